Background: an optimization exercise with open tools, aiming at small area. Do not read the settings as production practice. RTL that was checked went through simulation tests only; none was proved equivalent to the original. The runs stand in the order in which they began. Some may have run side by side, so a run need not build on the results above it, and the first need not be the original design. Not every run is shown, and edits may drop behaviour that the tests do not exercise. Only the layout flow was run in runs 12 to 15; the RTL was not checked for function there. Power is estimated from default activity; no workload was simulated.

`config.mk`:
```
export PLATFORM = sky130hd
export DESIGN_NAME = cfg_commit_ctrl
export DESIGN_NICKNAME = cfg_commit_ctrl
export VERILOG_FILES = /design/flow/design.v
export SDC_FILE = /design/flow/constraint.sdc
export NUM_CORES = 4
export LEC_CHECK = 0
export CAP_MARGIN = 20
export CORE_MARGIN = 2
export CORE_UTILIZATION = 40
export SLEW_MARGIN = 20
```
`design.v`:
```
package efi_cfg_pkg;
    localparam int unsigned NUM_REGS = 16;
    localparam int unsigned REG_W    = 16;
    localparam int unsigned ADDR_W   = 4;
    localparam int unsigned BUSY_W   = 6;
    localparam int unsigned REG_MODE      = 0;
    localparam int unsigned REG_TOOTH_CNT = 1;
    localparam int unsigned REG_TOOTH_W   = 2;
    localparam int unsigned REG_MISSING   = 3;
    localparam int unsigned REG_TRIG_OFS  = 4;
    localparam int unsigned REG_QPR       = 5;
    localparam int unsigned REG_PHASE_A   = 6;
    localparam int unsigned REG_PHASE_B   = 7;
    localparam int unsigned REG_PHASE_C   = 8;
    localparam int unsigned REG_PHASE_D   = 9;
    localparam int unsigned REG_TIMING    = 10;
    localparam int unsigned REG_DWELL     = 11;
    localparam int unsigned REG_INJ_A_PW  = 12;
    localparam int unsigned REG_INJ_B_PW  = 13;
    typedef enum logic [2:0] {
        ERR_NONE    = 3'd0,
        ERR_ZERO    = 3'd1,
        ERR_MISSING = 3'd2,
        ERR_GEOM    = 3'd3,
        ERR_TIMEOUT = 3'd4,
        ERR_ABORT   = 3'd5
    } err_code_e;
    typedef enum logic [1:0] {
        ST_IDLE      = 2'd0,
        ST_VALIDATE  = 2'd1,
        ST_WAIT_SAFE = 2'd2,
        ST_COMMIT    = 2'd3
    } state_e;
    function automatic logic [REG_W-1:0] reg_default(input int unsigned idx);
        logic [REG_W-1:0] val;
        case (idx)
            REG_MODE:      val = 16'h0017;
            REG_TOOTH_CNT: val = 16'd60;
            REG_TOOTH_W:   val = 16'd128;
            REG_MISSING:   val = 16'd2;
            REG_QPR:       val = 16'd7680;
            REG_PHASE_B:   val = 16'd2560;
            REG_PHASE_C:   val = 16'd5120;
            REG_TIMING:    val = 16'd427;
            REG_DWELL:     val = 16'd960;
            REG_INJ_A_PW:  val = 16'd2000;
            default:       val = 16'd0;
        endcase
        reg_default = val;
    endfunction
    function automatic logic [NUM_REGS*REG_W-1:0] default_bank();
        logic [NUM_REGS*REG_W-1:0] bank;
        for (int unsigned i = 0; i < NUM_REGS; i++) begin
            bank[i*REG_W +: REG_W] = reg_default(i);
        end
        default_bank = bank;
    endfunction
endpackage
module cfg_geom_check
(
    input  logic [15:0] tooth_cnt,
    input  logic [15:0] tooth_w,
    input  logic [15:0] missing,
    input  logic [15:0] qpr,
    output logic        ok,
    output logic [2:0]  code
);
    logic [31:0] rev_counts;
    assign rev_counts = 32'(tooth_cnt) * 32'(tooth_w);
    always_comb begin
        code = efi_cfg_pkg::ERR_NONE;
        if (tooth_cnt == 16'd0 || qpr == 16'd0) begin
            code = efi_cfg_pkg::ERR_ZERO;
        end else if (missing >= tooth_cnt) begin
            code = efi_cfg_pkg::ERR_MISSING;
        end else if (rev_counts != 32'(qpr)) begin
            code = efi_cfg_pkg::ERR_GEOM;
        end
        ok = (code == efi_cfg_pkg::ERR_NONE);
    end
endmodule
module cfg_commit_ctrl
#(
    parameter int unsigned NREGS       = efi_cfg_pkg::NUM_REGS,
    parameter int unsigned TIMEOUT_CYC = 1000000
) (
    input  logic                   clk,
    input  logic                   rst_n,
    input  logic                   wr_en,
    input  logic [3:0]             wr_addr,
    input  logic [15:0]            wr_data,
    input  logic                   commit_req,
    input  logic                   abort,
    input  logic                   synced,
    input  logic                   trigger,
    input  logic [5:0]             outputs_busy,
    output logic [NREGS*16-1:0]    active_regs,
    output logic                   shadow_dirty,
    output logic                   commit_pending,
    output logic                   commit_done,
    output logic                   commit_err,
    output logic [2:0]             err_code
);
    localparam int unsigned BANK_W = NREGS * efi_cfg_pkg::REG_W;
    localparam int unsigned CNT_W  = (TIMEOUT_CYC > 2) ? $clog2(TIMEOUT_CYC) : 1;
    localparam logic [CNT_W-1:0]  TMO_LAST = CNT_W'(TIMEOUT_CYC - 1);
    localparam logic [BANK_W-1:0] DEF_BANK = BANK_W'(efi_cfg_pkg::default_bank());
    efi_cfg_pkg::state_e            state;
    efi_cfg_pkg::state_e            state_nxt;
    logic [BANK_W-1:0] shadow;
    logic [CNT_W-1:0]  tmo_cnt;
    logic              geom_ok;
    logic [2:0]        geom_code;
    logic              safe;
    logic              tmo_hit;
    logic              do_copy;
    logic              set_err;
    logic              clr_err;
    efi_cfg_pkg::err_code_e         err_nxt;
    cfg_geom_check u_geom (
        .tooth_cnt (shadow[efi_cfg_pkg::REG_TOOTH_CNT*efi_cfg_pkg::REG_W +: efi_cfg_pkg::REG_W]),
        .tooth_w   (shadow[efi_cfg_pkg::REG_TOOTH_W*efi_cfg_pkg::REG_W +: efi_cfg_pkg::REG_W]),
        .missing   (shadow[efi_cfg_pkg::REG_MISSING*efi_cfg_pkg::REG_W +: efi_cfg_pkg::REG_W]),
        .qpr       (shadow[efi_cfg_pkg::REG_QPR*efi_cfg_pkg::REG_W +: efi_cfg_pkg::REG_W]),
        .ok        (geom_ok),
        .code      (geom_code)
    );
    assign safe    = !synced || (trigger && (outputs_busy == 6'd0));
    assign tmo_hit = (tmo_cnt == TMO_LAST);
    always_ff @(posedge clk) begin
        if (!rst_n) begin
            state <= efi_cfg_pkg::ST_IDLE;
        end else begin
            state <= state_nxt;
        end
    end
    always_comb begin
        state_nxt = state;
        unique case (state)
            efi_cfg_pkg::ST_IDLE: begin
                if (commit_req && !abort) state_nxt = efi_cfg_pkg::ST_VALIDATE;
            end
            efi_cfg_pkg::ST_VALIDATE: begin
                if (abort || !geom_ok) state_nxt = efi_cfg_pkg::ST_IDLE;
                else                   state_nxt = efi_cfg_pkg::ST_WAIT_SAFE;
            end
            efi_cfg_pkg::ST_WAIT_SAFE: begin
                if (abort)        state_nxt = efi_cfg_pkg::ST_IDLE;
                else if (safe)    state_nxt = efi_cfg_pkg::ST_COMMIT;
                else if (tmo_hit) state_nxt = efi_cfg_pkg::ST_IDLE;
            end
            efi_cfg_pkg::ST_COMMIT: begin
                state_nxt = efi_cfg_pkg::ST_IDLE;
            end
            default: state_nxt = efi_cfg_pkg::ST_IDLE;
        endcase
    end
    always_comb begin
        do_copy = 1'b0;
        set_err = 1'b0;
        clr_err = 1'b0;
        err_nxt = efi_cfg_pkg::ERR_NONE;
        unique case (state)
            efi_cfg_pkg::ST_IDLE: begin
                clr_err = commit_req && !abort;
            end
            efi_cfg_pkg::ST_VALIDATE: begin
                if (abort) begin
                    set_err = 1'b1;
                    err_nxt = efi_cfg_pkg::ERR_ABORT;
                end else if (!geom_ok) begin
                    set_err = 1'b1;
                    err_nxt = efi_cfg_pkg::err_code_e'(geom_code);
                end
            end
            efi_cfg_pkg::ST_WAIT_SAFE: begin
                if (abort) begin
                    set_err = 1'b1;
                    err_nxt = efi_cfg_pkg::ERR_ABORT;
                end else if (!safe && tmo_hit) begin
                    set_err = 1'b1;
                    err_nxt = efi_cfg_pkg::ERR_TIMEOUT;
                end
            end
            efi_cfg_pkg::ST_COMMIT: begin
                do_copy = 1'b1;
            end
            default: ;
        endcase
    end
    always_ff @(posedge clk) begin
        if (!rst_n) begin
            tmo_cnt <= '0;
        end else if (state == efi_cfg_pkg::ST_WAIT_SAFE) begin
            tmo_cnt <= tmo_cnt + CNT_W'(1);
        end else begin
            tmo_cnt <= '0;
        end
    end
    always_ff @(posedge clk) begin
        if (!rst_n) begin
            shadow         <= DEF_BANK;
            active_regs    <= DEF_BANK;
            shadow_dirty   <= 1'b0;
            commit_pending <= 1'b0;
            commit_done    <= 1'b0;
            commit_err     <= 1'b0;
            err_code       <= efi_cfg_pkg::ERR_NONE;
        end else begin
            if (wr_en) begin
                shadow[int'(wr_addr)*efi_cfg_pkg::REG_W +: efi_cfg_pkg::REG_W] <= wr_data;
            end
            if (do_copy) begin
                active_regs <= shadow;
            end
            if (wr_en) begin
                shadow_dirty <= 1'b1;
            end else if (do_copy) begin
                shadow_dirty <= 1'b0;
            end
            commit_pending <= (state_nxt != efi_cfg_pkg::ST_IDLE);
            commit_done    <= do_copy;
            if (set_err) begin
                commit_err <= 1'b1;
                err_code   <= err_nxt;
            end else if (clr_err) begin
                commit_err <= 1'b0;
                err_code   <= efi_cfg_pkg::ERR_NONE;
            end
        end
    end
endmodule
```
`run.sh`:
```
#!/bin/bash
# synth_recipe.tcl (not shown) runs the flow's synth.tcl, then flattens the netlist and writes it again
# the make line also repeats each setting of config.mk as NAME=value (left out here)
make -C /OpenROAD-flow-scripts/flow DESIGN_CONFIG=/design/flow/config.mk WORK_HOME=/design/flow/orfs CLKGATE_MAP_FILE= SYNTH_SCRIPT=/design/flow/synth_recipe.tcl finish
```
`constraint.sdc`:
```
create_clock -name core_clock -period 10.0 [get_ports {clk}]
set_input_delay 2.0000 -clock core_clock [delete_from_list [all_inputs] [get_ports {clk}]]
set_output_delay 2.0000 -clock core_clock [all_outputs]
set_load 0.01 [all_outputs]
```
==> results of run 1 <==
-- registers in the layout, summed over array words and instances, names as in the netlist --
signal,cells
shadow_dirty,1
tmo_cnt,20
commit_err,1
commit_pending,1
shadow,256
commit_done,1
err_code,3
active_regs,256
state,2
-- worst max-delay path: stages, from the launching register on --
cell and delay (ps):
dfxtp_1 960, nand2_1 180, fa_1 550, fa_1 590, fa_1 450, fa_1 560, fa_1 440, fa_1 560
inv_1 60, ha_1 380, a21oi_1 250, o21ai_0 190, a21oi_1 310, o41a_1 340, o211ai_1 140, a2111oi_2 340
nand4_1 180, nor2_2 280, a31o_4 220, mux2_4 300
-- logic make-up after synthesis --
logic type	count (synthesis)	share of synthesized area (%)
multiplexers	327	11.12
buffers and inverters	427	5.492
AO/OA/AOI/OAI	302	7.279
XOR/XNOR	47	1.396
flip-flops	541	36.74
adder cells (fa/ha/maj)	321	18.56
AND/OR/NAND/NOR	1108	19.41
-- cell usage after synthesis (all sizes together), types with 12 or more instances --
| cell | instances | area share, % |
|---|---|---|
| a21boi | 49 | 1.2 |
| a21o | 15 | 0.38 |
| a21oi | 37 | 0.63 |
| a22oi | 115 | 2.9 |
| and2 | 104 | 2.2 |
| buf | 49 | 0.67 |
| clkbuf | 172 | 2.2 |
| dfxtp | 541 | 37 |
| fa | 194 | 13 |
| ha | 127 | 5.4 |
| inv | 206 | 2.6 |
| mux2i | 325 | 11 |
| nand2 | 403 | 5.1 |
| nand3 | 54 | 0.92 |
| nand4 | 21 | 0.45 |
| nor2 | 66 | 0.85 |
| nor2b | 405 | 8.6 |
| nor4 | 12 | 0.30 |
| o21ai | 30 | 0.53 |
| xnor2 | 21 | 0.62 |
| xor2 | 26 | 0.77 |
-- cell usage in the layout (no fill, tap or decap), types with 54 or more instances in the layout --
cell / instances
nor2_1: 55
fa_1: 194
and2_1: 104
dfxtp_1: 541
clkdlybuf4s50_1: 289
nand2_1: 403
inv_1: 206
a22oi_1: 115
clkbuf_16: 57
ha_1: 126
nand3_1: 54
mux2i_1: 325
nor2b_1: 405
-- metrics by stage --
step / hold slack [ps] / total power [mW] / worst slack [ps]
floorplan: 426.3 / 2.482 / 3494
global placement: 438.3 / 2.598 / 2871
detailed placement: 453.3 / 2.606 / 2758
CTS: 471.3 / 4.695 / 2748
global route: 485.4 / 4.810 / 2349
finish: 464.7 / 4.645 / 2618
-- how the worst max path moves through the flow --
stage,from,cells past startpoint,slack (ps),endpoint
5_1_grt,shadow[27]$_SDFFE_PN0P_,19,2350,err_code[0]$_SDFFE_PN0P_
2_1_floorplan,shadow[33]$_SDFFE_PN0P_,24,3490,err_code[0]$_SDFFE_PN0P_
4_1_cts,shadow[27]$_SDFFE_PN0P_,19,2750,err_code[0]$_SDFFE_PN0P_
6_report,shadow[27]$_SDFFE_PN0P_,19,2620,err_code[0]$_SDFFE_PN0P_
3_3_place_gp,shadow[29]$_SDFFE_PN0P_,21,2870,err_code[0]$_SDFFE_PN0P_
3_5_place_dp,shadow[27]$_SDFFE_PN0P_,19,2760,err_code[0]$_SDFFE_PN0P_
-- final cells by class --
type,count,area (um2)
fillers,6734,38010
multi-input cells,2105,17080
flip-flops and latches,541,10830
repair buffers,327,3209
clock buffers,82,1650
well taps,959,1200
inverters,206,773.2
clock inverters,20,206.4
diodes,1,2.502
-- power breakdown --
part / switching, mW / total [mW] / internal, mW
clock network: 0.887 / 2.09 / 1.20
registers: 0.0269 / 2.20 / 2.18
logic: 0.212 / 0.356 / 0.144
-- layer usage --
metal | vias to the layer above | global-route usage, %
met5 | - | 0
met4 | 6 | 6.842
met3 | 148 | 6.203
met2 | 462 | 38.95
met1 | 10660 | 28.07
li1 | 10360 | -
==> flow_metrics.tcl, run 1 <==
set metrics [dict create \
    slew_viol_final 0 \
    worstPathArrival_ps 7880 \
    top_layer "met5" \
    grt-ovfl-total 0 \
    relSlewSlack_pct 26.00 \
    rrSetupSlack_ps 2620 \
    synth_cell_types 64 \
    grt_pass1_vias 22430 \
    io_pins 296 \
    hold_path_class "register to register" \
    path_class "register to register" \
    layout-drive-gt1-share_pct 4.694 \
    cts.sinks 541 \
    rsz0062_at_grt "false" \
    hold_viol 0 \
    place_inst 4137 \
    vdd_drop_max_uv 132.8 \
    yosysSeqAreaShare_pct 36.74 \
    grt_max_degree 290 \
    cp-start-kind "register" \
    required_ps 10500 \
    antenna_found_initial 5 \
    reg2reg_to "err_code[0]$_SDFFE_PN0P_" \
    synth_flop_cell "dfxtp_1" \
    wl_met1_um 36320 \
    dr.pass1.iters 5 \
    cts_root_buf "clkbuf_16" \
    avgSynthCellArea_um2 9.593 \
    clock-skew-final_ps 25.62 \
    setup_violations 0 \
    finalCritPeriodShare_pct 73.82 \
    via_per_inst 5.100 \
    tightest_slew_ps 1106 \
    drtAntennaViolNets 0 \
    die_h_um 275.5 \
    worstHoldStart "shadow[163]$_SDFFE_PN1P_" \
    synth-seq-cells 541 \
    syn_area_um2 29480 \
    cts_tree "built" \
    drcViolationCount 0 \
    drt_wl_total_um 87260 \
    ys.warnings.count 2 \
    clk_pin_slew_ps 60 \
    io_buffers 295 \
    cts_max_level 2 \
    initial_core_util_pct 40.41 \
    post_cts_buffers 0 \
    utilization_pct 47.91 \
    die_w_um 275.5 \
    syn_nets 3427 \
    cts.repair.resized 0 \
    instances_no_fill 4241 \
    critPathMaxFanout 20 \
    grt_use_total_pct 22.83 \
    rr_worst_depth 19 \
    fin_area_um2 34950 \
    wl_met3_um 5622 \
    dr_total_vias 21630 \
    numCtsBuffers 56 \
    maxCapViolations 0 \
    drt_iter0_markers 1217 \
    wl_per_cell_um 20.57 \
    fin_nets 3591 \
    holdBufCountCts 0 \
    min_path_cells 2 \
    fin_tns_setup_ps 0 \
    status "finished clean" \
    clk-insertion-delay-late_ps 620 \
    synth-edff-count 0 \
    dieArea_um2 75890 \
    dp_hpwl_um 60210 \
    max_clock_freq_mhz 135.5 \
    wl_met2_um 42720 \
    r2r_start "shadow[27]$_SDFFE_PN0P_" \
    gp_congestion 0.8729 \
    ys_async_sr_fraction_pct 0 \
    cp-end-kind "register" \
    fp-row-count 99 \
    power.density_nw_per_um2 132.9 \
    p_leak_nw 12.23 \
    ctsLongestPathBuffers 3 \
    dpl_cell_area_um2 33050 \
    synth_cells 3073 \
    min_period_ps 7382 \
    grt_pass1_wl_um 133300 \
    core_area_um2 72960 \
    min_delay_worst_endpoint "shadow[163]$_SDFFE_PN1P_" \
    areaGrowthSynthToFinish_pct 18.56 \
]
==> run 2: changes to the inputs <==
==> design.v (replaced) <==
package efi_cfg_pkg;
    localparam int unsigned NUM_REGS = 16;
    localparam int unsigned REG_W    = 16;
    localparam int unsigned ADDR_W   = 4;
    localparam int unsigned BUSY_W   = 6;
    localparam int unsigned REG_MODE      = 0;
    localparam int unsigned REG_TOOTH_CNT = 1;
    localparam int unsigned REG_TOOTH_W   = 2;
    localparam int unsigned REG_MISSING   = 3;
    localparam int unsigned REG_TRIG_OFS  = 4;
    localparam int unsigned REG_QPR       = 5;
    localparam int unsigned REG_PHASE_A   = 6;
    localparam int unsigned REG_PHASE_B   = 7;
    localparam int unsigned REG_PHASE_C   = 8;
    localparam int unsigned REG_PHASE_D   = 9;
    localparam int unsigned REG_TIMING    = 10;
    localparam int unsigned REG_DWELL     = 11;
    localparam int unsigned REG_INJ_A_PW  = 12;
    localparam int unsigned REG_INJ_B_PW  = 13;
    typedef enum logic [2:0] {
        ERR_NONE    = 3'd0,
        ERR_ZERO    = 3'd1,
        ERR_MISSING = 3'd2,
        ERR_GEOM    = 3'd3,
        ERR_TIMEOUT = 3'd4,
        ERR_ABORT   = 3'd5
    } err_code_e;
    typedef enum logic [1:0] {
        ST_IDLE      = 2'd0,
        ST_VALIDATE  = 2'd1,
        ST_WAIT_SAFE = 2'd2,
        ST_COMMIT    = 2'd3
    } state_e;
    function automatic logic [REG_W-1:0] reg_default(input int unsigned idx);
        logic [REG_W-1:0] val;
        case (idx)
            REG_MODE:      val = 16'h0017;
            REG_TOOTH_CNT: val = 16'd60;
            REG_TOOTH_W:   val = 16'd128;
            REG_MISSING:   val = 16'd2;
            REG_QPR:       val = 16'd7680;
            REG_PHASE_B:   val = 16'd2560;
            REG_PHASE_C:   val = 16'd5120;
            REG_TIMING:    val = 16'd427;
            REG_DWELL:     val = 16'd960;
            REG_INJ_A_PW:  val = 16'd2000;
            default:       val = 16'd0;
        endcase
        reg_default = val;
    endfunction
    function automatic logic [NUM_REGS*REG_W-1:0] default_bank();
        logic [NUM_REGS*REG_W-1:0] bank;
        for (int unsigned i = 0; i < NUM_REGS; i++) begin
            bank[i*REG_W +: REG_W] = reg_default(i);
        end
        default_bank = bank;
    endfunction
endpackage
module cfg_geom_check
(
    input  logic [15:0] tooth_cnt,
    input  logic [15:0] tooth_w,
    input  logic [15:0] missing,
    input  logic [15:0] qpr,
    output logic        ok,
    output logic [2:0]  code
);
    logic [16:0] prod_lo;
    logic [15:0] w_suffix;    
    logic        prod_hi;
    assign prod_lo = 17'(tooth_cnt) * 17'(tooth_w);
    always_comb begin
        w_suffix[15] = tooth_w[15];
        for (int k = 14; k >= 0; k--) w_suffix[k] = w_suffix[k+1] | tooth_w[k];
        prod_hi = 1'b0;
        for (int i = 1; i < 16; i++) prod_hi = prod_hi | (tooth_cnt[i] & w_suffix[16-i]);
    end
    always_comb begin
        code = efi_cfg_pkg::ERR_NONE;
        if (tooth_cnt == 16'd0 || qpr == 16'd0) begin
            code = efi_cfg_pkg::ERR_ZERO;
        end else if (missing >= tooth_cnt) begin
            code = efi_cfg_pkg::ERR_MISSING;
        end else if (prod_hi || prod_lo != {1'b0, qpr}) begin
            code = efi_cfg_pkg::ERR_GEOM;
        end
        ok = (code == efi_cfg_pkg::ERR_NONE);
    end
endmodule
module cfg_commit_ctrl
#(
    parameter int unsigned NREGS       = efi_cfg_pkg::NUM_REGS,
    parameter int unsigned TIMEOUT_CYC = 1000000
) (
    input  logic                   clk,
    input  logic                   rst_n,
    input  logic                   wr_en,
    input  logic [3:0]             wr_addr,
    input  logic [15:0]            wr_data,
    input  logic                   commit_req,
    input  logic                   abort,
    input  logic                   synced,
    input  logic                   trigger,
    input  logic [5:0]             outputs_busy,
    output logic [NREGS*16-1:0]    active_regs,
    output logic                   shadow_dirty,
    output logic                   commit_pending,
    output logic                   commit_done,
    output logic                   commit_err,
    output logic [2:0]             err_code
);
    localparam int unsigned REG_W  = efi_cfg_pkg::REG_W;
    localparam int unsigned BANK_W = NREGS * REG_W;
    localparam logic [BANK_W-1:0] DEF_BANK = BANK_W'(efi_cfg_pkg::default_bank());
    localparam logic [19:0] TMO_LAST = 20'h82ca6;
    logic [1:0]        state;
    logic [1:0]        state_nxt;
    logic [BANK_W-1:0] shadow;
    logic [19:0]       tmo;
    logic              geom_ok;
    logic [2:0]        geom_code;
    logic              safe;
    logic              tmo_hit;
    logic              st_idle, st_val, st_wait, st_commit;
    cfg_geom_check u_geom (
        .tooth_cnt (shadow[efi_cfg_pkg::REG_TOOTH_CNT*REG_W +: REG_W]),
        .tooth_w   (shadow[efi_cfg_pkg::REG_TOOTH_W*REG_W +: REG_W]),
        .missing   (shadow[efi_cfg_pkg::REG_MISSING*REG_W +: REG_W]),
        .qpr       (shadow[efi_cfg_pkg::REG_QPR*REG_W +: REG_W]),
        .ok        (geom_ok),
        .code      (geom_code)
    );
    assign st_idle   = (state == 2'd0);
    assign st_val    = (state == 2'd1);
    assign st_wait   = (state == 2'd2);
    assign st_commit = (state == 2'd3);
    assign safe    = !synced || (trigger && (outputs_busy == 6'd0));
    assign tmo_hit = (tmo == TMO_LAST);
    always_comb begin
        state_nxt = 2'd0;
        if (st_idle) begin
            if (commit_req && !abort) state_nxt = 2'd1;
        end else if (st_val) begin
            if (!abort && geom_ok) state_nxt = 2'd2;
        end else if (st_wait) begin
            if (abort)         state_nxt = 2'd0;
            else if (safe)     state_nxt = 2'd3;
            else if (!tmo_hit) state_nxt = 2'd2;
        end
    end
    always_ff @(posedge clk) begin
        if (!rst_n) state <= 2'd0;
        else        state <= state_nxt;
    end
    assign commit_pending = !st_idle;
    always_ff @(posedge clk) begin
        tmo[0] <= st_wait & (tmo[19] ^ tmo[16]);
        for (int i = 1; i < 20; i++) tmo[i] <= st_wait & ~tmo[i-1];
    end
    always_ff @(posedge clk) begin
        if (!rst_n) begin
            err_code <= efi_cfg_pkg::ERR_NONE;
        end else if (st_idle) begin
            if (commit_req && !abort) err_code <= efi_cfg_pkg::ERR_NONE;
        end else if (st_val) begin
            if (abort)         err_code <= efi_cfg_pkg::ERR_ABORT;
            else if (!geom_ok) err_code <= geom_code;
        end else if (st_wait) begin
            if (abort)                err_code <= efi_cfg_pkg::ERR_ABORT;
            else if (!safe && tmo_hit) err_code <= efi_cfg_pkg::ERR_TIMEOUT;
        end
    end
    assign commit_err = (err_code != 3'd0);
    always_ff @(posedge clk) begin
        if (!rst_n) begin
            shadow_dirty <= 1'b0;
            commit_done  <= 1'b0;
        end else begin
            shadow_dirty <= wr_en | (shadow_dirty & !st_commit);
            commit_done  <= st_commit;
        end
    end
    logic [NREGS-1:0] s_load0, s_load1, s_keep;
    logic [15:0]      wd1;
    logic             a_load0, a_keep;
    logic [BANK_W-1:0] shadow_d, active_d;
    always_comb begin
        for (int r = 0; r < NREGS; r++) begin
            s_load0[r] = wr_en && (wr_addr == 4'(r)) && rst_n;
            s_load1[r] = (wr_en && (wr_addr == 4'(r))) || !rst_n;
            s_keep[r]  = !(wr_en && (wr_addr == 4'(r))) && rst_n;
        end
        wd1     = wr_data | {16{!rst_n}};
        a_load0 = st_commit && rst_n;
        a_keep  = !st_commit && rst_n;
        for (int r = 0; r < NREGS; r++) begin
            for (int b = 0; b < REG_W; b++) begin
                if (DEF_BANK[r*REG_W+b]) begin
                    shadow_d[r*REG_W+b] = (s_load1[r] & wd1[b]) | (s_keep[r] & shadow[r*REG_W+b]);
                    active_d[r*REG_W+b] = (a_load0 & shadow[r*REG_W+b]) | (a_keep & active_regs[r*REG_W+b]) | !rst_n;
                end else begin
                    shadow_d[r*REG_W+b] = (s_load0[r] & wr_data[b]) | (s_keep[r] & shadow[r*REG_W+b]);
                    active_d[r*REG_W+b] = (a_load0 & shadow[r*REG_W+b]) | (a_keep & active_regs[r*REG_W+b]);
                end
            end
        end
    end
    always_ff @(posedge clk) begin
        shadow      <= shadow_d;
        active_regs <= active_d;
    end
endmodule
==> flow_metrics.tcl, run 2 <==
set metrics [dict create \
    synthTopCellsByArea "dfxtp_1, a22o_1, fa_1, edfxtp_1, ha_1" \
    comb_power_share_pct 4.6 \
    critPathMaxFanout 17 \
    cp-start-kind "register" \
    synth-edff-count 34 \
    dieArea_um2 56140 \
    areaGrowthSynthToFinish_pct 24.79 \
    cts.sinks 539 \
    syn_nets 2132 \
    clk_pin_slew_ps 60 \
    yosysSeqAreaShare_pct 51.28 \
    grt_pass1_vias 16640 \
    largest_reg_flops 256 \
    multi_input_area_um2 9517 \
    grt_use_total_pct 24.36 \
    rr_worst_depth 18 \
    die_h_um 236.9 \
    utilization_pct 50.43 \
    drt_wl_total_um 68980 \
    clk-insertion-delay-late_ps 630 \
    synth_cells 1939 \
    maxCapViolations 0 \
    reg2reg_to "err_code[2]$_SDFFE_PN0P_" \
    relSlewSlack_pct 28.31 \
    fin_tns_setup_ps 0 \
    yosys.area.top_type "dfxtp_1" \
    status "finished clean" \
    clock-skew-final_ps 38.57 \
    p_leak_nw 10.59 \
    cts_tree "built" \
    rsz0062_at_grt "false" \
    die_w_um 236.9 \
    wl_met2_um 32160 \
    ctsLongestPathBuffers 3 \
    avgSynthCellArea_um2 11.19 \
    worstPathArrival_ps 6740 \
    tightest_slew_ps 1071 \
    r2r_start "shadow[36]$_DFF_P_" \
    dp_hpwl_um 47080 \
    wl_met1_um 29510 \
    final_common_cell "dfxtp_1" \
    synth_cell_types 63 \
    place_inst 2810 \
    hold_path_class "register to register" \
    max_clock_freq_mhz 160.4 \
    cts_max_level 2 \
    crit_chain "nand2_1 > fa_1 > fa_1 > fa_1 > fa_1 > fa_1 > fa_1 > inv_1 > ha_1 > nand3_1 > nand2_1 > a41o_1 > o41ai_1 > xnor2_1 > nor4_2 > nand4_1 > or2_1 > a221oi_2" \
    via_per_inst 5.546 \
    dpl_cell_area_um2 25200 \
    instances_no_fill 2913 \
    n_fill_cell 4815 \
    crit_slowest_cell "dfxtp_1" \
    gp_congestion 0.9045 \
    min_period_ps 6235 \
    cts_root_buf "clkbuf_16" \
    p_sw_mw 1.055 \
    synth_most_common_cell "dfxtp_1" \
    finalCritPeriodShare_pct 62.35 \
    p_sw_share_pct 23.25 \
    holdBufCountCts 0 \
    netlist.area_leader.share_pct 46.58 \
    dr.pass1.iters 8 \
    dr_total_vias 16160 \
    wl_met3_um 5340 \
    power.density_nw_per_um2 167.5 \
    power.share.clock_pct 46.2 \
    synth-seq-cells 539 \
    cts.repair.resized 0 \
    layout-drive-gt1-share_pct 6.588 \
    drtAntennaViolNets 0 \
    vdd_drop_max_uv 130.8 \
    top_layer "met4" \
    cp-end-kind "register" \
    slew_viol_final 0 \
    intPower_mw 3.482 \
    initial_core_util_pct 40.41 \
    rrSetupSlack_ps 3770 \
    regMostFlops "active_regs" \
    drt_iter0_markers 1222 \
    wl_per_cell_um 23.68 \
    path_common_cell "fa_1" \
    synth_top_cells_by_count "dfxtp_1, a22o_1, inv_1" \
    ys_async_sr_fraction_pct 0 \
    fin_area_um2 27090 \
    grt_pass1_wl_um 104400 \
    synth_flop_cell "dfxtp_1" \
    post_cts_buffers 0 \
    cpPeakStageDelay_ps 800 \
    ff_latch_area_um2 11130 \
    ys.warnings.count 2 \
    layout_common_cells "dfxtp_1, a22o_1, clkdlybuf4s50_1, inv_1, nand2_1" \
    setup.worst_path.start "shadow[36]$_DFF_P_" \
    grt_max_degree 80 \
    power_frac_seq_pct 49.2 \
    antenna_found_initial 0 \
    setup_violations 0 \
    setup_ws_ps 3765 \
    drcViolationCount 0 \
    fp-row-count 85 \
    top_regs "active_regs: 256 flops, shadow: 222 flops, tmo: 20 flops" \
    grt-ovfl-total 0 \
    io_buffers 295 \
    dp_slack_ps 3762 \
    syn_area_um2 21710 \
    required_ps 10500 \
    io_pins 296 \
    path_class "register to register" \
    crit_path_end "err_code[2]$_SDFFE_PN0P_" \
    core_area_um2 53710 \
    fin_nets 2364 \
    numCtsBuffers 55 \
    hold_viol 0 \
]
==> run 2: worst max-delay path: cells and delay by family, from the launching register on <==
| family | cells | cell delay, ps |
|---|---|---|
| XOR/XNOR | 1 | 130 |
| adder cells (fa/ha/maj) | 7 | 3370 |
| AND/OR/NAND/NOR | 6 | 1000 |
| buffers and inverters | 1 | 40 |
| flip-flops | 1 | 800 |
| AO/OA/AOI/OAI | 3 | 790 |
==> run 2: area by class of cell <==
class	count	share of cell area (%)
sequential	539	41.09
multi-input combinational	1110	35.13
timing repair buffer	323	11.66
clock buffer	82	6.019
tap	696	3.215
inverter	142	1.986
clock inverter	20	0.8823
antenna	1	0.009239
==> run 2: power by group through the flow <==
stage	clock, mW	combinational, mW	sequential, mW
after CTS	2.13	0.211	2.23
after global routing	2.22	0.227	2.23
after detailed placement	0	0.211	2.28
after floorplan	0	0.125	2.26
final	2.09	0.211	2.23
after global placement	0	0.207	2.28
==> run 2: per-layer routing <==
layer / vias up / track usage, %
met5: - / 0
met4: 0 / 7.691
met3: 106 / 6.004
met2: 547 / 39.24
met1: 8179 / 32.22
li1: 7324 / -
==> run 2: worst min-delay path by stage <==
stage,start,to,slack [ps],cells past startpoint
finish,tmo[2]$_DFF_P_,tmo[3]$_DFF_P_,410,1
global route,tmo[8]$_DFF_P_,tmo[9]$_DFF_P_,430,1
CTS,tmo[8]$_DFF_P_,tmo[9]$_DFF_P_,420,1
detailed placement,tmo[12]$_DFF_P_,tmo[13]$_DFF_P_,410,1
global placement,tmo[5]$_DFF_P_,tmo[6]$_DFF_P_,390,1
floorplan,tmo[12]$_DFF_P_,tmo[13]$_DFF_P_,380,1
==> run 2: kinds of logic (layout without fill, tap and decap cells) <==
family / Yosys count / in the layout / share of synthesized area, %
other cells: 0 / 1 / 0
flops: 539 / 539 / 51.28
xor+xnor: 52 / 52 / 2.231
compound gates: 553 / 553 / 21.05
fa+ha+maj: 160 / 160 / 12.47
simple gates: 345 / 345 / 7.840
buf+inv: 290 / 567 / 5.124
==> run 2: metrics by stage <==
stage | power [mW] | hold slack (ps)
finish | 4.537 | 413.3
global route | 4.684 | 433.6
CTS | 4.567 | 419.7
detailed placement | 2.490 | 406.1
global placement | 2.484 | 392.8
floorplan | 2.383 | 383.3
==> run 3: changes to the inputs <==
--- a/config.mk
+++ b/config.mk
@@ -10,2 +10,3 @@
 export CORE_UTILIZATION = 40
+export CTS_BUF_LIST = sky130_fd_sc_hd__clkbuf_4
 export SLEW_MARGIN = 20
==> flow_metrics.tcl, run 3 <==
set metrics [dict create \
    status "finished clean" \
    ctsLongestPathBuffers 3 \
    synth_cells 1939 \
    p_leak_nw 10.74 \
    drcViolationCount 0 \
    synth-edff-count 34 \
    cts_root_buf "clkbuf_4" \
    antenna_found_initial 2 \
    finalCritPeriodShare_pct 63.08 \
    regMostFlops "active_regs" \
    clk_pin_slew_ps 70 \
    critPathMaxFanout 17 \
    grt_use_total_pct 25.11 \
    power.share.clock_pct 44.6 \
    fp-row-count 85 \
    layout-drive-gt1-share_pct 12.10 \
    path_common_cell "fa_1" \
    min_delay_worst_endpoint "tmo[12]$_DFF_P_" \
    via_per_inst 5.496 \
    fin_nets 2451 \
    die_h_um 236.9 \
    place_inst 2810 \
    worstHoldStart "tmo[11]$_DFF_P_" \
    p_total_mw 4.407 \
    synth_most_common_cell "dfxtp_1" \
    power.density_nw_per_um2 162.9 \
    initial_core_util_pct 40.41 \
    final_common_cell "dfxtp_1" \
    synth-seq-cells 539 \
    synth_top_cells_by_count "dfxtp_1, a22o_1, inv_1" \
    crit_chain "nand2_1 > fa_1 > fa_1 > fa_1 > fa_1 > fa_1 > fa_1 > inv_1 > ha_1 > nand3_1 > nand2_1 > a41o_1 > o41ai_1 > xnor2_1 > nor4_2 > nand4_1 > or2_1 > a221oi_2" \
    synthMuxAreaShare_pct 0 \
    relSlewSlack_pct 28.15 \
    worstPathArrival_ps 7120 \
    cts.sinks 539 \
    reg2reg_to "err_code[2]$_SDFFE_PN0P_" \
    rsz0062_at_grt "false" \
    intPower_mw 3.308 \
    required_ps 10820 \
    clk-insertion-delay-late_ps 990 \
    drt_iter0_markers 1182 \
    min_period_ps 6308 \
    hold_path_class "register to register" \
    synth_cell_types 63 \
    hold_viol 0 \
    numCtsBuffers 142 \
    top_layer "met4" \
    grt_pass1_vias 17390 \
    areaGrowthSynthToFinish_pct 24.62 \
    dr.pass1.iters 5 \
    clock-skew-final_ps 80.41 \
    synth_compound_area_share_pct 21.05 \
    rr_worst_depth 18 \
    syn_area_um2 21710 \
    rrSetupSlack_ps 3690 \
    grt_max_degree 80 \
    avgSynthCellArea_um2 11.19 \
    netlist.area_leader.share_pct 46.58 \
    yosys.area.top_type "dfxtp_1" \
    post_cts_buffers 0 \
    p_sw_mw 1.100 \
    dr_total_vias 16780 \
    min_path_cells 1 \
    comb_power_share_pct 4.8 \
    gp_congestion 0.9045 \
    cp-start-kind "register" \
    dieArea_um2 56140 \
    synthTopCellsByArea "dfxtp_1, a22o_1, fa_1, edfxtp_1, ha_1" \
    fin_tns_setup_ps 0 \
    cts_tree "built" \
    path_class "register to register" \
    max_clock_freq_mhz 158.5 \
    yosys.area_share.simple_pct 7.840 \
    critPathTopFamily "adder cells" \
    holdBufCountCts 0 \
    wl_met3_um 5983 \
    tightest_slew_ps 1074 \
    grt_pass1_wl_um 106300 \
    die_w_um 236.9 \
    drt_wl_total_um 70130 \
    syn_nets 2132 \
    r2r_start "shadow[36]$_DFF_P_" \
    cpPeakStageDelay_ps 810 \
    cp-end-kind "register" \
    setup_violations 0 \
    p_sw_share_pct 24.95 \
    synth_adder_area_share_pct 12.47 \
    io_buffers 295 \
    power_frac_seq_pct 50.6 \
    crit_slowest_cell "dfxtp_1" \
    vdd_drop_max_uv 91.81 \
    multi_input_area_um2 9517 \
    wl_per_cell_um 22.97 \
    slew_viol_final 0 \
    largest_reg_flops 256 \
    io_pins 296 \
    top_regs "active_regs: 256 flops, shadow: 222 flops, tmo: 20 flops" \
    synth_flop_cell "dfxtp_1" \
    wl_met2_um 32940 \
    dp_hpwl_um 47080 \
    wl_met1_um 29640 \
    cts_max_level 4 \
    crit_buf_inv 1 \
    layout_common_cells "dfxtp_1, a22o_1, clkdlybuf4s50_1, clkbuf_4, inv_1" \
    core_area_um2 53710 \
    instances_no_fill 3053 \
    ys_async_sr_fraction_pct 0 \
    maxCapViolations 0 \
    ys.warnings.count 2 \
    cts.repair.resized 0 \
    yosysSeqAreaShare_pct 51.28 \
    drtAntennaViolNets 0 \
    ff_latch_area_um2 11130 \
    synth_xor_area_share_pct 2.231 \
    grt-ovfl-total 0 \
    synth_comb_area_leader "compound AO/OA/AOI/OAI gates" \
    n_fill_cell 4913 \
]
run 3: cell types whose count changed in the layout (fill, tap and decap cells not counted), sizes merged:
cell	delta
diode	+1
clkinv	+8
clkbuf	+128
clkinvlp	+5
inv	-2
run 3: area by class of cell:
type / instances / area share (%)
sequential: 539 / 41.15
multi-input combinational: 1110 / 35.18
timing repair buffer: 323 / 11.67
clock buffer: 210 / 5.828
tap: 696 / 3.219
inverter: 142 / 1.989
clock inverter: 31 / 0.9390
antenna: 2 / 0.01850
run 3: power groups by stage:
stage | clock network, mW | registers, mW | logic, mW
floorplan | 0 | 2.26 | 0.125
global placement | 0 | 2.28 | 0.207
global route | 2.14 | 2.23 | 0.228
finish | 1.97 | 2.23 | 0.211
detailed placement | 0 | 2.28 | 0.211
CTS | 2.01 | 2.23 | 0.211
run 3: logic make-up after synthesis:
group / Yosys count
adders and majority gates: 160
and+or+nand+nor: 345
buffers and inverters: 290
xor gates and xnor gates: 52
DFF: 539
AOI/OAI and AO/OA: 553
run 3: metrics by stage:
| stage | setup slack (ps) | utilization (%) | cell area (um2) | hold WS [ps] |
|---|---|---|---|---|
| global route | 3308 | 50.36 | 27050 | 435.5 |
| CTS | 3698 | 50.33 | 27030 | 420.9 |
| floorplan | 4144 | - | 21710 | 383.3 |
| global placement | 3882 | 46.87 | 25170 | 392.8 |
| finish | 3693 | 50.36 | 27050 | 416.1 |
| detailed placement | 3762 | 46.92 | 25200 | 406.1 |
run 3: how the worst max path moves through the flow:
| stage | end | cells after the start | startpoint |
|---|---|---|---|
| final | err_code[2]$_SDFFE_PN0P_ | 18 | shadow[36]$_DFF_P_ |
| after global routing | err_code[2]$_SDFFE_PN0P_ | 20 | shadow[34]$_DFF_P_ |
| after CTS | err_code[2]$_SDFFE_PN0P_ | 18 | shadow[36]$_DFF_P_ |
| after detailed placement | err_code[2]$_SDFFE_PN0P_ | 18 | shadow[33]$_DFF_P_ |
| after global placement | err_code[2]$_SDFFE_PN0P_ | 18 | shadow[33]$_DFF_P_ |
| after floorplan | err_code[2]$_SDFFE_PN0P_ | 20 | shadow[33]$_DFF_P_ |
run 3: layer usage:
| layer | vias up | global-route usage, % |
|---|---|---|
| met3 | 107 | 8.825 |
| met5 | - | 0 |
| met2 | 636 | 39.75 |
| li1 | 7588 | - |
| met1 | 8448 | 31.91 |
| met4 | 0 | 8.439 |
==> run 4: changes to the inputs <==
--- a/config.mk
+++ b/config.mk
@@ -10,3 +10,4 @@
 export CORE_UTILIZATION = 40
-export CTS_BUF_LIST = sky130_fd_sc_hd__clkbuf_4
+export CTS_CLUSTER_DIAMETER = 50
+export CTS_CLUSTER_SIZE = 20
 export SLEW_MARGIN = 20
==> flow_metrics.tcl, run 4 <==
set metrics [dict create \
    dr.pass1.iters 5 \
    grt_pass1_vias 16540 \
    cts_root_buf "clkbuf_16" \
    cts.sinks 539 \
    syn_nets 2132 \
    critPathTopFamily "adder cells" \
    crit_buf_inv 1 \
    layout-drive-gt1-share_pct 6.400 \
    fin_tns_setup_ps 0 \
    die_h_um 236.9 \
    cp-end-kind "register" \
    io_buffers 295 \
    wl_met3_um 5559 \
    yosys.area.top_type "dfxtp_1" \
    gp_congestion 0.9045 \
    crit_chain "nand2_1 > fa_1 > fa_1 > fa_1 > fa_1 > fa_1 > fa_1 > inv_1 > ha_1 > nand3_1 > nand2_1 > a41o_1 > o41ai_1 > xnor2_1 > nor4_2 > nand4_1 > or2_1 > a221oi_2" \
    p_leak_nw 10.48 \
    drt_iter0_markers 1203 \
    dieArea_um2 56140 \
    power.density_nw_per_um2 162.8 \
    io_pins 296 \
    syn_area_um2 21710 \
    initial_core_util_pct 40.41 \
    ff_latch_area_um2 11130 \
    crit_cells 18 \
    layout_common_cells "dfxtp_1, a22o_1, clkdlybuf4s50_1, inv_1, nand2_1" \
    tightest_slew_ps 1088 \
    ys_async_sr_fraction_pct 0 \
    clk_pin_slew_ps 70 \
    synth_most_common_cell "dfxtp_1" \
    relSlewSlack_pct 27.18 \
    status "finished clean" \
    rsz0062_at_grt "false" \
    hold_path_class "register to register" \
    synth_top_cells_by_count "dfxtp_1, a22o_1, inv_1" \
    synth_cell_types 63 \
    holdWs_ps 411.8 \
    post_cts_buffers 0 \
    wl_met1_um 29420 \
    rr_worst_depth 18 \
    yosysSeqAreaShare_pct 51.28 \
    cts_max_level 2 \
    n_fill_cell 4832 \
    drcViolationCount 0 \
    netlist.area_leader.share_pct 46.58 \
    hold_viol 0 \
    holdBufCountCts 0 \
    largest_reg_flops 256 \
    path_class "register to register" \
    core_area_um2 53710 \
    setup_violations 0 \
    grt_max_degree 80 \
    synthTopCellsByArea "dfxtp_1, a22o_1, fa_1, edfxtp_1, ha_1" \
    synth_flop_cell "dfxtp_1" \
    final_common_cell "dfxtp_1" \
    crit_slowest_cell "dfxtp_1" \
    ctsLongestPathBuffers 3 \
    fp-row-count 85 \
    vdd_drop_max_uv 121.4 \
    ys.warnings.count 2 \
    dr_total_vias 16150 \
    path_common_cell "fa_1" \
    clock-skew-final_ps 30.39 \
    cp-start-kind "register" \
    antenna_found_initial 0 \
    areaGrowthSynthToFinish_pct 23.82 \
    finalCritPeriodShare_pct 62.66 \
    worstPathArrival_ps 6750 \
    worstHoldStart "tmo[6]$_DFF_P_" \
    synth_cells 1939 \
    grt_use_total_pct 24.31 \
    clk-insertion-delay-late_ps 610 \
    avgSynthCellArea_um2 11.19 \
    setup.worst_path.start "shadow[33]$_DFF_P_" \
    regMostFlops "active_regs" \
    cpPeakStageDelay_ps 750 \
    wl_met2_um 32000 \
    dp_hpwl_um 47080 \
    required_ps 10490 \
    cts.repair.resized 0 \
    n_antenna_cell 0 \
    grt_pass1_wl_um 104100 \
    via_per_inst 5.570 \
    drt_wl_total_um 68770 \
    grt-ovfl-total 0 \
    numCtsBuffers 47 \
    synth-edff-count 34 \
    top_regs "active_regs: 256 flops, shadow: 222 flops, tmo: 20 flops" \
    wl_per_cell_um 23.72 \
    max_clock_freq_mhz 159.6 \
    cts_tree "built" \
    maxCapViolations 0 \
    slew_viol_final 0 \
    multi_input_area_um2 9514 \
    critPathMaxFanout 19 \
    r2r_start "shadow[33]$_DFF_P_" \
    top_layer "met4" \
    synth-seq-cells 539 \
    drtAntennaViolNets 0 \
    die_w_um 236.9 \
    fin_nets 2357 \
    min_period_ps 6266 \
    min_path_cells 1 \
]
==> run 4: cell counts after synthesis <==
Identical to the previous run, type by type.
==> run 4: cells by family after synthesis <==
logic type	after synthesis	synth area share, %
flip-flops	539	51.28
buffers and inverters	290	5.124
adder cells (fa/ha/maj)	160	12.47
AO/OA/AOI/OAI	553	21.05
AND/OR/NAND/NOR	345	7.840
XOR/XNOR	52	2.231
==> run 4: final cells by class <==
cell class	count	share of cell area, %
sequential	539	41.42
multi-input combinational	1110	35.40
timing repair buffer	324	11.78
clock buffer	55	4.600
tap	696	3.240
inverter	142	2.002
clock inverter	33	1.564
==> run 4: metrics by stage <==
step / instance area, um2 / util (%) / instances / worst slack, ps / total power [mW]
after floorplan: 21710 / - / 1939 / 4144 / 2.383
after global placement: 25170 / 46.87 / 2809 / 3882 / 2.484
after detailed placement: 25200 / 46.92 / 2810 / 3762 / 2.490
after CTS: 26860 / 50.01 / 2898 / 3726 / 4.406
after global routing: 26880 / 50.04 / 2899 / 3379 / 4.521
final: 26880 / 50.04 / 2899 / 3734 / 4.375
==> run 4: per-layer routing <==
| metal | global-route usage [%] | up-vias |
|---|---|---|
| met5 | 0 | - |
| met4 | 7.307 | 0 |
| met3 | 6.062 | 98 |
| met2 | 39.22 | 571 |
| met1 | 32.23 | 8160 |
| li1 | - | 7317 |
==> run 4: worst paths after layout <==
check | to | slack [ps]
min | tmo[7]$_DFF_P_ | 410
max | err_code[2]$_SDFFE_PN0P_ | 3730
max reg2reg | err_code[2]$_SDFFE_PN0P_ | 3730
min reg2reg | tmo[7]$_DFF_P_ | 410
==> run 4: power by group <==
part / switching (mW) / total (mW) / internal [mW] / leakage, nW
sequential: 0.0324 / 2.23 / 2.20 / 4.41
combinational: 0.143 / 0.210 / 0.0674 / 5.26
clock: 0.902 / 1.94 / 1.03 / 0.811
==> run 5: changes to the inputs <==
--- a/config.mk
+++ b/config.mk
@@ -10,4 +10,4 @@
 export CORE_UTILIZATION = 40
-export CTS_CLUSTER_DIAMETER = 50
-export CTS_CLUSTER_SIZE = 20
+export CTS_CLUSTER_DIAMETER = 60
+export CTS_CLUSTER_SIZE = 25
 export SLEW_MARGIN = 20
==> flow_metrics.tcl, run 5 <==
set metrics [dict create \
    status "finished clean" \
    drt_wl_total_um 68510 \
    slew_viol_final 0 \
    hold_path_class "register to register" \
    syn_nets 2132 \
    die_h_um 236.9 \
    dpl_cell_area_um2 25200 \
    intPower_mw 3.116 \
    synth_most_common_cell "dfxtp_1" \
    drt_iter0_markers 1228 \
    setup_violations 0 \
    rsz0062_at_grt "false" \
    multi_input_area_um2 9517 \
    gp_congestion 0.9045 \
    drcViolationCount 0 \
    final_common_cell "dfxtp_1" \
    cts_max_level 2 \
    grt_max_degree 80 \
    vdd_drop_max_uv 123.3 \
    fin_area_um2 26610 \
    grt_pass1_wl_um 103600 \
    avgSynthCellArea_um2 11.19 \
    numCtsBuffers 38 \
    holdWs_ps 416.1 \
    required_ps 10470 \
    min_period_ps 6274 \
    io_pins 296 \
    p_sw_share_pct 25.20 \
    yosysSeqAreaShare_pct 51.28 \
    grt_pass1_vias 16400 \
    cp-start-kind "register" \
    cts.sinks 539 \
    power_frac_seq_pct 53.5 \
    p_leak_nw 10.33 \
    cts_tree "built" \
    cp-end-kind "register" \
    wl_per_cell_um 23.79 \
    via_per_inst 5.562 \
    worstPathArrival_ps 6750 \
    io_buffers 295 \
    synth-edff-count 34 \
    power.share.clock_pct 41.5 \
    dr.pass1.iters 5 \
    clock-skew-final_ps 36.56 \
    initial_core_util_pct 40.41 \
    netlist.area_leader.share_pct 46.58 \
    core_area_um2 53710 \
    maxCapViolations 0 \
    cts_root_buf "clkbuf_16" \
    fp-row-count 85 \
    synth-seq-cells 539 \
    n_fill_cell 4856 \
    grt-ovfl-total 0 \
    ys.warnings.count 2 \
    clk_pin_slew_ps 90 \
    tightest_slew_ps 1072 \
    post_cts_buffers 0 \
    p_sw_mw 1.050 \
    finalCritPeriodShare_pct 62.74 \
    die_w_um 236.9 \
    setup_ws_ps 3726 \
    regMostFlops "active_regs" \
    grt_use_met2_pct 38.91 \
    areaGrowthSynthToFinish_pct 22.57 \
    synthTopCellsByArea "dfxtp_1, a22o_1, fa_1, edfxtp_1, ha_1" \
    grt_use_total_pct 24.25 \
    dieArea_um2 56140 \
    ys_async_sr_fraction_pct 0 \
    hold_viol 0 \
    cts.repair.resized 0 \
    synth_cells 1939 \
    fin_nets 2347 \
    dp_slack_ps 3762 \
    relSlewSlack_pct 28.29 \
    layout_common_cells "dfxtp_1, a22o_1, clkdlybuf4s50_1, inv_1, nand2_1" \
    ctsLongestPathBuffers 3 \
    synth_flop_cell "dfxtp_1" \
    grt_use_met3_pct 6.342 \
    path_class "register to register" \
    largest_reg_flops 256 \
    gr-usage-met1_pct 32.27 \
    antenna_found_initial 1 \
    top_regs "active_regs: 256 flops, shadow: 222 flops, tmo: 20 flops" \
    grt-busiest-layer "met2" \
    critPathMaxFanout 19 \
    holdBufCountCts 0 \
    dp_hpwl_um 47080 \
    comb_power_share_pct 5.0 \
    syn_area_um2 21710 \
    dr_total_vias 16020 \
    n_antenna_cell 0 \
    clk-insertion-delay-late_ps 600 \
    max_clock_freq_mhz 159.4 \
    yosys.area.top_type "dfxtp_1" \
    ff_latch_area_um2 11130 \
    power.density_nw_per_um2 156.6 \
    fin_tns_setup_ps 0 \
    synth_top_cells_by_count "dfxtp_1, a22o_1, inv_1" \
    synth_cell_types 63 \
    drtAntennaViolNets 0 \
    layout-drive-gt1-share_pct 5.723 \
]
==> run 5: cell types whose count changed in the layout (fill, tap and decap cells not counted), moves of 3 or more <==
cell	before	now
clkbuf_1	5	2
clkbuf_16	47	40
clkinv_2	4	1
clkinv_4	5	2
clkinvlp_4	1	4
inv_6	10	4
==> run 5: metal layers <==
| layer | vias to the layer above | wire, um |
|---|---|---|
| li1 | 7274 | - |
| met1 | 8075 | 29520 |
| met2 | 558 | 31750 |
| met3 | 111 | 5378 |
| met4 | 0 | 1863 |
| met5 | - | 0 |
==> run 5: critical path, cell delays in order, from the launching register on <==
cell	delay (ps)
dfxtp_1	750
nand2_1	190
fa_1	550
fa_1	580
fa_1	450
fa_1	580
fa_1	430
fa_1	490
inv_1	40
ha_1	330
nand3_1	90
nand2_1	50
a41o_1	220
o41ai_1	310
xnor2_1	130
nor4_2	200
nand4_1	220
or2_1	270
a221oi_2	260
==> run 5: worst paths after layout <==
check | startpoint | end | slack, ps | cells past startpoint
worst min register to register | tmo[2]$_DFF_P_ | tmo[3]$_DFF_P_ | 420 | 1
worst max-delay path | shadow[33]$_DFF_P_ | err_code[2]$_SDFFE_PN0P_ | 3730 | 18
worst max register to register | shadow[33]$_DFF_P_ | err_code[2]$_SDFFE_PN0P_ | 3730 | 18
worst min-delay path | tmo[2]$_DFF_P_ | tmo[3]$_DFF_P_ | 420 | 1
==> run 5: through the flow <==
stage / utilization [%] / std cells / total power, mW
after floorplan: - / 1939 / 2.383
after global placement: 46.87 / 2809 / 2.484
after detailed placement: 46.92 / 2810 / 2.490
after CTS: 49.51 / 2880 / 4.192
after global routing: 49.54 / 2880 / 4.302
final: 49.54 / 2880 / 4.166
==> run 5: power by group through the flow <==
stage          logic [mW]  registers (mW)  clock network, mW
6_report            0.210            2.23               1.73
4_1_cts             0.211            2.23               1.75
2_1_floorplan       0.125            2.26                  0
3_3_place_gp        0.207            2.28                  0
3_5_place_dp        0.211            2.28                  0
5_1_grt             0.228            2.23               1.84
==> run 5: cell type report <==
| class | count | area share, % |
|---|---|---|
| clock inverters | 26 | 1.336 |
| well taps | 696 | 3.273 |
| clock buffers | 44 | 3.894 |
| flip-flops and latches | 539 | 41.84 |
| inverters | 142 | 2.022 |
| repair buffers | 323 | 11.87 |
| multi-input cells | 1110 | 35.77 |
==> run 5: cell families (layout without fill, tap and decap cells) <==
kind of cell	after synthesis	in the layout	share of synthesized area, %
compound gates	553	553	21.05
xor+xnor	52	52	2.231
fa+ha+maj	160	160	12.47
buf+inv	290	535	5.124
flops	539	539	51.28
simple gates	345	345	7.840
==> run 6: changes to the inputs <==
==> flow/run.sh (new file) <==
#!/bin/bash
# Standard layout, with each port buffered by the smallest buffer cell.
set -euo pipefail
export BUFFER_PORTS_ARGS="-buffer_cell sky130_fd_sc_hd__buf_1"
bash standard.sh > flow_standard.log 2>&1
==> standard.sh (new file) <==
#!/bin/bash
# synth_recipe.tcl (not shown) runs the flow's synth.tcl, then flattens the netlist and writes it again
# the make line also repeats each setting of config.mk as NAME=value (left out here)
make -C /OpenROAD-flow-scripts/flow DESIGN_CONFIG=/design/flow/config.mk WORK_HOME=/design/flow/orfs CLKGATE_MAP_FILE= SYNTH_SCRIPT=/design/flow/synth_recipe.tcl "${@:-finish}"
--- a/config.mk
+++ b/config.mk
@@ -10,4 +10,2 @@
 export CORE_UTILIZATION = 40
-export CTS_CLUSTER_DIAMETER = 60
-export CTS_CLUSTER_SIZE = 25
 export SLEW_MARGIN = 20
removed: run.sh
==> flow_metrics.tcl, run 6 <==
set metrics [dict create \
    status "finished clean" \
    intPower_mw 3.514 \
    post_cts_buffers 0 \
    die_h_um 236.9 \
    worstPathArrival_ps 6980 \
    synth_cells 1939 \
    synth_most_common_cell "dfxtp_1" \
    numCtsBuffers 55 \
    regMostFlops "active_regs" \
    synth_cell_types 63 \
    cts_root_buf "clkbuf_16" \
    dp_hpwl_um 44570 \
    wl_per_cell_um 22.93 \
    vdd_drop_max_uv 157.8 \
    rsz0062_at_grt "false" \
    io_pins 296 \
    gp_congestion 0.8781 \
    cp-end-kind "register" \
    hold_viol 0 \
    netlist.area_leader.share_pct 46.58 \
    cts_max_level 2 \
    place_inst 2806 \
    initial_core_util_pct 40.41 \
    synth_top_cells_by_count "dfxtp_1, a22o_1, inv_1" \
    power_frac_seq_pct 48.6 \
    grt-ovfl-total 0 \
    ys_async_sr_fraction_pct 0 \
    power.density_nw_per_um2 181.2 \
    synthTopCellsByArea "dfxtp_1, a22o_1, fa_1, edfxtp_1, ha_1" \
    areaGrowthSynthToFinish_pct 16.79 \
    worstHoldStart "tmo[12]$_DFF_P_" \
    finalCritPeriodShare_pct 65.00 \
    layout-drive-gt1-share_pct 6.817 \
    yosysSeqAreaShare_pct 51.28 \
    max_clock_freq_mhz 153.9 \
    grt_pass1_wl_um 99880 \
    setup_violations 0 \
    largest_reg_flops 256 \
    path_class "register to register" \
    p_leak_nw 9.921 \
    final_common_cell "dfxtp_1" \
    p_sw_share_pct 23.49 \
    drt_wl_total_um 66740 \
    clk-insertion-delay-late_ps 640 \
    dr_total_vias 16180 \
    holdBufCountCts 0 \
    drt_iter0_markers 1428 \
    fin_nets 2361 \
    hold_path_class "register to register" \
    clock-skew-final_ps 67.70 \
    setup.worst_path.start "shadow[36]$_DFF_P_" \
    grt_max_degree 224 \
    fp-row-count 85 \
    slew_viol_final 0 \
    synth_flop_cell "dfxtp_1" \
    tightest_slew_ps 1159 \
    cts.repair.resized 0 \
    required_ps 10480 \
    dieArea_um2 56140 \
    core_area_um2 53710 \
    relSlewSlack_pct 22.74 \
    r2r_start "shadow[36]$_DFF_P_" \
    syn_nets 2132 \
    grt_pass1_vias 16020 \
    clk_pin_slew_ps 60 \
    maxCapViolations 0 \
    top_regs "active_regs: 256 flops, shadow: 222 flops, tmo: 20 flops" \
    p_sw_mw 1.079 \
    drcViolationCount 0 \
    min_period_ps 6500 \
    comb_power_share_pct 4.3 \
    layout_common_cells "dfxtp_1, a22o_1, buf_1, inv_1, nand2_1" \
    p_total_mw 4.594 \
    drtAntennaViolNets 0 \
    cts.sinks 539 \
    synth-seq-cells 539 \
    io_buffers 295 \
    instances_no_fill 2911 \
    dp_slack_ps 3644 \
    grt_use_total_pct 23.28 \
    ctsLongestPathBuffers 3 \
    die_w_um 236.9 \
    fin_tns_setup_ps 0 \
    critPathMaxFanout 17 \
    via_per_inst 5.558 \
    yosys.area.top_type "dfxtp_1" \
    ys.warnings.count 2 \
    n_antenna_cell 0 \
    power.share.clock_pct 47.1 \
    dr.pass1.iters 5 \
    syn_area_um2 21710 \
    cts_tree "built" \
    cp-start-kind "register" \
    avgSynthCellArea_um2 11.19 \
    synth-edff-count 34 \
    setup_ws_ps 3500 \
    antenna_found_initial 0 \
]
## run 6: cell type report
class / instances / area (um2)
Inverter: 142 / 538.0
Clock inverter: 24 / 325.3
Clock buffer: 80 / 1640
Fill cell: 4932 / 28360
Multi-Input combinational cell: 1110 / 9514
Sequential cell: 539 / 11130
Tap cell: 696 / 870.8
Timing Repair Buffer: 320 / 1330
## run 6: worst max-delay path, cell delays in order, from the launching register on
cell and delay, ps:
dfxtp_1 860, nand2_1 170, fa_1 590, fa_1 450, fa_1 510, fa_1 590
fa_1 440, fa_1 490, inv_1 40, ha_1 340, nand3_1 110, nand2_1 60
a41o_1 220, o41ai_1 380, xnor2_1 150, nor4_2 210, nand4_1 210, or2_1 270
a221oi_2 260
## run 6: cell families (layout without fill, tap and decap cells)
kind of cell,Yosys count,count (layout),synth area share [%]
AO/OA/AOI/OAI,553,553,21.05
flip-flops,539,539,51.28
XOR/XNOR,52,52,2.231
adder cells (fa/ha/maj),160,160,12.47
buffers and inverters,290,566,5.124
AND/OR/NAND/NOR,345,345,7.840
## run 6: final timing paths
kind / end / slack [ps] / depth (start not counted)
max: err_code[2]$_SDFFE_PN0P_ / 3500 / 18
min: tmo[13]$_DFF_P_ / 400 / 1
max reg2reg: err_code[2]$_SDFFE_PN0P_ / 3500 / 18
min reg2reg: tmo[13]$_DFF_P_ / 400 / 1
## run 6: power groups by stage
stage	Combinational (mW)	Sequential, mW	Clock [mW]
after global placement	0.193	2.28	0
after global routing	0.214	2.23	2.29
after CTS	0.197	2.23	2.20
after floorplan	0.125	2.26	0
final	0.198	2.23	2.16
after detailed placement	0.196	2.28	0
## run 6: layer usage
metal	vias up	wire length (um)	GRT usage, %
met5	-	0	0
met4	0	2104	7.787
met3	111	4940	6.155
met2	544	30830	36.95
met1	8199	28870	30.83
li1	7326	-	-
## run 6: metrics by stage
step / instance area [um2] / utilization, % / hold WS [ps]
2_1_floorplan: 21710 / - / 383.3
3_3_place_gp: 23320 / 43.43 / 394.4
3_5_place_dp: 23330 / 43.44 / 399.7
4_1_cts: 25290 / 47.10 / 403.4
5_1_grt: 25350 / 47.20 / 426.9
6_report: 25350 / 47.20 / 404.4
==> run 7: changes to the inputs <==
==> run.sh (new file) <==
#!/bin/bash
# synth_recipe.tcl (not shown) runs the flow's synth.tcl, then flattens the netlist and writes it again
# the make line also repeats each setting of config.mk as NAME=value (left out here)
make -C /OpenROAD-flow-scripts/flow DESIGN_CONFIG=/design/flow/config.mk WORK_HOME=/design/flow/orfs CLKGATE_MAP_FILE= SYNTH_SCRIPT=/design/flow/synth_recipe.tcl finish
--- a/config.mk
+++ b/config.mk
@@ -10,2 +10,4 @@
 export CORE_UTILIZATION = 40
+export CTS_CLUSTER_DIAMETER = 70
+export CTS_CLUSTER_SIZE = 32
 export SLEW_MARGIN = 20
removed: flow/run.sh
removed: standard.sh
==> flow_metrics.tcl, run 7 <==
set metrics [dict create \
    die_h_um 236.9 \
    power.share.clock_pct 38.1 \
    io_pins 296 \
    max_clock_freq_mhz 159.3 \
    clock-skew-final_ps 58.44 \
    n_fill_cell 4869 \
    hold_viol 0 \
    synth_cell_types 63 \
    post_cts_buffers 0 \
    netlist.area_leader.share_pct 46.58 \
    avgSynthCellArea_um2 11.19 \
    cts_root_buf "clkbuf_16" \
    path_common_cell "fa_1" \
    setup_violations 0 \
    fin_nets 2339 \
    grt-ovfl-total 0 \
    cp-end-kind "register" \
    dr_total_vias 15980 \
    power.density_nw_per_um2 149.6 \
    cts_tree "built" \
    dpl_cell_area_um2 25200 \
    p_sw_share_pct 26.63 \
    min_period_ps 6278 \
    synth_cells 1939 \
    io_buffers 295 \
    wl_per_cell_um 23.83 \
    fin_area_um2 26370 \
    rsz0062_at_grt "false" \
    initial_core_util_pct 40.41 \
    drcViolationCount 0 \
    comb_power_share_pct 5.3 \
    fp-row-count 85 \
    grt_pass1_wl_um 103100 \
    grt_max_degree 80 \
    dr.pass1.iters 6 \
    numCtsBuffers 30 \
    grt_use_total_pct 23.95 \
    tightest_slew_ps 1061 \
    dieArea_um2 56140 \
    drt_wl_total_um 68300 \
    regMostFlops "active_regs" \
    p_total_mw 3.945 \
    grt_pass1_vias 16290 \
    status "finished clean" \
    antenna_found_initial 1 \
    areaGrowthSynthToFinish_pct 21.49 \
    worstPathArrival_ps 6800 \
    cp-start-kind "register" \
    yosysSeqAreaShare_pct 51.28 \
    largest_reg_flops 256 \
    synth-edff-count 34 \
    crit_chain "nand2_1 > fa_1 > fa_1 > fa_1 > fa_1 > fa_1 > fa_1 > inv_1 > ha_1 > nand3_1 > nand2_1 > a41o_1 > o41ai_1 > xnor2_1 > nor4_2 > nand4_1 > or2_1 > a221oi_2" \
    core_area_um2 53710 \
    holdWs_ps 419.0 \
    drt_iter0_markers 1222 \
    top_regs "active_regs: 256 flops, shadow: 222 flops, tmo: 20 flops" \
    relSlewSlack_pct 29.01 \
    cts.repair.resized 0 \
    synth_top_cells_by_count "dfxtp_1, a22o_1, inv_1" \
    maxCapViolations 0 \
    layout_common_cells "dfxtp_1, a22o_1, clkdlybuf4s50_1, inv_1, nand2_1" \
    holdBufCountCts 0 \
    syn_nets 2132 \
    n_antenna_cell 0 \
    p_leak_nw 10.22 \
    slew_viol_final 0 \
    finalCritPeriodShare_pct 62.78 \
    critPathMaxFanout 18 \
    fin_tns_setup_ps 0 \
    clk-insertion-delay-late_ps 670 \
    crit_slowest_cell "dfxtp_1" \
    utilization_pct 49.10 \
    power_frac_seq_pct 56.5 \
    yosys.area.top_type "dfxtp_1" \
    synthTopCellsByArea "dfxtp_1, a22o_1, fa_1, edfxtp_1, ha_1" \
    synth_most_common_cell "dfxtp_1" \
    final_common_cell "dfxtp_1" \
    cpPeakStageDelay_ps 820 \
    intPower_mw 2.895 \
    cts_max_level 1 \
    die_w_um 236.9 \
    dp_hpwl_um 47080 \
    p_sw_mw 1.051 \
    synth-seq-cells 539 \
    cts.sinks 539 \
    syn_area_um2 21710 \
    drtAntennaViolNets 0 \
    required_ps 10520 \
    synth_flop_cell "dfxtp_1" \
    vdd_drop_max_uv 149.3 \
    clk_pin_slew_ps 100 \
    ctsLongestPathBuffers 3 \
    layout-drive-gt1-share_pct 5.207 \
    hold_path_class "register to register" \
    ys_async_sr_fraction_pct 0 \
    path_class "register to register" \
    gp_congestion 0.9045 \
    via_per_inst 5.575 \
    ys.warnings.count 2 \
]
-- run 7: changes by cell type in the layout (fill, tap and decap cells not counted), moves of 3 or more --
cell	delta
clkbuf_1	-7
buf_4	+5
clkinvlp_4	-4
buf_1	-293
clkbuf_16	-25
clkdlybuf4s50_1	+294
inv_8	+3
clkbuf_8	-17
bufinv_16	-4
inv_12	+3
clkinv_16	+3
clkinv_2	-7
-- run 7: per-layer routing --
metal	wire length (um)	vias up	share of wire (%)	track usage (%)
li1	-	7258	-	-
met1	29360	8086	43	32.03
met2	31850	536	47	39.12
met3	5280	97	7.7	5.771
met4	1811	0	2.7	5.773
met5	0	-	0	0
-- run 7: worst max-delay path: cells and delay by family (launching register included) --
family / cells / cell delay (ps)
adder cells (fa/ha/maj): 7 / 3390
AO/OA/AOI/OAI: 3 / 790
AND/OR/NAND/NOR: 6 / 1010
flip-flops: 1 / 820
buffers and inverters: 1 / 40
XOR/XNOR: 1 / 130
-- run 7: power by group through the flow --
stage / clock (mW) / combinational [mW] / sequential (mW)
6_report: 1.51 / 0.211 / 2.23
5_1_grt: 1.61 / 0.228 / 2.23
4_1_cts: 1.53 / 0.211 / 2.23
3_5_place_dp: 0 / 0.211 / 2.28
3_3_place_gp: 0 / 0.207 / 2.28
2_1_floorplan: 0 / 0.125 / 2.26
-- run 7: area by class of cell --
type	count	area, um2	area share, %
Clock buffer	31	754.5	2.861
Clock inverter	25	401.6	1.523
Inverter	142	538.0	2.040
Multi-Input combinational cell	1110	9517	36.09
Sequential cell	539	11130	42.21
Tap cell	696	870.8	3.302
Timing Repair Buffer	323	3158	11.98
-- run 7: kinds of logic after synthesis --
family,after synthesis,share of synthesized area [%]
adder cells (fa/ha/maj),160,12.47
buffers and inverters,290,5.124
AND/OR/NAND/NOR,345,7.840
AO/OA/AOI/OAI,553,21.05
XOR/XNOR,52,2.231
flip-flops,539,51.28
-- run 7: path summary, 6_finish.rpt --
kind                                          from                        to  slack, ps  cells past startpoint
worst max register to register  shadow[34]$_DFF_P_  err_code[2]$_SDFFE_PN0P_       3720                     18
worst min register to register      tmo[2]$_DFF_P_            tmo[3]$_DFF_P_        420                      1
worst max-delay path            shadow[34]$_DFF_P_  err_code[2]$_SDFFE_PN0P_       3720                     18
worst min-delay path                tmo[2]$_DFF_P_            tmo[3]$_DFF_P_        420                      1
-- run 7: stage by stage --
stage          instances  setup WS (ps)
3_5_place_dp        2810           3762
5_1_grt             2866           3361
3_3_place_gp        2809           3882
4_1_cts             2866           3713
6_report            2866           3722
2_1_floorplan       1939           4144
==> run 8: changes to the inputs <==
--- a/design.v
+++ b/design.v
@@ -67,6 +67,4 @@
 );
-    logic [16:0] prod_lo;
     logic [15:0] w_suffix;    
     logic        prod_hi;
-    assign prod_lo = 17'(tooth_cnt) * 17'(tooth_w);
     always_comb begin
@@ -77,2 +75,410 @@
     end
+    wire pp1 = ~(tooth_cnt[0] & tooth_w[0]);
+    wire pp2 = ~(tooth_cnt[0] & tooth_w[1]);
+    wire pp3 = ~(tooth_cnt[0] & tooth_w[2]);
+    wire pp4 = ~(tooth_cnt[0] & tooth_w[3]);
+    wire pp5 = ~(tooth_cnt[0] & tooth_w[4]);
+    wire pp6 = ~(tooth_cnt[0] & tooth_w[5]);
+    wire pp7 = ~(tooth_cnt[0] & tooth_w[6]);
+    wire pp8 = ~(tooth_cnt[0] & tooth_w[7]);
+    wire pp9 = ~(tooth_cnt[0] & tooth_w[8]);
+    wire pp10 = ~(tooth_cnt[0] & tooth_w[9]);
+    wire pp11 = ~(tooth_cnt[0] & tooth_w[10]);
+    wire pp12 = ~(tooth_cnt[0] & tooth_w[11]);
+    wire pp13 = ~(tooth_cnt[0] & tooth_w[12]);
+    wire pp14 = ~(tooth_cnt[0] & tooth_w[13]);
+    wire pp15 = ~(tooth_cnt[0] & tooth_w[14]);
+    wire pp16 = ~(tooth_cnt[0] & tooth_w[15]);
+    wire pp17 = ~(tooth_cnt[1] & tooth_w[0]);
+    wire pp18 = ~(tooth_cnt[1] & tooth_w[1]);
+    wire pp19 = ~(tooth_cnt[1] & tooth_w[2]);
+    wire pp20 = ~(tooth_cnt[1] & tooth_w[3]);
+    wire pp21 = ~(tooth_cnt[1] & tooth_w[4]);
+    wire pp22 = ~(tooth_cnt[1] & tooth_w[5]);
+    wire pp23 = ~(tooth_cnt[1] & tooth_w[6]);
+    wire pp24 = ~(tooth_cnt[1] & tooth_w[7]);
+    wire pp25 = ~(tooth_cnt[1] & tooth_w[8]);
+    wire pp26 = ~(tooth_cnt[1] & tooth_w[9]);
+    wire pp27 = ~(tooth_cnt[1] & tooth_w[10]);
+    wire pp28 = ~(tooth_cnt[1] & tooth_w[11]);
+    wire pp29 = ~(tooth_cnt[1] & tooth_w[12]);
+    wire pp30 = ~(tooth_cnt[1] & tooth_w[13]);
+    wire pp31 = ~(tooth_cnt[1] & tooth_w[14]);
+    wire pp32 = ~(tooth_cnt[1] & tooth_w[15]);
+    wire pp33 = ~(tooth_cnt[2] & tooth_w[0]);
+    wire pp34 = ~(tooth_cnt[2] & tooth_w[1]);
+    wire pp35 = ~(tooth_cnt[2] & tooth_w[2]);
+    wire pp36 = ~(tooth_cnt[2] & tooth_w[3]);
+    wire pp37 = ~(tooth_cnt[2] & tooth_w[4]);
+    wire pp38 = ~(tooth_cnt[2] & tooth_w[5]);
+    wire pp39 = ~(tooth_cnt[2] & tooth_w[6]);
+    wire pp40 = ~(tooth_cnt[2] & tooth_w[7]);
+    wire pp41 = ~(tooth_cnt[2] & tooth_w[8]);
+    wire pp42 = ~(tooth_cnt[2] & tooth_w[9]);
+    wire pp43 = ~(tooth_cnt[2] & tooth_w[10]);
+    wire pp44 = ~(tooth_cnt[2] & tooth_w[11]);
+    wire pp45 = ~(tooth_cnt[2] & tooth_w[12]);
+    wire pp46 = ~(tooth_cnt[2] & tooth_w[13]);
+    wire pp47 = ~(tooth_cnt[2] & tooth_w[14]);
+    wire pp48 = ~(tooth_cnt[3] & tooth_w[0]);
+    wire pp49 = ~(tooth_cnt[3] & tooth_w[1]);
+    wire pp50 = ~(tooth_cnt[3] & tooth_w[2]);
+    wire pp51 = ~(tooth_cnt[3] & tooth_w[3]);
+    wire pp52 = ~(tooth_cnt[3] & tooth_w[4]);
+    wire pp53 = ~(tooth_cnt[3] & tooth_w[5]);
+    wire pp54 = ~(tooth_cnt[3] & tooth_w[6]);
+    wire pp55 = ~(tooth_cnt[3] & tooth_w[7]);
+    wire pp56 = ~(tooth_cnt[3] & tooth_w[8]);
+    wire pp57 = ~(tooth_cnt[3] & tooth_w[9]);
+    wire pp58 = ~(tooth_cnt[3] & tooth_w[10]);
+    wire pp59 = ~(tooth_cnt[3] & tooth_w[11]);
+    wire pp60 = ~(tooth_cnt[3] & tooth_w[12]);
+    wire pp61 = ~(tooth_cnt[3] & tooth_w[13]);
+    wire pp62 = ~(tooth_cnt[4] & tooth_w[0]);
+    wire pp63 = ~(tooth_cnt[4] & tooth_w[1]);
+    wire pp64 = ~(tooth_cnt[4] & tooth_w[2]);
+    wire pp65 = ~(tooth_cnt[4] & tooth_w[3]);
+    wire pp66 = ~(tooth_cnt[4] & tooth_w[4]);
+    wire pp67 = ~(tooth_cnt[4] & tooth_w[5]);
+    wire pp68 = ~(tooth_cnt[4] & tooth_w[6]);
+    wire pp69 = ~(tooth_cnt[4] & tooth_w[7]);
+    wire pp70 = ~(tooth_cnt[4] & tooth_w[8]);
+    wire pp71 = ~(tooth_cnt[4] & tooth_w[9]);
+    wire pp72 = ~(tooth_cnt[4] & tooth_w[10]);
+    wire pp73 = ~(tooth_cnt[4] & tooth_w[11]);
+    wire pp74 = ~(tooth_cnt[4] & tooth_w[12]);
+    wire pp75 = ~(tooth_cnt[5] & tooth_w[0]);
+    wire pp76 = ~(tooth_cnt[5] & tooth_w[1]);
+    wire pp77 = ~(tooth_cnt[5] & tooth_w[2]);
+    wire pp78 = ~(tooth_cnt[5] & tooth_w[3]);
+    wire pp79 = ~(tooth_cnt[5] & tooth_w[4]);
+    wire pp80 = ~(tooth_cnt[5] & tooth_w[5]);
+    wire pp81 = ~(tooth_cnt[5] & tooth_w[6]);
+    wire pp82 = ~(tooth_cnt[5] & tooth_w[7]);
+    wire pp83 = ~(tooth_cnt[5] & tooth_w[8]);
+    wire pp84 = ~(tooth_cnt[5] & tooth_w[9]);
+    wire pp85 = ~(tooth_cnt[5] & tooth_w[10]);
+    wire pp86 = ~(tooth_cnt[5] & tooth_w[11]);
+    wire pp87 = ~(tooth_cnt[6] & tooth_w[0]);
+    wire pp88 = ~(tooth_cnt[6] & tooth_w[1]);
+    wire pp89 = ~(tooth_cnt[6] & tooth_w[2]);
+    wire pp90 = ~(tooth_cnt[6] & tooth_w[3]);
+    wire pp91 = ~(tooth_cnt[6] & tooth_w[4]);
+    wire pp92 = ~(tooth_cnt[6] & tooth_w[5]);
+    wire pp93 = ~(tooth_cnt[6] & tooth_w[6]);
+    wire pp94 = ~(tooth_cnt[6] & tooth_w[7]);
+    wire pp95 = ~(tooth_cnt[6] & tooth_w[8]);
+    wire pp96 = ~(tooth_cnt[6] & tooth_w[9]);
+    wire pp97 = ~(tooth_cnt[6] & tooth_w[10]);
+    wire pp98 = ~(tooth_cnt[7] & tooth_w[0]);
+    wire pp99 = ~(tooth_cnt[7] & tooth_w[1]);
+    wire pp100 = ~(tooth_cnt[7] & tooth_w[2]);
+    wire pp101 = ~(tooth_cnt[7] & tooth_w[3]);
+    wire pp102 = ~(tooth_cnt[7] & tooth_w[4]);
+    wire pp103 = ~(tooth_cnt[7] & tooth_w[5]);
+    wire pp104 = ~(tooth_cnt[7] & tooth_w[6]);
+    wire pp105 = ~(tooth_cnt[7] & tooth_w[7]);
+    wire pp106 = ~(tooth_cnt[7] & tooth_w[8]);
+    wire pp107 = ~(tooth_cnt[7] & tooth_w[9]);
+    wire pp108 = ~(tooth_cnt[8] & tooth_w[0]);
+    wire pp109 = ~(tooth_cnt[8] & tooth_w[1]);
+    wire pp110 = ~(tooth_cnt[8] & tooth_w[2]);
+    wire pp111 = ~(tooth_cnt[8] & tooth_w[3]);
+    wire pp112 = ~(tooth_cnt[8] & tooth_w[4]);
+    wire pp113 = ~(tooth_cnt[8] & tooth_w[5]);
+    wire pp114 = ~(tooth_cnt[8] & tooth_w[6]);
+    wire pp115 = ~(tooth_cnt[8] & tooth_w[7]);
+    wire pp116 = ~(tooth_cnt[8] & tooth_w[8]);
+    wire pp117 = ~(tooth_cnt[9] & tooth_w[0]);
+    wire pp118 = ~(tooth_cnt[9] & tooth_w[1]);
+    wire pp119 = ~(tooth_cnt[9] & tooth_w[2]);
+    wire pp120 = ~(tooth_cnt[9] & tooth_w[3]);
+    wire pp121 = ~(tooth_cnt[9] & tooth_w[4]);
+    wire pp122 = ~(tooth_cnt[9] & tooth_w[5]);
+    wire pp123 = ~(tooth_cnt[9] & tooth_w[6]);
+    wire pp124 = ~(tooth_cnt[9] & tooth_w[7]);
+    wire pp125 = ~(tooth_cnt[10] & tooth_w[0]);
+    wire pp126 = ~(tooth_cnt[10] & tooth_w[1]);
+    wire pp127 = ~(tooth_cnt[10] & tooth_w[2]);
+    wire pp128 = ~(tooth_cnt[10] & tooth_w[3]);
+    wire pp129 = ~(tooth_cnt[10] & tooth_w[4]);
+    wire pp130 = ~(tooth_cnt[10] & tooth_w[5]);
+    wire pp131 = ~(tooth_cnt[10] & tooth_w[6]);
+    wire pp132 = ~(tooth_cnt[11] & tooth_w[0]);
+    wire pp133 = ~(tooth_cnt[11] & tooth_w[1]);
+    wire pp134 = ~(tooth_cnt[11] & tooth_w[2]);
+    wire pp135 = ~(tooth_cnt[11] & tooth_w[3]);
+    wire pp136 = ~(tooth_cnt[11] & tooth_w[4]);
+    wire pp137 = ~(tooth_cnt[11] & tooth_w[5]);
+    wire pp138 = ~(tooth_cnt[12] & tooth_w[0]);
+    wire pp139 = ~(tooth_cnt[12] & tooth_w[1]);
+    wire pp140 = ~(tooth_cnt[12] & tooth_w[2]);
+    wire pp141 = ~(tooth_cnt[12] & tooth_w[3]);
+    wire pp142 = ~(tooth_cnt[12] & tooth_w[4]);
+    wire pp143 = ~(tooth_cnt[13] & tooth_w[0]);
+    wire pp144 = ~(tooth_cnt[13] & tooth_w[1]);
+    wire pp145 = ~(tooth_cnt[13] & tooth_w[2]);
+    wire pp146 = ~(tooth_cnt[13] & tooth_w[3]);
+    wire pp147 = ~(tooth_cnt[14] & tooth_w[0]);
+    wire pp148 = ~(tooth_cnt[14] & tooth_w[1]);
+    wire pp149 = ~(tooth_cnt[14] & tooth_w[2]);
+    wire pp150 = ~(tooth_cnt[15] & tooth_w[0]);
+    wire pp151 = ~(tooth_cnt[15] & tooth_w[1]);
+    wire s152, c153;
+    assign {c153, s152} = 2'(qpr[1]) + 2'(pp2) + 2'(pp17);
+    wire s154, c155;
+    assign {c155, s154} = 2'(qpr[2]) + 2'(pp3) + 2'(pp18);
+    wire s156, c157;
+    assign {c157, s156} = 2'(pp33) + 2'(c153) + 2'(s154);
+    wire s158, c159;
+    assign {c159, s158} = 2'(qpr[3]) + 2'(pp4) + 2'(pp19);
+    wire s160, c161;
+    assign {c161, s160} = 2'(pp34) + 2'(pp48) + 2'(c155);
+    wire s162, c163;
+    assign {c163, s162} = 2'(s158) + 2'(c157) + 2'(s160);
+    wire s164, c165;
+    assign {c165, s164} = 2'(qpr[4]) + 2'(pp5) + 2'(pp20);
+    wire s166, c167;
+    assign {c167, s166} = 2'(pp35) + 2'(pp49) + 2'(pp62);
+    wire s168, c169;
+    assign {c169, s168} = 2'(c159) + 2'(s164) + 2'(s166);
+    wire s170, c171;
+    assign {c171, s170} = 2'(c161) + 2'(s168) + 2'(c163);
+    wire s172, c173;
+    assign {c173, s172} = 2'(qpr[5]) + 2'(pp6) + 2'(pp21);
+    wire s174, c175;
+    assign {c175, s174} = 2'(pp36) + 2'(pp50) + 2'(pp63);
+    wire s176, c177;
+    assign {c177, s176} = 2'(pp75) + 2'(c165) + 2'(c167);
+    wire s178, c179;
+    assign {c179, s178} = 2'(s172) + 2'(s174) + 2'(c169);
+    wire s180, c181;
+    assign {c181, s180} = 2'(s176) + 2'(s178) + 2'(c171);
+    wire s182, c183;
+    assign {c183, s182} = 2'(qpr[6]) + 2'(pp7) + 2'(pp22);
+    wire s184, c185;
+    assign {c185, s184} = 2'(pp37) + 2'(pp51) + 2'(pp64);
+    wire s186, c187;
+    assign {c187, s186} = 2'(pp76) + 2'(pp87) + 2'(c173);
+    wire s188, c189;
+    assign {c189, s188} = 2'(c175) + 2'(s182) + 2'(s184);
+    wire s190, c191;
+    assign {c191, s190} = 2'(c177) + 2'(s186) + 2'(s188);
+    wire s192, c193;
+    assign {c193, s192} = 2'(c179) + 2'(s190) + 2'(c181);
+    wire s194, c195;
+    assign {c195, s194} = 2'(qpr[7]) + 2'(pp8) + 2'(pp23);
+    wire s196, c197;
+    assign {c197, s196} = 2'(pp38) + 2'(pp52) + 2'(pp65);
+    wire s198, c199;
+    assign {c199, s198} = 2'(pp77) + 2'(pp88) + 2'(pp98);
+    wire s200, c201;
+    assign {c201, s200} = 2'(c183) + 2'(c185) + 2'(s194);
+    wire s202, c203;
+    assign {c203, s202} = 2'(s196) + 2'(s198) + 2'(c187);
+    wire s204, c205;
+    assign {c205, s204} = 2'(c189) + 2'(s200) + 2'(c191);
+    wire s206, c207;
+    assign {c207, s206} = 2'(s202) + 2'(s204) + 2'(c193);
+    wire s208, c209;
+    assign {c209, s208} = 2'(qpr[8]) + 2'(pp9) + 2'(pp24);
+    wire s210, c211;
+    assign {c211, s210} = 2'(pp39) + 2'(pp53) + 2'(pp66);
+    wire s212, c213;
+    assign {c213, s212} = 2'(pp78) + 2'(pp89) + 2'(pp99);
+    wire s214, c215;
+    assign {c215, s214} = 2'(pp108) + 2'(c195) + 2'(c197);
+    wire s216, c217;
+    assign {c217, s216} = 2'(c199) + 2'(s208) + 2'(s210);
+    wire s218, c219;
+    assign {c219, s218} = 2'(s212) + 2'(c201) + 2'(s214);
+    wire s220, c221;
+    assign {c221, s220} = 2'(s216) + 2'(c203) + 2'(s218);
+    wire s222, c223;
+    assign {c223, s222} = 2'(c205) + 2'(s220) + 2'(c207);
+    wire s224, c225;
+    assign {c225, s224} = 2'(qpr[9]) + 2'(pp10) + 2'(pp25);
+    wire s226, c227;
+    assign {c227, s226} = 2'(pp40) + 2'(pp54) + 2'(pp67);
+    wire s228, c229;
+    assign {c229, s228} = 2'(pp79) + 2'(pp90) + 2'(pp100);
+    wire s230, c231;
+    assign {c231, s230} = 2'(pp109) + 2'(pp117) + 2'(c209);
+    wire s232, c233;
+    assign {c233, s232} = 2'(c211) + 2'(c213) + 2'(s224);
+    wire s234, c235;
+    assign {c235, s234} = 2'(s226) + 2'(s228) + 2'(c215);
+    wire s236, c237;
+    assign {c237, s236} = 2'(c217) + 2'(s230) + 2'(s232);
+    wire s238, c239;
+    assign {c239, s238} = 2'(c219) + 2'(s234) + 2'(s236);
+    wire s240, c241;
+    assign {c241, s240} = 2'(c221) + 2'(s238) + 2'(c223);
+    wire s242, c243;
+    assign {c243, s242} = 2'(qpr[10]) + 2'(pp11) + 2'(pp26);
+    wire s244, c245;
+    assign {c245, s244} = 2'(pp41) + 2'(pp55) + 2'(pp68);
+    wire s246, c247;
+    assign {c247, s246} = 2'(pp80) + 2'(pp91) + 2'(pp101);
+    wire s248, c249;
+    assign {c249, s248} = 2'(pp110) + 2'(pp118) + 2'(pp125);
+    wire s250, c251;
+    assign {c251, s250} = 2'(c225) + 2'(c227) + 2'(c229);
+    wire s252, c253;
+    assign {c253, s252} = 2'(s242) + 2'(s244) + 2'(s246);
+    wire s254, c255;
+    assign {c255, s254} = 2'(s248) + 2'(c231) + 2'(c233);
+    wire s256, c257;
+    assign {c257, s256} = 2'(s250) + 2'(s252) + 2'(c235);
+    wire s258, c259;
+    assign {c259, s258} = 2'(c237) + 2'(s254) + 2'(c239);
+    wire s260, c261;
+    assign {c261, s260} = 2'(s256) + 2'(s258) + 2'(c241);
+    wire s262, c263;
+    assign {c263, s262} = 2'(qpr[11]) + 2'(pp12) + 2'(pp27);
+    wire s264, c265;
+    assign {c265, s264} = 2'(pp42) + 2'(pp56) + 2'(pp69);
+    wire s266, c267;
+    assign {c267, s266} = 2'(pp81) + 2'(pp92) + 2'(pp102);
+    wire s268, c269;
+    assign {c269, s268} = 2'(pp111) + 2'(pp119) + 2'(pp126);
+    wire s270, c271;
+    assign {c271, s270} = 2'(pp132) + 2'(c243) + 2'(c245);
+    wire s272, c273;
+    assign {c273, s272} = 2'(c247) + 2'(c249) + 2'(s262);
+    wire s274, c275;
+    assign {c275, s274} = 2'(s264) + 2'(s266) + 2'(s268);
+    wire s276, c277;
+    assign {c277, s276} = 2'(c251) + 2'(c253) + 2'(s270);
+    wire s278, c279;
+    assign {c279, s278} = 2'(s272) + 2'(s274) + 2'(c255);
+    wire s280, c281;
+    assign {c281, s280} = 2'(s276) + 2'(c257) + 2'(s278);
+    wire s282, c283;
+    assign {c283, s282} = 2'(c259) + 2'(s280) + 2'(c261);
+    wire s284, c285;
+    assign {c285, s284} = 2'(qpr[12]) + 2'(pp13) + 2'(pp28);
+    wire s286, c287;
+    assign {c287, s286} = 2'(pp43) + 2'(pp57) + 2'(pp70);
+    wire s288, c289;
+    assign {c289, s288} = 2'(pp82) + 2'(pp93) + 2'(pp103);
+    wire s290, c291;
+    assign {c291, s290} = 2'(pp112) + 2'(pp120) + 2'(pp127);
+    wire s292, c293;
+    assign {c293, s292} = 2'(pp133) + 2'(pp138) + 2'(c263);
+    wire s294, c295;
+    assign {c295, s294} = 2'(c265) + 2'(c267) + 2'(c269);
+    wire s296, c297;
+    assign {c297, s296} = 2'(s284) + 2'(s286) + 2'(s288);
+    wire s298, c299;
+    assign {c299, s298} = 2'(s290) + 2'(c271) + 2'(c273);
+    wire s300, c301;
+    assign {c301, s300} = 2'(c275) + 2'(s292) + 2'(s294);
+    wire s302, c303;
+    assign {c303, s302} = 2'(s296) + 2'(c277) + 2'(s298);
+    wire s304, c305;
+    assign {c305, s304} = 2'(s300) + 2'(c279) + 2'(s302);
+    wire s306, c307;
+    assign {c307, s306} = 2'(c281) + 2'(s304) + 2'(c283);
+    wire s308, c309;
+    assign {c309, s308} = 2'(qpr[13]) + 2'(pp14) + 2'(pp29);
+    wire s310, c311;
+    assign {c311, s310} = 2'(pp44) + 2'(pp58) + 2'(pp71);
+    wire s312, c313;
+    assign {c313, s312} = 2'(pp83) + 2'(pp94) + 2'(pp104);
+    wire s314, c315;
+    assign {c315, s314} = 2'(pp113) + 2'(pp121) + 2'(pp128);
+    wire s316, c317;
+    assign {c317, s316} = 2'(pp134) + 2'(pp139) + 2'(pp143);
+    wire s318, c319;
+    assign {c319, s318} = 2'(c285) + 2'(c287) + 2'(c289);
+    wire s320, c321;
+    assign {c321, s320} = 2'(c291) + 2'(s308) + 2'(s310);
+    wire s322, c323;
+    assign {c323, s322} = 2'(s312) + 2'(s314) + 2'(s316);
+    wire s324, c325;
+    assign {c325, s324} = 2'(c293) + 2'(c295) + 2'(c297);
+    wire s326, c327;
+    assign {c327, s326} = 2'(s318) + 2'(s320) + 2'(s322);
+    wire s328, c329;
+    assign {c329, s328} = 2'(c299) + 2'(c301) + 2'(s324);
+    wire s330, c331;
+    assign {c331, s330} = 2'(s326) + 2'(c303) + 2'(s328);
+    wire s332, c333;
+    assign {c333, s332} = 2'(c305) + 2'(s330) + 2'(c307);
+    wire s334, c335;
+    assign {c335, s334} = 2'(qpr[14]) + 2'(pp15) + 2'(pp30);
+    wire s336, c337;
+    assign {c337, s336} = 2'(pp45) + 2'(pp59) + 2'(pp72);
+    wire s338, c339;
+    assign {c339, s338} = 2'(pp84) + 2'(pp95) + 2'(pp105);
+    wire s340, c341;
+    assign {c341, s340} = 2'(pp114) + 2'(pp122) + 2'(pp129);
+    wire s342, c343;
+    assign {c343, s342} = 2'(pp135) + 2'(pp140) + 2'(pp144);
+    wire s344, c345;
+    assign {c345, s344} = 2'(pp147) + 2'(c309) + 2'(c311);
+    wire s346, c347;
+    assign {c347, s346} = 2'(c313) + 2'(c315) + 2'(c317);
+    wire s348, c349;
+    assign {c349, s348} = 2'(s334) + 2'(s336) + 2'(s338);
+    wire s350, c351;
+    assign {c351, s350} = 2'(s340) + 2'(s342) + 2'(c319);
+    wire s352, c353;
+    assign {c353, s352} = 2'(c321) + 2'(c323) + 2'(s344);
+    wire s354, c355;
+    assign {c355, s354} = 2'(s346) + 2'(s348) + 2'(c325);
+    wire s356, c357;
+    assign {c357, s356} = 2'(c327) + 2'(s350) + 2'(s352);
+    wire s358, c359;
+    assign {c359, s358} = 2'(c329) + 2'(s354) + 2'(s356);
+    wire s360, c361;
+    assign {c361, s360} = 2'(c331) + 2'(s358) + 2'(c333);
+    wire s362, c363;
+    assign {c363, s362} = 2'(qpr[15]) + 2'(pp16) + 2'(pp31);
+    wire s364, c365;
+    assign {c365, s364} = 2'(pp46) + 2'(pp60) + 2'(pp73);
+    wire s366, c367;
+    assign {c367, s366} = 2'(pp85) + 2'(pp96) + 2'(pp106);
+    wire s368, c369;
+    assign {c369, s368} = 2'(pp115) + 2'(pp123) + 2'(pp130);
+    wire s370, c371;
+    assign {c371, s370} = 2'(pp136) + 2'(pp141) + 2'(pp145);
+    wire s372, c373;
+    assign {c373, s372} = 2'(pp148) + 2'(pp150) + 2'(c335);
+    wire s374, c375;
+    assign {c375, s374} = 2'(c337) + 2'(c339) + 2'(c341);
+    wire s376, c377;
+    assign {c377, s376} = 2'(c343) + 2'(s362) + 2'(s364);
+    wire s378, c379;
+    assign {c379, s378} = 2'(s366) + 2'(s368) + 2'(s370);
+    wire s380, c381;
+    assign {c381, s380} = 2'(c345) + 2'(c347) + 2'(c349);
+    wire s382, c383;
+    assign {c383, s382} = 2'(s372) + 2'(s374) + 2'(s376);
+    wire s384, c385;
+    assign {c385, s384} = 2'(s378) + 2'(c351) + 2'(c353);
+    wire s386, c387;
+    assign {c387, s386} = 2'(s380) + 2'(s382) + 2'(c355);
+    wire s388, c389;
+    assign {c389, s388} = 2'(c357) + 2'(s384) + 2'(c359);
+    wire s390, c391;
+    assign {c391, s390} = 2'(s386) + 2'(s388) + 2'(c361);
+    wire prod_eq = (qpr[0] ^ pp1) &
+                   ~s152 &
+                   ~s156 &
+                   ~s162 &
+                   ~s170 &
+                   ~s180 &
+                   ~s192 &
+                   ~s206 &
+                   ~s222 &
+                   ~s240 &
+                   ~s260 &
+                   ~s282 &
+                   ~s306 &
+                   ~s332 &
+                   ~s360 &
+                   ~s390 &
+                   ((pp32 ^ pp47 ^ pp61 ^ pp74 ^ pp86 ^ pp97 ^ pp107 ^ pp116 ^ pp124 ^ pp131 ^ pp137 ^ pp142 ^ pp146 ^ pp149 ^ pp151 ^ c363 ^ c365 ^ c367 ^ c369 ^ c371 ^ c373 ^ c375 ^ c377 ^ c379 ^ c381 ^ c383 ^ c385 ^ c387 ^ c389 ^ c391) == 1'b0);
     always_comb begin
@@ -83,3 +489,3 @@
             code = efi_cfg_pkg::ERR_MISSING;
-        end else if (prod_hi || prod_lo != {1'b0, qpr}) begin
+        end else if (prod_hi || !prod_eq) begin
             code = efi_cfg_pkg::ERR_GEOM;
==> flow/run.sh (new file) <==
#!/bin/bash
# Standard layout, with each port buffered by the smallest buffer cell.
set -euo pipefail
export BUFFER_PORTS_ARGS="-buffer_cell sky130_fd_sc_hd__buf_1"
bash standard.sh > flow_standard.log 2>&1
==> standard.sh (new file) <==
#!/bin/bash
# synth_recipe.tcl (not shown) runs the flow's synth.tcl, then flattens the netlist and writes it again
# the make line also repeats each setting of config.mk as NAME=value (left out here)
make -C /OpenROAD-flow-scripts/flow DESIGN_CONFIG=/design/flow/config.mk WORK_HOME=/design/flow/orfs CLKGATE_MAP_FILE= SYNTH_SCRIPT=/design/flow/synth_recipe.tcl "${@:-finish}"
--- a/config.mk
+++ b/config.mk
@@ -10,4 +10,2 @@
 export CORE_UTILIZATION = 40
-export CTS_CLUSTER_DIAMETER = 70
-export CTS_CLUSTER_SIZE = 32
 export SLEW_MARGIN = 20
removed: run.sh
==> flow_metrics.tcl, run 8 <==
set metrics [dict create \
    yosys.area.top_type "dfxtp_1" \
    fin_nets 2225 \
    utilization_pct 47.51 \
    fin_tns_setup_ps 0 \
    ys_async_sr_fraction_pct 0 \
    layout-drive-gt1-share_pct 7.275 \
    yosysSeqAreaShare_pct 52.44 \
    via_per_inst 5.505 \
    syn_nets 1979 \
    initial_core_util_pct 40.39 \
    critPathMaxFanout 7 \
    grt_max_degree 224 \
    avgSynthCellArea_um2 11.73 \
    synth_cell_types 62 \
    final_common_cell "dfxtp_1" \
    cts.sinks 539 \
    syn_area_um2 21230 \
    power.density_nw_per_um2 187.2 \
    core_area_um2 52550 \
    worstPathArrival_ps 9950 \
    gp_congestion 0.9347 \
    dpl_cell_area_um2 22950 \
    cp-end-kind "register" \
    hold_viol 0 \
    grt_use_total_pct 24.38 \
    drt_iter0_markers 1159 \
    required_ps 10510 \
    synth_top_cells_by_count "dfxtp_1, a22o_1, clkbuf_1" \
    post_cts_buffers 0 \
    dieArea_um2 54920 \
    slew_viol_final 0 \
    wl_per_cell_um 24.39 \
    synth_cells 1810 \
    setup_violations 0 \
    cts_tree "built" \
    fin_area_um2 24970 \
    die_w_um 234.4 \
    die_h_um 234.4 \
    synth_most_common_cell "dfxtp_1" \
    numCtsBuffers 55 \
    areaGrowthSynthToFinish_pct 17.61 \
    p_total_mw 4.673 \
    top_layer "met5" \
    ys.warnings.count 2 \
    clock-skew-final_ps 50.27 \
    finalCritPeriodShare_pct 94.40 \
    drcViolationCount 0 \
    dr_total_vias 15370 \
    ctsLongestPathBuffers 3 \
    min_period_ps 9440 \
    wl_met1_um 29250 \
    synthTopCellsByArea "dfxtp_1, a22o_1, fa_1, edfxtp_1, and2_1" \
    synth_flop_cell "dfxtp_1" \
    holdBufCountCts 0 \
    layout_common_cells "dfxtp_1, a22o_1, buf_1, fa_1, and2_1" \
    antenna_found_initial 2 \
    grt_pass1_wl_um 99140 \
    relSlewSlack_pct 30.83 \
    rrSetupSlack_ps 560 \
    cts_max_level 2 \
    synth-seq-cells 539 \
    regMostFlops "active_regs" \
    cts_root_buf "clkbuf_16" \
    tightest_slew_ps 1034 \
    rsz0062_at_grt "false" \
    path_class "register to register" \
    clk-insertion-delay-late_ps 630 \
    netlist.area_leader.share_pct 47.63 \
    wl_met3_um 4857 \
    synth-edff-count 34 \
    p_leak_nw 9.979 \
    grt_pass1_vias 15130 \
    drt_wl_total_um 68110 \
    dp_hpwl_um 45930 \
    hold_path_class "register to register" \
    io_pins 296 \
    clk_pin_slew_ps 60 \
    status "finished clean" \
    fp-row-count 84 \
    drtAntennaViolNets 0 \
    io_buffers 295 \
    wl_met2_um 31930 \
    max_clock_freq_mhz 105.9 \
    grt-ovfl-total 0 \
    vdd_drop_max_uv 153.3 \
    largest_reg_flops 256 \
    cp-start-kind "register" \
    maxCapViolations 0 \
    cts.repair.resized 0 \
    dr.pass1.iters 5 \
    top_regs "active_regs: 256 flops, shadow: 222 flops, tmo: 20 flops" \
]
run 8: cell count changes after synthesis, moves of 14 or more:
cell	before	now
inv_1	141	83
nand2_1	123	79
a21oi_1	29	15
fa_1	94	120
and2_1	60	100
ha_1	66	16
xnor2_1	40	26
run 8: final timing paths:
check | start | endpoint | cells after the start
setup reg to reg | shadow[17]$_DFF_P_ | err_code[0]$_SDFFE_PN0P_ | 23
hold reg to reg | tmo[12]$_DFF_P_ | tmo[13]$_DFF_P_ | 1
setup / recovery | shadow[17]$_DFF_P_ | err_code[0]$_SDFFE_PN0P_ | 23
hold / removal | tmo[12]$_DFF_P_ | tmo[13]$_DFF_P_ | 1
run 8: kinds of logic after synthesis:
kind of cell / after synthesis / share of synthesized area [%]
and+or+nand+nor: 349 / 8.600
xor gates and xnor gates: 42 / 2.098
DFF: 539 / 52.44
buffers and inverters: 224 / 3.991
muxes: 1 / 0.05305
AOI/OAI and AO/OA: 519 / 20.56
adders and majority gates: 136 / 12.26
run 8: routing by layer:
layer	track usage (%)	vias to the layer above
met1	32.40	7761
met5	0	-
met4	7.547	2
met3	6.153	125
li1	-	6964
met2	39.10	518
run 8: power breakdown:
part           switching, mW  internal (mW)
Clock                  0.887           1.31
Sequential            0.0258           2.20
Combinational          0.174         0.0772
run 8: per-stage QoR:
| stage | hold slack (ps) | instances | setup WS (ps) |
|---|---|---|---|
| after detailed placement | 390.5 | 2685 | 576.4 |
| after global placement | 392.0 | 2685 | 750.0 |
| after floorplan | 383.3 | 1810 | 900.6 |
| after global routing | 420.3 | 2791 | 136.2 |
| after CTS | 406.4 | 2789 | 524.9 |
| final | 403.0 | 2792 | 559.7 |
run 8: layout make-up:
type / instances / area (um2)
Sequential cell: 539 / 11130
Fill cell: 4803 / 27590
Inverter: 85 / 324.1
Timing Repair Buffer: 328 / 1391
Antenna cell: 1 / 2.502
Clock inverter: 26 / 381.6
Clock buffer: 78 / 1574
Tap cell: 688 / 860.8
Multi-Input combinational cell: 1047 / 9300
run 8: worst max-delay path: stages (launching register included):
cell and delay (ps):
dfxtp_1 470, nand2_1 120, fa_1 510, fa_1 480, fa_1 420, fa_1 470
fa_1 460, fa_1 470, fa_1 430, fa_1 500, fa_1 460, fa_1 430
fa_1 460, fa_1 460, fa_1 440, fa_1 480, fa_1 500, nor4b_1 280
nand3_1 100, or4_1 530, nor3_1 300, and4_1 280, a41oi_1 130, o21ai_1 170
==> run 9: changes to the inputs <==
--- a/config.mk
+++ b/config.mk
@@ -10,2 +10,4 @@
 export CORE_UTILIZATION = 40
+export CTS_CLUSTER_DIAMETER = 70
+export CTS_CLUSTER_SIZE = 30
 export SLEW_MARGIN = 20
==> flow_metrics.tcl, run 9 <==
set metrics [dict create \
    status "finished clean" \
    fin_nets 2201 \
    path_class "register to register" \
    ctsLongestPathBuffers 3 \
    worstPathArrival_ps 10000 \
    cts_tree "built" \
    core_area_um2 52550 \
    ys_async_sr_fraction_pct 0 \
    largest_reg_flops 256 \
    grt-ovfl-total 0 \
    avgSynthCellArea_um2 11.73 \
    drt_iter0_markers 1179 \
    cts_max_level 1 \
    syn_area_um2 21230 \
    yosys.area.top_type "dfxtp_1" \
    dr.pass1.iters 5 \
    synth_flop_cell "dfxtp_1" \
    holdBufCountCts 0 \
    via_per_inst 5.513 \
    areaGrowthSynthToFinish_pct 13.79 \
    grt_pass1_wl_um 97670 \
    top_layer "met5" \
    clock-skew-final_ps 42.61 \
    wl_met2_um 31850 \
    wl_per_cell_um 24.48 \
    cp-end-kind "register" \
    yosysSeqAreaShare_pct 52.44 \
    io_buffers 295 \
    synth_most_common_cell "dfxtp_1" \
    max_clock_freq_mhz 105.9 \
    grt_use_total_pct 23.89 \
    wl_met1_um 28660 \
    regMostFlops "active_regs" \
    fin_tns_setup_ps 0 \
    dr_total_vias 15110 \
    hold_path_class "register to register" \
    min_period_ps 9446 \
    die_h_um 234.4 \
    p_leak_nw 9.568 \
    synth-seq-cells 539 \
    numCtsBuffers 30 \
    dp_hpwl_um 45930 \
    power.share.clock_pct 37.5 \
    rsz0062_at_grt "false" \
    rrSetupSlack_ps 550 \
    die_w_um 234.4 \
    tightest_slew_ps 1019 \
    synthTopCellsByArea "dfxtp_1, a22o_1, fa_1, edfxtp_1, and2_1" \
    wl_met3_um 4829 \
    critPathMaxFanout 7 \
    initial_core_util_pct 40.39 \
    fp-row-count 84 \
    p_sw_mw 1.053 \
    synth_cell_types 62 \
    cts.repair.resized 0 \
    post_cts_buffers 0 \
    dieArea_um2 54920 \
    power.density_nw_per_um2 163.9 \
    p_sw_share_pct 26.60 \
    synth_top_cells_by_count "dfxtp_1, a22o_1, clkbuf_1" \
    maxCapViolations 0 \
    grt_pass1_vias 14810 \
    setup_violations 0 \
    relSlewSlack_pct 31.80 \
    ys.warnings.count 2 \
    slew_viol_final 0 \
    comb_power_share_pct 6.3 \
    syn_nets 1979 \
    cts.sinks 539 \
    grt_max_degree 224 \
    hold_viol 0 \
    vdd_drop_max_uv 126.2 \
    utilization_pct 45.96 \
    power_frac_seq_pct 56.1 \
    drtAntennaViolNets 0 \
    layout-drive-gt1-share_pct 5.750 \
    synth-edff-count 34 \
    antenna_found_initial 2 \
    drt_wl_total_um 67100 \
    clk_pin_slew_ps 100 \
    drcViolationCount 0 \
    cp-start-kind "register" \
    final_common_cell "dfxtp_1" \
    clk-insertion-delay-late_ps 650 \
    cts_root_buf "clkbuf_16" \
    synth_cells 1810 \
    intPower_mw 2.905 \
    finalCritPeriodShare_pct 94.46 \
    io_pins 296 \
    netlist.area_leader.share_pct 47.63 \
    top_regs "active_regs: 256 flops, shadow: 222 flops, tmo: 20 flops" \
    required_ps 10550 \
    layout_common_cells "dfxtp_1, a22o_1, buf_1, fa_1, and2_1" \
    gp_congestion 0.9347 \
]
[run 9: cell count changes in the layout (fill, tap and decap cells not counted), moves of 5 or more]
cell and delta:
clkbuf_1 -13, bufinv_16 -8, clkbuf_16 -25, clkinv_2 -6, clkbuf_8 -9, clkinv_8 +5
[run 9: stage by stage]
| stage | power [mW] | instances | cell area [um2] | setup slack, ps | hold WS (ps) |
|---|---|---|---|---|---|
| 6_report | 3.958 | 2741 | 24150 | 554.4 | 409.3 |
| 5_1_grt | 4.086 | 2740 | 24150 | 134.5 | 427.8 |
| 4_1_cts | 3.983 | 2737 | 24090 | 532.6 | 413.0 |
| 3_5_place_dp | 2.519 | 2685 | 22950 | 576.4 | 390.5 |
| 3_3_place_gp | 2.514 | 2685 | 22930 | 750.0 | 392.0 |
| 2_1_floorplan | 2.411 | 1810 | 21230 | 900.6 | 383.3 |
[run 9: logic make-up (layout without fill, tap and decap cells)]
family,count (synthesis),in the layout,share of synthesized area (%)
DFF,539,539,52.44
muxes,1,1,0.05305
and+or+nand+nor,349,349,8.600
other,0,1,0
AOI/OAI and AO/OA,519,519,20.56
xor gates and xnor gates,42,42,2.098
buffers and inverters,224,466,3.991
adders and majority gates,136,136,12.26
[run 9: area by class of cell]
cell class | instances | area, um2
Antenna cell | 1 | 2.502
Clock buffer | 31 | 775.7
Clock inverter | 21 | 364.1
Fill cell | 4876 | 28400
Inverter | 85 | 324.1
Multi-Input combinational cell | 1047 | 9298
Sequential cell | 539 | 11130
Tap cell | 688 | 860.8
Timing Repair Buffer | 329 | 1399
[run 9: path summary, 6_finish.rpt]
check        cells past startpoint                       end                from
min reg2reg                      1            tmo[8]$_DFF_P_      tmo[7]$_DFF_P_
min                              1            tmo[8]$_DFF_P_      tmo[7]$_DFF_P_
max reg2reg                     23  err_code[0]$_SDFFE_PN0P_  shadow[17]$_DFF_P_
max                             23  err_code[0]$_SDFFE_PN0P_  shadow[17]$_DFF_P_
[run 9: power by group through the flow]
stage | registers (mW) | clock network, mW | logic (mW)
2_1_floorplan | 2.26 | 0 | 0.153
3_3_place_gp | 2.27 | 0 | 0.244
3_5_place_dp | 2.27 | 0 | 0.248
4_1_cts | 2.22 | 1.51 | 0.250
5_1_grt | 2.22 | 1.59 | 0.273
6_report | 2.22 | 1.49 | 0.251
[run 9: critical path, stage by stage, from the launching register on]
cell     delay [ps]
dfxtp_1         480
nand2_1         120
fa_1            510
fa_1            480
fa_1            420
fa_1            470
fa_1            480
fa_1            470
fa_1            430
fa_1            490
fa_1            460
fa_1            430
fa_1            460
fa_1            460
fa_1            440
fa_1            480
fa_1            500
nor4b_1         280
nand3_1         100
or4_1           530
nor3_1          290
and4_1          280
a41oi_1         130
o21ai_1         160
[run 9: routing by layer]
layer	track usage, %	vias to the layer above
met5	0	-
met3	5.362	91
met2	38.63	465
met1	32.26	7662
met4	6.486	2
li1	-	6892
==> run 10: changes to the inputs <==
--- a/design.v
+++ b/design.v
@@ -483,2 +483,8 @@
                    ((pp32 ^ pp47 ^ pp61 ^ pp74 ^ pp86 ^ pp97 ^ pp107 ^ pp116 ^ pp124 ^ pp131 ^ pp137 ^ pp142 ^ pp146 ^ pp149 ^ pp151 ^ c363 ^ c365 ^ c367 ^ c369 ^ c371 ^ c373 ^ c375 ^ c377 ^ c379 ^ c381 ^ c383 ^ c385 ^ c387 ^ c389 ^ c391) == 1'b0);
+    logic miss_ge;
+    always_comb begin
+        miss_ge = 1'b1;
+        for (int i = 0; i < 16; i++)
+            miss_ge = (missing[i] & ~tooth_cnt[i]) | (missing[i] & miss_ge) | (~tooth_cnt[i] & miss_ge);
+    end
     always_comb begin
@@ -487,3 +493,3 @@
             code = efi_cfg_pkg::ERR_ZERO;
-        end else if (missing >= tooth_cnt) begin
+        end else if (miss_ge) begin
             code = efi_cfg_pkg::ERR_MISSING;
==> flow/run.sh (replaced) <==
#!/bin/bash
# The standard layout with two changes:
#  - each port is buffered by the smallest buffer cell (buf_1);
#  - after the standard synthesis, flow/fa_polarity.py picks the polarity of each
#    full adder and of the AND/NAND gates feeding them so that fewer inverters
#    are needed (same logic function, same registers).
set -euo pipefail
export BUFFER_PORTS_ARGS="-buffer_cell sky130_fd_sc_hd__buf_1"
R=orfs/results/${FLOW_PLATFORM}/cfg_commit_ctrl/base
bash standard.sh synth > flow_synth.log 2>&1
cp "$R/1_2_yosys.v" synth_before_polarity.v
python3 flow/fa_polarity.py synth_before_polarity.v "$R/1_2_yosys.v" > fa_polarity.log 2>&1
rm -f "$R/1_synth.odb" "$R/1_synth.sdc"
bash standard.sh > flow_standard.log 2>&1
==> flow/fa_polarity.py (new file) <==
#!/usr/bin/env python3
"""Full-adder polarity pass on a mapped sky130hd netlist.

A full adder is self-dual: FA(~a, ~b, ~c) = (~sum, ~carry). Synthesis leaves
inverters between full adders and AND gates feeding them in whatever polarity
its mapping chose. This pass picks, for every full adder, whether it computes
on true or on inverted signals, and for every AND2/NAND2 whose loads are all
full-adder inputs, which of the two it is, so that as few inverters as
possible remain. The logic function of the netlist is unchanged.

usage: fa_polarity.py IN.v OUT.v
"""
import re, sys, random, collections

P = "sky130_fd_sc_hd__"
AREA = {"inv_1": 3.7536, "and2_1": 6.256, "nand2_1": 3.7536}
OUTP = {"X", "Y", "Q", "Q_N", "SUM", "COUT", "HI", "LO", "GCLK"}

src = open(sys.argv[1]).read()
cell_re = re.compile(r"^(\s*)(" + P + r"\w+)\s+(\S+)\s*\((.*?)\);\n", re.S | re.M)
pin_re = re.compile(r"\.(\w+)\(([^()]*)\)")

cells = []          # dicts: type, name, pins (ordered list of [pin, net])
spans = []
for m in cell_re.finditer(src):
    pins = [[p, n.strip()] for p, n in pin_re.findall(m.group(4))]
    cells.append({"type": m.group(2)[len(P):], "name": m.group(3), "pins": pins})
    spans.append((m.start(), m.end()))

ports = set()
for m in re.finditer(r"^\s*(input|output|inout)\s+(\[[^\]]*\]\s*)?([^;]+);", src, re.M):
    for n in m.group(3).split(","):
        ports.add(n.strip())

def base(net):
    return re.sub(r"\[\d+\]$", "", net)

driver = {}
loads = collections.defaultdict(list)
for i, c in enumerate(cells):
    for k, (p, n) in enumerate(c["pins"]):
        if p in OUTP:
            driver[n] = (i, p)
        else:
            loads[n].append((i, k))

def is_inv(i):
    return cells[i]["type"] == "inv_1"

fas = [i for i, c in enumerate(cells) if c["type"] == "fa_1"]
fa_set = set(fas)

# Resolve the logical source of a net: follow inverter chains (only through
# inv_1 cells whose output is not a port).
def resolve(net):
    inv = 0
    seen = 0
    while net in driver and is_inv(driver[net][0]) and base(net) not in ports and seen < 8:
        i = driver[net][0]
        net = dict(cells[i]["pins"])["A"]
        inv ^= 1
        seen += 1
    return net, inv

# Loads we rewire: every FA input pin, plus every other load of a managed net.
fa_in = []          # (cell, pinidx, root, inv)
for f in fas:
    for k, (p, n) in enumerate(cells[f]["pins"]):
        if p in ("A", "B", "CIN"):
            r, v = resolve(n)
            fa_in.append((f, k, r, v))

roots = set(r for _, _, r, _ in fa_in)
# Which roots are FA outputs
fa_out = {}
for f in fas:
    for p, n in cells[f]["pins"]:
        if p in ("SUM", "COUT"):
            fa_out[n] = f
            roots.add(n)

# Managed inverters: inverters whose (resolved) input is a root and whose output is not a port.
def inv_chain_members(net):
    """All inverter cells downstream of net through inverter chains."""
    out = []
    stack = [net]
    while stack:
        x = stack.pop()
        for (i, k) in loads.get(x, []):
            if is_inv(i):
                y = dict(cells[i]["pins"])["Y"]
                if base(y) in ports:
                    return None
                out.append(i)
                stack.append(y)
    return out

managed_inv = set()
other_loads = []    # (cell, pinidx, root, inv) non-FA loads that we rewire
bad_roots = set()
for r in list(roots):
    if base(r) in ports and r not in driver:
        continue
    chain = inv_chain_members(r)
    if chain is None:
        bad_roots.add(r)
        continue
    managed_inv.update(chain)
roots -= bad_roots
# drop FA inputs whose root could not be managed: keep them as they are
fa_in = [t for t in fa_in if t[2] in roots or (base(t[2]) in ports and t[2] not in driver)]
fa_in_keys = set((f, k) for f, k, _, _ in fa_in)

# Non-FA loads of managed nets (roots and managed inverter outputs)
for r in roots:
    for (i, k) in loads.get(r, []):
        if i in managed_inv or (i, k) in fa_in_keys:
            continue
        other_loads.append((i, k, r, 0))
for iv in managed_inv:
    y = dict(cells[iv]["pins"])["Y"]
    r, v = resolve(y)
    for (i, k) in loads.get(y, []):
        if i in managed_inv or (i, k) in fa_in_keys:
            continue
        other_loads.append((i, k, r, v))

# FA inputs whose root is unmanaged-but-driven (bad root) are left alone.
# Swappable gates: and2_1 / nand2_1 driving a root whose every load is handled here.
swap = {}
for r in roots:
    if r in driver and cells[driver[r][0]]["type"] in ("and2_1", "nand2_1"):
        if base(r) in ports:
            continue
        swap[r] = driver[r][0]

flip = {f: 0 for f in fas}
sw = {r: 0 for r in swap}

def phys(r):
    if r in fa_out:
        return flip[fa_out[r]]
    if r in sw:
        return sw[r]
    return 0

def cost():
    need = set()
    for f, k, r, v in fa_in:
        if v ^ flip[f] != phys(r):
            need.add(r)
    for i, k, r, v in other_loads:
        if v != phys(r):
            need.add(r)
    a = len(need) * AREA["inv_1"]
    for r, i in swap.items():
        t = cells[i]["type"]
        if sw[r]:
            t = "nand2_1" if t == "and2_1" else "and2_1"
        a += AREA[t]
    return a

before = cost()
adj = collections.defaultdict(list)
for f, k, r, v in fa_in:
    if r in fa_out:
        g = fa_out[r]
        adj[f].append((g, v))
        adj[g].append((f, v))
comps = []
color = {}
for s0 in fas:
    if s0 in color:
        continue
    color[s0] = 0
    comp = [s0]
    q = [s0]
    while q:
        x = q.pop()
        for y, v in adj[x]:
            if y not in color:
                color[y] = color[x] ^ v
                comp.append(y)
                q.append(y)
    comps.append(comp)
for f in fas:
    flip[f] = color[f]
for r in swap:
    sw[r] = 0
def best_swaps():
    for r in swap:
        c0 = cost(); sw[r] ^= 1
        if cost() >= c0:
            sw[r] ^= 1
best_swaps()
for comp in comps:
    c0 = cost()
    for f in comp:
        flip[f] ^= 1
    best_swaps()
    if cost() >= c0:
        for f in comp:
            flip[f] ^= 1
        best_swaps()
if cost() > before:
    for f in fas:
        flip[f] = 0
    for r in swap:
        sw[r] = 0
best = cost()
vars_ = [("f", f) for f in fas] + [("s", r) for r in swap]
random.seed(1)
improved = True
while improved:
    improved = False
    random.shuffle(vars_)
    for kind, x in vars_:
        d = flip if kind == "f" else sw
        d[x] ^= 1
        c = cost()
        if c < best - 1e-9:
            best = c
            improved = True
        else:
            d[x] ^= 1
improved = True
while improved:
    improved = False
    for f in fas:
        nb = set()
        for p, n in cells[f]["pins"]:
            if p in ("SUM", "COUT"):
                for (i, k) in loads.get(n, []):
                    if i in fa_set:
                        nb.add(i)
        for g in nb:
            flip[f] ^= 1
            flip[g] ^= 1
            c = cost()
            if c < best - 1e-9:
                best = c
                improved = True
            else:
                flip[f] ^= 1
                flip[g] ^= 1

# Rebuild connections.
new_cells = []
inv_of = {}
wires = []
cnt = [0]

def signal(r, want):
    """Net carrying (logical r) ^ want."""
    if want == phys(r):
        return r
    if r not in inv_of:
        cnt[0] += 1
        y = f"fapol_n{cnt[0]}"
        wires.append(y)
        new_cells.append(f"  {P}inv_1 fapol_i{cnt[0]} (\n    .A({r}),\n    .Y({y})\n  );\n")
        inv_of[r] = y
    return inv_of[r]

for f, k, r, v in fa_in:
    cells[f]["pins"][k][1] = signal(r, v ^ flip[f])
for i, k, r, v in other_loads:
    cells[i]["pins"][k][1] = signal(r, v)
for r, i in swap.items():
    if sw[r]:
        c = cells[i]
        if c["type"] == "and2_1":
            c["type"] = "nand2_1"
            c["pins"] = [[("Y" if p == "X" else p), n] for p, n in c["pins"]]
        else:
            c["type"] = "and2_1"
            c["pins"] = [[("X" if p == "Y" else p), n] for p, n in c["pins"]]
# remove managed inverters (all their loads were rewired)
removed = set(managed_inv)

out = []
pos = 0
for idx, (s, e) in enumerate(spans):
    out.append(src[pos:s])
    pos = e
    if idx in removed:
        continue
    c = cells[idx]
    m = cell_re.match(src, s)
    body = ",\n".join(f"    .{p}({n})" for p, n in c["pins"])
    out.append(f"{m.group(1)}{P}{c['type']} {c['name']} (\n{body}\n  );\n")
out.append(src[pos:])
text = "".join(out)
# declare new wires and add new cells before endmodule
decl = "".join(f"  wire {w};\n" for w in wires)
k = text.rindex("endmodule")
text = text[:k] + "".join(new_cells) + text[k:]
m = re.search(r"^\s*(wire|input|output)\b", text, re.M)
text = text[:m.start()] + "\n" + decl + text[m.start():]
open(sys.argv[2], "w").write(text)
sys.stderr.write(f"fa_polarity: {len(fas)} full adders, {len(managed_inv)} inverters removed, "
                 f"{len(new_cells)} added, {sum(sw.values())} AND/NAND swapped, "
                 f"{sum(flip.values())} adders flipped; area {before:.1f} -> {best:.1f}\n")
==> flow_metrics.tcl, run 10 <==
set metrics [dict create \
    tool.error "[ERROR STA-0171] /design/flow/orfs/results/sky130hd/cfg_commit_ctrl/base/1_2_yosys.v line 1680, syntax error" \
    status "stopped before the end" \
    ys.warnings.count 2 \
    haltStage "netlist read-in after synthesis" \
]
==> run 11: changes to the inputs <==
--- a/flow/fa_polarity.py
+++ b/flow/fa_polarity.py
@@ -252,2 +252,5 @@
 
+def fmt(n):
+    return n + " " if n.startswith("\\") else n
+
 def signal(r, want):
@@ -260,3 +263,3 @@
         wires.append(y)
-        new_cells.append(f"  {P}inv_1 fapol_i{cnt[0]} (\n    .A({r}),\n    .Y({y})\n  );\n")
+        new_cells.append(f"  {P}inv_1 fapol_i{cnt[0]} (\n    .A({fmt(r)}),\n    .Y({y})\n  );\n")
         inv_of[r] = y
@@ -289,3 +292,3 @@
     m = cell_re.match(src, s)
-    body = ",\n".join(f"    .{p}({n})" for p, n in c["pins"])
+    body = ",\n".join(f"    .{p}({fmt(n)})" for p, n in c["pins"])
     out.append(f"{m.group(1)}{P}{c['type']} {c['name']} (\n{body}\n  );\n")
==> flow_metrics.tcl, run 11 <==
set metrics [dict create \
    min_period_ps 9354 \
    fin_nets 2111 \
    fp-row-count 82 \
    p_leak_nw 8.253 \
    status "finished clean" \
    dr_total_vias 14700 \
    layout-drive-gt1-share_pct 6.411 \
    cts.repair.resized 0 \
    p_sw_mw 1.024 \
    p_total_mw 3.939 \
    slew_viol_final 0 \
    drt_wl_total_um 63850 \
    top_regs "active_regs: 256 flops, shadow: 222 flops, tmo: 20 flops" \
    final_common_cell "dfxtp_1" \
    antenna_found_initial 1 \
    drt_iter0_markers 1197 \
    cts_max_level 1 \
    holdBufCountCts 0 \
    ys.warnings.count 2 \
    clk_pin_slew_ps 100 \
    io_pins 296 \
    grt_pass1_wl_um 95800 \
    vdd_drop_max_uv 148.0 \
    areaGrowthSynthToFinish_pct 14.31 \
    critPathMaxFanout 11 \
    cts.sinks 539 \
    grt_use_total_pct 23.71 \
    io_buffers 295 \
    grt_pass1_vias 14770 \
    tightest_slew_ps 1070 \
    power_frac_seq_pct 56.4 \
    n_antenna_cell 0 \
    avgSynthCellArea_um2 11.82 \
    die_h_um 230.3 \
    grt-ovfl-total 0 \
    worstPathArrival_ps 9800 \
    cp-end-kind "register" \
    relSlewSlack_pct 28.41 \
    power.density_nw_per_um2 168.2 \
    via_per_inst 5.542 \
    comb_power_share_pct 5.7 \
    path_class "register to register" \
    hold_viol 0 \
    max_clock_freq_mhz 106.9 \
    fin_area_um2 23410 \
    dieArea_um2 53030 \
    numCtsBuffers 30 \
    clock-skew-final_ps 37.43 \
    cp-start-kind "register" \
    core_area_um2 50380 \
    cts_root_buf "clkbuf_16" \
    rsz0062_at_grt "false" \
    gp_congestion 0.9713 \
    wl_per_cell_um 24.07 \
    die_w_um 230.3 \
    post_cts_buffers 0 \
    regMostFlops "active_regs" \
    syn_area_um2 20480 \
    finalCritPeriodShare_pct 93.54 \
    drtAntennaViolNets 0 \
    dpl_cell_area_um2 22220 \
    n_fill_cell 4606 \
    maxCapViolations 0 \
    intPower_mw 2.915 \
    drcViolationCount 0 \
    initial_core_util_pct 40.66 \
    clk-insertion-delay-late_ps 630 \
    p_sw_share_pct 26.00 \
    layout_common_cells "dfxtp_1, a22o_1, buf_1, nand2_1, fa_1" \
    dp_hpwl_um 43420 \
    synth_cells 1733 \
    dr.pass1.iters 5 \
    grt_max_degree 219 \
    fin_tns_setup_ps 0 \
    syn_nets 1886 \
    power.share.clock_pct 37.9 \
    cts_tree "built" \
    ctsLongestPathBuffers 3 \
    largest_reg_flops 256 \
    required_ps 10450 \
    hold_path_class "register to register" \
    setup_violations 0 \
]
==> run 11: cell type report <==
cell class / instances / area (um2) / share of cell area (%)
well taps: 672 / 840.8 / 3.591
multi-input cells: 1008 / 8658 / 36.98
repair buffers: 336 / 1470 / 6.279
clock buffers: 31 / 764.5 / 3.265
clock inverters: 24 / 379.1 / 1.619
inverters: 43 / 168.9 / 0.7215
flip-flops and latches: 539 / 11130 / 47.54
==> run 11: worst paths after layout <==
| check | start | end | slack [ps] | cells past startpoint |
|---|---|---|---|---|
| setup / recovery | shadow[33]$_DFF_P_ | err_code[2]$_SDFFE_PN0P_ | 650 | 24 |
| hold / removal | tmo[12]$_DFF_P_ | tmo[13]$_DFF_P_ | 410 | 1 |
| setup reg to reg | shadow[33]$_DFF_P_ | err_code[2]$_SDFFE_PN0P_ | 650 | 24 |
| hold reg to reg | tmo[12]$_DFF_P_ | tmo[13]$_DFF_P_ | 410 | 1 |
==> run 11: layer usage <==
metal | part of all wire [%] | global-route usage [%] | vias up
met4 | 2.3 | 5.625 | 2
li1 | - | - | 6678
met2 | 47 | 38.32 | 492
met5 | 0.020 | 0 | -
met3 | 7.5 | 5.704 | 79
met1 | 43 | 32.10 | 7451
==> run 11: stage by stage <==
stage | setup WS, ps | cells | hold WS (ps) | util, %
after floorplan | 832.8 | 1733 | 383.3 | -
after global placement | 689.4 | 2596 | 390.2 | 44.04
after detailed placement | 618.4 | 2597 | 398.4 | 44.10
after CTS | 615.1 | 2652 | 413.0 | 46.37
after global routing | 241.4 | 2653 | 429.4 | 46.48
final | 646.5 | 2653 | 410.1 | 46.48
==> run 11: power groups by stage <==
| stage | clock network [mW] | registers (mW) | logic, mW |
|---|---|---|---|
| finish | 1.49 | 2.22 | 0.225 |
| global route | 1.60 | 2.23 | 0.246 |
| CTS | 1.52 | 2.22 | 0.225 |
| detailed placement | 0 | 2.27 | 0.224 |
| global placement | 0 | 2.27 | 0.221 |
| floorplan | 0 | 2.26 | 0.138 |
==> run 11: worst max-delay path: stages (launching register included) <==
cell,delay [ps]
dfxtp_1,550
nand2_1,130
fa_1,450
fa_1,520
fa_1,460
fa_1,470
fa_1,440
fa_1,470
fa_1,440
fa_1,480
fa_1,460
fa_1,430
fa_1,460
fa_1,460
fa_1,450
fa_1,420
fa_1,470
nor4b_1,250
and4_1,240
nand4_1,100
a2111oi_2,350
o2111a_2,290
nand4_2,140
a21oi_1,210
nor3b_2,60
==> run 12: changes to the inputs <==
==> design.v (replaced) <==
package efi_cfg_pkg;
    localparam int unsigned NUM_REGS = 16;
    localparam int unsigned REG_W    = 16;
    localparam int unsigned ADDR_W   = 4;
    localparam int unsigned BUSY_W   = 6;
    localparam int unsigned REG_MODE      = 0;
    localparam int unsigned REG_TOOTH_CNT = 1;
    localparam int unsigned REG_TOOTH_W   = 2;
    localparam int unsigned REG_MISSING   = 3;
    localparam int unsigned REG_TRIG_OFS  = 4;
    localparam int unsigned REG_QPR       = 5;
    localparam int unsigned REG_PHASE_A   = 6;
    localparam int unsigned REG_PHASE_B   = 7;
    localparam int unsigned REG_PHASE_C   = 8;
    localparam int unsigned REG_PHASE_D   = 9;
    localparam int unsigned REG_TIMING    = 10;
    localparam int unsigned REG_DWELL     = 11;
    localparam int unsigned REG_INJ_A_PW  = 12;
    localparam int unsigned REG_INJ_B_PW  = 13;
    typedef enum logic [2:0] {
        ERR_NONE    = 3'd0,
        ERR_ZERO    = 3'd1,
        ERR_MISSING = 3'd2,
        ERR_GEOM    = 3'd3,
        ERR_TIMEOUT = 3'd4,
        ERR_ABORT   = 3'd5
    } err_code_e;
    typedef enum logic [1:0] {
        ST_IDLE      = 2'd0,
        ST_VALIDATE  = 2'd1,
        ST_WAIT_SAFE = 2'd2,
        ST_COMMIT    = 2'd3
    } state_e;
    function automatic logic [REG_W-1:0] reg_default(input int unsigned idx);
        logic [REG_W-1:0] val;
        case (idx)
            REG_MODE:      val = 16'h0017;
            REG_TOOTH_CNT: val = 16'd60;
            REG_TOOTH_W:   val = 16'd128;
            REG_MISSING:   val = 16'd2;
            REG_QPR:       val = 16'd7680;
            REG_PHASE_B:   val = 16'd2560;
            REG_PHASE_C:   val = 16'd5120;
            REG_TIMING:    val = 16'd427;
            REG_DWELL:     val = 16'd960;
            REG_INJ_A_PW:  val = 16'd2000;
            default:       val = 16'd0;
        endcase
        reg_default = val;
    endfunction
    function automatic logic [NUM_REGS*REG_W-1:0] default_bank();
        logic [NUM_REGS*REG_W-1:0] bank;
        for (int unsigned i = 0; i < NUM_REGS; i++) begin
            bank[i*REG_W +: REG_W] = reg_default(i);
        end
        default_bank = bank;
    endfunction
endpackage
module cfg_geom_check
(
    input  logic [15:0] tooth_cnt,
    input  logic [15:0] tooth_w,
    input  logic [15:0] missing,
    input  logic [15:0] qpr,
    output logic        ok,
    output logic [2:0]  code
);
    logic [15:0] w_suffix;    
    logic        prod_hi;
    always_comb begin
        w_suffix[15] = tooth_w[15];
        for (int k = 14; k >= 0; k--) w_suffix[k] = w_suffix[k+1] | tooth_w[k];
        prod_hi = 1'b0;
        for (int i = 1; i < 16; i++) prod_hi = prod_hi | (tooth_cnt[i] & w_suffix[16-i]);
    end
    wire pp1 = ~(tooth_cnt[0] & tooth_w[0]);
    wire pp2 = ~(tooth_cnt[0] & tooth_w[1]);
    wire pp3 = ~(tooth_cnt[0] & tooth_w[2]);
    wire pp4 = ~(tooth_cnt[0] & tooth_w[3]);
    wire pp5 = ~(tooth_cnt[0] & tooth_w[4]);
    wire pp6 = ~(tooth_cnt[0] & tooth_w[5]);
    wire pp7 = ~(tooth_cnt[0] & tooth_w[6]);
    wire pp8 = ~(tooth_cnt[0] & tooth_w[7]);
    wire pp9 = ~(tooth_cnt[0] & tooth_w[8]);
    wire pp10 = ~(tooth_cnt[0] & tooth_w[9]);
    wire pp11 = ~(tooth_cnt[0] & tooth_w[10]);
    wire pp12 = ~(tooth_cnt[0] & tooth_w[11]);
    wire pp13 = ~(tooth_cnt[0] & tooth_w[12]);
    wire pp14 = ~(tooth_cnt[0] & tooth_w[13]);
    wire pp15 = ~(tooth_cnt[0] & tooth_w[14]);
    wire pp16 = ~(tooth_cnt[0] & tooth_w[15]);
    wire pp17 = ~(tooth_cnt[1] & tooth_w[0]);
    wire pp18 = ~(tooth_cnt[1] & tooth_w[1]);
    wire pp19 = ~(tooth_cnt[1] & tooth_w[2]);
    wire pp20 = ~(tooth_cnt[1] & tooth_w[3]);
    wire pp21 = ~(tooth_cnt[1] & tooth_w[4]);
    wire pp22 = ~(tooth_cnt[1] & tooth_w[5]);
    wire pp23 = ~(tooth_cnt[1] & tooth_w[6]);
    wire pp24 = ~(tooth_cnt[1] & tooth_w[7]);
    wire pp25 = ~(tooth_cnt[1] & tooth_w[8]);
    wire pp26 = ~(tooth_cnt[1] & tooth_w[9]);
    wire pp27 = ~(tooth_cnt[1] & tooth_w[10]);
    wire pp28 = ~(tooth_cnt[1] & tooth_w[11]);
    wire pp29 = ~(tooth_cnt[1] & tooth_w[12]);
    wire pp30 = ~(tooth_cnt[1] & tooth_w[13]);
    wire pp31 = ~(tooth_cnt[1] & tooth_w[14]);
    wire pp32 = ~(tooth_cnt[2] & tooth_w[0]);
    wire pp33 = ~(tooth_cnt[2] & tooth_w[1]);
    wire pp34 = ~(tooth_cnt[2] & tooth_w[2]);
    wire pp35 = ~(tooth_cnt[2] & tooth_w[3]);
    wire pp36 = ~(tooth_cnt[2] & tooth_w[4]);
    wire pp37 = ~(tooth_cnt[2] & tooth_w[5]);
    wire pp38 = ~(tooth_cnt[2] & tooth_w[6]);
    wire pp39 = ~(tooth_cnt[2] & tooth_w[7]);
    wire pp40 = ~(tooth_cnt[2] & tooth_w[8]);
    wire pp41 = ~(tooth_cnt[2] & tooth_w[9]);
    wire pp42 = ~(tooth_cnt[2] & tooth_w[10]);
    wire pp43 = ~(tooth_cnt[2] & tooth_w[11]);
    wire pp44 = ~(tooth_cnt[2] & tooth_w[12]);
    wire pp45 = ~(tooth_cnt[2] & tooth_w[13]);
    wire pp46 = ~(tooth_cnt[3] & tooth_w[0]);
    wire pp47 = ~(tooth_cnt[3] & tooth_w[1]);
    wire pp48 = ~(tooth_cnt[3] & tooth_w[2]);
    wire pp49 = ~(tooth_cnt[3] & tooth_w[3]);
    wire pp50 = ~(tooth_cnt[3] & tooth_w[4]);
    wire pp51 = ~(tooth_cnt[3] & tooth_w[5]);
    wire pp52 = ~(tooth_cnt[3] & tooth_w[6]);
    wire pp53 = ~(tooth_cnt[3] & tooth_w[7]);
    wire pp54 = ~(tooth_cnt[3] & tooth_w[8]);
    wire pp55 = ~(tooth_cnt[3] & tooth_w[9]);
    wire pp56 = ~(tooth_cnt[3] & tooth_w[10]);
    wire pp57 = ~(tooth_cnt[3] & tooth_w[11]);
    wire pp58 = ~(tooth_cnt[3] & tooth_w[12]);
    wire pp59 = ~(tooth_cnt[4] & tooth_w[0]);
    wire pp60 = ~(tooth_cnt[4] & tooth_w[1]);
    wire pp61 = ~(tooth_cnt[4] & tooth_w[2]);
    wire pp62 = ~(tooth_cnt[4] & tooth_w[3]);
    wire pp63 = ~(tooth_cnt[4] & tooth_w[4]);
    wire pp64 = ~(tooth_cnt[4] & tooth_w[5]);
    wire pp65 = ~(tooth_cnt[4] & tooth_w[6]);
    wire pp66 = ~(tooth_cnt[4] & tooth_w[7]);
    wire pp67 = ~(tooth_cnt[4] & tooth_w[8]);
    wire pp68 = ~(tooth_cnt[4] & tooth_w[9]);
    wire pp69 = ~(tooth_cnt[4] & tooth_w[10]);
    wire pp70 = ~(tooth_cnt[4] & tooth_w[11]);
    wire pp71 = ~(tooth_cnt[5] & tooth_w[0]);
    wire pp72 = ~(tooth_cnt[5] & tooth_w[1]);
    wire pp73 = ~(tooth_cnt[5] & tooth_w[2]);
    wire pp74 = ~(tooth_cnt[5] & tooth_w[3]);
    wire pp75 = ~(tooth_cnt[5] & tooth_w[4]);
    wire pp76 = ~(tooth_cnt[5] & tooth_w[5]);
    wire pp77 = ~(tooth_cnt[5] & tooth_w[6]);
    wire pp78 = ~(tooth_cnt[5] & tooth_w[7]);
    wire pp79 = ~(tooth_cnt[5] & tooth_w[8]);
    wire pp80 = ~(tooth_cnt[5] & tooth_w[9]);
    wire pp81 = ~(tooth_cnt[5] & tooth_w[10]);
    wire pp82 = ~(tooth_cnt[6] & tooth_w[0]);
    wire pp83 = ~(tooth_cnt[6] & tooth_w[1]);
    wire pp84 = ~(tooth_cnt[6] & tooth_w[2]);
    wire pp85 = ~(tooth_cnt[6] & tooth_w[3]);
    wire pp86 = ~(tooth_cnt[6] & tooth_w[4]);
    wire pp87 = ~(tooth_cnt[6] & tooth_w[5]);
    wire pp88 = ~(tooth_cnt[6] & tooth_w[6]);
    wire pp89 = ~(tooth_cnt[6] & tooth_w[7]);
    wire pp90 = ~(tooth_cnt[6] & tooth_w[8]);
    wire pp91 = ~(tooth_cnt[6] & tooth_w[9]);
    wire pp92 = ~(tooth_cnt[7] & tooth_w[0]);
    wire pp93 = ~(tooth_cnt[7] & tooth_w[1]);
    wire pp94 = ~(tooth_cnt[7] & tooth_w[2]);
    wire pp95 = ~(tooth_cnt[7] & tooth_w[3]);
    wire pp96 = ~(tooth_cnt[7] & tooth_w[4]);
    wire pp97 = ~(tooth_cnt[7] & tooth_w[5]);
    wire pp98 = ~(tooth_cnt[7] & tooth_w[6]);
    wire pp99 = ~(tooth_cnt[7] & tooth_w[7]);
    wire pp100 = ~(tooth_cnt[7] & tooth_w[8]);
    wire pp101 = ~(tooth_cnt[8] & tooth_w[0]);
    wire pp102 = ~(tooth_cnt[8] & tooth_w[1]);
    wire pp103 = ~(tooth_cnt[8] & tooth_w[2]);
    wire pp104 = ~(tooth_cnt[8] & tooth_w[3]);
    wire pp105 = ~(tooth_cnt[8] & tooth_w[4]);
    wire pp106 = ~(tooth_cnt[8] & tooth_w[5]);
    wire pp107 = ~(tooth_cnt[8] & tooth_w[6]);
    wire pp108 = ~(tooth_cnt[8] & tooth_w[7]);
    wire pp109 = ~(tooth_cnt[9] & tooth_w[0]);
    wire pp110 = ~(tooth_cnt[9] & tooth_w[1]);
    wire pp111 = ~(tooth_cnt[9] & tooth_w[2]);
    wire pp112 = ~(tooth_cnt[9] & tooth_w[3]);
    wire pp113 = ~(tooth_cnt[9] & tooth_w[4]);
    wire pp114 = ~(tooth_cnt[9] & tooth_w[5]);
    wire pp115 = ~(tooth_cnt[9] & tooth_w[6]);
    wire pp116 = ~(tooth_cnt[10] & tooth_w[0]);
    wire pp117 = ~(tooth_cnt[10] & tooth_w[1]);
    wire pp118 = ~(tooth_cnt[10] & tooth_w[2]);
    wire pp119 = ~(tooth_cnt[10] & tooth_w[3]);
    wire pp120 = ~(tooth_cnt[10] & tooth_w[4]);
    wire pp121 = ~(tooth_cnt[10] & tooth_w[5]);
    wire pp122 = ~(tooth_cnt[11] & tooth_w[0]);
    wire pp123 = ~(tooth_cnt[11] & tooth_w[1]);
    wire pp124 = ~(tooth_cnt[11] & tooth_w[2]);
    wire pp125 = ~(tooth_cnt[11] & tooth_w[3]);
    wire pp126 = ~(tooth_cnt[11] & tooth_w[4]);
    wire pp127 = ~(tooth_cnt[12] & tooth_w[0]);
    wire pp128 = ~(tooth_cnt[12] & tooth_w[1]);
    wire pp129 = ~(tooth_cnt[12] & tooth_w[2]);
    wire pp130 = ~(tooth_cnt[12] & tooth_w[3]);
    wire pp131 = ~(tooth_cnt[13] & tooth_w[0]);
    wire pp132 = ~(tooth_cnt[13] & tooth_w[1]);
    wire pp133 = ~(tooth_cnt[13] & tooth_w[2]);
    wire pp134 = ~(tooth_cnt[14] & tooth_w[0]);
    wire pp135 = ~(tooth_cnt[14] & tooth_w[1]);
    wire pp136 = ~(tooth_cnt[15] & tooth_w[0]);
    wire s137, c138;
    assign {c138, s137} = 2'(qpr[1]) + 2'(pp2) + 2'(pp17);
    wire s139, c140;
    assign {c140, s139} = 2'(qpr[2]) + 2'(pp3) + 2'(pp18);
    wire s141, c142;
    assign {c142, s141} = 2'(pp32) + 2'(c138) + 2'(s139);
    wire s143, c144;
    assign {c144, s143} = 2'(qpr[3]) + 2'(pp4) + 2'(pp19);
    wire s145, c146;
    assign {c146, s145} = 2'(pp33) + 2'(pp46) + 2'(c140);
    wire s147, c148;
    assign {c148, s147} = 2'(s143) + 2'(c142) + 2'(s145);
    wire s149, c150;
    assign {c150, s149} = 2'(qpr[4]) + 2'(pp5) + 2'(pp20);
    wire s151, c152;
    assign {c152, s151} = 2'(pp34) + 2'(pp47) + 2'(pp59);
    wire s153, c154;
    assign {c154, s153} = 2'(c144) + 2'(s149) + 2'(s151);
    wire s155, c156;
    assign {c156, s155} = 2'(c146) + 2'(s153) + 2'(c148);
    wire s157, c158;
    assign {c158, s157} = 2'(qpr[5]) + 2'(pp6) + 2'(pp21);
    wire s159, c160;
    assign {c160, s159} = 2'(pp35) + 2'(pp48) + 2'(pp60);
    wire s161, c162;
    assign {c162, s161} = 2'(pp71) + 2'(c150) + 2'(c152);
    wire s163, c164;
    assign {c164, s163} = 2'(s157) + 2'(s159) + 2'(c154);
    wire s165, c166;
    assign {c166, s165} = 2'(s161) + 2'(s163) + 2'(c156);
    wire s167, c168;
    assign {c168, s167} = 2'(qpr[6]) + 2'(pp7) + 2'(pp22);
    wire s169, c170;
    assign {c170, s169} = 2'(pp36) + 2'(pp49) + 2'(pp61);
    wire s171, c172;
    assign {c172, s171} = 2'(pp72) + 2'(pp82) + 2'(c158);
    wire s173, c174;
    assign {c174, s173} = 2'(c160) + 2'(s167) + 2'(s169);
    wire s175, c176;
    assign {c176, s175} = 2'(c162) + 2'(s171) + 2'(s173);
    wire s177, c178;
    assign {c178, s177} = 2'(c164) + 2'(s175) + 2'(c166);
    wire s179, c180;
    assign {c180, s179} = 2'(qpr[7]) + 2'(pp8) + 2'(pp23);
    wire s181, c182;
    assign {c182, s181} = 2'(pp37) + 2'(pp50) + 2'(pp62);
    wire s183, c184;
    assign {c184, s183} = 2'(pp73) + 2'(pp83) + 2'(pp92);
    wire s185, c186;
    assign {c186, s185} = 2'(c168) + 2'(c170) + 2'(s179);
    wire s187, c188;
    assign {c188, s187} = 2'(s181) + 2'(s183) + 2'(c172);
    wire s189, c190;
    assign {c190, s189} = 2'(c174) + 2'(s185) + 2'(c176);
    wire s191, c192;
    assign {c192, s191} = 2'(s187) + 2'(s189) + 2'(c178);
    wire s193, c194;
    assign {c194, s193} = 2'(qpr[8]) + 2'(pp9) + 2'(pp24);
    wire s195, c196;
    assign {c196, s195} = 2'(pp38) + 2'(pp51) + 2'(pp63);
    wire s197, c198;
    assign {c198, s197} = 2'(pp74) + 2'(pp84) + 2'(pp93);
    wire s199, c200;
    assign {c200, s199} = 2'(pp101) + 2'(c180) + 2'(c182);
    wire s201, c202;
    assign {c202, s201} = 2'(c184) + 2'(s193) + 2'(s195);
    wire s203, c204;
    assign {c204, s203} = 2'(s197) + 2'(c186) + 2'(s199);
    wire s205, c206;
    assign {c206, s205} = 2'(s201) + 2'(c188) + 2'(s203);
    wire s207, c208;
    assign {c208, s207} = 2'(c190) + 2'(s205) + 2'(c192);
    wire s209, c210;
    assign {c210, s209} = 2'(qpr[9]) + 2'(pp10) + 2'(pp25);
    wire s211, c212;
    assign {c212, s211} = 2'(pp39) + 2'(pp52) + 2'(pp64);
    wire s213, c214;
    assign {c214, s213} = 2'(pp75) + 2'(pp85) + 2'(pp94);
    wire s215, c216;
    assign {c216, s215} = 2'(pp102) + 2'(pp109) + 2'(c194);
    wire s217, c218;
    assign {c218, s217} = 2'(c196) + 2'(c198) + 2'(s209);
    wire s219, c220;
    assign {c220, s219} = 2'(s211) + 2'(s213) + 2'(c200);
    wire s221, c222;
    assign {c222, s221} = 2'(c202) + 2'(s215) + 2'(s217);
    wire s223, c224;
    assign {c224, s223} = 2'(c204) + 2'(s219) + 2'(s221);
    wire s225, c226;
    assign {c226, s225} = 2'(c206) + 2'(s223) + 2'(c208);
    wire s227, c228;
    assign {c228, s227} = 2'(qpr[10]) + 2'(pp11) + 2'(pp26);
    wire s229, c230;
    assign {c230, s229} = 2'(pp40) + 2'(pp53) + 2'(pp65);
    wire s231, c232;
    assign {c232, s231} = 2'(pp76) + 2'(pp86) + 2'(pp95);
    wire s233, c234;
    assign {c234, s233} = 2'(pp103) + 2'(pp110) + 2'(pp116);
    wire s235, c236;
    assign {c236, s235} = 2'(c210) + 2'(c212) + 2'(c214);
    wire s237, c238;
    assign {c238, s237} = 2'(s227) + 2'(s229) + 2'(s231);
    wire s239, c240;
    assign {c240, s239} = 2'(s233) + 2'(c216) + 2'(c218);
    wire s241, c242;
    assign {c242, s241} = 2'(s235) + 2'(s237) + 2'(c220);
    wire s243, c244;
    assign {c244, s243} = 2'(c222) + 2'(s239) + 2'(c224);
    wire s245, c246;
    assign {c246, s245} = 2'(s241) + 2'(s243) + 2'(c226);
    wire s247, c248;
    assign {c248, s247} = 2'(qpr[11]) + 2'(pp12) + 2'(pp27);
    wire s249, c250;
    assign {c250, s249} = 2'(pp41) + 2'(pp54) + 2'(pp66);
    wire s251, c252;
    assign {c252, s251} = 2'(pp77) + 2'(pp87) + 2'(pp96);
    wire s253, c254;
    assign {c254, s253} = 2'(pp104) + 2'(pp111) + 2'(pp117);
    wire s255, c256;
    assign {c256, s255} = 2'(pp122) + 2'(c228) + 2'(c230);
    wire s257, c258;
    assign {c258, s257} = 2'(c232) + 2'(c234) + 2'(s247);
    wire s259, c260;
    assign {c260, s259} = 2'(s249) + 2'(s251) + 2'(s253);
    wire s261, c262;
    assign {c262, s261} = 2'(c236) + 2'(c238) + 2'(s255);
    wire s263, c264;
    assign {c264, s263} = 2'(s257) + 2'(s259) + 2'(c240);
    wire s265, c266;
    assign {c266, s265} = 2'(s261) + 2'(c242) + 2'(s263);
    wire s267, c268;
    assign {c268, s267} = 2'(c244) + 2'(s265) + 2'(c246);
    wire s269, c270;
    assign {c270, s269} = 2'(qpr[12]) + 2'(pp13) + 2'(pp28);
    wire s271, c272;
    assign {c272, s271} = 2'(pp42) + 2'(pp55) + 2'(pp67);
    wire s273, c274;
    assign {c274, s273} = 2'(pp78) + 2'(pp88) + 2'(pp97);
    wire s275, c276;
    assign {c276, s275} = 2'(pp105) + 2'(pp112) + 2'(pp118);
    wire s277, c278;
    assign {c278, s277} = 2'(pp123) + 2'(pp127) + 2'(c248);
    wire s279, c280;
    assign {c280, s279} = 2'(c250) + 2'(c252) + 2'(c254);
    wire s281, c282;
    assign {c282, s281} = 2'(s269) + 2'(s271) + 2'(s273);
    wire s283, c284;
    assign {c284, s283} = 2'(s275) + 2'(c256) + 2'(c258);
    wire s285, c286;
    assign {c286, s285} = 2'(c260) + 2'(s277) + 2'(s279);
    wire s287, c288;
    assign {c288, s287} = 2'(s281) + 2'(c262) + 2'(s283);
    wire s289, c290;
    assign {c290, s289} = 2'(s285) + 2'(c264) + 2'(s287);
    wire s291, c292;
    assign {c292, s291} = 2'(c266) + 2'(s289) + 2'(c268);
    wire s293, c294;
    assign {c294, s293} = 2'(qpr[13]) + 2'(pp14) + 2'(pp29);
    wire s295, c296;
    assign {c296, s295} = 2'(pp43) + 2'(pp56) + 2'(pp68);
    wire s297, c298;
    assign {c298, s297} = 2'(pp79) + 2'(pp89) + 2'(pp98);
    wire s299, c300;
    assign {c300, s299} = 2'(pp106) + 2'(pp113) + 2'(pp119);
    wire s301, c302;
    assign {c302, s301} = 2'(pp124) + 2'(pp128) + 2'(pp131);
    wire s303, c304;
    assign {c304, s303} = 2'(c270) + 2'(c272) + 2'(c274);
    wire s305, c306;
    assign {c306, s305} = 2'(c276) + 2'(s293) + 2'(s295);
    wire s307, c308;
    assign {c308, s307} = 2'(s297) + 2'(s299) + 2'(s301);
    wire s309, c310;
    assign {c310, s309} = 2'(c278) + 2'(c280) + 2'(c282);
    wire s311, c312;
    assign {c312, s311} = 2'(s303) + 2'(s305) + 2'(s307);
    wire s313, c314;
    assign {c314, s313} = 2'(c284) + 2'(c286) + 2'(s309);
    wire s315, c316;
    assign {c316, s315} = 2'(s311) + 2'(c288) + 2'(s313);
    wire s317, c318;
    assign {c318, s317} = 2'(c290) + 2'(s315) + 2'(c292);
    wire s319, c320;
    assign {c320, s319} = 2'(qpr[14]) + 2'(pp15) + 2'(pp30);
    wire s321, c322;
    assign {c322, s321} = 2'(pp44) + 2'(pp57) + 2'(pp69);
    wire s323, c324;
    assign {c324, s323} = 2'(pp80) + 2'(pp90) + 2'(pp99);
    wire s325, c326;
    assign {c326, s325} = 2'(pp107) + 2'(pp114) + 2'(pp120);
    wire s327, c328;
    assign {c328, s327} = 2'(pp125) + 2'(pp129) + 2'(pp132);
    wire s329, c330;
    assign {c330, s329} = 2'(pp134) + 2'(c294) + 2'(c296);
    wire s331, c332;
    assign {c332, s331} = 2'(c298) + 2'(c300) + 2'(c302);
    wire s333, c334;
    assign {c334, s333} = 2'(s319) + 2'(s321) + 2'(s323);
    wire s335, c336;
    assign {c336, s335} = 2'(s325) + 2'(s327) + 2'(c304);
    wire s337, c338;
    assign {c338, s337} = 2'(c306) + 2'(c308) + 2'(s329);
    wire s339, c340;
    assign {c340, s339} = 2'(s331) + 2'(s333) + 2'(c310);
    wire s341, c342;
    assign {c342, s341} = 2'(c312) + 2'(s335) + 2'(s337);
    wire s343, c344;
    assign {c344, s343} = 2'(c314) + 2'(s339) + 2'(s341);
    wire s345, c346;
    assign {c346, s345} = 2'(c316) + 2'(s343) + 2'(c318);
    wire s347, c348;
    assign {c348, s347} = 2'(qpr[15]) + 2'(pp16) + 2'(pp31);
    wire s349, c350;
    assign {c350, s349} = 2'(pp45) + 2'(pp58) + 2'(pp70);
    wire s351, c352;
    assign {c352, s351} = 2'(pp81) + 2'(pp91) + 2'(pp100);
    wire s353, c354;
    assign {c354, s353} = 2'(pp108) + 2'(pp115) + 2'(pp121);
    wire s355, c356;
    assign {c356, s355} = 2'(pp126) + 2'(pp130) + 2'(pp133);
    wire s357, c358;
    assign {c358, s357} = 2'(pp135) + 2'(pp136) + 2'(c320);
    wire s359, c360;
    assign {c360, s359} = 2'(c322) + 2'(c324) + 2'(c326);
    wire s361, c362;
    assign {c362, s361} = 2'(c328) + 2'(s347) + 2'(s349);
    wire s363, c364;
    assign {c364, s363} = 2'(s351) + 2'(s353) + 2'(s355);
    wire s365, c366;
    assign {c366, s365} = 2'(c330) + 2'(c332) + 2'(c334);
    wire s367, c368;
    assign {c368, s367} = 2'(s357) + 2'(s359) + 2'(s361);
    wire s369, c370;
    assign {c370, s369} = 2'(s363) + 2'(c336) + 2'(c338);
    wire s371, c372;
    assign {c372, s371} = 2'(s365) + 2'(s367) + 2'(c340);
    wire s373, c374;
    assign {c374, s373} = 2'(c342) + 2'(s369) + 2'(c344);
    wire s375, c376;
    assign {c376, s375} = 2'(s371) + 2'(s373) + 2'(c346);
    wire prod_eq = (qpr[0] ^ pp1) &
                   ~s137 &
                   ~s141 &
                   ~s147 &
                   ~s155 &
                   ~s165 &
                   ~s177 &
                   ~s191 &
                   ~s207 &
                   ~s225 &
                   ~s245 &
                   ~s267 &
                   ~s291 &
                   ~s317 &
                   ~s345 &
                   ~s375 &
                   ((c348 ^ c350 ^ c352 ^ c354 ^ c356 ^ c358 ^ c360 ^ c362 ^ c364 ^ c366 ^ c368 ^ c370 ^ c372 ^ c374 ^ c376) == 1'b1);
    logic miss_ge;
    always_comb begin
        miss_ge = 1'b1;
        for (int i = 0; i < 16; i++)
            miss_ge = (missing[i] & ~tooth_cnt[i]) | (missing[i] & miss_ge) | (~tooth_cnt[i] & miss_ge);
    end
    always_comb begin
        code = efi_cfg_pkg::ERR_NONE;
        if (tooth_cnt == 16'd0 || qpr == 16'd0) begin
            code = efi_cfg_pkg::ERR_ZERO;
        end else if (miss_ge) begin
            code = efi_cfg_pkg::ERR_MISSING;
        end else if (prod_hi || !prod_eq) begin
            code = efi_cfg_pkg::ERR_GEOM;
        end
        ok = (code == efi_cfg_pkg::ERR_NONE);
    end
endmodule
module cfg_commit_ctrl
#(
    parameter int unsigned NREGS       = efi_cfg_pkg::NUM_REGS,
    parameter int unsigned TIMEOUT_CYC = 1000000
) (
    input  logic                   clk,
    input  logic                   rst_n,
    input  logic                   wr_en,
    input  logic [3:0]             wr_addr,
    input  logic [15:0]            wr_data,
    input  logic                   commit_req,
    input  logic                   abort,
    input  logic                   synced,
    input  logic                   trigger,
    input  logic [5:0]             outputs_busy,
    output logic [NREGS*16-1:0]    active_regs,
    output logic                   shadow_dirty,
    output logic                   commit_pending,
    output logic                   commit_done,
    output logic                   commit_err,
    output logic [2:0]             err_code
);
    localparam int unsigned REG_W  = efi_cfg_pkg::REG_W;
    localparam int unsigned BANK_W = NREGS * REG_W;
    localparam logic [BANK_W-1:0] DEF_BANK = BANK_W'(efi_cfg_pkg::default_bank());
    localparam logic [19:0] TMO_LAST = 20'h82ca6;
    logic [1:0]        state;
    logic [1:0]        state_nxt;
    logic [BANK_W-1:0] shadow;
    logic [19:0]       tmo;
    logic              geom_ok;
    logic [2:0]        geom_code;
    logic              safe;
    logic              tmo_hit;
    logic              st_idle, st_val, st_wait, st_commit;
    cfg_geom_check u_geom (
        .tooth_cnt (shadow[efi_cfg_pkg::REG_TOOTH_CNT*REG_W +: REG_W]),
        .tooth_w   (shadow[efi_cfg_pkg::REG_TOOTH_W*REG_W +: REG_W]),
        .missing   (shadow[efi_cfg_pkg::REG_MISSING*REG_W +: REG_W]),
        .qpr       (shadow[efi_cfg_pkg::REG_QPR*REG_W +: REG_W]),
        .ok        (geom_ok),
        .code      (geom_code)
    );
    assign st_idle   = (state == 2'd0);
    assign st_val    = (state == 2'd1);
    assign st_wait   = (state == 2'd2);
    assign st_commit = (state == 2'd3);
    assign safe    = !synced || (trigger && (outputs_busy == 6'd0));
    assign tmo_hit = (tmo == TMO_LAST);
    always_comb begin
        state_nxt = 2'd0;
        if (st_idle) begin
            if (commit_req && !abort) state_nxt = 2'd1;
        end else if (st_val) begin
            if (!abort && geom_ok) state_nxt = 2'd2;
        end else if (st_wait) begin
            if (abort)         state_nxt = 2'd0;
            else if (safe)     state_nxt = 2'd3;
            else if (!tmo_hit) state_nxt = 2'd2;
        end
    end
    always_ff @(posedge clk) begin
        if (!rst_n) state <= 2'd0;
        else        state <= state_nxt;
    end
    assign commit_pending = !st_idle;
    always_ff @(posedge clk) begin
        tmo[0] <= st_wait & (tmo[19] ^ tmo[16]);
        for (int i = 1; i < 20; i++) tmo[i] <= st_wait & ~tmo[i-1];
    end
    always_ff @(posedge clk) begin
        if (!rst_n) begin
            err_code <= efi_cfg_pkg::ERR_NONE;
        end else if (st_idle) begin
            if (commit_req && !abort) err_code <= efi_cfg_pkg::ERR_NONE;
        end else if (st_val) begin
            if (abort)         err_code <= efi_cfg_pkg::ERR_ABORT;
            else if (!geom_ok) err_code <= geom_code;
        end else if (st_wait) begin
            if (abort)                err_code <= efi_cfg_pkg::ERR_ABORT;
            else if (!safe && tmo_hit) err_code <= efi_cfg_pkg::ERR_TIMEOUT;
        end
    end
    assign commit_err = (err_code != 3'd0);
    always_ff @(posedge clk) begin
        if (!rst_n) begin
            shadow_dirty <= 1'b0;
            commit_done  <= 1'b0;
        end else begin
            shadow_dirty <= wr_en | (shadow_dirty & !st_commit);
            commit_done  <= st_commit;
        end
    end
    logic [NREGS-1:0] s_load0, s_load1, s_keep, s_keep1;
    logic [15:0]      wd1;
    logic             a_load0, a_keep;
    logic [BANK_W-1:0] shadow_d, active_d;
    always_comb begin
        for (int r = 0; r < NREGS; r++) begin
            s_load0[r] = wr_en && (wr_addr == 4'(r)) && rst_n;
            s_load1[r] = (wr_en && (wr_addr == 4'(r))) || !rst_n;
            s_keep[r]  = !(wr_en && (wr_addr == 4'(r))) && rst_n;
            s_keep1[r] = !(wr_en && (wr_addr == 4'(r)));
        end
        wd1     = wr_data | {16{!rst_n}};
        a_load0 = st_commit && rst_n;
        a_keep  = !st_commit && rst_n;
        for (int r = 0; r < NREGS; r++) begin
            for (int b = 0; b < REG_W; b++) begin
                if (DEF_BANK[r*REG_W+b]) begin
                    shadow_d[r*REG_W+b] = (s_load1[r] & wd1[b]) | (s_keep1[r] & shadow[r*REG_W+b]);
                    active_d[r*REG_W+b] = (a_load0 & shadow[r*REG_W+b]) | (a_keep & active_regs[r*REG_W+b]) | !rst_n;
                end else begin
                    shadow_d[r*REG_W+b] = (s_load0[r] & wr_data[b]) | (s_keep[r] & shadow[r*REG_W+b]);
                    active_d[r*REG_W+b] = (a_load0 & shadow[r*REG_W+b]) | (a_keep & active_regs[r*REG_W+b]);
                end
            end
        end
    end
    always_ff @(posedge clk) begin
        shadow      <= shadow_d;
        active_regs <= active_d;
    end
endmodule
==> flow_metrics.tcl, run 12 <==
set metrics [dict create \
    status "finished clean" \
    setup_violations 0 \
    critPathMaxFanout 10 \
    drcViolationCount 0 \
    n_antenna_cell 0 \
    cts.repair.resized 0 \
    grt_pass1_wl_um 96720 \
    top_regs "active_regs: 256 flops, shadow: 256 flops, tmo: 20 flops" \
    io_pins 296 \
    final_common_cell "dfxtp_1" \
    ys.warnings.count 2 \
    path_common_cell "fa_1" \
    required_ps 10540 \
    core_area_um2 50170 \
    wl_per_cell_um 24.46 \
    fp-row-count 82 \
    clk_pin_slew_ps 100 \
    grt-ovfl-total 0 \
    path_class "register to register" \
    syn_area_um2 20300 \
    tightest_slew_ps 1043 \
    hold_viol 0 \
    fin_nets 2142 \
    multi_input_area_um2 8798 \
    holdBufCountCts 0 \
    slew_viol_final 0 \
    p_sw_mw 1.007 \
    clk-insertion-delay-late_ps 640 \
    dr.pass1.iters 5 \
    dp_hpwl_um 43680 \
    maxCapViolations 0 \
    p_leak_nw 8.206 \
    ff_latch_area_um2 10790 \
    cp-start-kind "register" \
    areaGrowthSynthToFinish_pct 14.33 \
    synth_cells 1763 \
    die_h_um 229.3 \
    crit_chain "buf_4 > nand2_1 > fa_1 > fa_1 > fa_1 > fa_1 > fa_1 > fa_1 > fa_1 > fa_1 > fa_1 > fa_1 > fa_1 > fa_1 > fa_1 > fa_1 > fa_1 > nor4_1 > nand4_1 > a2111oi_0 > nand2_1 > a2111oi_4 > nand3_2 > a221oi_2" \
    layout_common_cells "dfxtp_1, a22o_1, buf_1, nand2_1, fa_1" \
    io_buffers 295 \
    post_cts_buffers 0 \
    intPower_mw 2.914 \
    cts_tree "built" \
    power.density_nw_per_um2 169.0 \
    grt_use_total_pct 24.21 \
    critPathTopFamily "adder cells" \
    cpPeakStageDelay_ps 510 \
    crit_buf_inv 1 \
    via_per_inst 5.597 \
    clock-skew-final_ps 40.58 \
    comb_power_share_pct 5.7 \
    cts_root_buf "clkbuf_16" \
    drt_wl_total_um 65590 \
    power_frac_seq_pct 55.6 \
    dpl_cell_area_um2 22030 \
    initial_core_util_pct 40.46 \
    ctsLongestPathBuffers 3 \
    power.share.clock_pct 38.7 \
    cts_max_level 1 \
    cp-end-kind "register" \
    rsz0062_at_grt "false" \
    drtAntennaViolNets 0 \
    syn_nets 1916 \
    fin_tns_setup_ps 0 \
    hold_path_class "register to register" \
    dieArea_um2 52570 \
    p_sw_share_pct 25.68 \
    grt_max_degree 163 \
    p_total_mw 3.922 \
    holdWs_ps 407.4 \
    gp_congestion 0.9286 \
    drt_iter0_markers 1234 \
    antenna_found_initial 0 \
    finalCritPeriodShare_pct 93.17 \
    crit_slowest_cell "a2111oi_4" \
    layout-drive-gt1-share_pct 6.468 \
    avgSynthCellArea_um2 11.51 \
    min_period_ps 9317 \
    utilization_pct 46.26 \
    dr_total_vias 15010 \
    worstPathArrival_ps 9860 \
    max_clock_freq_mhz 107.3 \
    grt_pass1_vias 14790 \
    relSlewSlack_pct 30.23 \
    die_w_um 229.3 \
    n_fill_cell 4727 \
    fin_area_um2 23210 \
    numCtsBuffers 30 \
    vdd_drop_max_uv 164.0 \
    cts.sinks 539 \
]
==> run 12: layout make-up <==
| type | count | area share (%) |
|---|---|---|
| clock inverters | 22 | 1.644 |
| inverters | 44 | 0.7332 |
| multi-input cells | 1032 | 37.91 |
| repair buffers | 342 | 6.345 |
| clock buffers | 31 | 3.251 |
| flip-flops and latches | 539 | 46.49 |
| well taps | 672 | 3.623 |
==> run 12: metrics by stage <==
stage	worst slack (ps)	std cells
6_report	682.9	2682
2_1_floorplan	727.3	1763
4_1_cts	672.1	2679
3_5_place_dp	705.4	2626
3_3_place_gp	813.2	2626
5_1_grt	198.0	2682
==> run 12: power by group through the flow <==
stage               Combinational, mW  Clock [mW]  Sequential, mW
floorplan                       0.139           0            2.22
global placement                0.221           0            2.23
detailed placement              0.223           0            2.23
CTS                             0.224        1.55            2.18
global route                    0.243        1.62            2.18
finish                          0.225        1.52            2.18
==> run 12: path summary, 6_finish.rpt <==
| kind | startpoint | endpoint | slack, ps | cells after the start |
|---|---|---|---|---|
| min reg2reg | tmo[12]$_DFF_P_ | tmo[13]$_DFF_P_ | 410 | 1 |
| max reg2reg | shadow[17]$_DFF_P_ | err_code[2]$_SDFFE_PN0P_ | 680 | 24 |
| min | tmo[12]$_DFF_P_ | tmo[13]$_DFF_P_ | 410 | 1 |
| max | shadow[17]$_DFF_P_ | err_code[2]$_SDFFE_PN0P_ | 680 | 24 |
==> run 12: layer usage <==
metal,part of all wire [%],track usage [%]
met1,45,33.63
met2,45,37.71
met3,7.4,5.428
met4,2.8,7.224
met5,0,0
==> run 13: changes to the inputs <==
--- a/flow/run.sh
+++ b/flow/run.sh
@@ -1,4 +1,6 @@
 #!/bin/bash
-# The standard layout with two changes:
+# The standard layout with these changes:
 #  - each port is buffered by the smallest buffer cell (buf_1);
+#  - clock tree synthesis adds no dummy loads (its arguments are otherwise the
+#    standard ones, with config.mk's cluster size and diameter);
 #  - after the standard synthesis, flow/fa_polarity.py picks the polarity of each
@@ -8,2 +10,3 @@
 export BUFFER_PORTS_ARGS="-buffer_cell sky130_fd_sc_hd__buf_1"
+export CTS_ARGS="-sink_clustering_enable -repair_clock_nets -sink_clustering_size 30 -sink_clustering_max_diameter 70 -dont_use_dummy_load"
 R=orfs/results/${FLOW_PLATFORM}/cfg_commit_ctrl/base
--- a/config.mk
+++ b/config.mk
@@ -7,3 +7,3 @@
 export LEC_CHECK = 0
-export CAP_MARGIN = 20
+export CAP_MARGIN = 0
 export CORE_MARGIN = 2
@@ -12,2 +12,2 @@
 export CTS_CLUSTER_SIZE = 30
-export SLEW_MARGIN = 20
+export SLEW_MARGIN = 0
==> flow_metrics.tcl, run 13 <==
set metrics [dict create \
    top_regs "active_regs: 256 flops, shadow: 256 flops, tmo: 20 flops" \
    tightest_slew_ps 1240 \
    ctsLongestPathBuffers 3 \
    cts_root_buf "clkbuf_16" \
    layout-drive-gt1-share_pct 4.841 \
    grt_max_degree 120 \
    clock-skew-final_ps 70.52 \
    fp-row-count 82 \
    cts_max_level 1 \
    final_common_cell "dfxtp_1" \
    path_common_cell "fa_1" \
    syn_area_um2 20300 \
    p_sw_mw 0.8551 \
    drt_iter0_markers 1173 \
    cts.repair.resized 0 \
    hold_viol 0 \
    dr.pass1.iters 5 \
    dr_total_vias 15050 \
    status "finished clean" \
    rsz0062_at_grt "false" \
    numCtsBuffers 31 \
    cp-end-kind "register" \
    avgSynthCellArea_um2 11.51 \
    dieArea_um2 52570 \
    power_frac_seq_pct 60.0 \
    fin_tns_setup_ps 0 \
    initial_core_util_pct 40.46 \
    critPathMaxFanout 7 \
    setup_violations 0 \
    required_ps 10510 \
    drt_wl_total_um 67270 \
    grt_use_total_pct 24.93 \
    clk-insertion-delay-late_ps 640 \
    wl_per_cell_um 25.34 \
    antenna_found_initial 0 \
    gp_congestion 0.9463 \
    dp_slack_ps 583.8 \
    p_sw_share_pct 23.55 \
    areaGrowthSynthToFinish_pct 12.20 \
    intPower_mw 2.776 \
    drcViolationCount 0 \
    min_period_ps 9351 \
    ys.warnings.count 2 \
    vdd_drop_max_uv 107.3 \
    crit_chain "nand2_1 > fa_1 > fa_1 > fa_1 > fa_1 > fa_1 > fa_1 > fa_1 > fa_1 > fa_1 > fa_1 > fa_1 > fa_1 > fa_1 > fa_1 > fa_1 > nor4_1 > nand4_1 > a2111oi_0 > nand2_1 > a2111oi_4 > nand3_2 > a221oi_2" \
    worstPathArrival_ps 9860 \
    hold_path_class "register to register" \
    setup_ws_ps 648.5 \
    maxCapViolations 0 \
    post_cts_buffers 0 \
    die_w_um 229.3 \
    slew_viol_final 0 \
    die_h_um 229.3 \
    comb_power_share_pct 6.1 \
    fin_nets 2138 \
    cpPeakStageDelay_ps 530 \
    holdBufCountCts 0 \
    power.density_nw_per_um2 159.4 \
    io_pins 296 \
    cts.sinks 539 \
    synth_cells 1763 \
    layout_common_cells "dfxtp_1, a22o_1, buf_1, nand2_1, fa_1" \
    clk_pin_slew_ps 80 \
    n_antenna_cell 0 \
    power.share.clock_pct 33.8 \
    grt_pass1_wl_um 99150 \
    max_clock_freq_mhz 106.9 \
    via_per_inst 5.668 \
    syn_nets 1916 \
    core_area_um2 50170 \
    cp-start-kind "register" \
    crit_slowest_cell "fa_1" \
    io_buffers 295 \
    p_leak_nw 8.021 \
    grt-ovfl-total 0 \
    drtAntennaViolNets 0 \
    path_class "register to register" \
    finalCritPeriodShare_pct 93.51 \
    dp_hpwl_um 45270 \
    grt_pass1_vias 14820 \
    relSlewSlack_pct 17.01 \
    cts_tree "built" \
]
-- run 13: stage by stage --
stage / power [mW] / util, % / hold slack [ps] / area [um2] / cells
after floorplan: 2.361 / - / 383.3 / 20300 / 1763
after global placement: 2.450 / 43.85 / 390.7 / 22000 / 2624
final: 3.631 / 45.40 / 383.7 / 22780 / 2655
after CTS: 3.661 / 45.40 / 389.8 / 22780 / 2655
after detailed placement: 2.452 / 43.85 / 401.4 / 22000 / 2624
after global routing: 3.764 / 45.40 / 413.0 / 22780 / 2655
-- run 13: final cells by class --
cell class                      count  area (um2)
Tap cell                          672       840.8
Inverter                           44       170.2
Fill cell                        4688       27390
Sequential cell                   539       10790
Clock buffer                       31       775.7
Multi-Input combinational cell   1032        8777
Timing Repair Buffer              337        1423
-- run 13: power groups by stage --
| stage | Combinational (mW) | Sequential, mW | Clock [mW] |
|---|---|---|---|
| after floorplan | 0.139 | 2.22 | 0 |
| after global placement | 0.221 | 2.23 | 0 |
| after detailed placement | 0.222 | 2.23 | 0 |
| after CTS | 0.224 | 2.18 | 1.26 |
| after global routing | 0.243 | 2.18 | 1.34 |
| final | 0.223 | 2.18 | 1.23 |
-- run 13: worst paths after layout --
path / startpoint / endpoint / slack [ps] / cells past startpoint
min reg2reg: tmo[5]$_DFF_P_ / tmo[6]$_DFF_P_ / 380 / 1
max reg2reg: shadow[17]$_DFF_P_ / err_code[2]$_SDFFE_PN0P_ / 650 / 23
max: shadow[17]$_DFF_P_ / err_code[2]$_SDFFE_PN0P_ / 650 / 23
min: tmo[5]$_DFF_P_ / tmo[6]$_DFF_P_ / 380 / 1
-- run 13: worst max-delay path: cells and delay by family (launching register included) --
family | cells | cell delay (ps)
adders and majority gates | 15 | 6880
and+or+nand+nor | 5 | 710
AOI/OAI and AO/OA | 3 | 1200
DFF | 1 | 500
-- run 13: layer usage --
layer / share of wire (%) / routed length (um) / GRT usage (%) / up-vias
met5: 0 / 0 / 0 / -
met4: 3.0 / 1995 / 7.691 / 0
met3: 7.0 / 4684 / 5.553 / 98
met2: 45 / 30300 / 38.64 / 499
met1: 45 / 30290 / 34.71 / 7673
li1: - / - / - / 6779
==> run 14: changes to the inputs <==
--- a/config.mk
+++ b/config.mk
@@ -7,3 +7,3 @@
 export LEC_CHECK = 0
-export CAP_MARGIN = 0
+export CAP_MARGIN = 20
 export CORE_MARGIN = 2
@@ -12,2 +12,2 @@
 export CTS_CLUSTER_SIZE = 30
-export SLEW_MARGIN = 0
+export SLEW_MARGIN = 20
==> flow_metrics.tcl, run 14 <==
set metrics [dict create \
    gp_congestion 0.9358 \
    dieArea_um2 52570 \
    grt_max_degree 170 \
    dr_total_vias 15070 \
    fp-row-count 82 \
    power.density_nw_per_um2 158.7 \
    die_h_um 229.3 \
    hold_path_class "register to register" \
    cts_root_buf "clkbuf_16" \
    crit_buf_inv 0 \
    ys.warnings.count 2 \
    layout_common_cells "dfxtp_1, a22o_1, buf_1, nand2_1, fa_1" \
    final_common_cell "dfxtp_1" \
    clock-skew-final_ps 73.51 \
    dp_slack_ps 656.5 \
    initial_core_util_pct 40.46 \
    post_cts_buffers 0 \
    cp-end-kind "register" \
    slew_viol_final 0 \
    drcViolationCount 0 \
    io_pins 296 \
    min_period_ps 9340 \
    cpPeakStageDelay_ps 620 \
    drt_wl_total_um 65790 \
    grt-ovfl-total 0 \
    max_clock_freq_mhz 107.1 \
    antenna_found_initial 0 \
    clk-insertion-delay-late_ps 640 \
    status "finished clean" \
    numCtsBuffers 30 \
    syn_area_um2 20300 \
    min_path_cells 1 \
    cp-start-kind "register" \
    syn_nets 1916 \
    required_ps 10500 \
    crit_cells 23 \
    drtAntennaViolNets 0 \
    die_w_um 229.3 \
    grt_pass1_vias 15060 \
    drt_iter0_markers 1318 \
    clk_pin_slew_ps 80 \
    areaGrowthSynthToFinish_pct 12.40 \
    grt_use_total_pct 24.46 \
    p_total_mw 3.622 \
    fin_tns_setup_ps 0 \
    grt_pass1_wl_um 97980 \
    synth_cells 1763 \
    avgSynthCellArea_um2 11.51 \
    holdBufCountCts 0 \
    layout-drive-gt1-share_pct 5.242 \
    worstPathArrival_ps 9840 \
    core_area_um2 50170 \
    crit_chain "nand2_1 > fa_1 > fa_1 > fa_1 > fa_1 > fa_1 > fa_1 > fa_1 > fa_1 > fa_1 > fa_1 > fa_1 > fa_1 > fa_1 > fa_1 > fa_1 > nor4_1 > nand4_1 > a2111oi_0 > nand2_1 > a2111oi_4 > nand3_2 > a221oi_2" \
    path_common_cell "fa_1" \
    io_buffers 295 \
    via_per_inst 5.675 \
    cts_tree "built" \
    cts.repair.resized 0 \
    crit_slowest_cell "dfxtp_1" \
    critPathTopFamily "adder cells" \
    setup_ws_ps 660.2 \
    setup_violations 0 \
    dp_hpwl_um 43970 \
    finalCritPeriodShare_pct 93.40 \
    maxCapViolations 0 \
    rr_worst_depth 23 \
    p_leak_nw 8.027 \
    critPathMaxFanout 11 \
    top_regs "active_regs: 256 flops, shadow: 256 flops, tmo: 20 flops" \
    hold_viol 0 \
    relSlewSlack_pct 23.24 \
    dr.pass1.iters 5 \
    fin_nets 2139 \
    n_fill_cell 4684 \
    n_antenna_cell 0 \
    tightest_slew_ps 1147 \
    path_class "register to register" \
    cts_max_level 1 \
    ctsLongestPathBuffers 3 \
    wl_per_cell_um 24.77 \
    cts.sinks 539 \
    vdd_drop_max_uv 126.0 \
    rsz0062_at_grt "false" \
]
==> run 14: path summary, 6_finish.rpt <==
check | end | slack (ps) | startpoint
worst max-delay path | err_code[2]$_SDFFE_PN0P_ | 660 | shadow[32]$_DFF_P_
worst min register to register | tmo[7]$_DFF_P_ | 400 | tmo[6]$_DFF_P_
worst max register to register | err_code[2]$_SDFFE_PN0P_ | 660 | shadow[32]$_DFF_P_
worst min-delay path | tmo[7]$_DFF_P_ | 400 | tmo[6]$_DFF_P_
==> run 14: final cells by class <==
| type | instances | area (um2) | share of cell area (%) |
|---|---|---|---|
| timing repair buffer | 339 | 1470 | 6.443 |
| clock buffer | 30 | 750.7 | 3.290 |
| sequential | 539 | 10790 | 47.29 |
| tap | 672 | 840.8 | 3.685 |
| inverter | 44 | 170.2 | 0.7458 |
| multi-input combinational | 1032 | 8795 | 38.54 |
==> run 14: report_power, final <==
| part | switching (mW) | internal (mW) | total, mW |
|---|---|---|---|
| Combinational | 0.156 | 0.0698 | 0.226 |
| Clock | 0.685 | 0.530 | 1.22 |
| Sequential | 0.0178 | 2.16 | 2.18 |
| Total | 0.859 | 2.76 | 3.62 |
==> run 14: per-layer routing <==
| layer | GRT usage, % | wire length (um) | up-vias |
|---|---|---|---|
| li1 | - | - | 6774 |
| met1 | 33.89 | 28990 | 7660 |
| met2 | 38.50 | 29670 | 546 |
| met3 | 5.677 | 5530 | 93 |
| met4 | 6.372 | 1602 | 0 |
| met5 | 0 | 0 | - |
==> run 14: stage by stage <==
stage | cell area [um2] | std cells | hold slack, ps | utilization (%)
floorplan | 20300 | 1763 | 383.3 | -
global placement | 22000 | 2622 | 388.4 | 43.84
detailed placement | 22020 | 2625 | 394.7 | 43.89
CTS | 22770 | 2655 | 391.9 | 45.39
global route | 22820 | 2656 | 417.0 | 45.48
finish | 22820 | 2656 | 396.7 | 45.48
==> run 15: changes to the inputs <==
--- a/config.mk
+++ b/config.mk
@@ -9,3 +9,3 @@
 export CORE_MARGIN = 2
-export CORE_UTILIZATION = 40
+export CORE_UTILIZATION = 60
 export CTS_CLUSTER_DIAMETER = 70
==> flow_metrics.tcl, run 15 <==
set metrics [dict create \
    status "finished clean" \
    drt_iter0_markers 1610 \
    grt_use_total_pct 33.32 \
    fin_nets 2130 \
    layout-drive-gt1-share_pct 4.861 \
    via_per_inst 6.253 \
    drt_wl_total_um 59760 \
    top_regs "active_regs: 256 flops, shadow: 256 flops, tmo: 20 flops" \
    clock-skew-final_ps 67.40 \
    holdWs_ps 412.0 \
    slew_viol_final 0 \
    comb_power_share_pct 6.2 \
    clk-insertion-delay-late_ps 610 \
    numCtsBuffers 29 \
    cts.sinks 539 \
    io_buffers 295 \
    cts_root_buf "clkbuf_16" \
    die_w_um 187.9 \
    drcViolationCount 0 \
    syn_nets 1916 \
    crit_buf_inv 0 \
    utilization_pct 67.06 \
    fin_tns_setup_ps 0 \
    dp_hpwl_um 39830 \
    holdBufCountCts 0 \
    finalCritPeriodShare_pct 94.76 \
    layout_common_cells "dfxtp_1, a22o_1, buf_1, nand2_1, fa_1" \
    io_pins 296 \
    max_clock_freq_mhz 105.5 \
    syn_area_um2 20300 \
    grt_pass1_vias 14710 \
    gp_congestion 0.9767 \
    min_period_ps 9476 \
    power.share.clock_pct 32.7 \
    required_ps 10460 \
    power.density_nw_per_um2 159.1 \
    core_area_um2 33450 \
    path_common_cell "fa_1" \
    dp_slack_ps 457.9 \
    ys.warnings.count 2 \
    ctsLongestPathBuffers 3 \
    die_h_um 187.9 \
    vdd_drop_max_uv 140.0 \
    avgSynthCellArea_um2 11.51 \
    place_inst 2393 \
    rsz0062_at_grt "false" \
    dr.pass1.iters 7 \
    maxCapViolations 0 \
    grt-ovfl-total 0 \
    drtAntennaViolNets 0 \
    antenna_found_initial 0 \
    tightest_slew_ps 1261 \
    cpPeakStageDelay_ps 520 \
    crit_slowest_cell "dfxtp_1" \
    n_antenna_cell 0 \
    initial_core_util_pct 60.69 \
    worstPathArrival_ps 9930 \
    synth_cells 1763 \
    instances_no_fill 2423 \
    grt_max_degree 224 \
    path_class "register to register" \
    fin_area_um2 22430 \
    dieArea_um2 35320 \
    cp-start-kind "register" \
    dr_total_vias 15150 \
    hold_viol 0 \
    areaGrowthSynthToFinish_pct 10.49 \
    p_sw_mw 0.8247 \
    cts_max_level 1 \
    p_total_mw 3.569 \
    p_leak_nw 7.980 \
    fp-row-count 67 \
    p_sw_share_pct 23.11 \
    relSlewSlack_pct 15.92 \
    setup_ws_ps 524.2 \
    critPathMaxFanout 9 \
    critPathTopFamily "adder cells" \
    grt_pass1_wl_um 90660 \
    rrSetupSlack_ps 520 \
    dpl_cell_area_um2 21680 \
    crit_chain "nand2_1 > fa_1 > fa_1 > fa_1 > fa_1 > fa_1 > fa_1 > fa_1 > fa_1 > fa_1 > fa_1 > fa_1 > fa_1 > fa_1 > fa_1 > fa_1 > nor4_1 > nand4_1 > a2111oi_1 > nand2_1 > a2111oi_4 > nand3_2 > a221oi_2" \
    power_frac_seq_pct 61.1 \
    intPower_mw 2.745 \
    hold_path_class "register to register" \
    clk_pin_slew_ps 70 \
    setup_violations 0 \
    wl_per_cell_um 24.66 \
    final_common_cell "dfxtp_1" \
    cts_tree "built" \
    cp-end-kind "register" \
]
==> run 15: cell count changes in the layout (fill, tap and decap cells not counted), sizes merged <==
| cell | delta |
|---|---|
| buf | -11 |
| clkbuf | +2 |
==> run 15: power groups by stage <==
stage                     Clock [mW]  Sequential [mW]  Combinational [mW]
after global routing            1.26             2.18               0.239
after floorplan                    0             2.22               0.139
final                           1.17             2.18               0.221
after CTS                       1.18             2.18               0.218
after detailed placement           0             2.23               0.217
after global placement             0             2.23               0.211
==> run 15: final cells by class <==
class / instances / area (um2)
Fill cell: 2632 / 11020
Timing Repair Buffer: 331 / 1394
Clock buffer: 29 / 725.7
Sequential cell: 539 / 10790
Multi-Input combinational cell: 1032 / 8788
Inverter: 44 / 170.2
Tap cell: 448 / 560.5
==> run 15: layer usage <==
layer	up-vias	share of wire, %	global-route usage (%)
met1	7600	44	47.73
met4	0	2.5	8.147
met2	710	44	50.28
li1	6756	-	-
met3	85	10	9.208
met5	-	0	0
==> run 15: final timing paths <==
| check | startpoint | end | depth (start not counted) |
|---|---|---|---|
| worst max-delay path | shadow[17]$_DFF_P_ | err_code[2]$_SDFFE_PN0P_ | 23 |
| worst min-delay path | tmo[12]$_DFF_P_ | tmo[13]$_DFF_P_ | 1 |
| worst max register to register | shadow[17]$_DFF_P_ | err_code[2]$_SDFFE_PN0P_ | 23 |
| worst min register to register | tmo[12]$_DFF_P_ | tmo[13]$_DFF_P_ | 1 |
==> run 15: worst register-to-register path, stage by stage, from the launching register on <==
cell and delay, ps:
dfxtp_1 520, nand2_1 140, fa_1 440, fa_1 520, fa_1 460, fa_1 470
fa_1 440, fa_1 460, fa_1 430, fa_1 460, fa_1 460, fa_1 470
fa_1 480, fa_1 480, fa_1 470, fa_1 460, fa_1 430, nor4_1 190
nand4_1 130, a2111oi_1 460, nand2_1 160, a2111oi_4 430, nand3_2 140, a221oi_2 300
==> run 15: repair_timing <==
action,in CTS,in global routing
setup endpoints to repair,0,2
setup buffers,0,0
hold endpoints to repair,0,0
gates resized for setup,0,1
==> run 16: changes to the inputs <==
==> design.v (replaced) <==
package efi_cfg_pkg;
    localparam int unsigned NUM_REGS = 16;
    localparam int unsigned REG_W    = 16;
    localparam int unsigned ADDR_W   = 4;
    localparam int unsigned BUSY_W   = 6;
    localparam int unsigned REG_MODE      = 0;
    localparam int unsigned REG_TOOTH_CNT = 1;
    localparam int unsigned REG_TOOTH_W   = 2;
    localparam int unsigned REG_MISSING   = 3;
    localparam int unsigned REG_TRIG_OFS  = 4;
    localparam int unsigned REG_QPR       = 5;
    localparam int unsigned REG_PHASE_A   = 6;
    localparam int unsigned REG_PHASE_B   = 7;
    localparam int unsigned REG_PHASE_C   = 8;
    localparam int unsigned REG_PHASE_D   = 9;
    localparam int unsigned REG_TIMING    = 10;
    localparam int unsigned REG_DWELL     = 11;
    localparam int unsigned REG_INJ_A_PW  = 12;
    localparam int unsigned REG_INJ_B_PW  = 13;
    typedef enum logic [2:0] {
        ERR_NONE    = 3'd0,
        ERR_ZERO    = 3'd1,
        ERR_MISSING = 3'd2,
        ERR_GEOM    = 3'd3,
        ERR_TIMEOUT = 3'd4,
        ERR_ABORT   = 3'd5
    } err_code_e;
    typedef enum logic [1:0] {
        ST_IDLE      = 2'd0,
        ST_VALIDATE  = 2'd1,
        ST_WAIT_SAFE = 2'd2,
        ST_COMMIT    = 2'd3
    } state_e;
    function automatic logic [REG_W-1:0] reg_default(input int unsigned idx);
        logic [REG_W-1:0] val;
        case (idx)
            REG_MODE:      val = 16'h0017;
            REG_TOOTH_CNT: val = 16'd60;
            REG_TOOTH_W:   val = 16'd128;
            REG_MISSING:   val = 16'd2;
            REG_QPR:       val = 16'd7680;
            REG_PHASE_B:   val = 16'd2560;
            REG_PHASE_C:   val = 16'd5120;
            REG_TIMING:    val = 16'd427;
            REG_DWELL:     val = 16'd960;
            REG_INJ_A_PW:  val = 16'd2000;
            default:       val = 16'd0;
        endcase
        reg_default = val;
    endfunction
    function automatic logic [NUM_REGS*REG_W-1:0] default_bank();
        logic [NUM_REGS*REG_W-1:0] bank;
        for (int unsigned i = 0; i < NUM_REGS; i++) begin
            bank[i*REG_W +: REG_W] = reg_default(i);
        end
        default_bank = bank;
    endfunction
endpackage
module cfg_geom_check
(
    input  logic [15:0] tooth_cnt,
    input  logic [15:0] tooth_w,
    input  logic [15:0] missing,
    input  logic [15:0] qpr,
    output logic        ok,
    output logic [2:0]  code
);
    logic [15:0] w_suffix;    
    logic        prod_hi;
    always_comb begin
        w_suffix[15] = tooth_w[15];
        for (int k = 14; k >= 0; k--) w_suffix[k] = w_suffix[k+1] | tooth_w[k];
        prod_hi = 1'b0;
        for (int i = 1; i < 16; i++) prod_hi = prod_hi | (tooth_cnt[i] & w_suffix[16-i]);
    end
    wire pp1 = ~((tooth_cnt[0] & tooth_w[0]));
    wire pp2 = ~((tooth_cnt[0] & tooth_w[1]));
    wire pp3 = ~((tooth_cnt[1] & tooth_w[0]));
    wire pp4 = ~((tooth_cnt[0] & tooth_w[2]));
    wire pp5 = ~((tooth_cnt[1] & tooth_w[1]));
    wire pp6 = ~((tooth_cnt[2] & tooth_w[0]));
    wire pp7 = ~((tooth_cnt[0] & tooth_w[3]));
    wire pp8 = ~((tooth_cnt[1] & tooth_w[2]));
    wire pp9 = ~((tooth_cnt[2] & tooth_w[1]));
    wire pp10 = ~((tooth_cnt[3] & tooth_w[0]));
    wire pp11 = ~((tooth_cnt[0] & tooth_w[4]));
    wire pp12 = ~((tooth_cnt[1] & tooth_w[3]));
    wire pp13 = ~((tooth_cnt[2] & tooth_w[2]));
    wire pp14 = ~((tooth_cnt[3] & tooth_w[1]));
    wire pp15 = ~((tooth_cnt[4] & tooth_w[0]));
    wire pp16 = ~((tooth_cnt[0] & tooth_w[5]));
    wire pp17 = ~((tooth_cnt[1] & tooth_w[4]));
    wire pp18 = ~((tooth_cnt[2] & tooth_w[3]));
    wire pp19 = ~((tooth_cnt[3] & tooth_w[2]));
    wire pp20 = ~((tooth_cnt[4] & tooth_w[1]));
    wire pp21 = ~((tooth_cnt[5] & tooth_w[0]));
    wire pp22 = ~((tooth_cnt[0] & tooth_w[6]));
    wire pp23 = ~((tooth_cnt[1] & tooth_w[5]));
    wire pp24 = ~((tooth_cnt[2] & tooth_w[4]));
    wire pp25 = ~((tooth_cnt[3] & tooth_w[3]));
    wire pp26 = ~((tooth_cnt[4] & tooth_w[2]));
    wire pp27 = ~((tooth_cnt[5] & tooth_w[1]));
    wire pp28 = ~((tooth_cnt[6] & tooth_w[0]));
    wire pp29 = ~((tooth_cnt[0] & tooth_w[7]));
    wire pp30 = ~((tooth_cnt[1] & tooth_w[6]));
    wire pp31 = ~((tooth_cnt[2] & tooth_w[5]));
    wire pp32 = ~((tooth_cnt[3] & tooth_w[4]));
    wire pp33 = ~((tooth_cnt[4] & tooth_w[3]));
    wire pp34 = ~((tooth_cnt[5] & tooth_w[2]));
    wire pp35 = ~((tooth_cnt[6] & tooth_w[1]));
    wire pp36 = ~((tooth_cnt[7] & tooth_w[0]));
    wire pp37 = ~((tooth_cnt[0] & tooth_w[8]) | (tooth_cnt[8] & tooth_w[0]));
    wire pp38 = ~((tooth_cnt[1] & tooth_w[7]));
    wire pp39 = ~((tooth_cnt[2] & tooth_w[6]));
    wire pp40 = ~((tooth_cnt[3] & tooth_w[5]));
    wire pp41 = ~((tooth_cnt[4] & tooth_w[4]));
    wire pp42 = ~((tooth_cnt[5] & tooth_w[3]));
    wire pp43 = ~((tooth_cnt[6] & tooth_w[2]));
    wire pp44 = ~((tooth_cnt[7] & tooth_w[1]));
    wire pp45 = ~((tooth_cnt[0] & tooth_w[9]) | (tooth_cnt[7] & tooth_w[2]));
    wire pp46 = ~((tooth_cnt[1] & tooth_w[8]) | (tooth_cnt[8] & tooth_w[1]));
    wire pp47 = ~((tooth_cnt[2] & tooth_w[7]) | (tooth_cnt[9] & tooth_w[0]));
    wire pp48 = ~((tooth_cnt[3] & tooth_w[6]));
    wire pp49 = ~((tooth_cnt[4] & tooth_w[5]));
    wire pp50 = ~((tooth_cnt[5] & tooth_w[4]));
    wire pp51 = ~((tooth_cnt[6] & tooth_w[3]));
    wire pp52 = ~((tooth_cnt[0] & tooth_w[10]) | (tooth_cnt[6] & tooth_w[4]));
    wire pp53 = ~((tooth_cnt[1] & tooth_w[9]) | (tooth_cnt[7] & tooth_w[3]));
    wire pp54 = ~((tooth_cnt[2] & tooth_w[8]) | (tooth_cnt[8] & tooth_w[2]));
    wire pp55 = ~((tooth_cnt[3] & tooth_w[7]) | (tooth_cnt[9] & tooth_w[1]));
    wire pp56 = ~((tooth_cnt[4] & tooth_w[6]) | (tooth_cnt[10] & tooth_w[0]));
    wire pp57 = ~((tooth_cnt[5] & tooth_w[5]));
    wire pp58 = ~((tooth_cnt[0] & tooth_w[11]) | (tooth_cnt[5] & tooth_w[6]) | (tooth_cnt[10] & tooth_w[1]));
    wire pp59 = ~((tooth_cnt[1] & tooth_w[10]) | (tooth_cnt[6] & tooth_w[5]) | (tooth_cnt[11] & tooth_w[0]));
    wire pp60 = ~((tooth_cnt[2] & tooth_w[9]) | (tooth_cnt[7] & tooth_w[4]));
    wire pp61 = ~((tooth_cnt[3] & tooth_w[8]) | (tooth_cnt[8] & tooth_w[3]));
    wire pp62 = ~((tooth_cnt[4] & tooth_w[7]) | (tooth_cnt[9] & tooth_w[2]));
    wire pp63 = ~((tooth_cnt[0] & tooth_w[12]) | (tooth_cnt[4] & tooth_w[8]) | (tooth_cnt[8] & tooth_w[4]) | (tooth_cnt[12] & tooth_w[0]));
    wire pp64 = ~((tooth_cnt[1] & tooth_w[11]) | (tooth_cnt[5] & tooth_w[7]) | (tooth_cnt[9] & tooth_w[3]));
    wire pp65 = ~((tooth_cnt[2] & tooth_w[10]) | (tooth_cnt[6] & tooth_w[6]) | (tooth_cnt[10] & tooth_w[2]));
    wire pp66 = ~((tooth_cnt[3] & tooth_w[9]) | (tooth_cnt[7] & tooth_w[5]) | (tooth_cnt[11] & tooth_w[1]));
    wire pp67 = ~((tooth_cnt[0] & tooth_w[13]) | (tooth_cnt[3] & tooth_w[10]) | (tooth_cnt[6] & tooth_w[7]) | (tooth_cnt[9] & tooth_w[4]) | (tooth_cnt[12] & tooth_w[1]));
    wire pp68 = ~((tooth_cnt[1] & tooth_w[12]) | (tooth_cnt[4] & tooth_w[9]) | (tooth_cnt[7] & tooth_w[6]) | (tooth_cnt[10] & tooth_w[3]) | (tooth_cnt[13] & tooth_w[0]));
    wire pp69 = ~((tooth_cnt[2] & tooth_w[11]) | (tooth_cnt[5] & tooth_w[8]) | (tooth_cnt[8] & tooth_w[5]) | (tooth_cnt[11] & tooth_w[2]));
    wire pp70 = ~((tooth_cnt[0] & tooth_w[14]) | (tooth_cnt[2] & tooth_w[12]) | (tooth_cnt[4] & tooth_w[10]) | (tooth_cnt[6] & tooth_w[8]) | (tooth_cnt[8] & tooth_w[6]) | (tooth_cnt[10] & tooth_w[4]) | (tooth_cnt[12] & tooth_w[2]) | (tooth_cnt[14] & tooth_w[0]));
    wire pp71 = ~((tooth_cnt[1] & tooth_w[13]) | (tooth_cnt[3] & tooth_w[11]) | (tooth_cnt[5] & tooth_w[9]) | (tooth_cnt[7] & tooth_w[7]) | (tooth_cnt[9] & tooth_w[5]) | (tooth_cnt[11] & tooth_w[3]) | (tooth_cnt[13] & tooth_w[1]));
    wire pp72 = ~((tooth_cnt[0] & tooth_w[15]) | (tooth_cnt[1] & tooth_w[14]) | (tooth_cnt[2] & tooth_w[13]) | (tooth_cnt[3] & tooth_w[12]) | (tooth_cnt[4] & tooth_w[11]) | (tooth_cnt[5] & tooth_w[10]) | (tooth_cnt[6] & tooth_w[9]) | (tooth_cnt[7] & tooth_w[8]) | (tooth_cnt[8] & tooth_w[7]) | (tooth_cnt[9] & tooth_w[6]) | (tooth_cnt[10] & tooth_w[5]) | (tooth_cnt[11] & tooth_w[4]) | (tooth_cnt[12] & tooth_w[3]) | (tooth_cnt[13] & tooth_w[2]) | (tooth_cnt[14] & tooth_w[1]) | (tooth_cnt[15] & tooth_w[0]));
    wire s73, c74;
    assign {c74, s73} = 2'(qpr[1]) + 2'(pp2) + 2'(pp3);
    wire s75, c76;
    assign {c76, s75} = 2'(qpr[2]) + 2'(pp4) + 2'(pp5);
    wire s77, c78;
    assign {c78, s77} = 2'(pp6) + 2'(c74) + 2'(s75);
    wire s79, c80;
    assign {c80, s79} = 2'(qpr[3]) + 2'(pp7) + 2'(pp8);
    wire s81, c82;
    assign {c82, s81} = 2'(pp9) + 2'(pp10) + 2'(c76);
    wire s83, c84;
    assign {c84, s83} = 2'(s79) + 2'(c78) + 2'(s81);
    wire s85, c86;
    assign {c86, s85} = 2'(qpr[4]) + 2'(pp11) + 2'(pp12);
    wire s87, c88;
    assign {c88, s87} = 2'(pp13) + 2'(pp14) + 2'(pp15);
    wire s89, c90;
    assign {c90, s89} = 2'(c80) + 2'(s85) + 2'(s87);
    wire s91, c92;
    assign {c92, s91} = 2'(c82) + 2'(s89) + 2'(c84);
    wire s93, c94;
    assign {c94, s93} = 2'(qpr[5]) + 2'(pp16) + 2'(pp17);
    wire s95, c96;
    assign {c96, s95} = 2'(pp18) + 2'(pp19) + 2'(pp20);
    wire s97, c98;
    assign {c98, s97} = 2'(pp21) + 2'(c86) + 2'(c88);
    wire s99, c100;
    assign {c100, s99} = 2'(s93) + 2'(s95) + 2'(c90);
    wire s101, c102;
    assign {c102, s101} = 2'(s97) + 2'(s99) + 2'(c92);
    wire s103, c104;
    assign {c104, s103} = 2'(qpr[6]) + 2'(pp22) + 2'(pp23);
    wire s105, c106;
    assign {c106, s105} = 2'(pp24) + 2'(pp25) + 2'(pp26);
    wire s107, c108;
    assign {c108, s107} = 2'(pp27) + 2'(pp28) + 2'(c94);
    wire s109, c110;
    assign {c110, s109} = 2'(c96) + 2'(s103) + 2'(s105);
    wire s111, c112;
    assign {c112, s111} = 2'(c98) + 2'(s107) + 2'(s109);
    wire s113, c114;
    assign {c114, s113} = 2'(c100) + 2'(s111) + 2'(c102);
    wire s115, c116;
    assign {c116, s115} = 2'(qpr[7]) + 2'(pp29) + 2'(pp30);
    wire s117, c118;
    assign {c118, s117} = 2'(pp31) + 2'(pp32) + 2'(pp33);
    wire s119, c120;
    assign {c120, s119} = 2'(pp34) + 2'(pp35) + 2'(pp36);
    wire s121, c122;
    assign {c122, s121} = 2'(c104) + 2'(c106) + 2'(s115);
    wire s123, c124;
    assign {c124, s123} = 2'(s117) + 2'(s119) + 2'(c108);
    wire s125, c126;
    assign {c126, s125} = 2'(c110) + 2'(s121) + 2'(c112);
    wire s127, c128;
    assign {c128, s127} = 2'(s123) + 2'(s125) + 2'(c114);
    wire s129, c130;
    assign {c130, s129} = 2'(qpr[8]) + 2'(pp37) + 2'(pp38);
    wire s131, c132;
    assign {c132, s131} = 2'(pp39) + 2'(pp40) + 2'(pp41);
    wire s133, c134;
    assign {c134, s133} = 2'(pp42) + 2'(pp43) + 2'(pp44);
    wire s135, c136;
    assign {c136, s135} = 2'(c116) + 2'(c118) + 2'(c120);
    wire s137, c138;
    assign {c138, s137} = 2'(s129) + 2'(s131) + 2'(s133);
    wire s139, c140;
    assign {c140, s139} = 2'(c122) + 2'(s135) + 2'(s137);
    wire s141, c142;
    assign {c142, s141} = 2'(c124) + 2'(s139) + 2'(c126);
    wire s143, c144;
    assign {c144, s143} = 2'(qpr[9]) + 2'(pp45) + 2'(pp46);
    wire s145, c146;
    assign {c146, s145} = 2'(pp47) + 2'(pp48) + 2'(pp49);
    wire s147, c148;
    assign {c148, s147} = 2'(pp50) + 2'(pp51) + 2'(c130);
    wire s149, c150;
    assign {c150, s149} = 2'(c132) + 2'(c134) + 2'(s143);
    wire s151, c152;
    assign {c152, s151} = 2'(s145) + 2'(c136) + 2'(c138);
    wire s153, c154;
    assign {c154, s153} = 2'(s147) + 2'(s149) + 2'(c140);
    wire s155, c156;
    assign {c156, s155} = 2'(s151) + 2'(s153) + 2'(c142);
    wire s157, c158;
    assign {c158, s157} = 2'(qpr[10]) + 2'(pp52) + 2'(pp53);
    wire s159, c160;
    assign {c160, s159} = 2'(pp54) + 2'(pp55) + 2'(pp56);
    wire s161, c162;
    assign {c162, s161} = 2'(pp57) + 2'(c144) + 2'(c146);
    wire s163, c164;
    assign {c164, s163} = 2'(s157) + 2'(s159) + 2'(c148);
    wire s165, c166;
    assign {c166, s165} = 2'(c150) + 2'(s161) + 2'(c152);
    wire s167, c168;
    assign {c168, s167} = 2'(s163) + 2'(c154) + 2'(s165);
    wire s169, c170;
    assign {c170, s169} = 2'(qpr[11]) + 2'(pp58) + 2'(pp59);
    wire s171, c172;
    assign {c172, s171} = 2'(pp60) + 2'(pp61) + 2'(pp62);
    wire s173, c174;
    assign {c174, s173} = 2'(c158) + 2'(c160) + 2'(s169);
    wire s175, c176;
    assign {c176, s175} = 2'(s171) + 2'(c162) + 2'(s173);
    wire s177, c178;
    assign {c178, s177} = 2'(c164) + 2'(s175) + 2'(c166);
    wire s179, c180;
    assign {c180, s179} = 2'(qpr[12]) + 2'(pp63) + 2'(pp64);
    wire s181, c182;
    assign {c182, s181} = 2'(pp65) + 2'(pp66) + 2'(c170);
    wire s183, c184;
    assign {c184, s183} = 2'(c172) + 2'(s179) + 2'(c174);
    wire s185, c186;
    assign {c186, s185} = 2'(s181) + 2'(c176) + 2'(s183);
    wire s187, c188;
    assign {c188, s187} = 2'(qpr[13]) + 2'(pp67) + 2'(pp68);
    wire s189, c190;
    assign {c190, s189} = 2'(pp69) + 2'(c180) + 2'(s187);
    wire s191, c192;
    assign {c192, s191} = 2'(c182) + 2'(s189) + 2'(c184);
    wire s193, c194;
    assign {c194, s193} = 2'(qpr[14]) + 2'(pp70) + 2'(pp71);
    wire s195, c196;
    assign {c196, s195} = 2'(c188) + 2'(s193) + 2'(c190);
    wire s197, c198;
    assign {c198, s197} = 2'(qpr[15]) + 2'(pp72) + 2'(c194);
    wire prod_eq = (qpr[0] ^ pp1) &
                   ~s73 &
                   ~s77 &
                   ~s83 &
                   ~s91 &
                   ~s101 &
                   ~s113 &
                   ~s127 &
                   (s141 ^ c128) &
                   ~s155 &
                   (s167 ^ c156) &
                   (c168 ^ s177) &
                   (s185 ^ c178) &
                   (c186 ^ s191) &
                   (s195 ^ c192) &
                   (s197 ^ c196) &
                   ((c198) == 1'b1);
    logic miss_ge;
    always_comb begin
        miss_ge = 1'b1;
        for (int i = 0; i < 16; i++)
            miss_ge = (missing[i] & ~tooth_cnt[i]) | (missing[i] & miss_ge) | (~tooth_cnt[i] & miss_ge);
    end
    always_comb begin
        code = efi_cfg_pkg::ERR_NONE;
        if (tooth_cnt == 16'd0 || qpr == 16'd0) begin
            code = efi_cfg_pkg::ERR_ZERO;
        end else if (miss_ge) begin
            code = efi_cfg_pkg::ERR_MISSING;
        end else if (prod_hi || !prod_eq) begin
            code = efi_cfg_pkg::ERR_GEOM;
        end
        ok = (code == efi_cfg_pkg::ERR_NONE);
    end
endmodule
module cfg_commit_ctrl
#(
    parameter int unsigned NREGS       = efi_cfg_pkg::NUM_REGS,
    parameter int unsigned TIMEOUT_CYC = 1000000
) (
    input  logic                   clk,
    input  logic                   rst_n,
    input  logic                   wr_en,
    input  logic [3:0]             wr_addr,
    input  logic [15:0]            wr_data,
    input  logic                   commit_req,
    input  logic                   abort,
    input  logic                   synced,
    input  logic                   trigger,
    input  logic [5:0]             outputs_busy,
    output logic [NREGS*16-1:0]    active_regs,
    output logic                   shadow_dirty,
    output logic                   commit_pending,
    output logic                   commit_done,
    output logic                   commit_err,
    output logic [2:0]             err_code
);
    localparam int unsigned REG_W  = efi_cfg_pkg::REG_W;
    localparam int unsigned BANK_W = NREGS * REG_W;
    localparam logic [BANK_W-1:0] DEF_BANK = BANK_W'(efi_cfg_pkg::default_bank());
    localparam logic [19:0] TMO_LAST = 20'h82ca6;
    logic [1:0]        state;
    logic [1:0]        state_nxt;
    logic [BANK_W-1:0] shadow;
    logic [19:0]       tmo;
    logic              geom_ok;
    logic [2:0]        geom_code;
    logic              safe;
    logic              tmo_hit;
    logic              st_idle, st_val, st_wait, st_commit;
    cfg_geom_check u_geom (
        .tooth_cnt (shadow[efi_cfg_pkg::REG_TOOTH_CNT*REG_W +: REG_W]),
        .tooth_w   (shadow[efi_cfg_pkg::REG_TOOTH_W*REG_W +: REG_W]),
        .missing   (shadow[efi_cfg_pkg::REG_MISSING*REG_W +: REG_W]),
        .qpr       (shadow[efi_cfg_pkg::REG_QPR*REG_W +: REG_W]),
        .ok        (geom_ok),
        .code      (geom_code)
    );
    assign st_idle   = (state == 2'd0);
    assign st_val    = (state == 2'd1);
    assign st_wait   = (state == 2'd2);
    assign st_commit = (state == 2'd3);
    assign safe    = !synced || (trigger && (outputs_busy == 6'd0));
    assign tmo_hit = (tmo == TMO_LAST);
    always_comb begin
        state_nxt = 2'd0;
        if (st_idle) begin
            if (commit_req && !abort) state_nxt = 2'd1;
        end else if (st_val) begin
            if (!abort && geom_ok) state_nxt = 2'd2;
        end else if (st_wait) begin
            if (abort)         state_nxt = 2'd0;
            else if (safe)     state_nxt = 2'd3;
            else if (!tmo_hit) state_nxt = 2'd2;
        end
    end
    always_ff @(posedge clk) begin
        if (!rst_n) state <= 2'd0;
        else        state <= state_nxt;
    end
    assign commit_pending = !st_idle;
    always_ff @(posedge clk) begin
        tmo[0] <= st_wait & (tmo[19] ^ tmo[16]);
        for (int i = 1; i < 20; i++) tmo[i] <= st_wait & ~tmo[i-1];
    end
    always_ff @(posedge clk) begin
        if (!rst_n) begin
            err_code <= efi_cfg_pkg::ERR_NONE;
        end else if (st_idle) begin
            if (commit_req && !abort) err_code <= efi_cfg_pkg::ERR_NONE;
        end else if (st_val) begin
            if (abort)         err_code <= efi_cfg_pkg::ERR_ABORT;
            else if (!geom_ok) err_code <= geom_code;
        end else if (st_wait) begin
            if (abort)                err_code <= efi_cfg_pkg::ERR_ABORT;
            else if (!safe && tmo_hit) err_code <= efi_cfg_pkg::ERR_TIMEOUT;
        end
    end
    assign commit_err = (err_code != 3'd0);
    always_ff @(posedge clk) begin
        if (!rst_n) begin
            shadow_dirty <= 1'b0;
            commit_done  <= 1'b0;
        end else begin
            shadow_dirty <= wr_en | (shadow_dirty & !st_commit);
            commit_done  <= st_commit;
        end
    end
    logic [NREGS-1:0] s_load0, s_load1, s_keep, s_keep1;
    logic [15:0]      wd1;
    logic             a_load0, a_keep;
    logic [BANK_W-1:0] shadow_d, active_d;
    always_comb begin
        for (int r = 0; r < NREGS; r++) begin
            s_load0[r] = wr_en && (wr_addr == 4'(r)) && rst_n;
            s_load1[r] = (wr_en && (wr_addr == 4'(r))) || !rst_n;
            s_keep[r]  = !(wr_en && (wr_addr == 4'(r))) && rst_n;
            s_keep1[r] = !(wr_en && (wr_addr == 4'(r)));
        end
        wd1     = wr_data | {16{!rst_n}};
        a_load0 = st_commit && rst_n;
        a_keep  = !st_commit && rst_n;
        for (int r = 0; r < NREGS; r++) begin
            for (int b = 0; b < REG_W; b++) begin
                if (DEF_BANK[r*REG_W+b]) begin
                    shadow_d[r*REG_W+b] = (s_load1[r] & wd1[b]) | (s_keep1[r] & shadow[r*REG_W+b]);
                    active_d[r*REG_W+b] = (a_load0 & shadow[r*REG_W+b]) | (a_keep & active_regs[r*REG_W+b]) | !rst_n;
                end else begin
                    shadow_d[r*REG_W+b] = (s_load0[r] & wr_data[b]) | (s_keep[r] & shadow[r*REG_W+b]);
                    active_d[r*REG_W+b] = (a_load0 & shadow[r*REG_W+b]) | (a_keep & active_regs[r*REG_W+b]);
                end
            end
        end
    end
    always_ff @(posedge clk) begin
        shadow      <= shadow_d;
        active_regs <= active_d;
    end
endmodule
--- a/flow/run.sh
+++ b/flow/run.sh
@@ -10,3 +10,3 @@
 export BUFFER_PORTS_ARGS="-buffer_cell sky130_fd_sc_hd__buf_1"
-export CTS_ARGS="-sink_clustering_enable -repair_clock_nets -sink_clustering_size 30 -sink_clustering_max_diameter 70 -dont_use_dummy_load"
+export CTS_ARGS="-sink_clustering_enable -repair_clock_nets -sink_clustering_size 16 -sink_clustering_max_diameter 50 -dont_use_dummy_load -buf_list sky130_fd_sc_hd__clkbuf_8"
 R=orfs/results/${FLOW_PLATFORM}/cfg_commit_ctrl/base
--- a/config.mk
+++ b/config.mk
@@ -9,5 +9,6 @@
 export CORE_MARGIN = 2
-export CORE_UTILIZATION = 60
-export CTS_CLUSTER_DIAMETER = 70
-export CTS_CLUSTER_SIZE = 30
+export CORE_UTILIZATION = 40
+export CTS_BUF_LIST = sky130_fd_sc_hd__clkbuf_8
+export CTS_CLUSTER_DIAMETER = 50
+export CTS_CLUSTER_SIZE = 16
 export SLEW_MARGIN = 20
==> flow_metrics.tcl, run 16 <==
set metrics [dict create \
    utilization_pct 44.91 \
    path_class "register to register" \
    syn_nets 1755 \
    instances_no_fill 2486 \
    place_inst 2439 \
    worstPathArrival_ps 6720 \
    top_layer "met4" \
    fin_nets 1969 \
    wl_per_cell_um 24.57 \
    power.density_nw_per_um2 161.9 \
    areaGrowthSynthToFinish_pct 11.58 \
    cts.repair.resized 0 \
    rr_worst_depth 16 \
    antenna_found_initial 0 \
    drt_wl_total_um 61090 \
    cts_tree "built" \
    hold_path_class "register to register" \
    tightest_slew_ps 1123 \
    grt_max_degree 116 \
    setup.worst_path.start "shadow[34]$_DFF_P_" \
    wl_met2_um 29010 \
    drtAntennaViolNets 0 \
    hold_viol 0 \
    critPathMaxFanout 17 \
    relSlewSlack_pct 24.88 \
    io_buffers 295 \
    fin_tns_setup_ps 0 \
    ys.warnings.count 2 \
    gp_congestion 0.8911 \
    via_per_inst 5.814 \
    status "finished clean" \
    cts.sinks 539 \
    ff_latch_area_um2 10790 \
    numCtsBuffers 46 \
    n_antenna_cell 0 \
    cp-end-kind "register" \
    drcViolationCount 0 \
    core_area_um2 47450 \
    clock-skew-final_ps 86.52 \
    required_ps 10520 \
    dp_slack_ps 3789 \
    cp-start-kind "register" \
    dr.pass1.iters 8 \
    maxCapViolations 0 \
    cts_max_level 2 \
    clk-insertion-delay-late_ps 670 \
    synth_cells 1659 \
    final_common_cell "dfxtp_1" \
    drt_iter0_markers 1500 \
    max_clock_freq_mhz 161.4 \
    p_leak_nw 7.652 \
    die_h_um 222.5 \
    top_regs "active_regs: 256 flops, shadow: 256 flops, tmo: 20 flops" \
    fp-row-count 80 \
    rsz0062_at_grt "false" \
    r2r_start "shadow[34]$_DFF_P_" \
    die_w_um 222.5 \
    wl_met3_um 4422 \
    avgSynthCellArea_um2 11.51 \
    n_fill_cell 4567 \
    multi_input_area_um2 7600 \
    min_period_ps 6195 \
    initial_core_util_pct 40.25 \
    layout_common_cells "dfxtp_1, a22o_1, buf_1, nand2_1, nor2_1" \
    grt_pass1_wl_um 90780 \
    reg2reg_to "err_code[0]$_SDFFE_PN0P_" \
    syn_area_um2 19100 \
    grt_use_total_pct 24.04 \
    crit_path_end "err_code[0]$_SDFFE_PN0P_" \
    finalCritPeriodShare_pct 61.95 \
    layout-drive-gt1-share_pct 5.772 \
    holdBufCountCts 0 \
    dr_total_vias 14450 \
    grt_pass1_vias 13900 \
    rrSetupSlack_ps 3800 \
    slew_viol_final 0 \
    setup_violations 0 \
    io_pins 296 \
    ctsLongestPathBuffers 3 \
    grt-ovfl-total 0 \
    cts_root_buf "clkbuf_8" \
    clk_pin_slew_ps 90 \
    setup_ws_ps 3805 \
    wl_met1_um 26030 \
    post_cts_buffers 0 \
    dp_hpwl_um 38840 \
    dieArea_um2 49510 \
    vdd_drop_max_uv 107.0 \
]
==> run 16: changes by cell type in the layout (fill, tap and decap cells not counted), sizes merged, moves of 7 or more <==
cell	before	now
fa	120	63
xnor2	13	3
a22oi	3	24
a221oi	1	8
clkbuf	32	47
inv	44	37
nand2	170	87
==> run 16: critical path: stages, from the launching register on <==
cell       delay [ps]
dfxtp_1           820
nand2_1           160
fa_1              440
fa_1              520
fa_1              480
fa_1              460
fa_1              430
fa_1              450
fa_1              470
nor4b_1           370
nand4_1           140
a2111oi_0         310
nand4_1           200
a2111oi_4         320
nand2b_1          160
o21ai_1            60
a221o_1           280
==> run 16: metal layers <==
metal / track usage (%) / up-vias
li1: - / 6521
met1: 32.10 / 7313
met2: 38.81 / 517
met3: 5.290 / 103
met4: 7.751 / 0
met5: 0 / -
==> run 16: cell type report <==
class | instances | area share, %
multi-input combinational | 919 | 35.67
sequential | 539 | 50.64
inverter | 37 | 0.6753
tap | 615 | 3.611
timing repair buffer | 330 | 6.436
clock buffer | 46 | 2.971
==> run 16: worst min-delay path by stage <==
| stage | start | end | slack, ps | cells after the start |
|---|---|---|---|---|
| 6_report | tmo[0]$_DFF_P_ | tmo[1]$_DFF_P_ | 410 | 1 |
| 5_1_grt | tmo[0]$_DFF_P_ | tmo[1]$_DFF_P_ | 420 | 1 |
| 4_1_cts | tmo[0]$_DFF_P_ | tmo[1]$_DFF_P_ | 410 | 1 |
| 3_5_place_dp | tmo[17]$_DFF_P_ | tmo[18]$_DFF_P_ | 400 | 1 |
| 3_3_place_gp | tmo[12]$_DFF_P_ | tmo[13]$_DFF_P_ | 390 | 1 |
| 2_1_floorplan | tmo[12]$_DFF_P_ | tmo[13]$_DFF_P_ | 380 | 1 |
==> run 16: power by group <==
group | switching (mW) | internal [mW] | leakage (nW)
Combinational | 0.132 | 0.0521 | 2.97
Sequential | 0.0161 | 2.16 | 4.35
Clock | 0.678 | 0.411 | 0.331
==> run 16: per-stage QoR <==
step | power, mW | instance area (um2) | hold slack, ps
floorplan | 2.329 | 19100 | 383.3
global placement | 2.406 | 20640 | 386.4
detailed placement | 2.409 | 20650 | 404.0
CTS | 3.485 | 21280 | 405.6
global route | 3.579 | 21310 | 415.7
finish | 3.449 | 21310 | 407.5
==> run 17: changes to the inputs <==
--- a/flow/run.sh
+++ b/flow/run.sh
@@ -10,3 +10,3 @@
 export BUFFER_PORTS_ARGS="-buffer_cell sky130_fd_sc_hd__buf_1"
-export CTS_ARGS="-sink_clustering_enable -repair_clock_nets -sink_clustering_size 16 -sink_clustering_max_diameter 50 -dont_use_dummy_load -buf_list sky130_fd_sc_hd__clkbuf_8"
+export CTS_ARGS="-sink_clustering_enable -repair_clock_nets -sink_clustering_size 30 -sink_clustering_max_diameter 70 -dont_use_dummy_load"
 R=orfs/results/${FLOW_PLATFORM}/cfg_commit_ctrl/base
--- a/config.mk
+++ b/config.mk
@@ -10,5 +10,4 @@
 export CORE_UTILIZATION = 40
-export CTS_BUF_LIST = sky130_fd_sc_hd__clkbuf_8
-export CTS_CLUSTER_DIAMETER = 50
-export CTS_CLUSTER_SIZE = 16
+export CTS_CLUSTER_DIAMETER = 70
+export CTS_CLUSTER_SIZE = 30
 export SLEW_MARGIN = 20
==> flow_metrics.tcl, run 17 <==
set metrics [dict create \
    clk_pin_slew_ps 80 \
    avgSynthCellArea_um2 11.51 \
    synth_cells 1659 \
    holdBufCountCts 0 \
    grt-ovfl-total 0 \
    finalCritPeriodShare_pct 63.68 \
    grt-busiest-layer "met2" \
    cts.sinks 539 \
    crit_buf_inv 0 \
    crit_chain "nand2_1 > fa_1 > fa_1 > fa_1 > fa_1 > fa_1 > fa_1 > fa_1 > nor4b_1 > nand4_1 > a2111oi_0 > nand4_1 > a2111oi_4 > o2111ai_1 > a21oi_1 > nor3b_2" \
    final_common_cell "dfxtp_1" \
    ys.warnings.count 2 \
    wl_per_cell_um 24.69 \
    cts_tree "built" \
    drt_iter0_markers 1421 \
    cp-start-kind "register" \
    grt_max_degree 125 \
    dieArea_um2 49510 \
    tightest_slew_ps 1178 \
    worstHoldStart "tmo[13]$_DFF_P_" \
    rsz0062_at_grt "false" \
    layout_common_cells "dfxtp_1, a22o_1, buf_1, nand2_1, nor2_1" \
    die_h_um 222.5 \
    post_cts_buffers 0 \
    setup_ws_ps 3632 \
    ctsLongestPathBuffers 3 \
    cts.repair.resized 0 \
    slew_viol_final 0 \
    comb_power_share_pct 5.2 \
    cts_max_level 1 \
    hold_viol 0 \
    relSlewSlack_pct 21.43 \
    path_class "register to register" \
    critPathTopFamily "adder cells" \
    cts_root_buf "clkbuf_16" \
    gp_congestion 0.8809 \
    areaGrowthSynthToFinish_pct 12.17 \
    intPower_mw 2.742 \
    max_clock_freq_mhz 157.0 \
    dp_hpwl_um 39060 \
    dr_total_vias 14330 \
    clock-skew-final_ps 79.18 \
    grt_pass1_vias 13860 \
    io_pins 296 \
    maxCapViolations 0 \
    die_w_um 222.5 \
    cp-end-kind "register" \
    power.share.clock_pct 33.7 \
    setup_violations 0 \
    layout-drive-gt1-share_pct 4.795 \
    n_fill_cell 4481 \
    io_buffers 295 \
    antenna_found_initial 0 \
    critPathMaxFanout 17 \
    dp_slack_ps 3660 \
    p_sw_mw 0.8197 \
    power.density_nw_per_um2 166.3 \
    status "finished clean" \
    required_ps 10490 \
    n_antenna_cell 0 \
    grt_use_total_pct 23.75 \
    numCtsBuffers 30 \
    initial_core_util_pct 40.25 \
    core_area_um2 47450 \
    worstPathArrival_ps 6860 \
    drcViolationCount 0 \
    syn_nets 1755 \
    gr-usage-met1_pct 32.12 \
    rrSetupSlack_ps 3630 \
    p_sw_share_pct 23.01 \
    fin_nets 1954 \
    grt_use_met2_pct 38.33 \
    crit_slowest_cell "dfxtp_1" \
    setup.worst_path.start "shadow[17]$_DFF_P_" \
    vdd_drop_max_uv 120.4 \
    fin_tns_setup_ps 0 \
    power_frac_seq_pct 61.1 \
    fp-row-count 80 \
    dr.pass1.iters 6 \
    p_leak_nw 7.696 \
    clk-insertion-delay-late_ps 610 \
    hold_path_class "register to register" \
    min_period_ps 6368 \
    path_common_cell "fa_1" \
    syn_area_um2 19100 \
    drt_wl_total_um 61010 \
    top_regs "active_regs: 256 flops, shadow: 256 flops, tmo: 20 flops" \
    r2r_start "shadow[17]$_DFF_P_" \
    grt_pass1_wl_um 90380 \
    via_per_inst 5.798 \
    cpPeakStageDelay_ps 860 \
    grt_use_met3_pct 4.390 \
    drtAntennaViolNets 0 \
]
-- run 17: worst register-to-register path, delay by kind of cell, from the launching register on --
| kind | cells | cell delay [ps] |
|---|---|---|
| AO/OA/AOI/OAI | 4 | 1170 |
| adder cells (fa/ha/maj) | 7 | 3250 |
| flip-flops | 1 | 860 |
| AND/OR/NAND/NOR | 5 | 1020 |
-- run 17: path summary, 6_finish.rpt --
path | end | depth (start not counted)
min reg2reg | tmo[14]$_DFF_P_ | 1
min | tmo[14]$_DFF_P_ | 1
max | err_code[2]$_SDFFE_PN0P_ | 16
max reg2reg | err_code[2]$_SDFFE_PN0P_ | 16
-- run 17: cell type report --
| class | count | area [um2] | area share, % |
|---|---|---|---|
| timing repair buffer | 331 | 1379 | 6.437 |
| multi-input combinational | 919 | 7587 | 35.42 |
| clock buffer | 30 | 750.7 | 3.505 |
| tap | 615 | 769.5 | 3.592 |
| inverter | 37 | 143.9 | 0.6717 |
| sequential | 539 | 10790 | 50.37 |
-- run 17: layer usage --
| layer | wire [um] | part of all wire (%) |
|---|---|---|
| met5 | 0 | 0 |
| met1 | 26470 | 43 |
| met4 | 1975 | 3.2 |
| met2 | 28400 | 47 |
| met3 | 4166 | 6.8 |
-- run 17: power by group through the flow --
stage	clock network, mW	logic [mW]	registers, mW
2_1_floorplan	0	0.113	2.22
6_report	1.20	0.186	2.18
3_5_place_dp	0	0.186	2.23
4_1_cts	1.22	0.187	2.18
5_1_grt	1.30	0.200	2.18
3_3_place_gp	0	0.183	2.23
-- run 17: metrics by stage --
| step | instances | hold WS (ps) | cell area [um2] | utilization [%] | power, mW |
|---|---|---|---|---|---|
| after floorplan | 1659 | 383.3 | 19100 | - | 2.329 |
| after global placement | 2441 | 389.2 | 20650 | 43.53 | 2.408 |
| after detailed placement | 2441 | 395.5 | 20660 | 43.55 | 2.411 |
| after CTS | 2471 | 412.0 | 21420 | 45.14 | 3.587 |
| final | 2471 | 405.8 | 21420 | 45.15 | 3.562 |
| after global routing | 2471 | 428.0 | 21420 | 45.15 | 3.679 |
==> run 18: changes to the inputs <==
--- a/flow/run.sh
+++ b/flow/run.sh
@@ -10,3 +10,3 @@
 export BUFFER_PORTS_ARGS="-buffer_cell sky130_fd_sc_hd__buf_1"
-export CTS_ARGS="-sink_clustering_enable -repair_clock_nets -sink_clustering_size 30 -sink_clustering_max_diameter 70 -dont_use_dummy_load"
+export CTS_ARGS="-sink_clustering_enable -repair_clock_nets -sink_clustering_size 10 -sink_clustering_max_diameter 40 -dont_use_dummy_load -buf_list sky130_fd_sc_hd__clkbuf_4"
 R=orfs/results/${FLOW_PLATFORM}/cfg_commit_ctrl/base
--- a/config.mk
+++ b/config.mk
@@ -10,4 +10,5 @@
 export CORE_UTILIZATION = 40
-export CTS_CLUSTER_DIAMETER = 70
-export CTS_CLUSTER_SIZE = 30
+export CTS_BUF_LIST = sky130_fd_sc_hd__clkbuf_4
+export CTS_CLUSTER_DIAMETER = 40
+export CTS_CLUSTER_SIZE = 10
 export SLEW_MARGIN = 20
==> flow_metrics.tcl, run 18 <==
set metrics [dict create \
    status "finished clean" \
    die_h_um 222.5 \
    grt_use_met3_pct 6.546 \
    hold_path_class "register to register" \
    cp-end-kind "register" \
    clk_pin_slew_ps 100 \
    finalCritPeriodShare_pct 62.29 \
    post_cts_buffers 0 \
    drt_wl_total_um 61810 \
    rsz0062_at_grt "false" \
    ff_latch_area_um2 10790 \
    syn_nets 1755 \
    setup_violations 0 \
    antenna_found_initial 1 \
    areaGrowthSynthToFinish_pct 11.38 \
    grt-busiest-layer "met2" \
    tightest_slew_ps 1103 \
    grt_max_degree 126 \
    grt-ovfl-total 0 \
    critPathMaxFanout 17 \
    grt_use_met2_pct 38.67 \
    core_area_um2 47450 \
    gr-usage-met1_pct 31.59 \
    dp_hpwl_um 39200 \
    relSlewSlack_pct 26.18 \
    fin_tns_setup_ps 0 \
    io_pins 296 \
    ys.warnings.count 2 \
    max_clock_freq_mhz 160.5 \
    final_common_cell "dfxtp_1" \
    layout-drive-gt1-share_pct 7.405 \
    numCtsBuffers 79 \
    gp_congestion 0.8849 \
    top_regs "active_regs: 256 flops, shadow: 256 flops, tmo: 20 flops" \
    n_fill_cell 4588 \
    cts_root_buf "clkbuf_4" \
    required_ps 10710 \
    dr.pass1.iters 6 \
    via_per_inst 5.810 \
    die_w_um 222.5 \
    drt_iter0_markers 1244 \
    path_class "register to register" \
    dr_total_vias 14640 \
    clk-insertion-delay-late_ps 810 \
    vdd_drop_max_uv 104.3 \
    avgSynthCellArea_um2 11.51 \
    fp-row-count 80 \
    synth_cells 1659 \
    drcViolationCount 0 \
    cts.repair.resized 0 \
    cp-start-kind "register" \
    layout_common_cells "dfxtp_1, a22o_1, buf_1, nand2_1, clkbuf_4" \
    grt_pass1_vias 14520 \
    grt_use_total_pct 24.45 \
    io_buffers 295 \
    clock-skew-final_ps 71.10 \
    drtAntennaViolNets 0 \
    grt_pass1_wl_um 91910 \
    cts.sinks 539 \
    fin_nets 2002 \
    cts_tree "built" \
    dieArea_um2 49510 \
    multi_input_area_um2 7600 \
    wl_per_cell_um 24.53 \
    worstPathArrival_ps 6930 \
    hold_viol 0 \
    p_leak_nw 7.685 \
    ctsLongestPathBuffers 3 \
    cts_max_level 3 \
    holdBufCountCts 0 \
    syn_area_um2 19100 \
    p_total_mw 3.426 \
    maxCapViolations 0 \
    slew_viol_final 0 \
    initial_core_util_pct 40.25 \
    power.density_nw_per_um2 161.1 \
    min_period_ps 6229 \
]
[run 18: metrics by stage]
step	instances	utilization (%)	hold WS [ps]	instance area (um2)	setup slack [ps]
finish	2520	44.83	407.4	21270	3771
detailed placement	2440	43.53	398.2	20650	3777
floorplan	1659	-	383.3	19100	4299
global placement	2438	43.49	389.4	20630	3933
global route	2520	44.83	422.4	21270	3406
CTS	2519	44.78	412.2	21250	3774
[run 18: routing by layer]
layer	routed length (um)	share of wire, %
met5	0	0
met4	2177	3.5
met3	4576	7.4
met2	28730	46
met1	26330	43
[run 18: power breakdown]
group,internal [mW],switching [mW]
registers,2.16,0.0168
logic,0.0524,0.131
clock network,0.362,0.703
total,2.57,0.852
[run 18: path summary, 6_finish.rpt]
kind                            slack (ps)  cells after the start                  endpoint          startpoint
worst max-delay path                  3770                     16  err_code[2]$_SDFFE_PN0P_  shadow[17]$_DFF_P_
worst min register to register         410                      1           tmo[13]$_DFF_P_     tmo[12]$_DFF_P_
worst min-delay path                   410                      1           tmo[13]$_DFF_P_     tmo[12]$_DFF_P_
worst max register to register        3770                     16  err_code[2]$_SDFFE_PN0P_  shadow[17]$_DFF_P_
[run 18: worst max-delay path, cell delays in order (launching register included)]
cell       delay (ps)
dfxtp_1           850
nand2_1           170
fa_1              470
fa_1              520
fa_1              460
fa_1              450
fa_1              430
fa_1              460
fa_1              460
nor4b_1           360
nand4_1           150
a2111oi_0         310
nand4_1           200
a2111oi_4         290
o2111ai_1         240
a21oi_1           210
nor3b_2            60
[run 18: area by class of cell]
type	count	area share [%]
Tap cell	615	3.618
Clock buffer	79	2.788
Sequential cell	539	50.73
Antenna cell	1	0.01176
Inverter	37	0.6765
Timing Repair Buffer	330	6.447
Multi-Input combinational cell	919	35.73
==> run 19: changes to the inputs <==
==> flow/run.sh (replaced) <==
#!/bin/bash
# The standard layout with these changes:
#  - each port is buffered by the smallest buffer cell (buf_1);
#  - clock tree synthesis uses clkbuf_8 and adds no dummy loads (its other
#    arguments are the standard ones, with config.mk's cluster size and diameter);
#  - after the standard synthesis (registers and adders untouched):
#      flow/fa_polarity.py picks the polarity of each full adder and of the
#      AND/NAND gates feeding them so that fewer inverters are needed;
#      flow/remap.ys re-maps the other combinational cells with an area-oriented
#      ABC script;
#      flow/fa_polarity.py runs once more on the result.
#    Each step keeps the logic function and the registers.
set -euo pipefail
export BUFFER_PORTS_ARGS="-buffer_cell sky130_fd_sc_hd__buf_1"
export CTS_ARGS="-sink_clustering_enable -repair_clock_nets -sink_clustering_size 16 -sink_clustering_max_diameter 50 -dont_use_dummy_load -buf_list sky130_fd_sc_hd__clkbuf_8"
R=orfs/results/${FLOW_PLATFORM}/cfg_commit_ctrl/base
LIB=${FLOW_HOME}/platforms/${FLOW_PLATFORM}/lib/sky130_fd_sc_hd__tt_025C_1v80.lib
YOSYS=${FLOW_HOME}/../tools/install/yosys/bin/yosys
[[ -x "$YOSYS" ]] || YOSYS=yosys
bash standard.sh synth > flow_synth.log 2>&1
cp "$R/1_2_yosys.v" synth_standard.v
python3 flow/fa_polarity.py synth_standard.v remap_in.v > fa_polarity.log 2>&1
sed -e "s|{LIB}|$LIB|g" -e "s|{TOP}|$FLOW_TOP|g" flow/remap.ys > remap_run.ys
"$YOSYS" -s remap_run.ys > remap.log 2>&1
python3 flow/fa_polarity.py remap_out.v "$R/1_2_yosys.v" >> fa_polarity.log 2>&1
rm -f "$R/1_synth.odb" "$R/1_synth.sdc"
bash standard.sh > flow_standard.log 2>&1
--- a/flow/fa_polarity.py
+++ b/flow/fa_polarity.py
@@ -15,3 +15,3 @@
 P = "sky130_fd_sc_hd__"
-AREA = {"inv_1": 3.7536, "and2_1": 6.256, "nand2_1": 3.7536}
+AREA = {"inv_1": 3.7536, "and2_0": 6.256, "and2_1": 6.256, "nand2_1": 3.7536}
 OUTP = {"X", "Y", "Q", "Q_N", "SUM", "COUT", "HI", "LO", "GCLK"}
@@ -47,3 +47,3 @@
 def is_inv(i):
-    return cells[i]["type"] == "inv_1"
+    return cells[i]["type"] in ("inv_1", "clkinv_1")
 
@@ -131,3 +131,3 @@
 for r in roots:
-    if r in driver and cells[driver[r][0]]["type"] in ("and2_1", "nand2_1"):
+    if r in driver and cells[driver[r][0]]["type"] in ("and2_0", "and2_1", "nand2_1"):
         if base(r) in ports:
@@ -158,3 +158,3 @@
         if sw[r]:
-            t = "nand2_1" if t == "and2_1" else "and2_1"
+            t = "and2_1" if t == "nand2_1" else "nand2_1"
         a += AREA[t]
@@ -274,3 +274,3 @@
         c = cells[i]
-        if c["type"] == "and2_1":
+        if c["type"] in ("and2_0", "and2_1"):
             c["type"] = "nand2_1"
==> flow/remap.abc (new file) <==
strash
&get -n
&st
&dch
&nf -a
&put
topo
==> flow/remap.ys (new file) <==
# Re-map the combinational cells of the standard synthesis for area. Registers
# and full/half adders stay as they are (same instances, same names).
read_liberty -ignore_miss_func {LIB}
read_verilog remap_in.v
hierarchy -top {TOP}
blackbox sky130_fd_sc_hd__dfxtp_1 sky130_fd_sc_hd__edfxtp_1 sky130_fd_sc_hd__fa_1 sky130_fd_sc_hd__ha_1 sky130_fd_sc_hd__conb_1
flatten
opt_clean
abc -liberty {LIB} -dont_use *lpflow* -dont_use *probe* -script flow/remap.abc
opt_clean
rename -hide w:*.*
opt_clean
tee -o remap_stat.txt stat -liberty {LIB}
write_verilog -noattr -nohex -nodec remap_out.v
--- a/config.mk
+++ b/config.mk
@@ -10,5 +10,5 @@
 export CORE_UTILIZATION = 40
-export CTS_BUF_LIST = sky130_fd_sc_hd__clkbuf_4
-export CTS_CLUSTER_DIAMETER = 40
-export CTS_CLUSTER_SIZE = 10
+export CTS_BUF_LIST = sky130_fd_sc_hd__clkbuf_8
+export CTS_CLUSTER_DIAMETER = 50
+export CTS_CLUSTER_SIZE = 16
 export SLEW_MARGIN = 20
==> flow_metrics.tcl, run 19 <==
set metrics [dict create \
    initial_core_util_pct 40.53 \
    tightest_slew_ps 1107 \
    synth_cells 1473 \
    io_pins 296 \
    setup_violations 0 \
    path_class "register to register" \
    cts.repair.resized 0 \
    clock-skew-final_ps 111.6 \
    finalCritPeriodShare_pct 66.75 \
    areaGrowthSynthToFinish_pct 15.99 \
    instances_no_fill 2461 \
    cp-start-kind "register" \
    drcViolationCount 0 \
    power.density_nw_per_um2 164.1 \
    fin_nets 1958 \
    setup_ws_ps 3325 \
    slew_viol_final 0 \
    crit_chain "nand2_1 > fa_1 > fa_1 > fa_1 > fa_1 > fa_1 > fa_1 > fa_1 > nor4_1 > nand4_1 > a2111oi_0 > nand4_1 > a2111oi_0 > buf_4 > nor4bb_1 > o21bai_1 > o211a_1" \
    fp-row-count 78 \
    ys.warnings.count 2 \
    critPathMaxFanout 19 \
    cts.sinks 539 \
    layout-drive-gt1-share_pct 5.591 \
    min_period_ps 6675 \
    p_leak_nw 7.622 \
    relSlewSlack_pct 25.94 \
    setup.worst_path.start "shadow[33]$_DFF_P_" \
    clk_pin_slew_ps 90 \
    fin_tns_setup_ps 0 \
    n_fill_cell 4263 \
    critPathTopFamily "adder cells" \
    hold_path_class "register to register" \
    grt-ovfl-total 0 \
    dp_slack_ps 3310 \
    crit_slowest_cell "dfxtp_1" \
    ctsLongestPathBuffers 3 \
    max_clock_freq_mhz 149.8 \
    final_common_cell "dfxtp_1" \
    cts_root_buf "clkbuf_8" \
    numCtsBuffers 50 \
    grt_pass1_wl_um 90000 \
    hold_viol 0 \
    dr_total_vias 14360 \
    path_common_cell "fa_1" \
    cts_max_level 2 \
    p_total_mw 3.493 \
    worstPathArrival_ps 7170 \
    place_inst 2410 \
    fin_area_um2 21290 \
    wl_met2_um 26040 \
    cp-end-kind "register" \
    status "finished clean" \
    dp_hpwl_um 38260 \
    cpPeakStageDelay_ps 850 \
    wl_met3_um 4966 \
    die_h_um 218.2 \
    core_area_um2 45280 \
    dpl_cell_area_um2 20580 \
    dieArea_um2 47610 \
    via_per_inst 5.833 \
    syn_area_um2 18350 \
    holdBufCountCts 0 \
    wl_met1_um 26550 \
    die_w_um 218.2 \
    io_buffers 295 \
    r2r_start "shadow[33]$_DFF_P_" \
    grt_use_total_pct 24.78 \
    wl_per_cell_um 24.19 \
    grt_pass1_vias 14050 \
    top_regs "active_regs: 256 flops, shadow: 256 flops, tmo: 20 flops" \
    syn_nets 1569 \
    grt_max_degree 173 \
    crit_buf_inv 1 \
    vdd_drop_max_uv 105.4 \
    gp_congestion 0.8869 \
    top_layer "met5" \
    clk-insertion-delay-late_ps 690 \
    antenna_found_initial 3 \
    dr.pass1.iters 5 \
    layout_common_cells "dfxtp_1, a22o_1, buf_1, nand2_1, nor2_1" \
    maxCapViolations 0 \
    post_cts_buffers 0 \
    rsz0062_at_grt "false" \
    required_ps 10490 \
    drt_iter0_markers 1285 \
    drt_wl_total_um 59540 \
    drtAntennaViolNets 0 \
    worstHoldStart "tmo[2]$_DFF_P_" \
    avgSynthCellArea_um2 12.46 \
    cts_tree "built" \
]
==> run 19: final cells by class <==
cell class / instances / area (um2) / share of cell area (%)
antenna: 1 / 2.502 / 0.01176
sequential: 539 / 10790 / 50.69
multi-input combinational: 913 / 7531 / 35.38
timing repair buffer: 337 / 1436 / 6.748
clock buffer: 50 / 688.2 / 3.233
inverter: 21 / 86.33 / 0.4056
tap: 600 / 750.7 / 3.527
==> run 19: worst paths after layout <==
kind	endpoint	slack, ps	cells after the start
worst min-delay path	tmo[3]$_DFF_P_	370	1
worst max register to register	err_code[2]$_SDFFE_PN0P_	3330	17
worst min register to register	tmo[3]$_DFF_P_	370	1
worst max-delay path	err_code[2]$_SDFFE_PN0P_	3330	17
==> run 19: where the power goes <==
group          switching (mW)  total, mW  internal, mW
Sequential             0.0163       2.18          2.16
Clock                   0.691       1.13         0.444
Combinational           0.128      0.182        0.0536
Total                   0.835       3.49          2.66
==> run 19: metrics by stage <==
| step | hold WS, ps | utilization (%) |
|---|---|---|
| final | 368.3 | 47.00 |
| after global routing | 390.6 | 47.00 |
| after CTS | 370.3 | 46.96 |
| after detailed placement | 394.4 | 45.44 |
| after global placement | 396.0 | 45.41 |
| after floorplan | 383.7 | - |
==> run 19: metal layers <==
layer | track usage [%] | up-vias
met2 | 37.26 | 556
li1 | - | 6529
met1 | 34.49 | 7152
met3 | 6.555 | 112
met5 | 0 | -
met4 | 8.322 | 6
==> run 20: changes to the inputs <==
--- a/config.mk
+++ b/config.mk
@@ -9,3 +9,3 @@
 export CORE_MARGIN = 2
-export CORE_UTILIZATION = 40
+export CORE_UTILIZATION = 60
 export CTS_BUF_LIST = sky130_fd_sc_hd__clkbuf_8
==> flow_metrics.tcl, run 20 <==
set metrics [dict create \
    status "finished clean" \
    power_frac_seq_pct 64.5 \
    cts_max_level 2 \
    path_class "register to register" \
    grt_pass1_wl_um 80260 \
    cp-start-kind "register" \
    hold_viol 0 \
    drt_iter0_markers 1269 \
    top_regs "active_regs: 256 flops, shadow: 256 flops, tmo: 20 flops" \
    required_ps 10500 \
    grt_max_degree 190 \
    io_pins 296 \
    drtAntennaViolNets 0 \
    critPathMaxFanout 17 \
    dr.pass1.iters 6 \
    relSlewSlack_pct 21.81 \
    power.density_nw_per_um2 161.3 \
    intPower_mw 2.588 \
    via_per_inst 6.475 \
    io_buffers 295 \
    die_h_um 178.9 \
    ctsLongestPathBuffers 3 \
    hold_path_class "register to register" \
    gp_congestion 0.9224 \
    grt_pass1_vias 13600 \
    synth_cells 1473 \
    cp-end-kind "register" \
    grt_use_total_pct 32.54 \
    rsz0062_at_grt "false" \
    dieArea_um2 32020 \
    fin_nets 1946 \
    tightest_slew_ps 1173 \
    final_common_cell "dfxtp_1" \
    layout-drive-gt1-share_pct 4.924 \
    wl_per_cell_um 23.94 \
    layout_common_cells "dfxtp_1, a22o_1, buf_1, nand2_1, nor2_1" \
    n_fill_cell 2412 \
    multi_input_area_um2 7537 \
    worstPathArrival_ps 7230 \
    p_sw_share_pct 23.23 \
    clock-skew-final_ps 62.94 \
    drt_wl_total_um 53790 \
    p_sw_mw 0.7831 \
    max_clock_freq_mhz 148.5 \
    post_cts_buffers 0 \
    clk-insertion-delay-late_ps 590 \
    fin_tns_setup_ps 0 \
    power.share.clock_pct 30.3 \
    avgSynthCellArea_um2 12.47 \
    dp_hpwl_um 34050 \
    ff_latch_area_um2 10790 \
    maxCapViolations 0 \
    core_area_um2 30350 \
    fp-row-count 64 \
    holdBufCountCts 0 \
    drcViolationCount 0 \
    comb_power_share_pct 5.1 \
    die_w_um 178.9 \
    setup_violations 0 \
    cts.repair.resized 0 \
    grt-ovfl-total 0 \
    numCtsBuffers 42 \
    initial_core_util_pct 60.50 \
    min_period_ps 6735 \
    utilization_pct 68.87 \
    dr_total_vias 14550 \
    clk_pin_slew_ps 90 \
    ys.warnings.count 2 \
    finalCritPeriodShare_pct 67.35 \
    slew_viol_final 0 \
    p_leak_nw 7.541 \
    cts_root_buf "clkbuf_8" \
    areaGrowthSynthToFinish_pct 13.83 \
    cts_tree "built" \
    syn_area_um2 18360 \
    antenna_found_initial 5 \
    cts.sinks 539 \
    syn_nets 1569 \
    vdd_drop_max_uv 132.4 \
]
==> run 20: cell type report <==
cell class              count  share of cell area (%)
inverters                  21                  0.4011
flip-flops and latches    539                   51.63
multi-input cells         913                   36.06
repair buffers            333                   6.740
diodes                      3                 0.03592
clock buffers              42                   2.766
well taps                 396                   2.371
==> run 20: power groups by stage <==
stage | Sequential (mW) | Clock [mW] | Combinational [mW]
6_report | 2.18 | 1.02 | 0.173
5_1_grt | 2.18 | 1.11 | 0.186
4_1_cts | 2.17 | 1.03 | 0.171
3_5_place_dp | 2.22 | 0 | 0.170
3_3_place_gp | 2.22 | 0 | 0.168
2_1_floorplan | 2.22 | 0 | 0.0861
==> run 20: worst max-delay path, stage by stage, from the launching register on <==
cell,delay [ps]
dfxtp_1,840
nand2_1,160
fa_1,450
fa_1,540
fa_1,470
fa_1,460
fa_1,430
fa_1,460
fa_1,460
nor4_1,320
nand4_1,120
a2111oi_0,300
nand4_1,190
a2111oi_0,850
nand4_1,260
a21o_1,210
nor3_1,140
==> run 20: routing by layer <==
layer / GRT usage [%] / share of wire (%)
met4: 12.16 / 3.6
met2: 49.31 / 45
met5: 0 / 0
met3: 8.715 / 9.7
met1: 44.73 / 42
==> run 20: stage by stage <==
stage	setup WS (ps)	area [um2]	hold slack, ps	std cells	total power [mW]
finish	3265	20900	403.7	2247	3.372
global route	2979	20900	431.6	2245	3.475
CTS	3309	20870	404.8	2244	3.380
detailed placement	3290	20300	401.4	2202	2.394
global placement	3497	20290	389.7	2201	2.392
floorplan	2540	18370	383.7	1473	2.306
==> run 20: path summary, 6_finish.rpt <==
| path | to | slack [ps] | startpoint | cells after the start |
|---|---|---|---|---|
| max | err_code[2]$_SDFFE_PN0P_ | 3270 | shadow[34]$_DFF_P_ | 16 |
| min | tmo[16]$_DFF_P_ | 400 | tmo[15]$_DFF_P_ | 1 |
| max reg2reg | err_code[2]$_SDFFE_PN0P_ | 3270 | shadow[34]$_DFF_P_ | 16 |
| min reg2reg | tmo[16]$_DFF_P_ | 400 | tmo[15]$_DFF_P_ | 1 |
==> run 21: changes to the inputs <==
--- a/flow/run.sh
+++ b/flow/run.sh
@@ -9,3 +9,3 @@
 #      flow/remap.ys re-maps the other combinational cells with an area-oriented
-#      ABC script;
+#      ABC script (a 20-second &deepsyn, then area-oriented mapping);
 #      flow/fa_polarity.py runs once more on the result.
==> flow/remap.abc (replaced) <==
strash
&get -n
&st
&deepsyn -T 20
&dch
&nf -a
&put
topo
==> flow_metrics.tcl, run 21 <==
set metrics [dict create \
    min_period_ps 6103 \
    gp_congestion 0.8987 \
    max_clock_freq_mhz 163.9 \
    grt_max_degree 224 \
    clk-insertion-delay-late_ps 580 \
    critPathMaxFanout 18 \
    io_pins 296 \
    drt_wl_total_um 52900 \
    initial_core_util_pct 61.21 \
    dp_hpwl_um 33610 \
    drcViolationCount 0 \
    hold_viol 0 \
    drtAntennaViolNets 0 \
    grt_use_total_pct 32.35 \
    drt_iter0_markers 1341 \
    p_total_mw 3.361 \
    fp-row-count 63 \
    path_class "register to register" \
    vdd_drop_max_uv 142.0 \
    dr_total_vias 14190 \
    ctsLongestPathBuffers 3 \
    wl_per_cell_um 23.78 \
    finalCritPeriodShare_pct 61.03 \
    fin_area_um2 20690 \
    clock-skew-final_ps 68.00 \
    worstPathArrival_ps 6580 \
    synth_cells 1461 \
    layout-drive-gt1-share_pct 4.858 \
    cp-end-kind "register" \
    setup_violations 0 \
    cts.repair.resized 0 \
    post_cts_buffers 0 \
    grt_pass1_vias 13360 \
    fin_tns_setup_ps 0 \
    utilization_pct 69.64 \
    ys.warnings.count 2 \
    antenna_found_initial 3 \
    numCtsBuffers 42 \
    dr.pass1.iters 8 \
    power.density_nw_per_um2 162.4 \
    syn_nets 1557 \
    cts.sinks 539 \
    p_leak_nw 7.494 \
    tightest_slew_ps 1074 \
    hold_path_class "register to register" \
    cts_root_buf "clkbuf_8" \
    areaGrowthSynthToFinish_pct 13.78 \
    holdWs_ps 415.5 \
    cts_max_level 2 \
    fin_nets 1930 \
    status "finished clean" \
    dpl_cell_area_um2 20070 \
    io_buffers 295 \
    required_ps 10480 \
    clk_pin_slew_ps 90 \
    slew_viol_final 0 \
    holdBufCountCts 0 \
    die_h_um 178.1 \
    dieArea_um2 31720 \
    die_w_um 178.1 \
    core_area_um2 29720 \
    avgSynthCellArea_um2 12.45 \
    cp-start-kind "register" \
    top_regs "active_regs: 256 flops, shadow: 256 flops, tmo: 20 flops" \
    relSlewSlack_pct 28.40 \
    grt_pass1_wl_um 78660 \
    syn_area_um2 18190 \
    maxCapViolations 0 \
    grt-ovfl-total 0 \
    cts_tree "built" \
    final_common_cell "dfxtp_1" \
    via_per_inst 6.379 \
    layout_common_cells "dfxtp_1, a22o_1, buf_1, nand2_1, fa_1" \
    rsz0062_at_grt "false" \
]
run 21: cell types whose count changed in the layout (fill, tap and decap cells not counted), moves of 5 or more:
| cell | previous run | this run |
|---|---|---|
| nand2_1 | 83 | 109 |
| nor2_1 | 74 | 61 |
| nor2b_1 | 8 | 3 |
| o22a_1 | 51 | 58 |
| nand3_1 | 13 | 6 |
| xor2_1 | 7 | 1 |
| o22ai_1 | 3 | 11 |
run 21: worst max-delay path: stages (launching register included):
cell	delay, ps
dfxtp_1	810
nand2_1	160
fa_1	460
fa_1	510
fa_1	460
fa_1	460
fa_1	430
fa_1	450
fa_1	460
a211oi_1	170
nand2_1	70
a2111oi_0	380
o2111ai_1	240
nor3_1	270
o2111ai_1	230
and3_1	250
a22o_1	230
run 21: report_power, final:
group          switching, mW  leakage, nW  internal [mW]
clock                  0.638        0.302          0.377
sequential            0.0159         4.35           2.16
combinational          0.119         2.84         0.0511
run 21: worst paths after layout:
kind | startpoint | endpoint | slack [ps] | cells past startpoint
setup / recovery | shadow[33]$_DFF_P_ | err_code[1]$_SDFFE_PN0P_ | 3900 | 16
hold / removal | tmo[1]$_DFF_P_ | tmo[2]$_DFF_P_ | 420 | 1
setup reg to reg | shadow[33]$_DFF_P_ | err_code[1]$_SDFFE_PN0P_ | 3900 | 16
hold reg to reg | tmo[1]$_DFF_P_ | tmo[2]$_DFF_P_ | 420 | 1
run 21: cell type report:
class                           count  area (um2)
Tap cell                          390       488.0
Antenna cell                        2       5.005
Fill cell                        2251        9022
Multi-Input combinational cell    897        7360
Timing Repair Buffer              329        1375
Clock buffer                       42       578.1
Inverter                           25       98.84
Sequential cell                   539       10790
run 21: layer usage:
metal / track usage, % / routed length [um]
met5: 0 / 11
met2: 49.26 / 24000
met4: 12.26 / 1868
met3: 9.079 / 5170
met1: 44.00 / 21850
run 21: per-stage QoR:
step                      std cells  worst slack [ps]
after detailed placement       2177              3850
after global routing           2224              3440
final                          2224              3897
after global placement         2176              3905
after CTS                      2219              3906
after floorplan                1461              2233
==> run 22: changes to the inputs <==
--- a/config.mk
+++ b/config.mk
@@ -9,3 +9,3 @@
 export CORE_MARGIN = 2
-export CORE_UTILIZATION = 60
+export CORE_UTILIZATION = 70
 export CTS_BUF_LIST = sky130_fd_sc_hd__clkbuf_8
==> flow_metrics.tcl, run 22 <==
set metrics [dict create \
    status "finished clean" \
    die_w_um 165.4 \
    io_pins 296 \
    gp_congestion 0.9302 \
    maxCapViolations 0 \
    grt_max_degree 133 \
    crit_chain "nand2_1 > fa_1 > fa_1 > fa_1 > fa_1 > fa_1 > fa_1 > fa_1 > a211oi_1 > o21ai_0 > a2111oi_0 > nand4_1 > a2111oi_0 > a211oi_1 > nor2b_1 > a22o_1" \
    cp-start-kind "register" \
    via_per_inst 6.759 \
    crit_slowest_cell "dfxtp_1" \
    required_ps 10490 \
    vdd_drop_max_uv 187.9 \
    layout-drive-gt1-share_pct 4.772 \
    syn_area_um2 18220 \
    grt_pass1_wl_um 77650 \
    initial_core_util_pct 70.54 \
    grt_use_total_pct 37.15 \
    grt-ovfl-total 0 \
    drt_iter0_markers 1825 \
    cpPeakStageDelay_ps 880 \
    n_antenna_cell 0 \
    cts_tree "built" \
    fp-row-count 59 \
    dr.pass1.iters 6 \
    antenna_found_initial 0 \
    wl_per_cell_um 24.34 \
    core_area_um2 25840 \
    clock-skew-final_ps 101.6 \
    drtAntennaViolNets 0 \
    p_leak_nw 7.445 \
    dr_total_vias 14590 \
    syn_nets 1550 \
    cts.sinks 539 \
    avgSynthCellArea_um2 12.53 \
    critPathMaxFanout 21 \
    ys.warnings.count 2 \
    cp-end-kind "register" \
    rsz0062_at_grt "false" \
    final_common_cell "dfxtp_1" \
    hold_viol 0 \
    clk-insertion-delay-late_ps 590 \
    cts_root_buf "clkbuf_8" \
    drt_wl_total_um 52530 \
    layout_common_cells "dfxtp_1, a22o_1, buf_1, nand2_1, fa_1" \
    min_period_ps 6483 \
    finalCritPeriodShare_pct 64.83 \
    clk_pin_slew_ps 100 \
    dp_hpwl_um 32900 \
    dieArea_um2 27340 \
    ctsLongestPathBuffers 3 \
    path_common_cell "fa_1" \
    fin_nets 1921 \
    synth_cells 1454 \
    cts.repair.resized 0 \
    fin_tns_setup_ps 0 \
    max_clock_freq_mhz 154.2 \
    holdBufCountCts 0 \
    path_class "register to register" \
    areaGrowthSynthToFinish_pct 13.04 \
    utilization_pct 79.73 \
    hold_path_class "register to register" \
    worstPathArrival_ps 6970 \
    crit_buf_inv 0 \
    power.density_nw_per_um2 162.5 \
    io_buffers 295 \
    die_h_um 165.4 \
    top_regs "active_regs: 256 flops, shadow: 256 flops, tmo: 20 flops" \
    relSlewSlack_pct 22.47 \
    post_cts_buffers 0 \
    numCtsBuffers 41 \
    setup_violations 0 \
    slew_viol_final 0 \
    critPathTopFamily "adder cells" \
    cts_max_level 2 \
    tightest_slew_ps 1163 \
    grt_pass1_vias 13520 \
    drcViolationCount 0 \
    n_fill_cell 1624 \
]
==> run 22: layer usage <==
layer | track usage [%] | share of wire, %
met3 | 10.24 | 11
met5 | 0 | 0
met1 | 50.70 | 40
met4 | 17.28 | 4.4
met2 | 55.38 | 45
==> run 22: where the power goes <==
| part | switching [mW] | internal (mW) |
|---|---|---|
| clock network | 0.636 | 0.369 |
| registers | 0.0168 | 2.16 |
| logic | 0.117 | 0.0495 |
| total | 0.770 | 2.58 |
==> run 22: metrics by stage <==
| stage | cell area [um2] | worst slack [ps] | std cells | power, mW | hold WS (ps) |
|---|---|---|---|---|---|
| after CTS | 20580 | 3544 | 2158 | 3.342 | 417.5 |
| after global placement | 20020 | 3779 | 2117 | 2.381 | 394.5 |
| after detailed placement | 20020 | 3626 | 2117 | 2.386 | 406.4 |
| after global routing | 20600 | 3141 | 2158 | 3.434 | 431.9 |
| after floorplan | 18230 | 1352 | 1454 | 2.302 | 383.7 |
| final | 20600 | 3517 | 2158 | 3.348 | 413.5 |
==> run 22: final timing paths <==
path	depth (start not counted)	from	slack, ps	to
setup / recovery	16	shadow[17]$_DFF_P_	3520	err_code[2]$_SDFFE_PN0P_
hold / removal	1	tmo[6]$_DFF_P_	410	tmo[7]$_DFF_P_
setup reg to reg	16	shadow[17]$_DFF_P_	3520	err_code[2]$_SDFFE_PN0P_
hold reg to reg	1	tmo[6]$_DFF_P_	410	tmo[7]$_DFF_P_
==> run 22: layout make-up <==
cell class / count / area (um2) / area share [%]
Multi-Input combinational cell: 890 / 7371 / 35.78
Clock buffer: 41 / 564.3 / 2.739
Sequential cell: 539 / 10790 / 52.38
Tap cell: 335 / 419.2 / 2.035
Timing Repair Buffer: 328 / 1358 / 6.590
Inverter: 25 / 98.84 / 0.4798
==> run 23: changes to the inputs <==
--- a/config.mk
+++ b/config.mk
@@ -13,2 +13,3 @@
 export CTS_CLUSTER_SIZE = 16
+export GPL_TIMING_DRIVEN = 0
 export SLEW_MARGIN = 20
==> flow_metrics.tcl, run 23 <==
set metrics [dict create \
    status "finished clean" \
    worstHoldStart "tmo[7]$_DFF_P_" \
    relSlewSlack_pct 22.82 \
    required_ps 10480 \
    core_area_um2 25840 \
    crit_slowest_cell "dfxtp_1" \
    via_per_inst 6.770 \
    initial_core_util_pct 70.62 \
    cts.repair.resized 0 \
    dp_hpwl_um 32440 \
    slew_viol_final 0 \
    layout_common_cells "dfxtp_1, a22o_1, buf_1, nand2_1, fa_1" \
    layout-drive-gt1-share_pct 4.598 \
    power.density_nw_per_um2 162.6 \
    gp_congestion 0.9109 \
    numCtsBuffers 42 \
    holdBufCountCts 0 \
    dp_slack_ps 3670 \
    tightest_slew_ps 1155 \
    cp-start-kind "register" \
    critPathMaxFanout 20 \
    p_total_mw 3.353 \
    setup_ws_ps 3620 \
    ys.warnings.count 2 \
    reg2reg_to "err_code[2]$_SDFFE_PN0P_" \
    die_h_um 165.5 \
    io_pins 296 \
    clk_pin_slew_ps 100 \
    grt_max_degree 108 \
    areaGrowthSynthToFinish_pct 13.03 \
    critPathTopFamily "adder cells" \
    vdd_drop_max_uv 130.3 \
    instances_no_fill 2140 \
    synth_cells 1459 \
    grt_pass1_vias 13540 \
    rr_worst_depth 15 \
    path_class "register to register" \
    drt_wl_total_um 51110 \
    cts_max_level 2 \
    place_inst 2097 \
    avgSynthCellArea_um2 12.51 \
    dr_total_vias 14490 \
    dr.pass1.iters 10 \
    rsz0062_at_grt "false" \
    crit_chain "nand2_1 > fa_1 > fa_1 > fa_1 > fa_1 > fa_1 > fa_1 > or4_1 > nor4_1 > nand4_1 > nor4_1 > o211ai_1 > nor3_1 > nor2_1 > o221a_1" \
    crit_buf_inv 0 \
    cp-end-kind "register" \
    clk-insertion-delay-late_ps 580 \
    drcViolationCount 0 \
    rrSetupSlack_ps 3620 \
    cts.sinks 539 \
    io_buffers 295 \
    drtAntennaViolNets 0 \
    syn_nets 1555 \
    cts_tree "built" \
    fp-row-count 59 \
    grt_pass1_wl_um 76670 \
    maxCapViolations 0 \
    dieArea_um2 27380 \
    wl_per_cell_um 23.89 \
    die_w_um 165.5 \
    min_period_ps 6380 \
    post_cts_buffers 0 \
    utilization_pct 79.83 \
    finalCritPeriodShare_pct 63.80 \
    final_common_cell "dfxtp_1" \
    worstPathArrival_ps 6860 \
    fin_nets 1903 \
    drt_iter0_markers 1844 \
    cts_root_buf "clkbuf_8" \
    grt-ovfl-total 0 \
    antenna_found_initial 3 \
    min_delay_worst_endpoint "tmo[8]$_DFF_P_" \
    min_path_cells 1 \
    grt_use_total_pct 36.15 \
    n_antenna_cell 0 \
    r2r_start "shadow[18]$_DFF_P_" \
    hold_viol 0 \
    hold_path_class "register to register" \
    p_leak_nw 7.480 \
    top_regs "active_regs: 256 flops, shadow: 256 flops, tmo: 20 flops" \
    setup_violations 0 \
    cpPeakStageDelay_ps 950 \
    ctsLongestPathBuffers 3 \
    syn_area_um2 18250 \
    max_clock_freq_mhz 156.8 \
    clock-skew-final_ps 89.04 \
    path_common_cell "fa_1" \
]
==> run 23: final cells by class <==
class / count / area (um2)
Sequential cell: 539 / 10790
Timing Repair Buffer: 304 / 1326
Clock buffer: 42 / 578.1
Fill cell: 1665 / 5211
Inverter: 20 / 80.08
Tap cell: 335 / 419.2
Multi-Input combinational cell: 900 / 7432
==> run 23: how the worst max path moves through the flow <==
| stage | start | to | slack, ps | cells past startpoint |
|---|---|---|---|---|
| 2_1_floorplan | rst_n | active_regs[100]$_DFF_P_ | 1990 | 2 |
| 3_3_place_gp | rst_n | active_regs[252]$_DFF_P_ | -2730 | 3 |
| 3_5_place_dp | shadow[18]$_DFF_P_ | err_code[2]$_SDFFE_PN0P_ | 3670 | 15 |
| 4_1_cts | shadow[18]$_DFF_P_ | err_code[2]$_SDFFE_PN0P_ | 3710 | 15 |
| 5_1_grt | shadow[18]$_DFF_P_ | err_code[2]$_SDFFE_PN0P_ | 3320 | 15 |
| 6_report | shadow[18]$_DFF_P_ | err_code[2]$_SDFFE_PN0P_ | 3620 | 15 |
==> run 23: metrics by stage <==
step	hold slack, ps	cell area, um2	setup TNS, ps
4_1_cts	368.3	20590	0
3_5_place_dp	390.9	20010	0
2_1_floorplan	383.3	18250	0
3_3_place_gp	389.2	19770	-599040
5_1_grt	368.9	20630	0
6_report	367.5	20630	0
==> run 23: routing by layer <==
layer  track usage (%)  up-vias  part of all wire [%]
met4             12.19        6                   3.4
li1                  -     6351                     -
met2             54.79      879                    45
met5                 0        -                 0.078
met1             49.67     7091                    40
met3             11.11      160                    11
==> run 23: power breakdown <==
part | leakage (nW) | switching (mW) | total [mW] | internal (mW)
Sequential | 4.35 | 0.0179 | 2.18 | 2.16
Combinational | 2.83 | 0.112 | 0.161 | 0.0491
Clock | 0.302 | 0.637 | 1.01 | 0.377
==> run 24: changes to the inputs <==
--- a/flow/run.sh
+++ b/flow/run.sh
@@ -14,3 +14,3 @@
 export BUFFER_PORTS_ARGS="-buffer_cell sky130_fd_sc_hd__buf_1"
-export CTS_ARGS="-sink_clustering_enable -repair_clock_nets -sink_clustering_size 16 -sink_clustering_max_diameter 50 -dont_use_dummy_load -buf_list sky130_fd_sc_hd__clkbuf_8"
+export CTS_ARGS="-sink_clustering_enable -repair_clock_nets -sink_clustering_size 20 -sink_clustering_max_diameter 45 -dont_use_dummy_load -buf_list sky130_fd_sc_hd__clkbuf_8"
 R=orfs/results/${FLOW_PLATFORM}/cfg_commit_ctrl/base
--- a/config.mk
+++ b/config.mk
@@ -11,5 +11,4 @@
 export CTS_BUF_LIST = sky130_fd_sc_hd__clkbuf_8
-export CTS_CLUSTER_DIAMETER = 50
-export CTS_CLUSTER_SIZE = 16
-export GPL_TIMING_DRIVEN = 0
+export CTS_CLUSTER_DIAMETER = 45
+export CTS_CLUSTER_SIZE = 20
 export SLEW_MARGIN = 20
==> flow_metrics.tcl, run 24 <==
set metrics [dict create \
    layout_common_cells "dfxtp_1, a22o_1, buf_1, nand2_1, fa_1" \
    comb_power_share_pct 4.8 \
    rsz0062_at_grt "false" \
    p_leak_nw 7.437 \
    min_period_ps 6279 \
    clk_pin_slew_ps 110 \
    drt_iter0_markers 1682 \
    antenna_found_initial 2 \
    avgSynthCellArea_um2 12.47 \
    ctsLongestPathBuffers 3 \
    io_buffers 295 \
    fp-row-count 59 \
    grt_pass1_vias 13720 \
    synth_cells 1463 \
    syn_area_um2 18250 \
    drt_wl_total_um 52400 \
    wl_per_cell_um 24.29 \
    n_antenna_cell 0 \
    maxCapViolations 0 \
    drtAntennaViolNets 0 \
    cts.sinks 539 \
    p_sw_mw 0.7614 \
    cp-start-kind "register" \
    core_area_um2 25840 \
    intPower_mw 2.570 \
    clock-skew-final_ps 82.87 \
    tightest_slew_ps 1121 \
    finalCritPeriodShare_pct 62.79 \
    fin_tns_setup_ps 0 \
    grt_pass1_wl_um 77550 \
    power.share.clock_pct 29.8 \
    path_class "register to register" \
    io_pins 296 \
    max_clock_freq_mhz 159.3 \
    dr.pass1.iters 8 \
    gp_congestion 0.9200 \
    die_w_um 165.5 \
    setup_violations 0 \
    via_per_inst 6.796 \
    areaGrowthSynthToFinish_pct 12.71 \
    holdBufCountCts 0 \
    dieArea_um2 27380 \
    dp_hpwl_um 33300 \
    slew_viol_final 0 \
    ys.warnings.count 2 \
    grt-ovfl-total 0 \
    p_sw_share_pct 22.86 \
    die_h_um 165.5 \
    multi_input_area_um2 7408 \
    grt_max_degree 124 \
    numCtsBuffers 40 \
    n_fill_cell 1681 \
    syn_nets 1559 \
    cts_tree "built" \
    status "finished clean" \
    hold_viol 0 \
    clk-insertion-delay-late_ps 610 \
    drcViolationCount 0 \
    grt_use_total_pct 36.75 \
    required_ps 10450 \
    worstPathArrival_ps 6730 \
    top_regs "active_regs: 256 flops, shadow: 256 flops, tmo: 20 flops" \
    final_common_cell "dfxtp_1" \
    dr_total_vias 14660 \
    hold_path_class "register to register" \
    power_frac_seq_pct 65.4 \
    cp-end-kind "register" \
    p_total_mw 3.331 \
    fin_nets 1920 \
    cts.repair.resized 0 \
    vdd_drop_max_uv 169.8 \
    critPathMaxFanout 17 \
    relSlewSlack_pct 24.99 \
    ff_latch_area_um2 10790 \
    cts_max_level 2 \
    holdWs_ps 389.2 \
    cts_root_buf "clkbuf_8" \
    layout-drive-gt1-share_pct 4.665 \
    post_cts_buffers 0 \
    initial_core_util_pct 70.62 \
    power.density_nw_per_um2 162.0 \
]
[run 24: area by class of cell]
type	count	area share [%]
Clock buffer	40	2.677
Inverter	26	0.4989
Multi-Input combinational cell	898	36.02
Sequential cell	539	52.47
Tap cell	335	2.038
Timing Repair Buffer	319	6.297
[run 24: final timing paths]
| path | endpoint | slack (ps) | start | cells after the start |
|---|---|---|---|---|
| max | err_code[1]$_SDFFE_PN0P_ | 3720 | shadow[34]$_DFF_P_ | 16 |
| min reg2reg | tmo[3]$_DFF_P_ | 390 | tmo[2]$_DFF_P_ | 1 |
| min | tmo[3]$_DFF_P_ | 390 | tmo[2]$_DFF_P_ | 1 |
| max reg2reg | err_code[1]$_SDFFE_PN0P_ | 3720 | shadow[34]$_DFF_P_ | 16 |
[run 24: critical path: stages (launching register included)]
cell,delay (ps)
dfxtp_1,880
nand2_1,170
fa_1,440
fa_1,510
fa_1,460
fa_1,460
fa_1,430
fa_1,460
fa_1,420
xor2_1,160
o2111ai_1,130
nor4_1,510
nand3_1,160
nor3_1,320
a21oi_1,180
and2_0,210
a22o_1,250
[run 24: through the flow]
| stage | instance area, um2 | cells | worst slack [ps] | utilization (%) |
|---|---|---|---|---|
| 2_1_floorplan | 18250 | 1463 | 1992 | - |
| 3_3_place_gp | 19960 | 2115 | 4063 | 77.26 |
| 3_5_place_dp | 19980 | 2116 | 3934 | 77.31 |
| 4_1_cts | 20530 | 2156 | 3913 | 79.44 |
| 5_1_grt | 20570 | 2157 | 3489 | 79.60 |
| 6_report | 20570 | 2157 | 3721 | 79.60 |
[run 24: power groups by stage]
stage / clock network [mW] / registers (mW) / logic (mW)
final: 0.993 / 2.18 / 0.160
after CTS: 0.998 / 2.18 / 0.155
after global routing: 1.07 / 2.18 / 0.171
after global placement: 0 / 2.22 / 0.150
after floorplan: 0 / 2.22 / 0.0827
after detailed placement: 0 / 2.23 / 0.154
[run 24: routing by layer]
metal  share of wire (%)  up-vias  track usage [%]  routed length [um]
met3                  11      164            9.491                5903
met4                 3.8        4            14.22                1968
li1                    -     6371                -                   -
met1                  40     7258            49.98               20760
met5               0.052        -                0                  27
met2                  45      861            56.79               23740
==> run 25: changes to the inputs <==
--- a/flow/run.sh
+++ b/flow/run.sh
@@ -9,3 +9,4 @@
 #      flow/remap.ys re-maps the other combinational cells with an area-oriented
-#      ABC script (a 20-second &deepsyn, then area-oriented mapping);
+#      ABC script (a 20-second &deepsyn, then area-oriented mapping), three
+#      times with different seeds, keeping the smallest result;
 #      flow/fa_polarity.py runs once more on the result.
@@ -14,3 +15,3 @@
 export BUFFER_PORTS_ARGS="-buffer_cell sky130_fd_sc_hd__buf_1"
-export CTS_ARGS="-sink_clustering_enable -repair_clock_nets -sink_clustering_size 20 -sink_clustering_max_diameter 45 -dont_use_dummy_load -buf_list sky130_fd_sc_hd__clkbuf_8"
+export CTS_ARGS="-sink_clustering_enable -repair_clock_nets -sink_clustering_size 16 -sink_clustering_max_diameter 50 -dont_use_dummy_load -buf_list sky130_fd_sc_hd__clkbuf_8"
 R=orfs/results/${FLOW_PLATFORM}/cfg_commit_ctrl/base
@@ -22,5 +23,19 @@
 python3 flow/fa_polarity.py synth_standard.v remap_in.v > fa_polarity.log 2>&1
-sed -e "s|{LIB}|$LIB|g" -e "s|{TOP}|$FLOW_TOP|g" flow/remap.ys > remap_run.ys
-"$YOSYS" -s remap_run.ys > remap.log 2>&1
-python3 flow/fa_polarity.py remap_out.v "$R/1_2_yosys.v" >> fa_polarity.log 2>&1
+best=""
+best_area=""
+for seed in 1 2 3; do
+  sed -e "s|-T 20|-T 20 -S $seed|" flow/remap.abc > "remap_$seed.abc"
+  sed -e "s|{LIB}|$LIB|g" -e "s|{TOP}|$FLOW_TOP|g" -e "s|flow/remap.abc|remap_$seed.abc|" \
+      -e "s|remap_out.v|remap_out_$seed.v|" -e "s|remap_stat.txt|remap_stat_$seed.txt|" \
+      flow/remap.ys > "remap_run_$seed.ys"
+  "$YOSYS" -s "remap_run_$seed.ys" > "remap_$seed.log" 2>&1
+  area=$(sed -nE "s/.*Chip area for module .*: ([0-9.]+).*/\1/p" "remap_stat_$seed.txt")
+  echo "seed $seed: area $area" >> remap_choice.log
+  if [[ -z "$best" ]] || awk -v a="$area" -v b="$best_area" 'BEGIN { exit !(a < b) }'; then
+    best=$seed
+    best_area=$area
+  fi
+done
+echo "kept seed $best" >> remap_choice.log
+python3 flow/fa_polarity.py "remap_out_$best.v" "$R/1_2_yosys.v" >> fa_polarity.log 2>&1
 rm -f "$R/1_synth.odb" "$R/1_synth.sdc"
--- a/config.mk
+++ b/config.mk
@@ -11,4 +11,4 @@
 export CTS_BUF_LIST = sky130_fd_sc_hd__clkbuf_8
-export CTS_CLUSTER_DIAMETER = 45
-export CTS_CLUSTER_SIZE = 20
+export CTS_CLUSTER_DIAMETER = 50
+export CTS_CLUSTER_SIZE = 16
 export SLEW_MARGIN = 20
==> flow_metrics.tcl, run 25 <==
set metrics [dict create \
    status "finished clean" \
    gp_congestion 0.9442 \
    crit_slowest_cell "dfxtp_1" \
    tightest_slew_ps 1112 \
    rsz0062_at_grt "false" \
    ys.warnings.count 2 \
    cts.sinks 539 \
    cp-end-kind "register" \
    grt_pass1_wl_um 77420 \
    cts.repair.resized 0 \
    hold_path_class "register to register" \
    path_common_cell "fa_1" \
    required_ps 10450 \
    syn_nets 1554 \
    rr_worst_depth 16 \
    dr.pass1.iters 10 \
    layout-drive-gt1-share_pct 4.555 \
    worstPathArrival_ps 6730 \
    synth_cells 1458 \
    fin_nets 1920 \
    drt_wl_total_um 52260 \
    dieArea_um2 27340 \
    max_clock_freq_mhz 159.3 \
    fp-row-count 59 \
    critPathMaxFanout 21 \
    io_buffers 295 \
    grt_pass1_vias 13720 \
    holdBufCountCts 0 \
    wl_per_cell_um 24.19 \
    finalCritPeriodShare_pct 62.77 \
    cts_root_buf "clkbuf_8" \
    hold_viol 0 \
    grt_use_total_pct 36.88 \
    die_w_um 165.3 \
    syn_area_um2 18220 \
    drcViolationCount 0 \
    p_leak_nw 7.463 \
    drtAntennaViolNets 0 \
    maxCapViolations 0 \
    crit_chain "nand2_1 > fa_1 > fa_1 > fa_1 > fa_1 > fa_1 > fa_1 > fa_1 > a211oi_1 > nand4_1 > a2111oi_0 > o2111ai_1 > nor3_1 > clkinv_1 > o21ai_0 > a22oi_1" \
    drt_iter0_markers 1711 \
    areaGrowthSynthToFinish_pct 12.98 \
    cts_max_level 2 \
    clk_pin_slew_ps 90 \
    n_fill_cell 1662 \
    dp_hpwl_um 33150 \
    clock-skew-final_ps 53.51 \
    cts_tree "built" \
    vdd_drop_max_uv 145.0 \
    core_area_um2 25840 \
    p_total_mw 3.352 \
    antenna_found_initial 0 \
    slew_viol_final 0 \
    fin_tns_setup_ps 0 \
    min_path_cells 1 \
    ctsLongestPathBuffers 3 \
    min_period_ps 6277 \
    setup_violations 0 \
    cpPeakStageDelay_ps 880 \
    io_pins 296 \
    die_h_um 165.3 \
    numCtsBuffers 41 \
    path_class "register to register" \
    initial_core_util_pct 70.53 \
    top_regs "active_regs: 256 flops, shadow: 256 flops, tmo: 20 flops" \
    relSlewSlack_pct 25.58 \
    clk-insertion-delay-late_ps 580 \
    grt-ovfl-total 0 \
    layout_common_cells "dfxtp_1, a22o_1, buf_1, nand2_1, nor2_1" \
    post_cts_buffers 0 \
    cp-start-kind "register" \
    avgSynthCellArea_um2 12.50 \
    final_common_cell "dfxtp_1" \
    dr_total_vias 14580 \
    via_per_inst 6.750 \
    grt_max_degree 126 \
    power.density_nw_per_um2 162.8 \
]
## run 25: cell types whose count changed in the layout (fill, tap and decap cells not counted), sizes merged, moves of 5 or more
cell	previous run	this run
a21oi	16	25
a22o	424	435
and2	12	2
buf	315	323
nand2	105	92
nor2	51	74
nor2b	13	8
o21ai	29	24
o22ai	9	3
## run 25: final timing paths
check	startpoint	to	slack, ps
max reg2reg	shadow[17]$_DFF_P_	err_code[1]$_SDFFE_PN0P_	3720
min	tmo[13]$_DFF_P_	tmo[14]$_DFF_P_	410
max	shadow[17]$_DFF_P_	err_code[1]$_SDFFE_PN0P_	3720
min reg2reg	tmo[13]$_DFF_P_	tmo[14]$_DFF_P_	410
## run 25: routing by layer
metal,track usage (%),share of wire [%]
met3,9.840,11
met2,55.23,44
met4,17.48,4.8
met5,0,0
met1,50.23,40
## run 25: worst max-delay path: cells and delay by family, from the launching register on
family	cells	cell delay, ps
adders and majority gates	7	3260
AOI/OAI and AO/OA	5	1120
DFF	1	880
and+or+nand+nor	3	690
buffers and inverters	1	190
## run 25: cell type report
class / instances / area, um2 / area share, %
Timing Repair Buffer: 323 / 1318 / 6.400
Sequential cell: 539 / 10790 / 52.41
Antenna cell: 3 / 7.507 / 0.03647
Clock buffer: 41 / 564.3 / 2.741
Multi-Input combinational cell: 896 / 7397 / 35.93
Tap cell: 335 / 419.2 / 2.036
Inverter: 23 / 91.34 / 0.4437
## run 25: through the flow
step / setup slack, ps / hold WS, ps / std cells / util, % / instance area, um2
floorplan: 2550 / 384.2 / 1458 / - / 18230
global placement: 3889 / 395.4 / 2116 / 77.37 / 19990
detailed placement: 3745 / 402.2 / 2116 / 77.37 / 19990
CTS: 3766 / 415.0 / 2157 / 79.55 / 20550
global route: 3314 / 430.6 / 2157 / 79.65 / 20580
finish: 3723 / 409.9 / 2160 / 79.68 / 20590
## run 25: power by group
group	switching, mW	leakage, nW	internal (mW)	total [mW]
registers	0.0176	4.35	2.16	2.18
clock network	0.640	0.295	0.369	1.01
logic	0.116	2.82	0.0491	0.165
==> run 26: changes to the inputs <==
--- a/flow/run.sh
+++ b/flow/run.sh
@@ -3,3 +3,3 @@
 #  - each port is buffered by the smallest buffer cell (buf_1);
-#  - clock tree synthesis uses clkbuf_8 and adds no dummy loads (its other
+#  - clock tree synthesis uses clkbuf_4 and adds no dummy loads (its other
 #    arguments are the standard ones, with config.mk's cluster size and diameter);
@@ -15,3 +15,3 @@
 export BUFFER_PORTS_ARGS="-buffer_cell sky130_fd_sc_hd__buf_1"
-export CTS_ARGS="-sink_clustering_enable -repair_clock_nets -sink_clustering_size 16 -sink_clustering_max_diameter 50 -dont_use_dummy_load -buf_list sky130_fd_sc_hd__clkbuf_8"
+export CTS_ARGS="-sink_clustering_enable -repair_clock_nets -sink_clustering_size 10 -sink_clustering_max_diameter 40 -dont_use_dummy_load -buf_list sky130_fd_sc_hd__clkbuf_4"
 R=orfs/results/${FLOW_PLATFORM}/cfg_commit_ctrl/base
--- a/config.mk
+++ b/config.mk
@@ -10,5 +10,5 @@
 export CORE_UTILIZATION = 70
-export CTS_BUF_LIST = sky130_fd_sc_hd__clkbuf_8
-export CTS_CLUSTER_DIAMETER = 50
-export CTS_CLUSTER_SIZE = 16
+export CTS_BUF_LIST = sky130_fd_sc_hd__clkbuf_4
+export CTS_CLUSTER_DIAMETER = 40
+export CTS_CLUSTER_SIZE = 10
 export SLEW_MARGIN = 20
==> flow_metrics.tcl, run 26 <==
set metrics [dict create \
    ff_latch_area_um2 10790 \
    required_ps 10660 \
    hold_viol 0 \
    die_h_um 165.3 \
    critPathMaxFanout 18 \
    hold_path_class "register to register" \
    ctsLongestPathBuffers 3 \
    layout_common_cells "dfxtp_1, a22o_1, buf_1, nand2_1, o22a_1" \
    layout-drive-gt1-share_pct 5.640 \
    avgSynthCellArea_um2 12.48 \
    initial_core_util_pct 70.67 \
    multi_input_area_um2 7370 \
    post_cts_buffers 0 \
    grt_pass1_vias 13510 \
    holdWs_ps 386.3 \
    path_class "register to register" \
    cp-end-kind "register" \
    relSlewSlack_pct 22.37 \
    slew_viol_final 0 \
    status "finished clean" \
    cp-start-kind "register" \
    fin_nets 1942 \
    cts_max_level 2 \
    ys.warnings.count 2 \
    final_common_cell "dfxtp_1" \
    io_buffers 295 \
    grt_pass1_wl_um 76580 \
    instances_no_fill 2180 \
    gp_congestion 0.9203 \
    crit_chain "nand2_1 > fa_1 > fa_1 > fa_1 > fa_1 > fa_1 > fa_1 > fa_1 > a221oi_1 > o2111ai_1 > a2111oi_0 > nand4_1 > a21oi_1 > nand3b_1 > a31oi_1 > a22o_1" \
    numCtsBuffers 61 \
    io_pins 296 \
    finalCritPeriodShare_pct 62.28 \
    cpPeakStageDelay_ps 840 \
    rr_worst_depth 16 \
    synth_cells 1459 \
    syn_area_um2 18210 \
    cts.sinks 539 \
    drt_wl_total_um 51570 \
    die_w_um 165.3 \
    drcViolationCount 0 \
    min_period_ps 6228 \
    fin_area_um2 20480 \
    tightest_slew_ps 1164 \
    setup_violations 0 \
    grt_max_degree 224 \
    dr.pass1.iters 10 \
    cts_tree "built" \
    n_fill_cell 1631 \
    grt_use_total_pct 36.25 \
    crit_slowest_cell "dfxtp_1" \
    holdBufCountCts 0 \
    cts_root_buf "clkbuf_4" \
    dieArea_um2 27310 \
    syn_nets 1555 \
    fin_tns_setup_ps 0 \
    areaGrowthSynthToFinish_pct 12.49 \
    worstPathArrival_ps 6890 \
    power.density_nw_per_um2 158.9 \
    clk_pin_slew_ps 110 \
    fp-row-count 59 \
    drtAntennaViolNets 0 \
    cts.repair.resized 0 \
    core_area_um2 25760 \
    dp_hpwl_um 32240 \
    clock-skew-final_ps 128.1 \
    vdd_drop_max_uv 151.6 \
    dr_total_vias 14710 \
    via_per_inst 6.748 \
    clk-insertion-delay-late_ps 770 \
    place_inst 2118 \
    grt-ovfl-total 0 \
    maxCapViolations 0 \
    top_regs "active_regs: 256 flops, shadow: 256 flops, tmo: 20 flops" \
    antenna_found_initial 1 \
    dpl_cell_area_um2 19990 \
    max_clock_freq_mhz 160.6 \
    rsz0062_at_grt "false" \
    p_leak_nw 7.451 \
    path_common_cell "fa_1" \
    min_path_cells 1 \
    wl_per_cell_um 23.65 \
    drt_iter0_markers 1999 \
]
-- run 26: final timing paths --
| check | from | endpoint | slack [ps] |
|---|---|---|---|
| max reg2reg | shadow[33]$_DFF_P_ | err_code[1]$_SDFFE_PN0P_ | 3770 |
| max | shadow[33]$_DFF_P_ | err_code[1]$_SDFFE_PN0P_ | 3770 |
| min reg2reg | tmo[7]$_DFF_P_ | tmo[8]$_DFF_P_ | 390 |
| min | tmo[7]$_DFF_P_ | tmo[8]$_DFF_P_ | 390 |
-- run 26: power by group --
part	internal, mW	total, mW	switching, mW
sequential	2.16	2.18	0.0154
clock	0.279	0.915	0.636
combinational	0.0483	0.163	0.115
-- run 26: critical path: cells and delay by family (launching register included) --
family,cells,cell delay (ps)
compound gates,6,1660
simple gates,3,530
fa+ha+maj,7,3210
flops,1,840
-- run 26: final cells by class --
cell class / count / share of cell area (%)
Clock buffer: 61 / 2.236
Tap cell: 335 / 2.047
Inverter: 25 / 0.4827
Antenna cell: 1 / 0.01222
Multi-Input combinational cell: 895 / 35.98
Sequential cell: 539 / 52.69
Timing Repair Buffer: 324 / 6.549
-- run 26: routing by layer --
metal  vias up  share of wire [%]  global-route usage [%]
li1       6461                  -                       -
met1      7149                 40                   50.77
met2       941                 44                   53.52
met3       160                 12                   10.21
met4         0                3.6                   14.23
met5         -                  0                       0
-- run 26: through the flow --
step                power (mW)  utilization, %  worst slack (ps)
floorplan                2.302               -              2577
global placement         2.377           77.61              3930
detailed placement       2.381           77.61              3811
CTS                      3.250           79.38              3881
global route             3.350           79.49              3558
finish                   3.253           79.49              3772
==> run 27: changes to the inputs <==
--- a/flow/run.sh
+++ b/flow/run.sh
@@ -3,3 +3,3 @@
 #  - each port is buffered by the smallest buffer cell (buf_1);
-#  - clock tree synthesis uses clkbuf_4 and adds no dummy loads (its other
+#  - clock tree synthesis uses clkbuf_2 and clkbuf_4 and adds no dummy loads (its other
 #    arguments are the standard ones, with config.mk's cluster size and diameter);
@@ -15,3 +15,3 @@
 export BUFFER_PORTS_ARGS="-buffer_cell sky130_fd_sc_hd__buf_1"
-export CTS_ARGS="-sink_clustering_enable -repair_clock_nets -sink_clustering_size 10 -sink_clustering_max_diameter 40 -dont_use_dummy_load -buf_list sky130_fd_sc_hd__clkbuf_4"
+export CTS_ARGS="-sink_clustering_enable -repair_clock_nets -sink_clustering_size 10 -sink_clustering_max_diameter 40 -dont_use_dummy_load -buf_list {sky130_fd_sc_hd__clkbuf_2 sky130_fd_sc_hd__clkbuf_4}"
 R=orfs/results/${FLOW_PLATFORM}/cfg_commit_ctrl/base
--- a/config.mk
+++ b/config.mk
@@ -10,3 +10,3 @@
 export CORE_UTILIZATION = 70
-export CTS_BUF_LIST = sky130_fd_sc_hd__clkbuf_4
+export CTS_BUF_LIST = sky130_fd_sc_hd__clkbuf_2 sky130_fd_sc_hd__clkbuf_4
 export CTS_CLUSTER_DIAMETER = 40
==> flow_metrics.tcl, run 27 <==
set metrics [dict create \
    min_period_ps 6986 \
    rsz0062_at_grt "false" \
    fin_nets 1937 \
    final_common_cell "dfxtp_1" \
    comb_power_share_pct 5.1 \
    tightest_slew_ps 1176 \
    power.share.clock_pct 28.0 \
    p_sw_mw 0.7659 \
    place_inst 2104 \
    drtAntennaViolNets 0 \
    synth_cells 1450 \
    fp-row-count 58 \
    hold_path_class "register to register" \
    power_frac_seq_pct 66.8 \
    dpl_cell_area_um2 19970 \
    antenna_found_initial 4 \
    slew_viol_final 0 \
    power.density_nw_per_um2 158.9 \
    cts.repair.resized 0 \
    cp-start-kind "register" \
    path_common_cell "fa_1" \
    dr.pass1.iters 8 \
    critPathMaxFanout 18 \
    dieArea_um2 27290 \
    core_area_um2 25330 \
    post_cts_buffers 0 \
    p_leak_nw 7.470 \
    crit_buf_inv 0 \
    cts_root_buf "clkbuf_4" \
    dp_hpwl_um 33700 \
    finalCritPeriodShare_pct 69.86 \
    wl_per_cell_um 24.06 \
    maxCapViolations 0 \
    clock-skew-final_ps 84.27 \
    ys.warnings.count 2 \
    cp-end-kind "register" \
    clk_pin_slew_ps 100 \
    grt-ovfl-total 0 \
    io_pins 296 \
    instances_no_fill 2172 \
    grt_pass1_wl_um 78040 \
    crit_chain "nand2_1 > fa_1 > fa_1 > fa_1 > fa_1 > fa_1 > fa_1 > fa_1 > xnor2_1 > a221o_1 > a2111oi_0 > nand4_1 > a2111oi_0 > o211ai_1 > nor3_1 > o221ai_1 > a21boi_0 > o21a_1" \
    fin_area_um2 20510 \
    cts_max_level 2 \
    cts_tree "built" \
    die_w_um 165.2 \
    required_ps 10710 \
    drcViolationCount 0 \
    io_buffers 295 \
    gp_congestion 0.9396 \
    p_sw_share_pct 23.51 \
    status "finished clean" \
    layout-drive-gt1-share_pct 5.710 \
    initial_core_util_pct 71.81 \
    avgSynthCellArea_um2 12.54 \
    p_total_mw 3.258 \
    critPathTopFamily "adder cells" \
    setup_violations 0 \
    syn_area_um2 18190 \
    drt_wl_total_um 52270 \
    drt_iter0_markers 1752 \
    ctsLongestPathBuffers 3 \
    max_clock_freq_mhz 143.1 \
    n_fill_cell 1597 \
    numCtsBuffers 61 \
    areaGrowthSynthToFinish_pct 12.76 \
    path_class "register to register" \
    utilization_pct 80.97 \
    grt_use_total_pct 37.01 \
    die_h_um 165.2 \
    syn_nets 1546 \
    layout_common_cells "dfxtp_1, a22o_1, buf_1, nand2_1, nor2_1" \
    vdd_drop_max_uv 136.8 \
    intPower_mw 2.492 \
    holdBufCountCts 0 \
    top_regs "active_regs: 256 flops, shadow: 256 flops, tmo: 20 flops" \
    hold_viol 0 \
    worstPathArrival_ps 7700 \
    cts.sinks 539 \
    fin_tns_setup_ps 0 \
    crit_slowest_cell "dfxtp_1" \
    relSlewSlack_pct 21.60 \
    cpPeakStageDelay_ps 800 \
    clk-insertion-delay-late_ps 770 \
    dr_total_vias 14690 \
    grt_pass1_vias 13910 \
    via_per_inst 6.762 \
    grt_max_degree 123 \
]
[run 27: final timing paths]
kind                       from                       end  slack, ps  cells after the start
max          shadow[33]$_DFF_P_  err_code[1]$_SDFFE_PN0P_       3010                     18
max reg2reg  shadow[33]$_DFF_P_  err_code[1]$_SDFFE_PN0P_       3010                     18
min reg2reg     tmo[12]$_DFF_P_           tmo[13]$_DFF_P_        360                      1
min             tmo[12]$_DFF_P_           tmo[13]$_DFF_P_        360                      1
[run 27: power groups by stage]
stage	combinational [mW]	clock (mW)	sequential, mW
2_1_floorplan	0.0844	0	2.22
3_3_place_gp	0.154	0	2.23
3_5_place_dp	0.159	0	2.23
4_1_cts	0.159	0.915	2.18
5_1_grt	0.176	1.01	2.18
6_report	0.167	0.914	2.18
[run 27: per-stage QoR]
| stage | worst slack [ps] | hold slack [ps] |
|---|---|---|
| floorplan | 2570 | 384.2 |
| global placement | 3246 | 394.6 |
| detailed placement | 3107 | 405.8 |
| CTS | 3165 | 362.8 |
| global route | 2679 | 360.7 |
| finish | 3014 | 359.2 |
[run 27: layout make-up]
cell class,count,area (um2),share of cell area (%)
sequential,539,10790,52.62
timing repair buffer,328,1400,6.828
antenna,3,7.507,0.03661
inverter,19,76.32,0.3722
tap,330,412.9,2.014
clock buffer,61,457.9,2.233
multi-input combinational,892,7361,35.90
[run 27: per-layer routing]
layer	track usage [%]	share of wire, %	vias up
met2	56.59	45	892
met4	14.66	3.5	2
li1	-	-	6448
met1	49.52	40	7201
met3	11.36	12	145
met5	0	0.031	-
[run 27: worst register-to-register path, delay by kind of cell, from the launching register on]
kind                       cells  cell delay [ps]
DFF                            1              800
adders and majority gates      7             3210
AOI/OAI and AO/OA              7             2060
and+or+nand+nor                3              790
xor gates and xnor gates       1              150

-- static timing again, ports no longer ideal --
No port has a modelled driver above. Below, the same layouts with a new extraction and two added sets of constraints.
Step 1, drivers: a clkbuf_16 drives clk and a buf_2 each remaining input, both assumed.
Step 2 times the ports against the registers' clock, not the clock port: input delays grow and output delays shrink by t, the midpoint of the rising clock arrivals with the driver on.
Slacks: ideal / step 1 / step 2; pairs: ideal / step 1.
run | shift t [ns] | setup WS [ns] | worst data-port slew with drivers (ns) | cell pins on the clock port's net
run 1 | 0.666 | 2.618 / 2.618 / 2.618 | 0.09 | 1
run 2 | 0.665 | 3.765 / 3.765 / 3.765 | 0.08 | 1
run 3 | 1.002 | 3.693 / 3.693 / 3.693 | 0.08 | 1
run 4 | 0.655 | 3.734 / 3.734 / 3.734 | 0.08 | 1
run 5 | 0.645 | 3.726 / 3.726 / 3.726 | 0.09 | 1
run 6 | 0.667 | 3.500 / 3.500 / 3.500 | 0.07 | 1
run 7 | 0.694 | 3.722 / 3.722 / 3.722 | 0.08 | 1
run 8 | 0.661 | 0.560 / 0.560 / 0.560 | 0.07 | 1
run 9 | 0.691 | 0.554 / 0.554 / 0.554 | 0.08 | 1
run 11 | 0.669 | 0.646 / 0.646 / 0.646 | 0.07 | 1
run 12 | 0.684 | 0.683 / 0.683 / 0.683 | 0.07 | 1
run 13 | 0.657 | 0.649 / 0.649 / 0.649 | 0.07 | 1
run 14 | 0.648 | 0.660 / 0.660 / 0.660 | 0.07 | 1
run 15 | 0.633 | 0.524 / 0.524 / 0.524 | 0.09 | 1
run 16 | 0.677 | 3.805 / 3.805 / 3.805 | 0.11 | 1
run 17 | 0.635 | 3.632 / 3.632 / 3.632 | 0.10 | 1
run 18 | 0.849 | 3.771 / 3.771 / 3.771 | 0.11 | 1
run 19 | 0.684 | 3.325 / 3.325 / 3.325 | 0.10 | 1
run 20 | 0.609 | 3.265 / 3.265 / 3.265 | 0.10 | 1
run 21 | 0.603 | 3.897 / 3.897 / 3.897 | 0.09 | 1
run 22 | 0.594 | 3.517 / 3.517 / 3.517 | 0.07 | 1
run 23 | 0.594 | 3.620 / 3.620 / 3.620 | 0.08 | 1
run 24 | 0.609 | 3.721 / 3.721 / 3.721 | 0.08 | 1
run 25 | 0.606 | 3.723 / 3.723 / 3.723 | 0.10 | 1
run 26 | 0.747 | 3.772 / 3.772 / 3.772 | 0.07 | 1
run 27 | 0.773 | 3.014 / 3.014 / 3.014 | 0.08 | 1
After both steps setup and hold are still met in every run listed.
